Background: an optimization exercise with open tools, aiming at small area, a short achievable clock period and few clock cycles per item. Do not read the settings as production practice.
At most, simulation tests tie the RTL to the original design; equivalence was not proved.
The runs stand in the order in which they began. Some may have run side by side, so a run need not build on the results above it, and the first need not be the original design.
Some runs may be left out. An edit can pass the tests and still lose a function that they never use.
The RTL of runs 2, 4 to 8, 11 and 14 was laid out without a check of its function.

### design/flow/design.v
package tpu_pkg;
    localparam int ARRAY_N   = 4;
    localparam int MAT_WORDS = ARRAY_N * ARRAY_N;
    localparam int OPERAND_W = 8;
    localparam int ACC_W     = 16;
    localparam int DRAIN_CYCLES = 2 * ARRAY_N;
    localparam int RUN_CYCLES   = 4 * ARRAY_N + 2;
    localparam int CNT_W        = $clog2(DRAIN_CYCLES);
    typedef logic [$clog2(MAT_WORDS)-1:0] addr_t;
    typedef logic [15:0]                  word_t;
    typedef logic signed [OPERAND_W-1:0]  operand_t;
    typedef logic [ACC_W-1:0]             acc_t;
    typedef logic [$clog2(ARRAY_N)-1:0]   index_t;
    typedef logic [CNT_W-1:0]             phase_cnt_t;
    typedef logic [ARRAY_N*OPERAND_W-1:0] operand_vec_t;
    typedef logic [MAT_WORDS*ACC_W-1:0]   acc_grid_t;
    typedef enum logic [1:0] {BANK_A, BANK_B, BANK_RESULT, BANK_NONE} bank_sel_t;
    typedef enum logic [2:0] {
        S_IDLE,
        S_CLEAR,
        S_FEED,
        S_DRAIN,
        S_STORE,
        S_DONE
    } ctrl_state_t;
endpackage
`timescale 1ns/10ps
module mac_pe (
    input  logic              clk,
    input  logic              rst_n,
    input  logic              acc_clear,
    input  logic              a_in_valid,
    input  logic              b_in_valid,
    input  tpu_pkg::operand_t a_in,
    input  tpu_pkg::operand_t b_in,
    output logic              a_out_valid,
    output logic              b_out_valid,
    output tpu_pkg::operand_t a_out,
    output tpu_pkg::operand_t b_out,
    output tpu_pkg::acc_t     acc
);
    tpu_pkg::acc_t product;
    assign product = a_in * b_in;
    always_ff @(posedge clk or negedge rst_n) begin
        if (!rst_n) begin
            acc         <= '0;
            a_out       <= '0;
            b_out       <= '0;
            a_out_valid <= 1'b0;
            b_out_valid <= 1'b0;
        end else if (acc_clear) begin
            acc         <= '0;
            a_out       <= '0;
            b_out       <= '0;
            a_out_valid <= 1'b0;
            b_out_valid <= 1'b0;
        end else begin
            a_out       <= a_in;
            b_out       <= b_in;
            a_out_valid <= a_in_valid;
            b_out_valid <= b_in_valid;
            if (a_in_valid && b_in_valid) begin
                acc <= acc + product;
            end
        end
    end
endmodule
`timescale 1ns/10ps
module systolic_array (
    input  logic                  clk,
    input  logic                  rst_n,
    input  logic                  acc_clear,
    input  logic                  feed_valid,
    input  tpu_pkg::operand_vec_t a_col,
    input  tpu_pkg::operand_vec_t b_row,
    output tpu_pkg::acc_grid_t    acc_grid
);
    tpu_pkg::operand_t a_link [tpu_pkg::ARRAY_N][tpu_pkg::ARRAY_N+1];
    logic              a_vld  [tpu_pkg::ARRAY_N][tpu_pkg::ARRAY_N+1];
    tpu_pkg::operand_t b_link [tpu_pkg::ARRAY_N+1][tpu_pkg::ARRAY_N];
    logic              b_vld  [tpu_pkg::ARRAY_N+1][tpu_pkg::ARRAY_N];
    for (genvar lane = 0; lane < tpu_pkg::ARRAY_N; lane++) begin : g_skew
        logic [2*tpu_pkg::OPERAND_W:0] lane_in;
        logic [2*tpu_pkg::OPERAND_W:0] lane_out;
        assign lane_in = {feed_valid,
                          a_col[lane*tpu_pkg::OPERAND_W +: tpu_pkg::OPERAND_W],
                          b_row[lane*tpu_pkg::OPERAND_W +: tpu_pkg::OPERAND_W]};
        if (lane == 0) begin : g_direct
            assign lane_out = lane_in;
        end else begin : g_delay
            logic [2*tpu_pkg::OPERAND_W:0] pipe [lane];
            always_ff @(posedge clk or negedge rst_n) begin
                if (!rst_n) begin
                    for (int s = 0; s < lane; s++) begin
                        pipe[s] <= '0;
                    end
                end else if (acc_clear) begin
                    for (int s = 0; s < lane; s++) begin
                        pipe[s] <= '0;
                    end
                end else begin
                    pipe[0] <= lane_in;
                    for (int s = 1; s < lane; s++) begin
                        pipe[s] <= pipe[s-1];
                    end
                end
            end
            assign lane_out = pipe[lane-1];
        end
        assign a_vld[lane][0]  = lane_out[2*tpu_pkg::OPERAND_W];
        assign a_link[lane][0] = lane_out[2*tpu_pkg::OPERAND_W-1:tpu_pkg::OPERAND_W];
        assign b_vld[0][lane]  = lane_out[2*tpu_pkg::OPERAND_W];
        assign b_link[0][lane] = lane_out[tpu_pkg::OPERAND_W-1:0];
    end
    for (genvar i = 0; i < tpu_pkg::ARRAY_N; i++) begin : g_row
        for (genvar j = 0; j < tpu_pkg::ARRAY_N; j++) begin : g_col
            mac_pe pe_inst (
                .clk         (clk),
                .rst_n       (rst_n),
                .acc_clear   (acc_clear),
                .a_in_valid  (a_vld[i][j]),
                .b_in_valid  (b_vld[i][j]),
                .a_in        (a_link[i][j]),
                .b_in        (b_link[i][j]),
                .a_out_valid (a_vld[i][j+1]),
                .b_out_valid (b_vld[i+1][j]),
                .a_out       (a_link[i][j+1]),
                .b_out       (b_link[i+1][j]),
                .acc         (acc_grid[(i*tpu_pkg::ARRAY_N+j)*tpu_pkg::ACC_W +: tpu_pkg::ACC_W])
            );
        end
    end
endmodule
`timescale 1ns/10ps
module matrix_banks (
    input  logic                  clk,
    input  logic                  rst_n,
    input  logic                  host_we,
    input  logic                  busy,
    input  tpu_pkg::bank_sel_t    host_bank,
    input  tpu_pkg::addr_t        host_addr,
    input  tpu_pkg::word_t        host_wdata,
    input  tpu_pkg::index_t       step,
    input  logic                  res_we,
    input  tpu_pkg::index_t       res_row,
    input  tpu_pkg::acc_grid_t    acc_grid,
    output tpu_pkg::word_t        host_rdata,
    output tpu_pkg::operand_vec_t a_col,
    output tpu_pkg::operand_vec_t b_row
);
    tpu_pkg::operand_t bank_a [tpu_pkg::MAT_WORDS];
    tpu_pkg::operand_t bank_b [tpu_pkg::MAT_WORDS];
    tpu_pkg::acc_t     bank_r [tpu_pkg::MAT_WORDS];
    always_ff @(posedge clk or negedge rst_n) begin
        if (!rst_n) begin
            for (int w = 0; w < tpu_pkg::MAT_WORDS; w++) begin
                bank_a[w] <= '0;
                bank_b[w] <= '0;
                bank_r[w] <= '0;
            end
        end else if (res_we) begin
            for (int c = 0; c < tpu_pkg::ARRAY_N; c++) begin
                bank_r[int'(res_row) * tpu_pkg::ARRAY_N + c] <=
                    acc_grid[(int'(res_row) * tpu_pkg::ARRAY_N + c) * tpu_pkg::ACC_W +:
                             tpu_pkg::ACC_W];
            end
        end else if (host_we && !busy) begin
            case (host_bank)
                tpu_pkg::BANK_A:      bank_a[host_addr] <= host_wdata[7:0];
                tpu_pkg::BANK_B:      bank_b[host_addr] <= host_wdata[7:0];
                tpu_pkg::BANK_RESULT: bank_r[host_addr] <= host_wdata;
                default: ;
            endcase
        end
    end
    always_comb begin
        case (host_bank)
            tpu_pkg::BANK_A:      host_rdata = {{8{bank_a[host_addr][7]}}, bank_a[host_addr]};
            tpu_pkg::BANK_B:      host_rdata = {{8{bank_b[host_addr][7]}}, bank_b[host_addr]};
            tpu_pkg::BANK_RESULT: host_rdata = bank_r[host_addr];
            default:              host_rdata = '0;
        endcase
    end
    always_comb begin
        for (int k = 0; k < tpu_pkg::ARRAY_N; k++) begin
            a_col[k * tpu_pkg::OPERAND_W +: tpu_pkg::OPERAND_W] =
                bank_a[k * tpu_pkg::ARRAY_N + int'(step)];
            b_row[k * tpu_pkg::OPERAND_W +: tpu_pkg::OPERAND_W] =
                bank_b[int'(step) * tpu_pkg::ARRAY_N + k];
        end
    end
endmodule
`timescale 1ns/10ps
module tpu_controller (
    input  logic            clk,
    input  logic            rst_n,
    input  logic            start_valid,
    output logic            start_ready,
    output logic            busy,
    output logic            done,
    output logic            acc_clear,
    output logic            feed_valid,
    output logic            res_we,
    output tpu_pkg::index_t step,
    output tpu_pkg::index_t res_row
);
    tpu_pkg::ctrl_state_t state;
    tpu_pkg::phase_cnt_t  cnt;
    tpu_pkg::index_t      phase_idx;
    always_ff @(posedge clk or negedge rst_n) begin
        if (!rst_n) begin
            state <= tpu_pkg::S_IDLE;
            cnt   <= '0;
        end else begin
            case (state)
                tpu_pkg::S_IDLE: begin
                    if (start_valid) begin
                        state <= tpu_pkg::S_CLEAR;
                    end
                end
                tpu_pkg::S_CLEAR: begin
                    state <= tpu_pkg::S_FEED;
                    cnt   <= tpu_pkg::phase_cnt_t'(tpu_pkg::ARRAY_N - 1);
                end
                tpu_pkg::S_FEED: begin
                    if (cnt == '0) begin
                        state <= tpu_pkg::S_DRAIN;
                        cnt   <= tpu_pkg::phase_cnt_t'(tpu_pkg::DRAIN_CYCLES - 1);
                    end else begin
                        cnt <= cnt - 1'b1;
                    end
                end
                tpu_pkg::S_DRAIN: begin
                    if (cnt == '0) begin
                        state <= tpu_pkg::S_STORE;
                        cnt   <= tpu_pkg::phase_cnt_t'(tpu_pkg::ARRAY_N - 1);
                    end else begin
                        cnt <= cnt - 1'b1;
                    end
                end
                tpu_pkg::S_STORE: begin
                    if (cnt == '0) begin
                        state <= tpu_pkg::S_DONE;
                    end else begin
                        cnt <= cnt - 1'b1;
                    end
                end
                tpu_pkg::S_DONE: begin
                    state <= tpu_pkg::S_IDLE;
                end
                default: begin
                    state <= tpu_pkg::S_IDLE;
                end
            endcase
        end
    end
    assign phase_idx = tpu_pkg::index_t'(tpu_pkg::ARRAY_N - 1) - tpu_pkg::index_t'(cnt);
    assign start_ready = (state == tpu_pkg::S_IDLE);
    assign busy        = (state != tpu_pkg::S_IDLE);
    assign done        = (state == tpu_pkg::S_DONE);
    assign acc_clear   = (state == tpu_pkg::S_CLEAR);
    assign feed_valid  = (state == tpu_pkg::S_FEED);
    assign res_we      = (state == tpu_pkg::S_STORE);
    assign step        = phase_idx;
    assign res_row     = phase_idx;
endmodule
`timescale 1ns/10ps
module tpu_top (
    input  logic               clk,
    input  logic               rst_n,
    input  logic               start_valid,
    input  logic               host_we,
    input  tpu_pkg::bank_sel_t host_bank,
    input  tpu_pkg::addr_t     host_addr,
    input  tpu_pkg::word_t     host_wdata,
    output logic               start_ready,
    output logic               busy,
    output logic               done,
    output tpu_pkg::word_t     host_rdata
);
    tpu_pkg::index_t       step;
    tpu_pkg::index_t       res_row;
    logic                  res_we;
    logic                  acc_clear;
    logic                  feed_valid;
    tpu_pkg::operand_vec_t a_col;
    tpu_pkg::operand_vec_t b_row;
    tpu_pkg::acc_grid_t    acc_grid;
    matrix_banks banks_inst (
        .clk        (clk),
        .rst_n      (rst_n),
        .host_we    (host_we),
        .busy       (busy),
        .host_bank  (host_bank),
        .host_addr  (host_addr),
        .host_wdata (host_wdata),
        .step       (step),
        .res_we     (res_we),
        .res_row    (res_row),
        .acc_grid   (acc_grid),
        .host_rdata (host_rdata),
        .a_col      (a_col),
        .b_row      (b_row)
    );
    tpu_controller ctrl_inst (
        .clk         (clk),
        .rst_n       (rst_n),
        .start_valid (start_valid),
        .start_ready (start_ready),
        .busy        (busy),
        .done        (done),
        .acc_clear   (acc_clear),
        .feed_valid  (feed_valid),
        .res_we      (res_we),
        .step        (step),
        .res_row     (res_row)
    );
    systolic_array array_inst (
        .clk        (clk),
        .rst_n      (rst_n),
        .acc_clear  (acc_clear),
        .feed_valid (feed_valid),
        .a_col      (a_col),
        .b_row      (b_row),
        .acc_grid   (acc_grid)
    );
endmodule
### design/flow/run.sh
#!/bin/bash
# synth_recipe.tcl (not shown) runs the flow's synth.tcl, then flattens the netlist and writes it again
# the make line also repeats each setting of config.mk as NAME=value (left out here)
make -C /OpenROAD-flow-scripts/flow DESIGN_CONFIG=/design/flow/config.mk WORK_HOME=/design/flow/orfs CLKGATE_MAP_FILE= SYNTH_SCRIPT=/design/flow/synth_recipe.tcl finish
### design/flow/config.mk
export PLATFORM = sky130hd
export DESIGN_NAME = tpu_top
export DESIGN_NICKNAME = tpu_top
export VERILOG_FILES = /design/flow/design.v
export SDC_FILE = /design/flow/constraint.sdc
export NUM_CORES = 4
export LEC_CHECK = 0
export CAP_MARGIN = 20
export CORE_MARGIN = 2
export CORE_UTILIZATION = 40
export SLEW_MARGIN = 20
### design/flow/constraint.sdc
create_clock -name core_clock -period 7.5 [get_ports {clk}]
set_input_delay 1.5000 -clock core_clock [delete_from_list [all_inputs] [get_ports {clk}]]
set_output_delay 1.5000 -clock core_clock [all_outputs]
set_load 0.01 [all_outputs]
==> results of run 1 <==
how the worst max path moves through the flow:
stage                                 startpoint                                                       end  slack (ps)  cells after the start
finish              ctrl_inst.cnt[0]$_DFFE_PN0P_  array_inst.g_row[0].g_col[0].pe_inst.acc[15]$_DFFE_PN0P_         640                     21
global route        ctrl_inst.cnt[0]$_DFFE_PN0P_  array_inst.g_row[0].g_col[0].pe_inst.acc[15]$_DFFE_PN0P_         440                     21
CTS                 ctrl_inst.cnt[0]$_DFFE_PN0P_  array_inst.g_row[0].g_col[0].pe_inst.acc[15]$_DFFE_PN0P_         830                     21
detailed placement  ctrl_inst.cnt[0]$_DFFE_PN0P_  array_inst.g_row[0].g_col[0].pe_inst.acc[15]$_DFFE_PN0P_         840                     21
global placement    ctrl_inst.cnt[0]$_DFFE_PN0P_  array_inst.g_row[0].g_col[0].pe_inst.acc[15]$_DFFE_PN0P_         850                     21
floorplan           ctrl_inst.cnt[1]$_DFFE_PN0P_  array_inst.g_row[0].g_col[0].pe_inst.acc[15]$_DFFE_PN0P_         520                     22
per-stage QoR:
stage / hold slack [ps] / utilization [%]
floorplan: 427.7 / -
global placement: 433.6 / 41.93
detailed placement: 435.2 / 41.93
CTS: 450.3 / 43.88
global route: 464.5 / 43.91
finish: 446.5 / 43.92
area by class of cell:
class / instances / area, µm² / area share [%]
Multi-Input combinational cell: 6358 / 60760 / 58.82
Sequential cell: 1068 / 26740 / 25.89
Inverter: 1466 / 5503 / 5.327
Tap cell: 3150 / 3941 / 3.816
Clock buffer: 169 / 3715 / 3.596
Timing Repair Buffer: 191 / 1674 / 1.621
Clock inverter: 64 / 877.1 / 0.8491
Antenna cell: 33 / 82.58 / 0.07995
metal layers:
layer / global-route usage [%] / vias to the layer above / share of wire (%)
li1: - / 29997 / -
met1: 38.32 / 36065 / 43
met2: 43.80 / 2605 / 46
met3: 4.357 / 588 / 6.6
met4: 11.99 / 8 / 4.8
met5: 0 / - / 0.014
flip-flops by register name, indices dropped and copies added, names as in the netlist:
register                                    cells
array_inst.g_row.g_col.pe_inst.acc            256
banks_inst.bank_r                             256
banks_inst.bank_a                             128
banks_inst.bank_b                             128
array_inst.g_row.g_col.pe_inst.a_out           96
array_inst.g_row.g_col.pe_inst.b_out           96
array_inst.g_skew.g_delay.pipe                 96
array_inst.g_row.g_col.pe_inst.a_out_valid      4
ctrl_inst.cnt                                   3
ctrl_inst.state                                 3
array_inst.g_row.g_col.pe_inst.b_out_valid      2
critical path, delay by kind of cell (launching register included):
family                     cells  cell delay (ps)
adders and majority gates      7             3120
AOI/OAI and AO/OA              7             2270
DFF                            1              440
buffers and inverters          3              400
and+or+nand+nor                3              360
xor gates and xnor gates       1              150
cells by family after synthesis:
group                      share of synthesized area, %
adders and majority gates                         31.92
xor gates and xnor gates                          2.545
muxes                                             7.670
and+or+nand+nor                                   12.64
buffers and inverters                             7.672
DFF                                               28.24
AOI/OAI and AO/OA                                 9.317
synth_stat cells, types with 42 or more instances:
cell type / number / area (µm²)
sky130_fd_sc_hd__a31oi_1: 89 / 556.8
sky130_fd_sc_hd__xnor2_1: 245 / 2146
sky130_fd_sc_hd__and2_1: 642 / 4016
sky130_fd_sc_hd__fa_1: 1136 / 22740
sky130_fd_sc_hd__a21o_1: 44 / 330.3
sky130_fd_sc_hd__a211oi_1: 46 / 345.3
sky130_fd_sc_hd__mux2_2: 242 / 2725
sky130_fd_sc_hd__nand3_1: 66 / 330.3
sky130_fd_sc_hd__or3_1: 42 / 262.8
sky130_fd_sc_hd__mux4_2: 65 / 1464
sky130_fd_sc_hd__clkbuf_1: 303 / 1137
sky130_fd_sc_hd__buf_2: 92 / 460.4
sky130_fd_sc_hd__o21ai_0: 200 / 1001
sky130_fd_sc_hd__ha_1: 597 / 7470
sky130_fd_sc_hd__nor3_1: 57 / 285.3
sky130_fd_sc_hd__mux2i_1: 174 / 1742
sky130_fd_sc_hd__dfrtp_1: 1068 / 26730
sky130_fd_sc_hd__o21a_1: 45 / 337.8
sky130_fd_sc_hd__a21oi_1: 374 / 1872
sky130_fd_sc_hd__o21ai_1: 72 / 360.4
sky130_fd_sc_hd__nor2_1: 526 / 1974
sky130_fd_sc_hd__a22oi_1: 191 / 1434
sky130_fd_sc_hd__inv_1: 1464 / 5495
sky130_fd_sc_hd__mux2_1: 118 / 1329
sky130_fd_sc_hd__nand2_1: 702 / 2635
sky130_fd_sc_hd__nand2b_1: 174 / 1089
sky130_fd_sc_hd__nor2b_1: 45 / 281.5
==> notes.md, run 1 <==
Run status:
- The run finished with no timing, DRC or antenna violations.

Logic synthesis:
- A synthesized cell averages 10.17 µm².
- The synthesized design contains 0 enable-type register cells.
- The mapped cell area is 94650 µm².
- The synthesized net count is 11070.
- For this run, the leading register cell type out of synthesis is sky130_fd_sc_hd__dfrtp_1.
- During synthesis, Yosys emitted a total of 21 warnings.
- The count of unique library cells instantiated by Yosys is 88.
- The synthesized flop and latch total is 1068.
- The proportion of register bits with asynchronous set or reset after synthesis is 100.0%.
- For this run, the register share of the synthesized area comes to 28.24%.
- The number of instances in the synthesized netlist is 9311.

Timing:
- The final hold violation count is 0.
- The final clock skew is 57.62 ps.
- The fmax is 145.8 MHz.
- The max-slew violation count was 0.
- The number of setup violations in the final report is 0.
- After layout, the minimum clock period comes to 6860 ps.
- The final setup TNS is 0 ps.
- Of the available clock period, the critical path in the final layout requires 91.46%.
- Setup repair after global routing left no endpoint under its margin.
- For the pin with the worst max-slew slack, the measured transition is 1259 ps.
- The relative slew slack is 15.18%.
- The post-layout worst setup margin is 640.3 ps.

Clocking:
- Clock-pin slew was measured on the worst setup and hold paths at 60 ps.
- The cell at the root of the clock tree is sky130_fd_sc_hd__clkbuf_16.
- Buffers added to address setup during post-CTS repair amount to 0.
- The depth of the CTS H-tree is 4.
- The maximum buffer depth of the clock tree is 3.
- TritonCTS built the clock tree.
- The clock reaches the later pin of the worst-skew pair after 820 ps.
- For this design, the CTS-stage hold fixing added 0 buffers.
- The number of gates resized after CTS is 0.
- The clock sink count is 1068.
- The clock buffer count from CTS is 130.

Global route:
- The initial antenna violation count is 31.
- Entering global routing, the biggest net connects 173 pins.
- The via count of the first global-routing pass was 72332.
- The first-pass GRT wire length is 496300 µm.
- Global routing finished with a remaining overflow of 0.
- Global routing used 27.90% of the available tracks.

Worst setup path:
- The worst setup path is of the reg -> reg kind.
- In this run the register-to-register setup slack is 640 ps.
- Measured in cells, the most critical reg-to-reg path has a length of 21.
- The library cell appearing most often on the critical path is sky130_fd_sc_hd__fa_1.
- Traced cell by cell, the critical path runs through inv_1 -> ha_2 -> a222oi_1 -> nand2_1 -> o21ai_1 -> inv_1 -> nand2_1 -> fa_1 -> fa_1 -> inv_1 -> fa_1 -> fa_1 -> fa_1 -> ha_1 -> o21ai_0 -> nor2_1 -> o41a_1 -> a211oi_1 -> a21oi_1 -> xnor2_1 -> a22o_1.
- The endpoint type of the worst setup path is a flip-flop.
- In this run the critical register-to-register path is captured at array_inst.g_row[0].g_col[0].pe_inst.acc[15]$_DFFE_PN0P_.
- For this run, the slowest stage of the critical path takes 710 ps.
- For this design, the slowest cell found on the critical path is sky130_fd_sc_hd__a222oi_1.
- STA puts the critical path data required time at 8190 ps.
- The critical path launch point type is a flip-flop.
- Data arrives at the worst endpoint at 7550 ps.
- The launching point of the worst reg2reg path is ctrl_inst.cnt[0]$_DFFE_PN0P_.
- The peak fanout along the critical path is 28.

Routing:
- The initial detailed-routing violation count is 5852.
- Once detail routing completed, the nets flagged for antenna violations numbered 0.
- The ratio of routed vias to standard cells is 5.541.
- After detailed routing, the average wire length per cell comes to 26.66 µm.
- The overall via count from detail_route is 69263.
- The routed wire length is 333200 µm.
- The number of detailed-routing iterations run before antenna repair is 9.
- The final routed DRC violation total is 0.

Min path:
- The worst hold path belongs to the class reg -> reg.
- The startpoint identified for the worst hold timing path is array_inst.g_skew[3].g_delay.pipe[1][9]$_DFF_PN0_.
- Along the worst hold path, the cell count comes to 1.
- The end point of the worst hold path is array_inst.g_skew[3].g_delay.pipe[2][9]$_DFF_PN0_.

Place:
- The count of buffers added on input and output ports is 44.
- The congestion estimate from routability-driven global placement came to 0.9705.
- The total instance count after detailed placement is 12233.
- The total cell area at the placement stage is 98620 µm².
- Prior to clock tree synthesis, the placed netlist has a worst setup slack of 838.2 ps.
- Detailed placement ended at an HPWL of 260100 µm.

Die:
- The height of the chip is 490.4 µm.
- Once the floorplan was initialized, standard cells occupied 40.24% of the core.
- The floorplan die width is 490.4 µm.
- The core region is 235200 µm².
- The number of rows in the core area is 178.
- The floorplan die area is 240500 µm².
- The total I/O pin count is 45.

Cells and area:
- The number of standard cells in the layout, taps in and fillers out is 12499.
- The library cell used most frequently in the layout, excluding fill and tap cells, is sky130_fd_sc_hd__inv_1.
- The layout overhead on the synthesized area is 9.132%.
- The final net count is 10974.
- The fraction of layout cells with a size suffix above 1 is 8.126%.
- After routing the design area is 103300 µm².
- The filler cells instantiated in the layout total 22578.
- Leaving out fill and tap cells, the most frequent cells in the layout are sky130_fd_sc_hd__inv_1, sky130_fd_sc_hd__fa_1, sky130_fd_sc_hd__dfrtp_1, sky130_fd_sc_hd__nand2_1, sky130_fd_sc_hd__and2_1.

Run:
- The tool flagged a number of max-cap violations equal to 0.
Testbench counts, summed over its fixed seeds: cycles 20,800, items 320.
Power of run 1 is not shown: the default activity estimate is doubtful for this run.
==> run 2: changes to the inputs <==
==> design/flow/design.v (replaced) <==
package tpu_pkg;
    typedef logic [3:0]  addr_t;
    typedef logic [15:0] word_t;
    typedef enum logic [1:0] {BANK_A, BANK_B, BANK_RESULT, BANK_NONE} bank_sel_t;
endpackage
`timescale 1ns/10ps
module mac_pe (
    input  logic [3:0]  neg,
    input  logic [3:0]  one,
    input  logic [3:0]  two,
    input  logic [7:0]  b,
    input  logic [15:0] acc,
    output logic [15:0] sum
);
    logic [8:0] bx;
    assign bx = {b[7], b};
    logic [8:0] pp0;
    logic [8:0] pp1;
    logic [8:0] pp2;
    logic [8:0] pp3;
    always_comb begin
        for (int t = 0; t < 9; t++) begin
            pp0[t] = ((one[0] & bx[t]) | (two[0] & ((t == 0) ? 1'b0 : bx[t-1]))) ^ neg[0];
        end
        pp0[8] = ~pp0[8];
        for (int t = 0; t < 9; t++) begin
            pp1[t] = ((one[1] & bx[t]) | (two[1] & ((t == 0) ? 1'b0 : bx[t-1]))) ^ neg[1];
        end
        pp1[8] = ~pp1[8];
        for (int t = 0; t < 9; t++) begin
            pp2[t] = ((one[2] & bx[t]) | (two[2] & ((t == 0) ? 1'b0 : bx[t-1]))) ^ neg[2];
        end
        pp2[8] = ~pp2[8];
        for (int t = 0; t < 9; t++) begin
            pp3[t] = ((one[3] & bx[t]) | (two[3] & ((t == 0) ? 1'b0 : bx[t-1]))) ^ neg[3];
        end
        pp3[8] = ~pp3[8];
    end
    logic [23:0] fs, fc;
    logic [11:0] hs, hc;
    assign hs[0] = acc[4] ^ neg[2];
    assign hc[0] = acc[4] & neg[2];
    assign hs[1] = acc[5] ^ pp0[5];
    assign hc[1] = acc[5] & pp0[5];
    assign fs[0] = acc[6] ^ neg[3] ^ pp0[6];
    assign fc[0] = (acc[6] & neg[3]) | (acc[6] & pp0[6]) | (neg[3] & pp0[6]);
    assign hs[2] = pp1[4] ^ pp2[2];
    assign hc[2] = pp1[4] & pp2[2];
    assign fs[1] = acc[7] ^ pp0[7] ^ pp1[5];
    assign fc[1] = (acc[7] & pp0[7]) | (acc[7] & pp1[5]) | (pp0[7] & pp1[5]);
    assign hs[3] = pp2[3] ^ pp3[1];
    assign hc[3] = pp2[3] & pp3[1];
    assign fs[2] = acc[8] ^ pp0[8] ^ pp1[6];
    assign fc[2] = (acc[8] & pp0[8]) | (acc[8] & pp1[6]) | (pp0[8] & pp1[6]);
    assign hs[4] = pp2[4] ^ pp3[2];
    assign hc[4] = pp2[4] & pp3[2];
    assign fs[3] = acc[9] ^ pp1[7] ^ pp2[5];
    assign fc[3] = (acc[9] & pp1[7]) | (acc[9] & pp2[5]) | (pp1[7] & pp2[5]);
    assign hs[5] = acc[10] ^ pp1[8];
    assign hc[5] = acc[10] & pp1[8];
    assign hs[6] = acc[2] ^ neg[1];
    assign hc[6] = acc[2] & neg[1];
    assign hs[7] = acc[3] ^ pp0[3];
    assign hc[7] = acc[3] & pp0[3];
    assign fs[4] = hs[0] ^ pp0[4] ^ pp1[2];
    assign fc[4] = (hs[0] & pp0[4]) | (hs[0] & pp1[2]) | (pp0[4] & pp1[2]);
    assign fs[5] = hc[0] ^ pp1[3] ^ pp2[1];
    assign fc[5] = (hc[0] & pp1[3]) | (hc[0] & pp2[1]) | (pp1[3] & pp2[1]);
    assign fs[6] = pp3[0] ^ hc[1] ^ hs[2];
    assign fc[6] = (pp3[0] & hc[1]) | (pp3[0] & hs[2]) | (hc[1] & hs[2]);
    assign fs[7] = hc[2] ^ hs[3] ^ fc[0];
    assign fc[7] = (hc[2] & hs[3]) | (hc[2] & fc[0]) | (hs[3] & fc[0]);
    assign fs[8] = hc[3] ^ hs[4] ^ fc[1];
    assign fc[8] = (hc[3] & hs[4]) | (hc[3] & fc[1]) | (hs[4] & fc[1]);
    assign fs[9] = pp3[3] ^ hc[4] ^ fc[2];
    assign fc[9] = (pp3[3] & hc[4]) | (pp3[3] & fc[2]) | (hc[4] & fc[2]);
    assign fs[10] = pp2[6] ^ pp3[4] ^ hs[5];
    assign fc[10] = (pp2[6] & pp3[4]) | (pp2[6] & hs[5]) | (pp3[4] & hs[5]);
    assign fs[11] = acc[11] ^ pp2[7] ^ pp3[5];
    assign fc[11] = (acc[11] & pp2[7]) | (acc[11] & pp3[5]) | (pp2[7] & pp3[5]);
    assign hs[8] = acc[12] ^ pp2[8];
    assign hc[8] = acc[12] & pp2[8];
    assign hs[9] = acc[0] ^ neg[0];
    assign hc[9] = acc[0] & neg[0];
    assign hs[10] = acc[1] ^ pp0[1];
    assign hc[10] = acc[1] & pp0[1];
    assign fs[12] = hs[6] ^ pp0[2] ^ pp1[0];
    assign fc[12] = (hs[6] & pp0[2]) | (hs[6] & pp1[0]) | (pp0[2] & pp1[0]);
    assign fs[13] = hc[6] ^ pp1[1] ^ hs[7];
    assign fc[13] = (hc[6] & pp1[1]) | (hc[6] & hs[7]) | (pp1[1] & hs[7]);
    assign fs[14] = pp2[0] ^ hc[7] ^ fs[4];
    assign fc[14] = (pp2[0] & hc[7]) | (pp2[0] & fs[4]) | (hc[7] & fs[4]);
    assign fs[15] = hs[1] ^ fc[4] ^ fs[5];
    assign fc[15] = (hs[1] & fc[4]) | (hs[1] & fs[5]) | (fc[4] & fs[5]);
    assign fs[16] = fc[5] ^ fs[0] ^ fs[6];
    assign fc[16] = (fc[5] & fs[0]) | (fc[5] & fs[6]) | (fs[0] & fs[6]);
    assign fs[17] = fs[1] ^ fc[6] ^ fs[7];
    assign fc[17] = (fs[1] & fc[6]) | (fs[1] & fs[7]) | (fc[6] & fs[7]);
    assign fs[18] = fs[2] ^ fc[7] ^ fs[8];
    assign fc[18] = (fs[2] & fc[7]) | (fs[2] & fs[8]) | (fc[7] & fs[8]);
    assign fs[19] = fs[3] ^ fc[8] ^ fs[9];
    assign fc[19] = (fs[3] & fc[8]) | (fs[3] & fs[9]) | (fc[8] & fs[9]);
    assign fs[20] = fc[3] ^ fs[10] ^ fc[9];
    assign fc[20] = (fc[3] & fs[10]) | (fc[3] & fc[9]) | (fs[10] & fc[9]);
    assign fs[21] = hc[5] ^ fs[11] ^ fc[10];
    assign fc[21] = (hc[5] & fs[11]) | (hc[5] & fc[10]) | (fs[11] & fc[10]);
    assign fs[22] = pp3[6] ^ hs[8] ^ fc[11];
    assign fc[22] = (pp3[6] & hs[8]) | (pp3[6] & fc[11]) | (hs[8] & fc[11]);
    assign fs[23] = acc[13] ^ pp3[7] ^ hc[8];
    assign fc[23] = (acc[13] & pp3[7]) | (acc[13] & hc[8]) | (pp3[7] & hc[8]);
    assign hs[11] = acc[14] ^ pp3[8];
    assign hc[11] = acc[14] & pp3[8];
    logic [15:0] row_a, row_b;
    assign row_a = {acc[15], fc[23], fc[22], fc[21], fc[20], fc[19], fc[18], fc[17], fc[16], fc[15], fc[14], fc[13], fc[12], hc[10], hc[9], pp0[0]};
    assign row_b = {hc[11], hs[11], fs[23], fs[22], fs[21], fs[20], fs[19], fs[18], fs[17], fs[16], fs[15], fs[14], fs[13], fs[12], hs[10], hs[9]};
    assign sum = row_a + row_b;
endmodule
`timescale 1ns/10ps
module tpu_top (
    input  logic               clk,
    input  logic               rst_n,
    input  logic               start_valid,
    input  logic               host_we,
    input  tpu_pkg::bank_sel_t host_bank,
    input  tpu_pkg::addr_t     host_addr,
    input  tpu_pkg::word_t     host_wdata,
    output logic               start_ready,
    output logic               busy,
    output logic               done,
    output tpu_pkg::word_t     host_rdata
);
    logic [7:0]  bank_a [16];
    logic [7:0]  bank_b [16];
    logic [15:0] bank_c [16];
    logic [3:0]  fidx;
    logic [3:0]  step;
    logic        calc;
    logic        done_r;
    always_ff @(posedge clk or negedge rst_n) begin
        if (!rst_n) begin
            busy   <= 1'b0;
            calc   <= 1'b0;
            done_r <= 1'b0;
            step   <= '0;
            fidx   <= '0;
        end else begin
            done_r <= calc && (step == 4'd15);
            if (!busy) begin
                if (start_valid) begin
                    busy <= 1'b1;
                    calc <= 1'b1;
                    fidx <= 4'd1;
                end
            end else begin
                if (calc) step <= step + 4'd1;
                if (fidx != 4'd0) fidx <= fidx + 4'd1;
                if (calc && step == 4'd15) calc <= 1'b0;
                if (done_r) busy <= 1'b0;
            end
        end
    end
    assign start_ready = ~busy;
    assign done        = done_r;
    logic host_wr;
    assign host_wr = host_we && !busy;
    logic [7:0]  fa_a;
    logic [3:0]  op_neg, op_one, op_two;
    logic [7:0]  op_b [4];
    logic [1:0]  fk;
    assign fk = fidx[1:0];
    assign fa_a = (host_wr && host_bank == tpu_pkg::BANK_A && host_addr == 4'd0) ?
                  host_wdata[7:0] : bank_a[fidx];
    always_ff @(posedge clk) begin
        for (int r = 0; r < 4; r++) begin
            logic hi, mid, lo;
            hi  = fa_a[2*r+1];
            mid = fa_a[2*r];
            lo  = (r == 0) ? 1'b0 : fa_a[2*r-1];
            op_neg[r] <= hi;
            op_one[r] <= mid ^ lo;
            op_two[r] <= (hi & ~mid & ~lo) | (~hi & mid & lo);
        end
        for (int j = 0; j < 4; j++) begin
            if (host_wr && host_bank == tpu_pkg::BANK_B && host_addr == 4'(j))
                op_b[j] <= host_wdata[7:0];
            else
                op_b[j] <= bank_b[{fk, 2'(j)}];
        end
    end
    logic [15:0] acc [4];
    logic [15:0] sum [4];
    logic        last;
    assign last = (step[1:0] == 2'd3);
    localparam logic [15:0] ACC_INIT = 16'hAC00;
    for (genvar j = 0; j < 4; j++) begin : g_mac
        mac_pe mac_inst (
            .neg (op_neg),
            .one (op_one),
            .two (op_two),
            .b   (op_b[j]),
            .acc (acc[j]),
            .sum (sum[j])
        );
    end
    always_ff @(posedge clk) begin
        for (int j = 0; j < 4; j++) acc[j] <= (calc && !last) ? sum[j] : ACC_INIT;
    end
    always_ff @(posedge clk or negedge rst_n) begin
        if (!rst_n) begin
            for (int w = 0; w < 16; w++) begin
                bank_a[w] <= '0;
                bank_b[w] <= '0;
                bank_c[w] <= '0;
            end
        end else begin
            for (int w = 0; w < 16; w++) begin
                if (host_wr && host_bank == tpu_pkg::BANK_A && host_addr == 4'(w))
                    bank_a[w] <= host_wdata[7:0];
                if (host_wr && host_bank == tpu_pkg::BANK_B && host_addr == 4'(w))
                    bank_b[w] <= host_wdata[7:0];
                if (host_wr && host_bank == tpu_pkg::BANK_RESULT && host_addr == 4'(w))
                    bank_c[w] <= host_wdata;
                else if (calc && last && step[3:2] == 2'(w / 4))
                    bank_c[w] <= sum[w % 4];
            end
        end
    end
    always_comb begin
        case (host_bank)
            tpu_pkg::BANK_A:      host_rdata = {{8{bank_a[host_addr][7]}}, bank_a[host_addr]};
            tpu_pkg::BANK_B:      host_rdata = {{8{bank_b[host_addr][7]}}, bank_b[host_addr]};
            tpu_pkg::BANK_RESULT: host_rdata = bank_c[host_addr];
            default:              host_rdata = '0;
        endcase
    end
endmodule
--- a/design/flow/config.mk
+++ b/design/flow/config.mk
@@ -8,4 +8,5 @@
 export CAP_MARGIN = 20
 export CORE_MARGIN = 2
-export CORE_UTILIZATION = 40
+export CORE_UTILIZATION = 60
+export SETUP_SLACK_MARGIN = 2.5
 export SLEW_MARGIN = 20
==> run 2 against run 1 <==
Against the previous run: still clean on timing, DRC and antenna; final area down 57%; utilization rose by 25 points; worst setup slack better by 1800 ps; fmax grew 35%; synthesized cell count shrank 54%; final cell count decreased by 58%; global-route usage grew 23 points; clock skew down 24 ps; critical path depth shrank 11; wire length fell by 48%; worst hold slack lost 1.2 ps; largest cell class unchanged; highest routed layer unchanged.
==> notes.md, run 2 <==
Run status:
- The flow ran to the end and the layout has no timing, DRC or antenna violations.

Timing:
- The slew at the pin closest to its max-slew limit is 1348 ps.
- For the final routed database, the setup TNS stands at 0 ps.
- Based on the critical path, the design can be clocked at up to 197.0 MHz.
- The fraction of the cycle the final worst path needs is 67.69%.
- The clock arrives with 33.68 ps of skew.
- Setup repair after global routing could not meet its margin everywhere.
- Setup violations remaining at the end of the flow were counted as 0.
- Headroom to the max-slew limit came out at 9.163%.
- The final hold violation count is 0.
- The max-slew violation count was 0.
- The worst path in the final design needs a cycle of 5076 ps, including I/O delays and setup.

Logic synthesis:
- By area the synthesized netlist is led by sky130_fd_sc_hd__dfrtp_1, sky130_fd_sc_hd__mux2_2, sky130_fd_sc_hd__dfxtp_1.
- In the synthesized netlist the dominant register cell turns out to be sky130_fd_sc_hd__dfrtp_1.
- By count the netlist is led by sky130_fd_sc_hd__nand2_1, sky130_fd_sc_hd__dfrtp_1, sky130_fd_sc_hd__nor2_1, sky130_fd_sc_hd__a21oi_1, sky130_fd_sc_hd__o21ai_0.
- The synthesized flop and latch total is 631.
- After synthesis, the largest area contributor takes up 33.37% of total cell area.
- For this run, the number of Yosys warnings is 13.
- The number of instances in the synthesized netlist is 4308.
- Summed over all instances, the cell type with the most area after synthesis is sky130_fd_sc_hd__dfrtp_1.
- The number of nets handed over by synthesis was 4548.
- After synthesis the cells add up to 39220 µm².
- The mean instance size in the synthesized netlist is 9.104 µm².
- The most common cell in the synthesized netlist is sky130_fd_sc_hd__nand2_1.
- The synthesized netlist contains 82 unique library cells.
- The number of enable-type register cells in the synthesized netlist is 0.
- After synthesis, the share of flip-flops with an asynchronous set or reset is 82.88%.
- The share of the Yosys chip area taken by registers is 38.88%.

Worst setup path:
- The endpoint type of the worst setup path is an output port.
- The critical path runs through a total of 10 cells.
- The peak fanout along the critical path is 8.
- The kind of cell adding the most delay to the critical path is compound AO/OA/AOI/OAI gates.
- The slowest stage cell on the critical path is sky130_fd_sc_hd__a222oi_1.
- For flop-to-flop paths, the worst setup slack is 2660 ps.
- In this run the worst setup path terminates at host_rdata[4].
- The number of buffers and inverters on the critical path is 4.
- For this run, the slowest stage of the critical path takes 340 ps.
- Tracing the worst setup path back leads to its startpoint at host_addr[2].
- Walking the worst path, the cells encountered are buf_16 -> clkbuf_16 -> nor2b_2 -> buf_4 -> a22o_1 -> a222oi_1 -> nand2_1 -> o21ai_4 -> nand3_2 -> clkdlybuf4s15_1.
- The launching point of the worst reg2reg path is op_neg[2]$_DFF_P_.
- STA classifies the critical path startpoint as an input port.
- The critical path data required time is 6000 ps.
- The worst reg2reg path depth is 12.
- The reg-to-reg critical path endpoint is bank_c[13][7]$_DFFE_PN0P_.
- The arrival time of data at the critical path endpoint is 3580 ps.
- The kind of critical path is in -> out.

Global route:
- Global routing finished with a remaining overflow of 0.
- The first global-routing pass estimated 247000 µm of wire.
- The via count of the first global-routing pass was 34774.
- Global routing used 51.04% of the available tracks.
- Entering global routing, the biggest net connects 157 pins.
- The initial antenna violation count came to 11.

Cells and area:
- The layout overhead on the synthesized area is 14.04%.
- Fill cells in the final layout number 5060.
- The final net count is 4552.
- In the final layout, the registers with the most flip-flops are bank_c (256), bank_a (128), bank_b (128).
- The register bank with the most flops is bank_c.
- The most common cell after layout, fill and taps aside is sky130_fd_sc_hd__nand2_1.
- The fraction of layout cells with a size suffix above 1 is 18.09%.
- In the final layout, flip-flops and latches occupy 15270 µm².
- The multi-input logic area is 22450 µm².
- In the layout the commonest cells are sky130_fd_sc_hd__nand2_1, sky130_fd_sc_hd__dfrtp_1, sky130_fd_sc_hd__nor2_1, sky130_fd_sc_hd__a21oi_1, sky130_fd_sc_hd__o21ai_0.
- The number of flip-flops in the largest register is 256.

Die:
- The placeable core region is 64580 µm².
- Pin placement for this block handled 45 I/O pins.
- The die covers 67430 µm².
- From left edge to right edge, the die measures 259.7 µm.
- For this configuration, the core starts out at a cell density of 60.73%.
- The number of rows in the core area is 93.
- Measured along the y axis, the die boundary spans 259.7 µm.

Clocking:
- The cell at the root of the clock tree is sky130_fd_sc_hd__clkbuf_16.
- TritonCTS built the clock tree.
- The clock latency on the worst-skew pair is 640 ps.
- The number of hold buffers added after cts is 0.
- The longest clock path from root to sink contains 3 buffers.
- The clock sink count is 631.
- The clock buffer count from CTS is 70.
- After clock tree synthesis, the clock-pin slew on the worst setup and hold paths is 60 ps.
- The H-tree was split into 3 levels.

Run:
- The number of max-cap violations is 0.

Routing:
- Dividing the detail-routed via count by the number of cells gives 7.144.
- The overall via count from detail_route is 37343.
- The number of detailed-routing iterations run before antenna repair is 10.
- The routed wire length is 173900 µm.
- The routed wirelength normalized by instance count is 33.27 µm.
- The final routed DRC violation total is 0.
- The number of routed nets with antenna violations is 0.
- The initial detailed-routing violation count is 6654.

Place:
- Detailed placement ended at an HPWL of 121100 µm.
- The final estimated routing congestion in global placement is 1.124.
- Port buffering added 44 buffers.

Min path:
- The class of the tightest hold or removal check is reg -> reg.
[run 2: metrics by stage]
step / hold WS [ps] / worst slack [ps] / area (µm²) / instances / util [%]
finish: 445.3 / 2424 / 44730 / 5227 / 69.26
global route: 470.5 / 2423 / 44710 / 5222 / 69.24
detailed placement: 438.1 / 1072 / 40280 / 4992 / 62.37
CTS: 446.3 / 2390 / 44050 / 5185 / 68.21
global placement: 428.6 / 1103 / 40270 / 4991 / 62.36
floorplan: 460.5 / 2834 / 39220 / 4308 / -
[run 2: worst min-delay path by stage]
stage	start	endpoint	slack (ps)	depth (start not counted)
after floorplan	bank_b[2][0]$_DFFE_PN0P_	bank_b[2][0]$_DFFE_PN0P_	460	2
after global placement	done_r$_DFF_PN0_	busy$_DFF_PN0_	430	1
after detailed placement	done_r$_DFF_PN0_	busy$_DFF_PN0_	440	1
after CTS	done_r$_DFF_PN0_	busy$_DFF_PN0_	450	1
after global routing	done_r$_DFF_PN0_	busy$_DFF_PN0_	470	1
final	done_r$_DFF_PN0_	busy$_DFF_PN0_	450	1
[run 2: layer usage]
metal | vias to the layer above | track usage [%] | wire length [µm]
li1 | 15282 | - | -
met1 | 18150 | 66.59 | 63510
met2 | 3178 | 69.51 | 68870
met3 | 715 | 24.17 | 29300
met4 | 18 | 27.62 | 11940
met5 | - | 2.208 | 297
[run 2: worst reg2reg max path, cell delays in order, from the launching register on]
cell and delay (ps):
sky130_fd_sc_hd__dfxtp_4 700, sky130_fd_sc_hd__buf_4 410, sky130_fd_sc_hd__ha_1 290, sky130_fd_sc_hd__fa_1 490, sky130_fd_sc_hd__inv_1 60, sky130_fd_sc_hd__fa_1 530, sky130_fd_sc_hd__inv_1 40, sky130_fd_sc_hd__ha_1 310
sky130_fd_sc_hd__o21a_1 200, sky130_fd_sc_hd__o21a_1 190, sky130_fd_sc_hd__a21oi_1 210, sky130_fd_sc_hd__xor2_1 970, sky130_fd_sc_hd__o21ai_0 270
[run 2: what timing repair did]
item / CTS / global route
pin swaps: 28 / 25
setup buffers: 59 / 32
endpoints found under the setup margin: 87 / 116
gates resized for setup: 218 / 59
gates cloned: 7 / 5
[run 2: layout make-up]
type / instances / area share [%]
clock inverter: 32 / 0.6826
antenna: 5 / 0.02798
timing repair buffer: 274 / 6.292
multi-input combinational: 3140 / 50.19
inverter: 195 / 1.676
sequential: 631 / 34.14
tap: 855 / 2.392
clock buffer: 95 / 4.608
[run 2: cell families (layout without fill, tap and decap cells)]
logic type	count (synthesis)	in the layout	share of synthesized area, %
muxes	310	310	8.917
other	0	5	0
xor gates and xnor gates	202	202	4.511
AOI/OAI and AO/OA	1249	1249	20.83
adders and majority gates	214	214	8.741
and+or+nand+nor	1165	1165	12.56
DFF	631	631	38.88
buffers and inverters	537	596	5.561
Power of run 2 is not shown: the default activity estimate is doubtful for this run.
==> run 3: changes to the inputs <==
==> design/flow/design.v (replaced) <==
package tpu_pkg;
    typedef logic [3:0]  addr_t;
    typedef logic [15:0] word_t;
    typedef enum logic [1:0] {BANK_A, BANK_B, BANK_RESULT, BANK_NONE} bank_sel_t;
endpackage
`timescale 1ns/10ps
module tpu_top (
    input  logic               clk,
    input  logic               rst_n,
    input  logic               start_valid,
    input  logic               host_we,
    input  tpu_pkg::bank_sel_t host_bank,
    input  tpu_pkg::addr_t     host_addr,
    input  tpu_pkg::word_t     host_wdata,
    output logic               start_ready,
    output logic               busy,
    output logic               done,
    output tpu_pkg::word_t     host_rdata
);
    logic [7:0]  bank_a [16];
    logic [7:0]  bank_b [16];
    logic [15:0] bank_c [16];
    logic [3:0]  fidx;
    logic [3:0]  step;
    logic        calc;
    logic        done_r;
    always_ff @(posedge clk or negedge rst_n) begin
        if (!rst_n) begin
            busy   <= 1'b0;
            calc   <= 1'b0;
            done_r <= 1'b0;
            step   <= '0;
            fidx   <= '0;
        end else begin
            done_r <= calc && (step == 4'd15);
            if (!busy) begin
                if (start_valid) begin
                    busy <= 1'b1;
                    calc <= 1'b1;
                    fidx <= 4'd1;
                end
            end else begin
                if (calc) step <= step + 4'd1;
                if (fidx != 4'd0) fidx <= fidx + 4'd1;
                if (calc && step == 4'd15) calc <= 1'b0;
                if (done_r) busy <= 1'b0;
            end
        end
    end
    assign start_ready = ~busy;
    assign done        = done_r;
    logic host_wr;
    assign host_wr = host_we && !busy;
    logic [7:0]  fa_a;
    logic [3:0]  op_neg, op_one, op_two;
    logic [7:0]  op_b [4];
    logic [1:0]  fk;
    assign fk = fidx[1:0];
    assign fa_a = (host_wr && host_bank == tpu_pkg::BANK_A && host_addr == 4'd0) ?
                  host_wdata[7:0] : bank_a[fidx];
    always_ff @(posedge clk) begin
        for (int r = 0; r < 4; r++) begin
            logic hi, mid, lo;
            hi  = fa_a[2*r+1];
            mid = fa_a[2*r];
            lo  = (r == 0) ? 1'b0 : fa_a[2*r-1];
            op_neg[r] <= hi;
            op_one[r] <= mid ^ lo;
            op_two[r] <= (hi & ~mid & ~lo) | (~hi & mid & lo);
        end
        for (int j = 0; j < 4; j++) begin
            if (host_wr && host_bank == tpu_pkg::BANK_B && host_addr == 4'(j))
                op_b[j] <= host_wdata[7:0];
            else
                op_b[j] <= bank_b[{fk, 2'(j)}];
        end
    end
    logic [15:0] acc [4];
    logic [15:0] sum [4];
    logic        last;
    assign last = (step[1:0] == 2'd3);
    localparam logic [15:0] ACC_INIT = 16'hAC00;
    always_comb begin
        for (int j = 0; j < 4; j++) begin
            logic [8:0]  bx;
            logic [8:0]  pp;
            logic [15:0] rows;
            bx = {op_b[j][7], op_b[j]};
            rows = acc[j];
            for (int r = 0; r < 4; r++) begin
                for (int t = 0; t < 9; t++) begin
                    pp[t] = ((op_one[r] & bx[t]) | (op_two[r] & ((t == 0) ? 1'b0 : bx[t-1]))) ^ op_neg[r];
                end
                pp[8] = ~pp[8];
                rows = rows + (16'(pp) << (2*r)) + (16'(op_neg[r]) << (2*r));
            end
            sum[j] = rows;
        end
    end
    always_ff @(posedge clk) begin
        for (int j = 0; j < 4; j++) acc[j] <= (calc && !last) ? sum[j] : ACC_INIT;
    end
    always_ff @(posedge clk or negedge rst_n) begin
        if (!rst_n) begin
            for (int w = 0; w < 16; w++) begin
                bank_a[w] <= '0;
                bank_b[w] <= '0;
                bank_c[w] <= '0;
            end
        end else begin
            for (int w = 0; w < 16; w++) begin
                if (host_wr && host_bank == tpu_pkg::BANK_A && host_addr == 4'(w))
                    bank_a[w] <= host_wdata[7:0];
                if (host_wr && host_bank == tpu_pkg::BANK_B && host_addr == 4'(w))
                    bank_b[w] <= host_wdata[7:0];
                if (host_wr && host_bank == tpu_pkg::BANK_RESULT && host_addr == 4'(w))
                    bank_c[w] <= host_wdata;
                else if (calc && last && step[3:2] == 2'(w / 4))
                    bank_c[w] <= sum[w % 4];
            end
        end
    end
    always_comb begin
        case (host_bank)
            tpu_pkg::BANK_A:      host_rdata = {{8{bank_a[host_addr][7]}}, bank_a[host_addr]};
            tpu_pkg::BANK_B:      host_rdata = {{8{bank_b[host_addr][7]}}, bank_b[host_addr]};
            tpu_pkg::BANK_RESULT: host_rdata = bank_c[host_addr];
            default:              host_rdata = '0;
        endcase
    end
endmodule
--- a/design/flow/config.mk
+++ b/design/flow/config.mk
@@ -8,5 +8,5 @@
 export CAP_MARGIN = 20
 export CORE_MARGIN = 2
-export CORE_UTILIZATION = 60
-export SETUP_SLACK_MARGIN = 2.5
+export CORE_UTILIZATION = 40
+export SETUP_SLACK_MARGIN = 2.0
 export SLEW_MARGIN = 20
==> run 3 against run 2 <==
Against the previous run: still clean on timing, DRC and antenna; via count is 8.0% lower; final cell count increased by 3.9%; register-to-register slack worse by 450 ps; critical path depth is 1 lower; wire length decreased by 5.1%; critical path type unchanged; flip-flop and latch count unchanged.
==> notes.md, run 3 <==
Run status:
- The flow ran to the end and the layout has no timing, DRC or antenna violations.

Logic synthesis:
- The share of synthesized area in the top cell type comes to 33.59%.
- The mean instance size in the synthesized netlist is 9.344 µm².
- The proportion of register bits with asynchronous set or reset after synthesis is 82.88%.
- The synthesized flop and latch total is 631.
- The number of enable-type register cells in the synthesized netlist is 0.
- After synthesis, the cell types taking the most area are sky130_fd_sc_hd__dfrtp_1, sky130_fd_sc_hd__mux2_2, sky130_fd_sc_hd__dfxtp_1.
- Yosys instantiated no cell more often than sky130_fd_sc_hd__dfrtp_1.
- The synthesized netlist contains 84 unique library cells.
- The cell count after synthesis came out at 4170.
- Sorting the synthesized cells by how often they occur yields sky130_fd_sc_hd__dfrtp_1, sky130_fd_sc_hd__nand2_1, sky130_fd_sc_hd__o21ai_0, sky130_fd_sc_hd__nor2_1, sky130_fd_sc_hd__mux2_2.
- The sequential cell area fraction in the yosys report is 39.14%.
- The count of synthesis-stage warnings from yosys is 7.
- The number of nets in the synthesized netlist is 4426.
- The most used flip-flop cell after synthesis is sky130_fd_sc_hd__dfrtp_1.
- The mapped cell area is 38960 µm².
- The synthesized design spends more area on one cell type than any other, namely sky130_fd_sc_hd__dfrtp_1.

Die:
- The floorplan die width is 316.1 µm.
- Once the floorplan was initialized, standard cells occupied 40.35% of the core.
- Pin placement for this block handled 45 I/O pins.
- The total area inside the core boundary comes to 96570 µm².
- The floorplan step defined a die boundary enclosing 99920 µm².
- The die is 316.1 µm tall.
- The number of rows in the core area is 114.

Global route:
- The total overflow left after global routing is 0.
- The first global-routing pass estimated 239200 µm of wire.
- The global-route usage over all layers is 32.95%.
- Entering global routing, the biggest net connects 136 pins.
- The via count of the first global-routing pass was 32640.
- The initial antenna violation count came to 9.

Worst setup path:
- The critical path launch point type is an input port.
- The arrival time of data at the critical path endpoint is 4050 ps.
- The startpoint identified for the worst register-to-register timing path is op_one[0]$_DFF_P_.
- The peak fanout along the critical path is 35.
- At the worst endpoint, the required time is 6000 ps.
- The launch point of the worst path is host_addr[2].
- The worst setup path is of the in -> out kind.
- The endpoint type of the worst setup path is an output port.

Cells and area:
- The number of flip-flops in the largest register is 256.
- The library cells used most frequently in the layout, excluding fill and tap cells, are sky130_fd_sc_hd__dfrtp_1, sky130_fd_sc_hd__nand2_1, sky130_fd_sc_hd__o21ai_0, sky130_fd_sc_hd__mux2_2, sky130_fd_sc_hd__nor2_1.
- The final layout contains 4352 nets.
- The most common cell after layout, fill and taps aside is sky130_fd_sc_hd__dfrtp_1.
- The fraction of layout cells with a size suffix above 1 is 17.26%.
- From synthesis to final layout, the design area changed by 13.11%.
- The register bank with the most flops is bank_c.
- The largest registers in the layout are bank_c (256), bank_a (128), bank_b (128).

Clocking:
- The clock slew seen by the registers of the worst setup and hold paths is 60 ps.
- TritonCTS built the clock tree.
- The cell at the root of the clock tree is sky130_fd_sc_hd__clkbuf_16.
- Counting along the longest clock path gives a buffer depth of 3.
- The clock buffer count from CTS is 74.
- The clock latency on the worst-skew pair is 670 ps.
- The depth of the CTS H-tree is 3.
- The clock net in this run drives a total of 631 sinks.

Routing:
- The ratio of routed vias to standard cells is 6.326.
- The uppermost signal routing layer after detailed routing is met5.
- The overall via count from detail_route is 34352.
- Dividing the detail-routed wire length by the instance count gives 30.40 µm.
- The routed design uses 69480 µm of met2 wire.
- The initial detailed-routing violation count is 4934.
- Once detail routing completed, the nets flagged for antenna violations numbered 0.
- Wires add up to 165100 µm.
- The final routed DRC violation total is 0.
- The routed length on met3 is 18030 µm.
- The first detailed-routing pass took 10 iterations.
- The detailed router put a total of 66440 µm of wire on met1.

Timing:
- The number of setup violations in the final report is 0.
- The final clock skew is 31.18 ps.
- The final setup TNS is 0 ps.
- The final critical path time including I/O delays and setup is 5554 ps.
- The fraction of the cycle the final worst path needs is 74.06%.
- The slew at the pin closest to its max-slew limit is 1219 ps.
- Based on the critical path, the design can be clocked at up to 180.0 MHz.
- The relative slew slack is 18.18%.
- The max-slew violation count is 0.
- The final hold violation count was 0.
- Setup repair after global routing could not meet its margin everywhere.

Place:
- Routability-driven placement finished with a final weighted congestion of 1.009.
- The count of buffers from port buffering is 44.
- The post-detailed-placement half-perimeter wirelength is 117300 µm.

Min path:
- In this run the worst hold path is classified as reg -> reg.
- The origin of the worst min-delay path is done_r$_DFF_PN0_.

Run:
- The number of max-cap violations is 0.
## run 3: layout make-up
type / instances / area (µm²)
antenna: 1 / 2.502
clock buffer: 99 / 2137
fill: 9165 / 52490
timing repair buffer: 197 / 1844
clock inverter: 34 / 401.6
inverter: 149 / 568.0
sequential: 631 / 15260
multi-input combinational: 3043 / 22260
tap: 1276 / 1597
## run 3: critical path: stages
cell and delay [ps]:
sky130_fd_sc_hd__buf_12 220, sky130_fd_sc_hd__nand2_2 290, sky130_fd_sc_hd__nor2_4 430, sky130_fd_sc_hd__a22oi_1 180, sky130_fd_sc_hd__o22ai_1 200, sky130_fd_sc_hd__a221oi_2 70, sky130_fd_sc_hd__a21oi_2 310, sky130_fd_sc_hd__or3_1 240
sky130_fd_sc_hd__clkdlybuf4s50_1 570
## run 3: metrics by stage
stage	setup WS [ps]	std cells	area [µm²]	util [%]	hold WS, ps
final	1946	5430	44070	45.64	447.9
after global routing	1928	5430	44070	45.64	456.1
after CTS	1977	5419	43770	45.33	432.3
after detailed placement	1068	5266	40610	42.05	451.6
after global placement	1118	5266	40580	42.02	448.1
after floorplan	2652	4170	38960	-	462.5
## run 3: cell families after synthesis
kind of cell,share of synthesized area [%]
mux,11.26
simple gates,11.57
buf+inv,5.221
compound gates,19.21
xor+xnor,4.451
flops,39.14
fa+ha+maj,9.158
## run 3: path summary, 6_finish.rpt
kind                                             end  slack, ps  cells after the start
hold reg to reg                       busy$_DFF_PN0_        450                      1
hold / removal                        busy$_DFF_PN0_        450                      1
setup / recovery                       host_rdata[0]       1950                      9
min in group asynchronous   bank_b[7][5]$_DFFE_PN0P_        860                      1
max in group asynchronous  bank_c[9][10]$_DFFE_PN0P_       5310                      2
setup reg to reg           bank_c[1][10]$_DFFE_PN0P_       2210                     14
## run 3: metal layers
layer | track usage (%) | vias up
met4 | 18.52 | 6
met2 | 47.91 | 2184
met3 | 7.888 | 468
met1 | 44.98 | 16993
met5 | 0 | -
li1 | - | 14701
## run 3: repair_timing
action                     CTS  global route
setup buffers               17             8
gates resized for setup    115            46
pin swaps                    5             7
hold buffers                 0             0
setup endpoints to repair   18            31
gates cloned                 3             2
Testbench counts for the RTL of run 3, summed over its fixed seeds: cycles 20,480, items 320.
Power of run 3 is not shown: the default activity estimate is doubtful for this run.
==> run 4: changes to the inputs <==
==> design/flow/design.v: back to that of run 2 <==
--- a/design/flow/config.mk
+++ b/design/flow/config.mk
@@ -6,7 +6,10 @@
 export NUM_CORES = 4
 export LEC_CHECK = 0
+export ABC_AREA = 1
 export CAP_MARGIN = 20
 export CORE_MARGIN = 2
-export CORE_UTILIZATION = 40
-export SETUP_SLACK_MARGIN = 2.0
+export CORE_UTILIZATION = 60
+export CTS_BUF_LIST = sky130_fd_sc_hd__clkbuf_8
+export CTS_CLUSTER_SIZE = 25
+export SETUP_SLACK_MARGIN = 2.5
 export SLEW_MARGIN = 20
==> run 4 against run 3 <==
Against the previous run: sequential share of layout area up 1.1 points; die area down 34%; first-iteration DRC count up 12%; global-route usage up 14 points; synthesized cell count up 18%.
==> notes.md, run 4 <==
Cells and area:
- The most common cell after layout, fill and taps aside is sky130_fd_sc_hd__nand2_1.
- Summing all flip-flop and latch instances after layout gives 15250 µm².
- In the layout the commonest cells are sky130_fd_sc_hd__nand2_1, sky130_fd_sc_hd__inv_1, sky130_fd_sc_hd__dfrtp_1, sky130_fd_sc_hd__o21ai_0, sky130_fd_sc_hd__nor2_1.
- The post-route netlist has 8.998% of its cells at a drive strength greater than 1.
- The multi-input combinational cells in the finished layout cover a total of 20310 µm².
- The layout has 5511 filler cells.
- The largest registers in the layout are bank_c (256), bank_a (128), bank_b (128).
- The register with the most flip-flops in the final layout is bank_c.
- Compared with the post-synthesis result, the final layout area differs by 11.40%.
- The number of flip-flops in the largest register is 256.
- Cells fill 67.67% of the core in the end.
- Once layout is done, the placed cells without fillers occupy 42690 µm².
- In the final design database the tool counted 5162 nets.

Worst setup path:
- The largest stage delay on the critical path is 340 ps.
- The reg-to-reg critical path endpoint is bank_c[13][11]$_DFFE_PN0P_.
- The critical path goes through buf_4 -> nand2_2 -> inv_1 -> nand2_1 -> buf_8 -> clkinvlp_4 -> buf_4 -> buf_6 -> nand2_1 -> nand4_1 -> o21bai_1 -> nand3_1 -> dlygate4sd2_1.
- The peak fanout along the critical path is 13.
- The worst setup path is captured at an output port.
- The launching point of the worst reg2reg path is op_neg[0]$_DFF_P_.
- In this design, the largest share of critical-path delay is due to buffers and inverters.
- The worst register-to-register path has a setup slack of 2610 ps.
- The kind of critical path is in -> out.
- STA classifies the critical path startpoint as an input port.
- The critical path data required time is 6000 ps.
- The worst reg2reg path depth is 16.
- The slowest stage cell on the critical path is sky130_fd_sc_hd__dlygate4sd2_1.
- Counting buffers and inverters, the worst setup path is 13 cells deep.
- Together, buffers and inverters on the worst path number 7.
- At the worst endpoint, the arrival time is 3550 ps.

Timing:
- The final critical path time including I/O delays and setup is 5045 ps.
- At the pin with the least slew margin, the transition time is 1238 ps.
- Derived from the worst setup path, the maximum achievable clock frequency is 198.2 MHz.
- The relative slew slack is 16.89%.
- The max-slew violation count was 0.
- The clock arrives with 39.70 ps of skew.
- The final setup TNS is 0 ps.
- Setup violations remaining at the end of the flow were counted as 0.
- The fraction of the cycle the final worst path needs is 67.27%.
- The tightest hold path in the finished design has a slack of 484.9 ps.
- The final hold violation count came to 0.
- Setup repair after global routing could not meet its margin everywhere.

Global route:
- The global-route usage over all layers is 46.94%.
- Entering global routing, the biggest net connects 152 pins.
- The via count of the first global-routing pass is 35742.
- The final global-route overflow total is 0.
- The initial antenna violation count is 4.
- The first-pass GRT wire length is 230900 µm.

Min path:
- Counting instances, the worst hold path has a depth of 2.
- The worst hold path terminates at bank_a[15][1]$_DFFE_PN0P_.
- The path class of the tightest hold or removal check is reg -> reg.
- The worst hold path begins at bank_a[15][1]$_DFFE_PN0P_.

Logic synthesis:
- The mapped netlist covers 38320 µm².
- Yosys instantiated no cell more often than sky130_fd_sc_hd__nand2_1.
- Synthesis produced a netlist with a net count of 5150.
- Synthesis handed over a netlist of 4910 instances.
- The most used flip-flop cell after synthesis is sky130_fd_sc_hd__dfrtp_1.
- The mean instance size in the synthesized netlist is 7.804 µm².
- By count the netlist is led by sky130_fd_sc_hd__nand2_1, sky130_fd_sc_hd__inv_1, sky130_fd_sc_hd__dfrtp_1, sky130_fd_sc_hd__o21ai_0, sky130_fd_sc_hd__nor2_1.
- The sequential cell area fraction in the yosys report is 39.80%.
- After synthesis the netlist holds a flip-flop and latch count of 631.
- The cell type contributing the most total cell area after synthesis is sky130_fd_sc_hd__dfrtp_1.
- The area fraction of the dominant cell type after synthesis is 34.15%.
- During synthesis, Yosys emitted a total of 13 warnings.
- The number of enable-type register cells in the synthesized netlist is 0.
- Counting distinct cell types in the post-synthesis netlist gives 46.
- The proportion of register bits with asynchronous set or reset after synthesis is 82.88%.
- Sorting the synthesized cells by area gives the leading types as sky130_fd_sc_hd__dfrtp_1, sky130_fd_sc_hd__nand2_1, sky130_fd_sc_hd__inv_1.

Die:
- The number of rows in the core area is 92.
- The floorplan step set the die height to 256.7 µm.
- The starting density of the core is 60.75%.
- The floorplan die area is 65900 µm².
- The placeable core region is 63080 µm².
- The floorplan die width is 256.7 µm.
- For this design the top-level I/O count stands at 45.

Routing:
- The final routed DRC violation total is 0.
- Dividing the detail-routed wire length by the instance count gives 26.48 µm.
- In this run the remaining antenna-violating nets after routing total 0.
- The number of detailed-routing iterations run before antenna repair is 7.
- The first routing iteration left 5529 violations.
- After detailed routing, the number of vias per cell comes to 6.416.
- The final layout contains routed wiring with a total length of 155200 µm.
- The final route contains 37599 vias.

Clocking:
- The maximum buffer depth of the clock tree is 3.
- TritonCTS built the clock tree.
- Buffers inserted during clock tree synthesis total 107.
- After clock tree synthesis, the clock-pin slew on the worst setup and hold paths is 60 ps.
- Clock tree synthesis selected as its root buffer the cell sky130_fd_sc_hd__clkbuf_8.
- The depth of the CTS H-tree is 3.
- The clock reaches the later pin of the worst-skew pair after 770 ps.
- The clock net in this run drives a total of 631 sinks.

Place:
- The count of buffers from port buffering is 44.
- Detailed placement finished with a half-perimeter wire length of 109500 µm.
- The total cell area at the placement stage is 39350 µm².
- The congestion estimate from routability-driven global placement came to 1.147.

Run:
- The tool flagged a number of max-cap violations equal to 0.

Run status:
- The run finished with no timing, DRC or antenna violations.
-- run 4: cell type report --
type / instances / share of cell area [%]
antenna: 2 / 0.01172
clock buffer: 138 / 4.450
clock inverter: 61 / 1.029
inverter: 613 / 5.455
multi-input combinational: 3422 / 47.58
sequential: 631 / 35.73
tap: 846 / 2.480
timing repair buffer: 146 / 3.251
timing repair inverter: 1 / 0.01466
-- run 4: timing repair --
| action | in CTS | in global routing |
|---|---|---|
| hold buffers | 0 | 0 |
| endpoints found under the setup margin | 83 | 47 |
| gates resized for setup | 156 | 31 |
| setup buffers | 32 | 12 |
| pin swaps | 18 | 12 |
| cloned | 1 | 0 |
-- run 4: cells by family after synthesis --
kind of cell               count (synthesis)  synth area share [%]
and+or+nand+nor                         1973                 21.15
DFF                                      631                 39.80
muxes                                      2               0.05551
adders and majority gates                214                 8.947
xor gates and xnor gates                 194                 4.434
buffers and inverters                    857                 8.591
AOI/OAI and AO/OA                       1039                 17.02
-- run 4: metrics by stage --
step / setup WS, ps / std cells
finish: 2455 / 5860
global placement: 1284 / 5614
global route: 2412 / 5859
CTS: 2486 / 5846
floorplan: 3229 / 4910
detailed placement: 1316 / 5614
-- run 4: routing by layer --
metal | up-vias | part of all wire [%] | GRT usage (%)
met1 | 17698 | 37 | 61.80
met4 | 4 | 8.5 | 31.96
met5 | - | 0.017 | 0
met3 | 704 | 13 | 11.24
li1 | 16308 | - | -
met2 | 2885 | 42 | 68.78
-- run 4: how the worst max path moves through the flow --
stage / end / startpoint
after global placement: host_rdata[7] / host_addr[3]
after CTS: host_rdata[7] / host_addr[0]
after detailed placement: host_rdata[7] / host_addr[3]
after floorplan: host_rdata[12] / host_addr[2]
final: host_rdata[0] / host_addr[3]
after global routing: host_rdata[7] / host_addr[3]
-- run 4: worst register-to-register path: stages (launching register included) --
cell,delay (ps)
sky130_fd_sc_hd__dfxtp_2,310
sky130_fd_sc_hd__buf_4,460
sky130_fd_sc_hd__clkinvlp_4,190
sky130_fd_sc_hd__buf_4,220
sky130_fd_sc_hd__buf_4,190
sky130_fd_sc_hd__xor2_1,170
sky130_fd_sc_hd__fa_1,400
sky130_fd_sc_hd__fa_1,470
sky130_fd_sc_hd__fa_1,510
sky130_fd_sc_hd__inv_1,40
sky130_fd_sc_hd__ha_1,380
sky130_fd_sc_hd__nand2_1,100
sky130_fd_sc_hd__nand2_1,70
sky130_fd_sc_hd__a31oi_1,240
sky130_fd_sc_hd__nand2_1,110
sky130_fd_sc_hd__xor2_1,750
sky130_fd_sc_hd__o21bai_1,130
Power of run 4 is left out: the tool's default activity adds up to more than one toggle a clock period on the data nets, which glitch-free logic cannot reach.
==> run 5: changes to the inputs <==
==> design/flow/flow/run.sh (new file) <==
#!/bin/bash
# The standard layout (standard.sh, synthesis included, unchanged),
# except that the port buffers are buf_4 cells: the default pick is a slow
# delay cell that repair_timing cannot swap out (footprint matching), and it
# sits on the host_addr -> host_rdata read path. Make's full output goes to
# flow_make.log here; each ORFS step also keeps its own log under orfs/logs.
set -euo pipefail
bash standard.sh BUFFER_PORTS_ARGS="-buffer_cell sky130_fd_sc_hd__buf_4" finish > flow_make.log 2>&1
==> design/flow/standard.sh (new file) <==
#!/bin/bash
# synth_recipe.tcl (not shown) runs the flow's synth.tcl, then flattens the netlist and writes it again
# the make line also repeats each setting of config.mk as NAME=value (left out here)
make -C /OpenROAD-flow-scripts/flow DESIGN_CONFIG=/design/flow/config.mk WORK_HOME=/design/flow/orfs CLKGATE_MAP_FILE= SYNTH_SCRIPT=/design/flow/synth_recipe.tcl "${@:-finish}"
removed: design/flow/run.sh
==> run 5 against run 4 <==
Against the previous run: synthesized cell count unchanged; worst setup slack better by 63 ps; clock skew increased by 2.9 ps; die area unchanged; global-route usage hardly changed; sequential share of layout area grew 0.56 points; first-iteration DRC count shrank 6.1%; fmax is 1.3% higher; non-clock buffer count down 30; worst hold slack lost 23 ps.
==> notes.md, run 5 <==
Run status:
- The run finished with no timing, DRC or antenna violations.

Place:
- At the end of routability-driven placement, the weighted congestion stood at 1.048.
- The post-detailed-placement half-perimeter wirelength is 109900 µm.
- In this run the tool buffered the top-level ports with 44 buffer cells.

Timing:
- For the pin with the worst max-slew slack, the measured transition is 1205 ps.
- The final hold violation count is 0.
- Between clock sinks in the finished design, the worst skew comes to 42.55 ps.
- Summed over all failing endpoints, the final setup total negative slack is 0 ps.
- Based on the critical path, the design can be clocked at up to 200.7 MHz.
- The relative slew slack is 19.09%.
- Setup violations remaining at the end of the flow were counted as 0.
- The fraction of the cycle the final worst path needs is 66.43%.
- The worst path needs 4982 ps of the cycle, external delays included.
- Setup repair after global routing could not meet its margin everywhere.
- The max-slew violation count is 0.

Global route:
- The via count of the first global-routing pass was 35827.
- The first-pass GRT wire length is 230900 µm.
- After global routing the overflow that remains totals 0.
- The global-route usage over all layers is 46.93%.
- The initial antenna violation count came to 4.
- The largest net degree at the start of global routing is 135.

Logic synthesis:
- The synthesized net count is 5150.
- The mean instance size in the synthesized netlist is 7.804 µm².
- After synthesis, the netlist uses 46 different library cells.
- In this run the cell area of the synthesized design comes to 38320 µm².
- Sequential cells were found to cover 39.80% of the synthesized design area.
- For this run, the number of Yosys warnings is 13.
- For this run, asynchronously set or reset flops after synthesis account for 82.88%.
- In this run the biggest area consumer among cell types represents 34.15% of the synthesized area.
- After synthesis, the most frequently instantiated cells are sky130_fd_sc_hd__nand2_1, sky130_fd_sc_hd__inv_1, sky130_fd_sc_hd__dfrtp_1, sky130_fd_sc_hd__o21ai_0, sky130_fd_sc_hd__nor2_1.
- sky130_fd_sc_hd__nand2_1 is the most common cell in the netlist.
- Counting flops with a built-in enable in the synthesized netlist gives 0.
- By area the synthesized netlist is led by sky130_fd_sc_hd__dfrtp_1, sky130_fd_sc_hd__nand2_1, sky130_fd_sc_hd__inv_1.
- The synthesized flop and latch total is 631.
- The leading register cell type out of synthesis is sky130_fd_sc_hd__dfrtp_1.
- Synthesis produced 4910 cells.
- The cell type contributing the most total cell area after synthesis is sky130_fd_sc_hd__dfrtp_1.

Cells and area:
- The sequential cells in the finished layout cover a total of 15250 µm².
- The fraction of layout cells with a size suffix above 1 is 8.241%.
- The layout has 5550 filler cells.
- Ranked by flip-flop count, first place goes to bank_c.
- The final layout contains 5131 nets.
- The largest registers in the layout are bank_c (256), bank_a (128), bank_b (128).
- From synthesis to final layout, the design area changed by 9.665%.
- Leaving out fill and tap cells, the most frequent cells in the layout are sky130_fd_sc_hd__nand2_1, sky130_fd_sc_hd__inv_1, sky130_fd_sc_hd__dfrtp_1, sky130_fd_sc_hd__o21ai_0, sky130_fd_sc_hd__nor2_1.
- Leaving out fill and tap cells, the most frequent cell in the layout is sky130_fd_sc_hd__nand2_1.
- The multi-input combinational cells in the finished layout cover a total of 20110 µm².
- The number of flip-flops in the largest register is 256.

Die:
- For this design the top-level I/O count stands at 45.
- The placeable core region is 63080 µm².
- For this configuration, the core starts out at a cell density of 60.75%.
- The height of the chip is 256.7 µm.
- The number of rows in the core area is 92.
- The floorplan die width is 256.7 µm.
- The floorplan die area is 65900 µm².

Routing:
- The detailed router finished its first iteration with 5189 violations.
- The final route contains 37337 vias.
- After detailed routing, the number of remaining DRC violations is 0.
- After detailed routing, the number of vias per cell comes to 6.412.
- The number of detailed-routing iterations run before antenna repair is 14.
- The routed wire length is 155500 µm.
- After detailed routing, the average wire length per cell comes to 26.70 µm.
- Once detail routing completed, the nets flagged for antenna violations numbered 0.

Worst setup path:
- The arrival time of data at the critical path endpoint is 3480 ps.
- The worst setup path is captured at an output port.
- Data on the critical path is required at its endpoint by 6000 ps.
- The critical path launch point type is an input port.
- The peak fanout along the critical path is 24.
- The kind of critical path is in -> out.

Clocking:
- The clock latency on the worst-skew pair is 770 ps.
- The clock tree from TritonCTS is built.
- CTS built an H-tree with a depth of 3.
- The clock sink count is 631.
- TritonCTS created 107 clock buffers.
- The cell at the root of the clock tree is sky130_fd_sc_hd__clkbuf_8.
- The maximum buffer depth of the clock tree is 3.
- The clock slew seen by the registers of the worst setup and hold paths is 60 ps.
- The number of hold buffers added after cts is 0.

Min path:
- The path class of the tightest hold or removal check is reg -> reg.

Run:
- The number of max-cap violations is 0.
[run 5: stage by stage]
| stage | hold slack, ps | area [µm²] | utilization [%] | cells | setup WS, ps |
|---|---|---|---|---|---|
| after global placement | 447.5 | 39220 | 62.18 | 5613 | 2076 |
| after detailed placement | 458.4 | 39220 | 62.18 | 5613 | 2008 |
| after global routing | 506.2 | 42020 | 66.62 | 5823 | 2428 |
| final | 462.3 | 42020 | 66.62 | 5823 | 2518 |
| after floorplan | 451.6 | 38320 | - | 4910 | 3229 |
| after CTS | 471.3 | 41670 | 66.06 | 5811 | 2503 |
[run 5: what timing repair did]
item / 4_1_cts / 5_1_grt
setup buffers: 5 / 10
cloned: 0 / 0
setup endpoints to repair: 19 / 79
pin swaps: 3 / 4
gates resized for setup: 30 / 45
[run 5: cell type report]
class,count,share of cell area [%]
diodes,2,0.01191
multi-input cells,3422,47.87
clock inverters,62,1.125
well taps,846,2.519
clock buffers,131,4.290
flip-flops and latches,631,36.30
repair buffers,116,2.349
inverters,613,5.541
[run 5: worst paths after layout]
check	from	to	slack [ps]	depth (start not counted)
min in group asynchronous	rst_n	bank_c[7][15]$_DFFE_PN0P_	760	1
max in group asynchronous	rst_n	bank_b[14][2]$_DFFE_PN0P_	5350	2
hold / removal	done_r$_DFF_PN0_	busy$_DFF_PN0_	460	1
setup reg to reg	op_one[3]$_DFF_P_	bank_c[14][8]$_DFFE_PN0P_	2570	15
setup / recovery	host_addr[0]	host_rdata[6]	2520	11
hold reg to reg	done_r$_DFF_PN0_	busy$_DFF_PN0_	460	1
[run 5: metal layers]
layer  vias up  track usage [%]  wire length, µm
met5         -                0               12
met4         2            35.21            14670
met3       798            11.87            19320
met2      2855            67.81            64400
met1     17494            60.87            57060
li1      16188                -                -
[run 5: logic make-up (layout without fill, tap and decap cells)]
| logic type | count (synthesis) | after routing | share of synthesized area (%) |
|---|---|---|---|
| AND/OR/NAND/NOR | 1973 | 1973 | 21.15 |
| AO/OA/AOI/OAI | 1039 | 1039 | 17.02 |
| buffers and inverters | 857 | 922 | 8.591 |
| flip-flops | 631 | 631 | 39.80 |
| adder cells (fa/ha/maj) | 214 | 214 | 8.947 |
| XOR/XNOR | 194 | 194 | 4.434 |
| multiplexers | 2 | 2 | 0.05551 |
| other | 0 | 2 | 0 |
[run 5: critical path: stages]
cell and delay [ps]:
sky130_fd_sc_hd__buf_4 140, sky130_fd_sc_hd__inv_1 90, sky130_fd_sc_hd__nor2_1 100, sky130_fd_sc_hd__nand2_1 80
sky130_fd_sc_hd__buf_4 370, sky130_fd_sc_hd__o21ai_0 200, sky130_fd_sc_hd__inv_1 100, sky130_fd_sc_hd__nand4_1 140
sky130_fd_sc_hd__o21bai_1 320, sky130_fd_sc_hd__nand3_1 210, sky130_fd_sc_hd__buf_4 200
Power of run 5 is left out for the same reason.
==> run 6: changes to the inputs <==
--- a/design/flow/config.mk
+++ b/design/flow/config.mk
@@ -9,7 +9,8 @@
 export CAP_MARGIN = 20
 export CORE_MARGIN = 2
-export CORE_UTILIZATION = 60
+export CORE_UTILIZATION = 50
 export CTS_BUF_LIST = sky130_fd_sc_hd__clkbuf_8
 export CTS_CLUSTER_SIZE = 25
-export SETUP_SLACK_MARGIN = 2.5
+export SETUP_SLACK_MARGIN = 3.0
 export SLEW_MARGIN = 20
+export TNS_END_PERCENT = 0
==> run 6 against run 5 <==
Against the previous run: register-to-register slack gained 270 ps; worst setup slack better by 81 ps; die area grew 20%; global-route usage decreased by 5.2 points; final cell count up 4.0%.
==> notes.md, run 6 <==
Run status:
- The run finished with no timing, DRC or antenna violations.

Timing:
- The slew at the pin closest to its max-slew limit is 1209 ps.
- Based on the critical path, the design can be clocked at up to 204.0 MHz.
- The fraction of the cycle the final worst path needs is 65.35%.
- The max-slew violation count was 0.
- The number of setup violations in the final report is 0.
- The final hold violation count is 0.
- The final setup TNS is 0 ps.
- The worst pin sits at a relative slew slack of 19.12%.
- Setup repair after global routing could not meet its margin everywhere.
- The final worst hold slack is 469.9 ps.
- The final critical path time including I/O delays and setup is 4901 ps.
- The final clock skew is 67.34 ps.

Cells and area:
- The most common cell after layout, fill and taps aside is sky130_fd_sc_hd__nand2_1.
- The register with the most flip-flops in the layout has 256 of them.
- The fill cell total of the finished layout is 7245.
- The largest registers in the layout are bank_c (256), bank_a (128), bank_b (128).
- The register bank with the most flops is bank_c.
- At the end of the flow, the number of nets in the layout was 5177.
- Leaving out fill and tap cells, the most frequent cells in the layout are sky130_fd_sc_hd__nand2_1, sky130_fd_sc_hd__inv_1, sky130_fd_sc_hd__dfrtp_1, sky130_fd_sc_hd__o21ai_0, sky130_fd_sc_hd__nor2_1.
- Of the cells placed in the final design, the portion with a size suffix greater than 1 is 10.15%.
- The layout overhead on the synthesized area is 12.41%.

Worst setup path:
- The slowest stage of the critical path is the sky130_fd_sc_hd__nor3_1 cell.
- On the worst path, the slowest cell contributes a delay of 300 ps.
- The arrival time of data at the critical path endpoint is 3400 ps.
- The critical path launch point type is an input port.
- The peak fanout along the critical path is 4.
- For flop-to-flop paths, the worst setup slack is 2840 ps.
- The launching point of the worst reg2reg path is op_one[2]$_DFF_P_.
- Walking the worst path, the cells encountered are buf_12 -> clkinvlp_4 -> nand2_4 -> nor2_4 -> buf_4 -> clkbuf_16 -> nand2_1 -> nand4_1 -> nor3_1 -> a21o_1 -> nand3_1 -> buf_4.
- STA classifies the critical path endpoint as an output port.
- The critical path depth in cells is 12.
- The library cell appearing most often on the critical path is sky130_fd_sc_hd__buf_4.
- The launch point of the worst path is host_addr[1].
- The buffering stage count on the worst path with inverters included is 5.
- The worst register-to-register path has a depth of 11.
- The reg-to-reg critical path endpoint is bank_c[10][7]$_DFFE_PN0P_.
- The kind of cell adding the most delay to the critical path is simple AND/OR/NAND/NOR gates.
- The critical path data required time is 6000 ps.
- The worst setup path is of the in -> out kind.
- The termination of the worst setup path is host_rdata[5].

Die:
- The number of rows in the core area is 101.
- The die is 280.8 µm tall.
- The total I/O pin count is 45.
- The die covers 78870 µm².
- The floorplan step defined a core boundary enclosing 75950 µm².
- The floorplan die width is 280.8 µm.
- The starting density of the core is 50.45%.

Place:
- Detailed placement finished with a half-perimeter wire length of 118400 µm.
- At the end of routability-driven placement, the weighted congestion stood at 1.069.
- Input and output buffers added on the ports amount to 44.

Global route:
- The first global-routing pass estimated 240200 µm of wire.
- The global-route usage over all layers is 41.76%.
- Entering global routing, the biggest net connects 139 pins.
- The final global-route overflow total is 0.
- The initial antenna violation count came to 5.
- The via count of the first global-routing pass came to 35246.

Clocking:
- CTS placed an instance of sky130_fd_sc_hd__clkbuf_8 at the clock tree root.
- The clock sink count is 631.
- The clock buffer count from CTS is 111.
- Clock-pin slew was measured on the worst setup and hold paths at 60 ps.
- The clock tree from TritonCTS is built.
- After clock tree synthesis, the flow added hold-fix buffers numbering 0.
- In this run the number of H-tree levels came out at 3.
- The maximum buffer depth of the clock tree is 3.
- The clock latency on the worst-skew pair is 790 ps.

Routing:
- The routed wire length is 165900 µm.
- The number of detailed-routing iterations run before antenna repair is 6.
- The routed wirelength normalized by instance count is 27.39 µm.
- The detail route stage leaves a number of antenna-violating nets equal to 0.
- The ratio of routed vias to standard cells is 6.137.
- The routed layout has 37179 vias.
- The first routing iteration left 5019 violations.
- The final routed DRC violation total is 0.

Logic synthesis:
- After synthesis, flip-flops and latches occupy 39.80% of the total area.
- Counting flops with a built-in enable in the synthesized netlist gives 0.
- The leading register cell type out of synthesis is sky130_fd_sc_hd__dfrtp_1.
- Of all cell types, the one taking the most synthesized area is sky130_fd_sc_hd__dfrtp_1.
- In this run the cell area of the synthesized design comes to 38320 µm².
- Among all cell types in the netlist, the one instantiated most often is sky130_fd_sc_hd__nand2_1.
- Ranked by total cell area, the synthesized netlist is headed by sky130_fd_sc_hd__dfrtp_1, sky130_fd_sc_hd__nand2_1, sky130_fd_sc_hd__inv_1.
- The count of unique library cells instantiated by Yosys is 46.
- The area fraction of the dominant cell type after synthesis is 34.15%.
- The synthesized flop and latch total is 631.
- By count the netlist is led by sky130_fd_sc_hd__nand2_1, sky130_fd_sc_hd__inv_1, sky130_fd_sc_hd__dfrtp_1, sky130_fd_sc_hd__o21ai_0, sky130_fd_sc_hd__nor2_1.
- The synthesized net count is 5150.
- The mean instance size in the synthesized netlist is 7.804 µm².
- The number of instances in the synthesized netlist is 4910.
- The count of synthesis-stage warnings from yosys is 13.
- Counting flops with an async set or reset pin after synthesis yields a share of 82.88%.

Run:
- The tool flagged a number of max-cap violations equal to 0.

Min path:
- The number of stages on the worst hold path is 1.
- The min-delay analysis places its worst path in the category reg -> reg.
==> run 6: cell counts after synthesis <==
No cell type changed its count.
==> run 6: cells by family (layout without fill, tap and decap cells) <==
| family | after synthesis | in the layout | share of synthesized area (%) |
|---|---|---|---|
| flip-flops | 631 | 631 | 39.80 |
| AO/OA/AOI/OAI | 1039 | 1039 | 17.02 |
| multiplexers | 2 | 2 | 0.05551 |
| buffers and inverters | 857 | 974 | 8.591 |
| AND/OR/NAND/NOR | 1973 | 1973 | 21.15 |
| XOR/XNOR | 194 | 194 | 4.434 |
| other | 0 | 1 | 0 |
| adder cells (fa/ha/maj) | 214 | 214 | 8.947 |
==> run 6: layout make-up <==
| class | count | area [µm²] | share of cell area, % |
|---|---|---|---|
| antenna | 1 | 2.502 | 0.005810 |
| clock buffer | 141 | 1941 | 4.505 |
| clock inverter | 62 | 385.4 | 0.8947 |
| inverter | 613 | 2357 | 5.473 |
| multi-input combinational | 3422 | 20360 | 47.26 |
| sequential | 631 | 15260 | 35.43 |
| tap | 1030 | 1289 | 2.992 |
| timing repair buffer | 157 | 1474 | 3.422 |
| timing repair inverter | 1 | 7.507 | 0.01743 |
==> run 6: timing repair <==
item | 4_1_cts | 5_1_grt
resized for setup | 81 | 100
setup buffers | 24 | 23
endpoints found under the setup margin | 177 | 207
pin swaps | 11 | 26
cloned | 1 | 3
==> run 6: stage by stage <==
stage / instances / setup WS, ps / instance area [µm²] / util (%)
global placement: 5803 / 1977 / 39490 / 51.99
CTS: 6031 / 2637 / 42430 / 55.86
finish: 6058 / 2599 / 43070 / 56.71
detailed placement: 5803 / 1959 / 39520 / 52.04
floorplan: 4910 / 3229 / 38320 / -
global route: 6058 / 2526 / 43070 / 56.71
==> run 6: metal layers <==
metal	vias up	GRT usage, %	share of wire, %	routed length (µm)
met5	-	0	0.015	25
li1	16312	-	-	-
met2	2335	61.74	42	70320
met3	662	8.754	10	17100
met1	17866	54.63	39	64110
met4	4	29.55	8.7	14370
==> run 6: worst min-delay path by stage <==
| stage | from | endpoint | slack [ps] |
|---|---|---|---|
| finish | done_r$_DFF_PN0_ | busy$_DFF_PN0_ | 470 |
| global route | bank_a[12][2]$_DFFE_PN0P_ | bank_a[12][2]$_DFFE_PN0P_ | 500 |
| CTS | done_r$_DFF_PN0_ | busy$_DFF_PN0_ | 470 |
| detailed placement | done_r$_DFF_PN0_ | busy$_DFF_PN0_ | 460 |
| global placement | done_r$_DFF_PN0_ | busy$_DFF_PN0_ | 450 |
| floorplan | bank_c[0][3]$_DFFE_PN0P_ | bank_c[0][3]$_DFFE_PN0P_ | 450 |
Power of run 6 is left out for the same reason.
==> run 7: changes to the inputs <==
--- a/design/flow/config.mk
+++ b/design/flow/config.mk
@@ -10,6 +10,7 @@
 export CORE_MARGIN = 2
 export CORE_UTILIZATION = 50
-export CTS_BUF_LIST = sky130_fd_sc_hd__clkbuf_8
-export CTS_CLUSTER_SIZE = 25
+export CTS_BUF_LIST = sky130_fd_sc_hd__clkbuf_16
+export CTS_CLUSTER_DIAMETER = 120
+export CTS_CLUSTER_SIZE = 22
 export SETUP_SLACK_MARGIN = 3.0
 export SLEW_MARGIN = 20
==> run 7 against run 6 <==
Against the previous run: utilization fell by 1.6 points; clock skew fell by 24 ps; final cell count fell by 2.5%; clock-buffer cell count fell by 105; area after synthesis did not move; via count fell by 1.6%; worst hold slack improved by 6.7 ps; final area fell by 2.8%; first-iteration DRC count rose by 1.2%.
==> notes.md, run 7 <==
Logic synthesis:
- After technology mapping, the gate count stands at 4910.
- The netlist uses 46 different library cells.
- The sequential cell area fraction in the yosys report is 39.80%.
- The cell type contributing the most total cell area after synthesis is sky130_fd_sc_hd__dfrtp_1.
- By instance count, the leading cell after synthesis is sky130_fd_sc_hd__nand2_1.
- A synthesized cell averages 7.804 µm².
- The mapped cell area is 38320 µm².
- When the netlist entered floorplanning its net count stood at 5150.
- The synthesized design devotes to its leading area cell type 34.15% of total area.
- The number of enable-type register cells in the synthesized netlist is 0.
- Sorting the synthesized cells by area gives the leading types as sky130_fd_sc_hd__dfrtp_1, sky130_fd_sc_hd__nand2_1, sky130_fd_sc_hd__inv_1.
- The count of synthesis-stage warnings from yosys is 13.
- The leading register cell type out of synthesis is sky130_fd_sc_hd__dfrtp_1.
- Counting flops and latches in the post-synthesis netlist gives 631.
- In the synthesized netlist the async set-or-reset flop fraction comes to 82.88%.
- The commonest cells after synthesis are sky130_fd_sc_hd__nand2_1, sky130_fd_sc_hd__inv_1, sky130_fd_sc_hd__dfrtp_1, sky130_fd_sc_hd__o21ai_0, sky130_fd_sc_hd__nor2_1.

Global route:
- Global routing used 41.40% of the available tracks across all layers.
- Global routing finished with a remaining overflow of 0.
- The initial antenna violation count is 2.
- Entering global routing, the biggest net connects 139 pins.
- The via count of the first global-routing pass is 34302.
- The first global-routing pass estimated 238000 µm of wire.

Routing:
- For this block, the routed nets add up to 164400 µm of wire.
- The number of routed nets with antenna violations is 0.
- The final routed DRC violation total is 0.
- After detailed routing, the number of vias per cell comes to 6.198.
- The routed wirelength normalized by instance count is 27.84 µm.
- For this run, the detailed router's first-pass iteration total came to 6.
- The initial detailed-routing violation count is 5081.
- The routed layout has 36601 vias.

Die:
- The floorplan step defined a core boundary enclosing 75950 µm².
- In this run the horizontal extent of the chip is 280.8 µm.
- The floorplan die area is 78870 µm².
- The height of the chip is 280.8 µm.
- The starting density of the core is 50.45%.
- The number of rows in the core area is 101.
- During I/O placement, the number of pins put on the boundary was 45.

Place:
- In this run the tool buffered the top-level ports with 44 buffer cells.
- The total instance count after detailed placement is 5803.
- The post-detailed-placement half-perimeter wirelength is 118400 µm.
- Routability-driven placement finished with a final weighted congestion of 1.069.
- OpenSTA, run right after detailed placement, puts the worst setup slack at 1959 ps.

Timing:
- Headroom to the max-slew limit came out at 17.76%.
- The final setup TNS is 0 ps.
- Setup repair after global routing could not meet its margin everywhere.
- Clock skew on the completed layout was measured at 43.04 ps.
- The final hold violation count is 0.
- The number of setup violations in the final report is 0.
- Derived from the worst setup path, the maximum achievable clock frequency is 206.0 MHz.
- The slew at the pin closest to its max-slew limit is 1229 ps.
- In the post-route analysis, the smallest setup slack over all paths is 2647 ps.
- The max-slew violation count is 0.
- The final critical path time including I/O delays and setup is 4853 ps.
- Of the available clock period, the critical path in the final layout requires 64.71%.

Worst setup path:
- The critical path launch point type is an input port.
- For the worst setup path, the data required time is 6000 ps.
- The endpoint type of the worst setup path is an output port.
- Walking the worst path, the cells encountered are buf_8 -> clkinvlp_4 -> nand2_4 -> nor2_2 -> buf_8 -> nand2_2 -> nand4_1 -> nor2_2 -> nand3_1 -> o211ai_1 -> nand3_2 -> buf_6.
- The critical path is of the in -> out type.
- In this design, the stage delay of the slowest critical-path cell is 230 ps.
- Of all nets on the critical path, the largest fanout is 21.
- For this design, the slowest cell found on the critical path is sky130_fd_sc_hd__nand3_2.
- The arrival time of data at the critical path endpoint is 3350 ps.

Cells and area:
- The register with the most flip-flops in the layout has 256 of them.
- In the final layout, flip-flops and latches occupy 15260 µm².
- The multi-input combinational cells in the finished layout cover a total of 20430 µm².
- The top cell types in the final layout, fill and taps aside, are sky130_fd_sc_hd__nand2_1, sky130_fd_sc_hd__inv_1, sky130_fd_sc_hd__dfrtp_1, sky130_fd_sc_hd__o21ai_0, sky130_fd_sc_hd__nor2_1.
- The largest registers in the layout are bank_c (256), bank_a (128), bank_b (128).
- The fill cell total of the finished layout is 7293.
- The number of antenna diodes in the final layout is 0.
- The number of standard cells in the layout, taps in and fillers out is 5905.
- The core occupancy in the finished layout is 55.10%.
- The most common cell after layout, fill and taps aside is sky130_fd_sc_hd__nand2_1.
- The layout overhead on the synthesized area is 9.208%.
- For this run, the post-layout net count is 5093.
- The register bank with the most flops is bank_c.
- Cells with a size suffix above 1 make up 8.062% of the layout.

Clocking:
- The number of clock buffers added by TritonCTS is 35.
- Counting every sink on the clock net gives 631.
- At the later pin of the worst-skew pair, clock insertion delay measures 630 ps.
- The number of hold buffers added after cts is 0.
- In this run the number of H-tree levels came out at 2.
- The tree is rooted in a sky130_fd_sc_hd__clkbuf_16.
- The clock slew seen by the registers of the worst setup and hold paths is 100 ps.
- The maximum buffer depth of the clock tree is 3.
- The clock tree from TritonCTS is built.

Run status:
- The flow ran to the end and the layout has no timing, DRC or antenna violations.

Run:
- The number of max-cap violations is 0.

Min path:
- The worst hold path belongs to the class reg -> reg.
## run 7: repair_timing
item                       in CTS  in global routing
setup buffers                  25                 15
gates cloned                    2                  1
pin swaps                      17                 16
setup endpoints to repair     178                207
gates resized for setup       104                 96
## run 7: cell type report
type	instances	area share [%]
repair inverters	1	0.01794
flip-flops and latches	631	36.46
clock buffers	36	2.153
repair buffers	149	3.444
inverters	613	5.612
multi-input cells	3422	48.82
clock inverters	23	0.4126
well taps	1030	3.080
## run 7: cells by family (layout without fill, tap and decap cells)
kind of cell	count (synthesis)	in the layout	share of synthesized area (%)
AND/OR/NAND/NOR	1973	1973	21.15
AO/OA/AOI/OAI	1039	1039	17.02
buffers and inverters	857	822	8.591
flip-flops	631	631	39.80
adder cells (fa/ha/maj)	214	214	8.947
XOR/XNOR	194	194	4.434
multiplexers	2	2	0.05551
## run 7: through the flow
stage,cell area [µm²],hold slack (ps)
detailed placement,39520,460.9
global route,41850,508.8
CTS,41320,475.8
global placement,39490,453.1
finish,41850,476.6
floorplan,38320,451.6
## run 7: metal layers
| layer | global-route usage (%) | vias up | routed length, µm |
|---|---|---|---|
| met4 | 27.12 | 4 | 13280 |
| met1 | 55.43 | 17692 | 65080 |
| met5 | 0 | - | 29 |
| met3 | 7.100 | 584 | 15320 |
| li1 | - | 16089 | - |
| met2 | 61.90 | 2232 | 70720 |
## run 7: worst max-delay path: cells and delay by family
family	cells	cell delay [ps]
AOI/OAI and AO/OA	1	210
buffers and inverters	4	650
and+or+nand+nor	7	970
## run 7: final timing paths
path | slack (ps) | start | to | depth (start not counted)
max | 2650 | host_addr[1] | host_rdata[7] | 12
min | 480 | done_r$_DFF_PN0_ | busy$_DFF_PN0_ | 1
max reg2reg | 2830 | op_one[0]$_DFF_P_ | acc[1][10]$_SDFF_PN1_ | 15
min reg2reg | 480 | done_r$_DFF_PN0_ | busy$_DFF_PN0_ | 1
max in group asynchronous | 5080 | rst_n | bank_b[1][7]$_DFFE_PN0P_ | 2
min in group asynchronous | 870 | rst_n | bank_c[3][10]$_DFFE_PN0P_ | 1
Power of run 7 is left out for the same reason.
==> run 8: changes to the inputs <==
--- a/design/flow/config.mk
+++ b/design/flow/config.mk
@@ -10,7 +10,7 @@
 export CORE_MARGIN = 2
 export CORE_UTILIZATION = 50
-export CTS_BUF_LIST = sky130_fd_sc_hd__clkbuf_16
-export CTS_CLUSTER_DIAMETER = 120
-export CTS_CLUSTER_SIZE = 22
+export CTS_BUF_LIST = sky130_fd_sc_hd__clkbuf_8
+export CTS_CLUSTER_DIAMETER = 100
+export CTS_CLUSTER_SIZE = 14
 export SETUP_SLACK_MARGIN = 3.0
 export SLEW_MARGIN = 20
==> run 8 against run 7 <==
Against the previous run: critical path depth is 1 higher; final cell count is 0.91% higher; first-iteration DRC count is 4.1% higher; non-clock buffer count is 14 higher; global-route usage is 0.052 points lower; wire length is 1.5% higher; synthesized cell count stayed put; utilization is 0.11 points higher; critical path type unchanged.
==> notes.md, run 8 <==
Min path:
- The end point of the worst hold path is busy$_DFF_PN0_.
- The worst hold path begins at done_r$_DFF_PN0_.
- Along the worst hold path, the cell count comes to 1.
- The class of the tightest hold or removal check is reg -> reg.

Place:
- Detailed placement finished with a half-perimeter wire length of 118400 µm.
- The congestion estimate from routability-driven global placement came to 1.069.
- The count of buffers from port buffering is 44.
- The worst setup timing slack at the placement stage is 1959 ps.

Logic synthesis:
- The most frequent cell after synthesis is sky130_fd_sc_hd__nand2_1.
- The count of synthesis-stage warnings from yosys is 13.
- The number of different library cells used by synthesis comes to 46.
- The synthesized net count is 5150.
- Yosys mapped a number of flops with a built-in enable equal to 0.
- Counting instances in the post-synthesis netlist gives the leading cell types as sky130_fd_sc_hd__nand2_1, sky130_fd_sc_hd__inv_1, sky130_fd_sc_hd__dfrtp_1, sky130_fd_sc_hd__o21ai_0, sky130_fd_sc_hd__nor2_1.
- The sequential cell area fraction in the yosys report is 39.80%.
- The share of synthesized area in the top cell type comes to 34.15%.
- The proportion of register bits with asynchronous set or reset after synthesis is 82.88%.
- Each instance of the synthesized netlist takes up on average 7.804 µm².
- The most used flip-flop cell after synthesis is sky130_fd_sc_hd__dfrtp_1.
- The cell type contributing the most total cell area after synthesis is sky130_fd_sc_hd__dfrtp_1.
- The mapped cell area is 38320 µm².
- By area the synthesized netlist is led by sky130_fd_sc_hd__dfrtp_1, sky130_fd_sc_hd__nand2_1, sky130_fd_sc_hd__inv_1.
- The synthesized flop and latch total is 631.
- The number of instances in the synthesized netlist is 4910.

Worst setup path:
- The endpoint type of the worst setup path is an output port.
- The reg-to-reg critical path endpoint is bank_c[6][7]$_DFFE_PN0P_.
- The arrival time of data at the critical path endpoint is 3330 ps.
- The critical path launch point type is an input port.
- In this run the worst path has a maximum fanout of 6.
- The kind of critical path is in -> out.
- The worst register-to-register path has a depth of 11.
- Data on the critical path is required at its endpoint by 6000 ps.
- The launching point of the worst reg2reg path is op_one[2]$_DFF_P_.
- For flop-to-flop paths, the worst setup slack is 2880 ps.

Global route:
- Across every metal layer, demand over resource in global routing totals 41.34%.
- The initial antenna violation count came to 4.
- The largest net degree at the start of global routing is 139.
- The final global-route overflow total is 0.
- The via count of the first global-routing pass is 34517.
- The first global-routing pass estimated 238000 µm of wire.

Clocking:
- The clock slew seen by the registers of the worst setup and hold paths is 100 ps.
- No sink is reached through more buffers than the 3 on the longest clock path.
- The clock buffer count from CTS is 53.
- TritonCTS built the clock tree.
- The clock sink count is 631.
- CTS built an H-tree with a depth of 2.
- The number of hold buffers added after cts is 0.
- The later pin in the worst-skew pair is clocked with a latency of 770 ps.
- Clock tree synthesis selected as its root buffer the cell sky130_fd_sc_hd__clkbuf_8.

Die:
- The floorplan die area is 78870 µm².
- The floorplan has 101 rows.
- From left edge to right edge, the die measures 280.8 µm.
- The starting density of the core is 50.45%.
- The height of the chip is 280.8 µm.
- The floorplan step defined a core boundary enclosing 75950 µm².
- The total I/O pin count is 45.

Timing:
- The final hold violation count was 0.
- Setup violations remaining at the end of the flow were counted as 0.
- Measured against its own limit, the worst slew margin works out to 18.45%.
- The post-layout worst setup margin is 2671 ps.
- In the finished design, the share of the clock period the worst path needs comes to 64.38%.
- The fmax is 207.1 MHz.
- Clock skew on the completed layout was measured at 77.04 ps.
- Setup repair after global routing could not meet its margin everywhere.
- The worst path needs 4829 ps of the cycle, external delays included.
- The max-slew violation count is 0.
- For the pin with the worst max-slew slack, the measured transition is 1219 ps.
- The final setup TNS is 0 ps.

Routing:
- The count of nets left with antenna violations once routing finished came out at 0.
- The initial detailed-routing violation count is 5291.
- Dividing the detail-routed via count by the number of cells gives 6.200.
- The routed wirelength normalized by instance count is 28.00 µm.
- The pre-antenna-repair detailed-routing pass consisted of 7 iterations.
- The final routed DRC violation total is 0.
- The routed layout has 36944 vias.
- The routed wire length is 166900 µm.

Cells and area:
- Ranked by flip-flop count, first place goes to bank_c.
- In the final layout, the registers with the most flip-flops are bank_c (256), bank_a (128), bank_b (128).
- The final net count is 5128.
- The fraction of layout cells with a size suffix above 1 is 8.753%.
- In the layout the commonest cells are sky130_fd_sc_hd__nand2_1, sky130_fd_sc_hd__inv_1, sky130_fd_sc_hd__dfrtp_1, sky130_fd_sc_hd__o21ai_0, sky130_fd_sc_hd__nor2_1.
- The layout overhead on the synthesized area is 9.420%.
- The filler cells instantiated in the layout total 7308.
- Leaving out fill and tap cells, the most frequent cell in the layout is sky130_fd_sc_hd__nand2_1.
- The register with the most flip-flops in the layout has 256 of them.

Run status:
- The run finished with no timing, DRC or antenna violations.

Run:
- Across the run, the number of max-cap violations was 0.
run 8: cell counts after synthesis:
Identical to the previous run, type by type.
run 8: layout make-up:
cell class	instances	area, µm²	share of cell area (%)
Multi-Input combinational cell	3423	20470	48.82
Sequential cell	631	15260	36.39
Inverter	613	2371	5.655
Timing Repair Buffer	163	1560	3.721
Tap cell	1030	1289	3.074
Clock buffer	54	743.2	1.773
Clock inverter	37	197.7	0.4715
Timing Repair inverter	3	25.02	0.05968
Antenna cell	5	12.51	0.02984
run 8: layer usage:
metal  GRT usage [%]  wire (µm)  vias to the layer above
met5               0         19                        -
met4           27.66      13800                        2
met3           6.958      16980                      606
met2           61.83      71070                     2364
met1           55.21      65000                    17820
li1                -          -                    16152
run 8: critical path, stage by stage:
cell	delay (ps)
sky130_fd_sc_hd__buf_8	130
sky130_fd_sc_hd__inv_8	70
sky130_fd_sc_hd__nor2_4	50
sky130_fd_sc_hd__nand2_4	70
sky130_fd_sc_hd__buf_12	110
sky130_fd_sc_hd__clkinvlp_4	120
sky130_fd_sc_hd__clkbuf_16	210
sky130_fd_sc_hd__buf_4	200
sky130_fd_sc_hd__nand2_1	70
sky130_fd_sc_hd__nand4_1	130
sky130_fd_sc_hd__o21bai_2	260
sky130_fd_sc_hd__nand3_1	190
sky130_fd_sc_hd__buf_4	190
run 8: kinds of logic (layout without fill, tap and decap cells):
kind of cell	Yosys count	after routing	synth area share, %
AND/OR/NAND/NOR	1973	1974	21.15
AO/OA/AOI/OAI	1039	1039	17.02
buffers and inverters	857	870	8.591
flip-flops	631	631	39.80
adder cells (fa/ha/maj)	214	214	8.947
XOR/XNOR	194	194	4.434
multiplexers	2	2	0.05551
other	0	5	0
run 8: through the flow:
stage	instances	util (%)	instance area, µm²	hold slack, ps
after floorplan	4910	-	38320	451.6
after global placement	5803	51.99	39490	453.1
after detailed placement	5803	52.04	39520	460.9
after CTS	5916	54.05	41050	476.2
after global routing	5957	55.20	41920	508.9
final	5959	55.21	41930	479.5
run 8: worst max-delay path by stage:
stage                           start                         end  slack (ps)
finish                   host_addr[1]               host_rdata[0]        2670
global route             host_addr[2]              host_rdata[10]        2660
CTS                 op_one[1]$_DFF_P_  bank_c[14][15]$_DFFE_PN0P_        2630
detailed placement       host_addr[3]               host_rdata[7]        1960
global placement         host_addr[3]               host_rdata[7]        1980
floorplan                host_addr[2]              host_rdata[12]        3230
run 8: repair_timing:
item / CTS / global route
setup buffers: 21 / 29
setup endpoints to repair: 182 / 208
pin swaps: 11 / 43
endpoints found under the hold margin: 0 / 0
gates resized for setup: 86 / 131
cloned: 1 / 9
Power of run 8 is left out for the same reason.
==> run 9: changes to the inputs <==
--- a/design/flow/design.v
+++ b/design/flow/design.v
@@ -206,4 +206,13 @@
         for (int j = 0; j < 4; j++) acc[j] <= (calc && !last) ? sum[j] : ACC_INIT;
     end
+    logic [15:0] c_wdata [4];
+    logic [15:0] c_we;
+    always_comb begin
+        for (int j = 0; j < 4; j++) c_wdata[j] = busy ? sum[j] : host_wdata;
+        for (int w = 0; w < 16; w++) begin
+            c_we[w] = (host_wr && host_bank == tpu_pkg::BANK_RESULT && host_addr == 4'(w)) ||
+                      (calc && last && step[3:2] == 2'(w / 4));
+        end
+    end
     always_ff @(posedge clk or negedge rst_n) begin
         if (!rst_n) begin
@@ -219,8 +228,6 @@
                 if (host_wr && host_bank == tpu_pkg::BANK_B && host_addr == 4'(w))
                     bank_b[w] <= host_wdata[7:0];
-                if (host_wr && host_bank == tpu_pkg::BANK_RESULT && host_addr == 4'(w))
-                    bank_c[w] <= host_wdata;
-                else if (calc && last && step[3:2] == 2'(w / 4))
-                    bank_c[w] <= sum[w % 4];
+                if (c_we[w])
+                    bank_c[w] <= c_wdata[w % 4];
             end
         end
--- a/design/flow/config.mk
+++ b/design/flow/config.mk
@@ -10,8 +10,8 @@
 export CORE_MARGIN = 2
 export CORE_UTILIZATION = 50
-export CTS_BUF_LIST = sky130_fd_sc_hd__clkbuf_8
-export CTS_CLUSTER_DIAMETER = 100
-export CTS_CLUSTER_SIZE = 14
-export SETUP_SLACK_MARGIN = 3.0
+export CTS_BUF_LIST = sky130_fd_sc_hd__clkbuf_16
+export CTS_CLUSTER_DIAMETER = 120
+export CTS_CLUSTER_SIZE = 22
+export SETUP_SLACK_MARGIN = 3.5
 export SLEW_MARGIN = 20
 export TNS_END_PERCENT = 0
==> run 9 against run 8 <==
Against the previous run: worst setup slack worse by 42 ps; critical endpoint is now host_rdata[4]; die area shrank 1.7%; sequential share of layout area increased by 0.41 points; largest cell class unchanged; utilization increased by 0.39 points; non-clock buffer count increased by 22.
==> notes.md, run 9 <==
Clocking:
- In this run the deepest clock path goes through 3 buffers.
- Hold repair after CTS inserted 0 buffers.
- TritonCTS built the clock tree.
- The cell at the root of the clock tree is sky130_fd_sc_hd__clkbuf_16.
- The H-tree generated during clock tree synthesis spans 2 levels.
- The clock sink count is 631.
- After clock tree synthesis, the clock-pin slew on the worst setup and hold paths is 110 ps.
- Clock tree synthesis inserted a total of 35 buffers.
- The later pin in the worst-skew pair is clocked with a latency of 630 ps.

Cells and area:
- The library cells used most frequently in the layout, excluding fill and tap cells, are sky130_fd_sc_hd__nand2_1, sky130_fd_sc_hd__inv_1, sky130_fd_sc_hd__dfrtp_1, sky130_fd_sc_hd__o21ai_0, sky130_fd_sc_hd__nor2_1.
- Cells fill 55.60% of the core in the end.
- The register with the most flip-flops in the final layout is bank_c.
- The register with the most flip-flops in the layout has 256 of them.
- The fraction of layout cells with a size suffix above 1 is 7.391%.
- The layout overhead on the synthesized area is 10.07%.
- The fill cell total of the finished layout is 7180.
- Excluding fillers, the count of instances in the completed layout stands at 6033.
- At the end of the flow, the number of nets in the layout was 5281.
- The most common cell after layout, fill and taps aside is sky130_fd_sc_hd__nand2_1.
- The largest registers in the layout are bank_c (256), bank_a (128), bank_b (128).

Timing:
- The fraction of the cycle the final worst path needs is 64.94%.
- In the final timing run, aggregate negative setup slack is 0 ps.
- Clock skew on the completed layout was measured at 35.60 ps.
- Setup repair after global routing could not meet its margin everywhere.
- The relative slew slack is 14.15%.
- The max-slew violation count is 0.
- The worst path in the final design needs a cycle of 4871 ps, including I/O delays and setup.
- Setup violations remaining at the end of the flow were counted as 0.
- For the pin with the worst max-slew slack, the measured transition is 1274 ps.
- The final hold violation count is 0.
- For this run, the top clock speed supported by timing is 205.3 MHz.

Routing:
- Dividing the detail-routed via count by the number of cells gives 5.896.
- The count of nets left with antenna violations once routing finished came out at 0.
- The final routed DRC violation total is 0.
- Across all layers, the routed design uses 35570 vias.
- The routed wirelength normalized by instance count is 24.70 µm.
- The final layout contains routed wiring with a total length of 149000 µm.
- Before antenna repair, the detailed router went through 8 iterations.
- The initial detailed-routing violation count is 4615.

Die:
- The core region is 74570 µm².
- The height of the chip is 278.5 µm.
- The floorplan step defined a die boundary enclosing 77550 µm².
- The starting density of the core is 50.51%.
- The die is 278.5 µm wide.
- In this run the count of I/O pins placed on the die edge is 45.
- The floorplan has 100 rows.

Logic synthesis:
- Synthesis inferred 631 register bits.
- The cell type contributing the most total cell area after synthesis is sky130_fd_sc_hd__dfrtp_1.
- The leading register cell type out of synthesis is sky130_fd_sc_hd__dfrtp_1.
- In the post-synthesis netlist, the biggest area contributors are sky130_fd_sc_hd__dfrtp_1, sky130_fd_sc_hd__nand2_1, sky130_fd_sc_hd__o21ai_0.
- The mapped cell area is 37670 µm².
- The synthesized net count is 5287.
- Of all flip-flops after synthesis, the portion carrying an async set or reset was 82.88%.
- After synthesis, flip-flops and latches occupy 40.48% of the total area.
- The mean instance size in the synthesized netlist is 7.463 µm².
- The synthesized design contains 0 enable-type register cells.
- The cell count after synthesis came out at 5047.
- Sorting the synthesized cells by how often they occur yields sky130_fd_sc_hd__nand2_1, sky130_fd_sc_hd__inv_1, sky130_fd_sc_hd__o21ai_0, sky130_fd_sc_hd__dfrtp_1, sky130_fd_sc_hd__nor2_1.
- The most frequent cell after synthesis is sky130_fd_sc_hd__nand2_1.
- Counting distinct cell types in the post-synthesis netlist gives 46.
- The count of synthesis-stage warnings from yosys is 15.
- The top cell type by area accounts for 34.75% of the synthesized area.

Worst setup path:
- For the worst setup path, the data arrival time is 3370 ps.
- The critical path launch point type is an input port.
- The kind of critical path is in -> out.
- STA classifies the critical path endpoint as an output port.
- For the worst setup path, the data required time is 6000 ps.
- Along the worst path, the maximum fanout reaches 12.

Run:
- Max-cap violations in this run came to 0.

Global route:
- The initial antenna violation count came to 2.
- The global-route usage over all layers is 37.90%.
- The final global-route overflow total is 0.
- The largest net degree at the start of global routing is 154.
- The first global-routing pass estimated 218700 µm of wire.
- The via count of the first global-routing pass is 33708.

Place:
- The total instance count after detailed placement is 5892.
- Port buffering added 44 buffers.
- Detailed placement ended at an HPWL of 103900 µm.
- The congestion estimate from routability-driven global placement came to 1.019.

Min path:
- The class of the tightest hold or removal check is reg -> reg.

Run status:
- The run finished with no timing, DRC or antenna violations.
run 9: final cells by class:
type / count / area, µm² / share of cell area, %
clock inverters: 21 / 121.4 / 0.2927
inverters: 585 / 2247 / 5.420
diodes: 4 / 10.01 / 0.02414
clock buffers: 35 / 875.8 / 2.113
flip-flops and latches: 631 / 15260 / 36.80
multi-input cells: 3603 / 19860 / 47.89
repair buffers: 185 / 1878 / 4.530
well taps: 969 / 1212 / 2.924
run 9: stage by stage:
stage	hold slack [ps]	area (µm²)	worst slack (ps)
2_1_floorplan	441.6	37740	3406
3_3_place_gp	462.8	38840	2017
3_5_place_dp	465.9	38840	2020
4_1_cts	473.5	40850	2711
5_1_grt	505.5	41450	2581
6_report	475.6	41460	2629
run 9: critical path: stages:
cell and delay [ps]:
sky130_fd_sc_hd__buf_6 140, sky130_fd_sc_hd__nor2_4 100, sky130_fd_sc_hd__nand2_4 160, sky130_fd_sc_hd__clkinvlp_4 180, sky130_fd_sc_hd__buf_4 250, sky130_fd_sc_hd__a21oi_1 160
sky130_fd_sc_hd__nand3_1 80, sky130_fd_sc_hd__nor2_1 160, sky130_fd_sc_hd__nand3_1 120, sky130_fd_sc_hd__nand3_2 150, sky130_fd_sc_hd__nand3_1 150, sky130_fd_sc_hd__buf_4 200
run 9: cells by family after synthesis:
group                    after synthesis  synth area share, %
AO/OA/AOI/OAI                        886                13.11
XOR/XNOR                             180                4.185
adder cells (fa/ha/maj)              214                9.101
buffers and inverters                816                8.434
flip-flops                           631                40.48
multiplexers                           1              0.02989
AND/OR/NAND/NOR                     2319                24.65
run 9: final timing paths:
check	cells after the start	start	slack, ps	to
max	12	host_addr[1]	2630	host_rdata[4]
min	1	done_r$_DFF_PN0_	480	busy$_DFF_PN0_
max reg2reg	19	op_neg[0]$_DFF_P_	2810	bank_c[15][14]$_DFFE_PN0P_
min reg2reg	1	done_r$_DFF_PN0_	480	busy$_DFF_PN0_
max in group asynchronous	2	rst_n	5190	bank_b[3][6]$_DFFE_PN0P_
min in group asynchronous	1	rst_n	900	bank_a[14][5]$_DFFE_PN0P_
run 9: what timing repair did:
action                                  CTS  global route
resized for setup                       110            74
gates cloned                              2             5
setup buffers                            53            21
endpoints found under the setup margin  252           259
pin swaps                                27            18
run 9: layer usage:
layer,vias to the layer above,wire length [µm],track usage [%]
met3,393,17840,8.328
met5,-,13,0
li1,16084,-,-
met4,2,6548,13.15
met2,2151,63820,57.24
met1,16940,60790,53.86
Testbench counts for the RTL of run 9, summed over its fixed seeds: cycles 20,480, items 320.
Power of run 9 is left out for the same reason.
==> run 10: changes to the inputs <==
--- a/design/flow/config.mk
+++ b/design/flow/config.mk
@@ -13,5 +13,5 @@
 export CTS_CLUSTER_DIAMETER = 120
 export CTS_CLUSTER_SIZE = 22
-export SETUP_SLACK_MARGIN = 3.5
+export SETUP_SLACK_MARGIN = 3.0
 export SLEW_MARGIN = 20
 export TNS_END_PERCENT = 0
==> run 10 against run 9 <==
Against the previous run: still clean; sequential share of layout area shrank 0.35 points; final area grew 0.99%; synthesized cell count is the same; final cell count is essentially flat; wire length shrank 0.15%; critical path depth grew 2; fmax grew 3.2%; clock-buffer cell count grew 2; critical path type unchanged.
==> notes.md, run 10 <==
Timing:
- The worst path uses 62.92% of the clock period.
- The relative slew slack is 13.49%.
- Setup violations remaining at the end of the flow were counted as 0.
- The max-slew violation count came to 0.
- Setup repair after global routing could not meet its margin everywhere.
- The final clock skew is 32.86 ps.
- Timing would allow up to 211.9 MHz.
- For the final routed database, the setup TNS stands at 0 ps.
- The final critical path time including I/O delays and setup is 4719 ps.
- The final hold violation count is 0.
- The final worst hold slack is 451.0 ps.
- For the pin with the worst max-slew slack, the measured transition is 1284 ps.

Place:
- The congestion estimate from routability-driven global placement came to 1.027.
- The count of buffers from port buffering is 44.
- Once detailed placement completed, the half-perimeter wirelength came to 104300 µm.
- The total instance count after detailed placement is 5895.

Routing:
- The routed wirelength normalized by instance count is 24.67 µm.
- The first TritonRoute pass finished after 7 iterations.
- The routed wire length is 148800 µm.
- The ratio of routed vias to standard cells is 5.906.
- The initial detailed-routing violation count is 4660.
- After detailed routing, the number of remaining DRC violations is 0.
- In this run the remaining antenna-violating nets after routing total 0.
- Across all layers, the routed design uses 35618 vias.

Logic synthesis:
- Synthesis produced a netlist with a net count of 5287.
- Sorting the synthesized cells by how often they occur yields sky130_fd_sc_hd__nand2_1, sky130_fd_sc_hd__inv_1, sky130_fd_sc_hd__o21ai_0, sky130_fd_sc_hd__dfrtp_1, sky130_fd_sc_hd__nor2_1.
- The mapped cell area is 37670 µm².
- The sequential cell area fraction in the yosys report is 40.48%.
- The proportion of register bits with asynchronous set or reset after synthesis is 82.88%.
- The most frequent cell after synthesis is sky130_fd_sc_hd__nand2_1.
- The leading register cell type out of synthesis is sky130_fd_sc_hd__dfrtp_1.
- In the synthesized netlist, mux cells make up 0.02990% of the area.
- The synthesized flop and latch total is 631.
- After Yosys synthesis, and, or, nand and nor cells account for 24.65% of the synthesized area.
- The count of synthesis-stage warnings from yosys is 15.
- The number of instances in the synthesized netlist is 5047.
- The fraction of the mapped netlist area in compound gates is 13.11%.
- The xor and xnor area share after synthesis is 4.185%.
- The number of enable-type register cells in the synthesized netlist is 0.
- The count of unique library cells instantiated by Yosys is 46.
- After synthesis, the mean cell area works out to 7.463 µm².
- Of the post-synthesis cell area, the dominant cell type holds 34.75%.
- Yosys attributes the largest share of cell area to sky130_fd_sc_hd__dfrtp_1, sky130_fd_sc_hd__nand2_1, sky130_fd_sc_hd__o21ai_0.
- The cell type contributing the most total cell area after synthesis is sky130_fd_sc_hd__dfrtp_1.
- By area, the combinational part of the netlist is dominated by simple AND/OR/NAND/NOR gates.
- The fraction of the mapped netlist area in adder cells is 9.101%.

Worst setup path:
- The reg-to-reg critical path endpoint is bank_c[2][14]$_DFFE_PN0P_.
- The critical path data required time is 6000 ps.
- The peak fanout along the critical path is 5.
- The worst reg2reg path depth is 18.
- The endpoint type of the worst setup path is an output port.
- The critical path launch point type is an input port.
- The arrival time of data at the critical path endpoint is 3220 ps.
- The launching point of the worst reg2reg path is op_neg[0]$_DFF_P_.
- The kind of critical path is in -> out.
- The flop-to-flop setup slack is 3000 ps.

Clocking:
- In this run, CTS created clock tree buffers numbering 35.
- The later pin in the worst-skew pair is clocked with a latency of 610 ps.
- The clock passes through at most 3 buffers.
- The clock tree from TritonCTS is built.
- The depth of the CTS H-tree is 2.
- Counting every sink on the clock net gives 631.
- The clock slew seen by the registers of the worst setup and hold paths is 120 ps.
- The cell at the root of the clock tree is sky130_fd_sc_hd__clkbuf_16.

Cells and area:
- For this run, the post-layout net count is 5286.
- The most common cell after layout, fill and taps aside is sky130_fd_sc_hd__nand2_1.
- The library cells used most frequently in the layout, excluding fill and tap cells, are sky130_fd_sc_hd__nand2_1, sky130_fd_sc_hd__inv_1, sky130_fd_sc_hd__dfrtp_1, sky130_fd_sc_hd__o21ai_0, sky130_fd_sc_hd__nor2_1.
- The register with the most flip-flops in the layout has 256 of them.
- The number of standard cells in the layout, taps in and fillers out is 6031.
- The fill cell total of the finished layout is 7123.
- Relative to the synthesized area, the layout overhead comes to 11.16%.
- The largest registers in the layout are bank_c (256), bank_a (128), bank_b (128).
- Cells with a size suffix above 1 make up 8.141% of the layout.
- The register bank with the most flops is bank_c.
- Measured on the finished design, the core utilization comes to 56.15%.

Die:
- For this configuration, the core starts out at a cell density of 50.51%.
- The floorplan step defined a core boundary enclosing 74570 µm².
- The total I/O pin count is 45.
- The floorplan step defined a die boundary enclosing 77550 µm².
- The die is 278.5 µm wide.
- The floorplan step set the die height to 278.5 µm.
- The initialized floorplan defines 100 standard-cell rows.

Global route:
- The via count of the first global-routing pass is 33619.
- The initial antenna violation count was 3.
- The final global-route overflow total is 0.
- Entering global routing, the biggest net connects 139 pins.
- The first-pass GRT wire length is 220200 µm.
- Across every metal layer, demand over resource in global routing totals 38.10%.

Min path:
- The path class of the tightest hold or removal check is reg -> reg.
- In this run the most critical hold path is launched from done_r$_DFF_PN0_.
- The number of stages on the worst hold path is 1.
- For hold timing, the worst endpoint is busy$_DFF_PN0_.

Run:
- The number of max-cap violations is 0.

Run status:
- The run finished with no timing, DRC or antenna violations.
run 10: final cells by class:
| cell class | instances | area, µm² | area share [%] |
|---|---|---|---|
| multi-input combinational | 3601 | 19960 | 47.68 |
| sequential | 631 | 15260 | 36.45 |
| inverter | 585 | 2265 | 5.409 |
| timing repair buffer | 192 | 2121 | 5.065 |
| tap | 969 | 1212 | 2.896 |
| clock buffer | 37 | 925.9 | 2.211 |
| clock inverter | 15 | 117.6 | 0.2809 |
| antenna | 1 | 2.502 | 0.005977 |
run 10: worst max-delay path by stage:
stage | start | end | slack (ps) | cells past startpoint
final | host_addr[2] | host_rdata[1] | 2780 | 14
after global routing | host_addr[0] | host_rdata[13] | 2800 | 12
after CTS | host_addr[1] | host_rdata[13] | 2880 | 14
after detailed placement | host_addr[2] | host_rdata[7] | 1910 | 10
after global placement | host_addr[0] | host_rdata[7] | 1960 | 10
after floorplan | host_addr[0] | host_rdata[4] | 3310 | 10
run 10: routing by layer:
metal,wire length (µm),track usage [%]
met5,117,0
met4,6511,13.39
met3,18550,10.02
met2,62020,55.65
met1,61590,54.60
run 10: kinds of logic (layout without fill, tap and decap cells):
logic type | Yosys count | after routing
buffers and inverters | 816 | 829
other | 0 | 1
DFF | 631 | 631
muxes | 1 | 1
AOI/OAI and AO/OA | 886 | 886
adders and majority gates | 214 | 214
xor gates and xnor gates | 180 | 180
and+or+nand+nor | 2319 | 2320
run 10: per-stage QoR:
stage / worst slack (ps) / instance area, µm²
3_3_place_gp: 1956 / 38820
4_1_cts: 2878 / 41340
6_report: 2781 / 41870
2_1_floorplan: 3307 / 37670
3_5_place_dp: 1908 / 38820
5_1_grt: 2798 / 41870
run 10: worst max-delay path, cell delays in order:
cell	delay, ps
sky130_fd_sc_hd__buf_12	130
sky130_fd_sc_hd__inv_8	50
sky130_fd_sc_hd__nand2_8	80
sky130_fd_sc_hd__nor2_4	50
sky130_fd_sc_hd__buf_12	130
sky130_fd_sc_hd__buf_12	140
sky130_fd_sc_hd__buf_4	160
sky130_fd_sc_hd__nand2_1	60
sky130_fd_sc_hd__nand2_1	70
sky130_fd_sc_hd__nor2_1	110
sky130_fd_sc_hd__nand4_1	120
sky130_fd_sc_hd__o21bai_2	300
sky130_fd_sc_hd__nand3_2	150
sky130_fd_sc_hd__buf_4	160
run 10: timing repair:
action	4_1_cts	5_1_grt
endpoints found under the setup margin	180	181
hold buffers	0	0
resized for setup	192	74
setup buffers	50	25
cloned	6	2
pin swaps	36	32
Power of run 10 is left out for the same reason.
==> run 11: changes to the inputs <==
--- a/design/flow/design.v
+++ b/design/flow/design.v
@@ -114,5 +114,26 @@
     assign row_a = {acc[15], fc[23], fc[22], fc[21], fc[20], fc[19], fc[18], fc[17], fc[16], fc[15], fc[14], fc[13], fc[12], hc[10], hc[9], pp0[0]};
     assign row_b = {hc[11], hs[11], fs[23], fs[22], fs[21], fs[20], fs[19], fs[18], fs[17], fs[16], fs[15], fs[14], fs[13], fs[12], hs[10], hs[9]};
-    assign sum = row_a + row_b;
+    logic [15:0] g0, p0, gc;
+    assign g0 = row_a & row_b;
+    assign p0 = row_a ^ row_b;
+    always_comb begin
+        logic [15:0] g, p;
+        g = g0;
+        p = p0;
+        for (int d = 1; d < 16; d = d * 2) begin
+            for (int i = 2*d - 1; i < 16; i += 2*d) begin
+                g[i] = g[i] | (p[i] & g[i-d]);
+                p[i] = p[i] & p[i-d];
+            end
+        end
+        for (int d = 4; d >= 1; d = d / 2) begin
+            for (int i = 3*d - 1; i < 16; i += 2*d) begin
+                g[i] = g[i] | (p[i] & g[i-d]);
+                p[i] = p[i] & p[i-d];
+            end
+        end
+        gc = g;
+    end
+    assign sum = p0 ^ {gc[14:0], 1'b0};
 endmodule
 `timescale 1ns/10ps
@@ -145,5 +166,5 @@
             fidx   <= '0;
         end else begin
-            done_r <= calc && (step == 4'd15);
+            done_r <= wr_row && (wr_idx == 2'd3);
             if (!busy) begin
                 if (start_valid) begin
@@ -190,6 +211,8 @@
     logic [15:0] acc [4];
     logic [15:0] sum [4];
-    logic        last;
-    assign last = (step[1:0] == 2'd3);
+    logic        first, last;
+    logic [15:0] acc_in [4];
+    assign first = (step[1:0] == 2'd0);
+    assign last  = (step[1:0] == 2'd3);
     localparam logic [15:0] ACC_INIT = 16'hAC00;
     for (genvar j = 0; j < 4; j++) begin : g_mac
@@ -199,18 +222,32 @@
             .two (op_two),
             .b   (op_b[j]),
-            .acc (acc[j]),
+            .acc (acc_in[j]),
             .sum (sum[j])
         );
     end
+    always_comb begin
+        for (int j = 0; j < 4; j++) acc_in[j] = first ? ACC_INIT : acc[j];
+    end
     always_ff @(posedge clk) begin
-        for (int j = 0; j < 4; j++) acc[j] <= (calc && !last) ? sum[j] : ACC_INIT;
+        for (int j = 0; j < 4; j++) acc[j] <= sum[j];
+    end
+    logic       wr_row;
+    logic [1:0] wr_idx;
+    always_ff @(posedge clk or negedge rst_n) begin
+        if (!rst_n) begin
+            wr_row <= 1'b0;
+            wr_idx <= '0;
+        end else begin
+            wr_row <= calc && last;
+            wr_idx <= step[3:2];
+        end
     end
     logic [15:0] c_wdata [4];
     logic [15:0] c_we;
     always_comb begin
-        for (int j = 0; j < 4; j++) c_wdata[j] = busy ? sum[j] : host_wdata;
+        for (int j = 0; j < 4; j++) c_wdata[j] = busy ? acc[j] : host_wdata;
         for (int w = 0; w < 16; w++) begin
             c_we[w] = (host_wr && host_bank == tpu_pkg::BANK_RESULT && host_addr == 4'(w)) ||
-                      (calc && last && step[3:2] == 2'(w / 4));
+                      (wr_row && wr_idx == 2'(w / 4));
         end
     end
==> run 11 against run 10 <==
Against the previous run: utilization fell by 0.21 points; register-to-register slack got worse by 60 ps; final cell count fell by 9.4%; die area shrank 3.0%.
==> notes.md, run 11 <==
Worst setup path:
- The worst setup path is launched from an input port.
- The worst setup path is of the in -> out kind.
- The critical path data required time is 6000 ps.
- STA classifies the critical path endpoint as an output port.
- In this run the worst path has a maximum fanout of 6.
- The arrival time of data at the critical path endpoint is 3300 ps.

Logic synthesis:
- The number of nets in the synthesized netlist is 4753.
- The leading register cell type out of synthesis is sky130_fd_sc_hd__dfrtp_1.
- By instance count, the leading cell after synthesis is sky130_fd_sc_hd__nand2_1.
- The top cell type by area accounts for 36.05% of the synthesized area.
- Summed over all instances, the cell type with the most area after synthesis is sky130_fd_sc_hd__dfrtp_1.
- The mapped cell area is 36510 µm².
- After synthesis, the cell types taking the most area are sky130_fd_sc_hd__dfrtp_1, sky130_fd_sc_hd__nand2_1, sky130_fd_sc_hd__o21ai_0.
- Counting flops with an async set or reset pin after synthesis yields a share of 82.97%.
- The number of instances in the synthesized netlist is 4492.
- The synthesized flop and latch total is 634.
- The mean instance size in the synthesized netlist is 8.127 µm².
- The number of different library cells used by synthesis comes to 44.
- The count of synthesis-stage warnings from yosys is 17.
- By count the netlist is led by sky130_fd_sc_hd__nand2_1, sky130_fd_sc_hd__inv_1, sky130_fd_sc_hd__o21ai_0, sky130_fd_sc_hd__dfrtp_1, sky130_fd_sc_hd__nor2_1.
- The sequential cell area fraction in the yosys report is 41.98%.
- Yosys mapped a number of flops with a built-in enable equal to 0.

Clocking:
- TritonCTS created 35 clock buffers.
- After clock tree synthesis, the clock-pin slew on the worst setup and hold paths is 90 ps.
- No sink is reached through more buffers than the 3 on the longest clock path.
- For this design, the CTS-stage hold fixing added 0 buffers.
- The clock latency on the worst-skew pair is 610 ps.
- CTS built an H-tree with a depth of 2.
- The clock sink count is 634.
- The cell at the root of the clock tree is sky130_fd_sc_hd__clkbuf_16.
- TritonCTS built the clock tree.

Routing:
- The routed wire length is 133700 µm.
- The final routed DRC violation total is 0.
- The ratio of routed vias to standard cells is 5.902.
- The number of detailed-routing iterations run before antenna repair is 10.
- The initial detailed-routing violation count is 3755.
- Detailed routing inserted a total of 32246 vias.
- The number of routed nets with antenna violations is 0.
- Dividing the detail-routed wire length by the instance count gives 24.47 µm.

Global route:
- The first global-routing pass estimated 199400 µm of wire.
- The total overflow left after global routing is 0.
- The initial antenna violation count is 7.
- The global-route usage over all layers is 35.68%.
- The via count of the first global-routing pass is 30503.
- Entering global routing, the biggest net connects 171 pins.

Place:
- The worst setup timing slack at the placement stage is 1808 ps.
- The total cell area at the placement stage is 37580 µm².
- The count of buffers from port buffering is 44.
- The post-detailed-placement half-perimeter wirelength is 88460 µm.
- At the end of routability-driven placement, the weighted congestion stood at 1.003.

Timing:
- The final setup TNS is 0 ps.
- For the pin with the worst max-slew slack, the measured transition is 1229 ps.
- The final critical path takes up 63.97% of the cycle.
- Setup repair after global routing could not meet its margin everywhere.
- The number of setup violations in the final report is 0.
- The final clock skew is 30.84 ps.
- The clock period could shrink to 4798 ps.
- The max-slew violation count was 0.
- The relative slew slack is 17.21%.
- The fmax is 208.4 MHz.
- Once routing completed, OpenROAD measured the worst setup slack at 2702 ps.
- The final hold violation count is 0.
- The final worst hold slack is 398.7 ps.

Min path:
- The class of the tightest hold or removal check is reg -> reg.

Cells and area:
- The area taken by flip-flops and latches is 15330 µm².
- The finished cells cover 40600 µm².
- In the final design database the tool counted 4751 nets.
- Leaving out fill and tap cells, the most frequent cell in the layout is sky130_fd_sc_hd__nand2_1.
- In the final layout, the share of cells above drive strength 1 is 9.945%.
- The multi-input combinational cells in the finished layout cover a total of 18570 µm².
- The largest registers in the layout are bank_c (256), bank_a (128), bank_b (128).
- The antenna diode count is 0.
- The register with the most flip-flops in the layout has 256 of them.
- bank_c holds more flip-flops than any other register.
- Relative to the synthesized area, the layout overhead comes to 11.21%.
- Counting the fill cells in the layout gives 6784.
- The library cells used most frequently in the layout, excluding fill and tap cells, are sky130_fd_sc_hd__nand2_1, sky130_fd_sc_hd__inv_1, sky130_fd_sc_hd__o21ai_0, sky130_fd_sc_hd__dfrtp_1, sky130_fd_sc_hd__nor2_1.

Die:
- For this configuration, the core starts out at a cell density of 50.29%.
- Row generation in the floorplan step produced 99 rows.
- The die is 274.2 µm wide.
- The height of the chip is 274.2 µm.
- Pin placement for this block handled 45 I/O pins.
- The core region is 72590 µm².
- The die covers 75190 µm².

Run status:
- The run finished with no timing, DRC or antenna violations.

Run:
- The number of max-cap violations is 0.
-- run 11: changes by cell type after synthesis, sizes merged, moves of 8 or more --
cell | previous run | this run
nand2 | 1733 | 1130
mux2 | 1 | 57
o21ai | 527 | 581
a21oi | 94 | 46
o22ai | 183 | 228
fa | 100 | 128
nand3 | 168 | 142
nor2 | 300 | 276
nand3b | 18 | 0
a31oi | 0 | 17
a211oi | 17 | 5
nor3 | 15 | 5
o2111ai | 2 | 10
xor2 | 153 | 161
-- run 11: repair_timing --
action	CTS	global route
setup buffers	64	14
cloned	9	1
setup endpoints to repair	48	31
pin swaps	34	21
gates resized for setup	195	50
-- run 11: kinds of logic after synthesis --
| kind of cell | synth area share, % |
|---|---|
| buf+inv | 8.774 |
| simple gates | 18.02 |
| compound gates | 14.42 |
| fa+ha+maj | 10.69 |
| flops | 41.98 |
| mux | 1.758 |
| xor+xnor | 4.366 |
-- run 11: metal layers --
layer	GRT usage (%)	wire [µm]	up-vias
met2	54.21	58100	1749
met4	17.79	7745	10
met3	6.454	12770	367
met5	0	64	-
met1	49.16	55010	15592
li1	-	-	14528
-- run 11: stage by stage --
stage,instances,utilization [%]
finish,5464,55.93
detailed placement,5324,51.77
CTS,5449,55.47
global placement,5324,51.77
floorplan,4492,-
global route,5464,55.93
-- run 11: worst max-delay path: stages --
cell                         delay, ps
sky130_fd_sc_hd__buf_12            120
sky130_fd_sc_hd__nor2_4             50
sky130_fd_sc_hd__buf_12            130
sky130_fd_sc_hd__nand2_4           100
sky130_fd_sc_hd__clkinvlp_4        160
sky130_fd_sc_hd__buf_4             180
sky130_fd_sc_hd__buf_12            120
sky130_fd_sc_hd__nand2_1            90
sky130_fd_sc_hd__o2111ai_1         150
sky130_fd_sc_hd__nor2_1            120
sky130_fd_sc_hd__nand2_1            70
sky130_fd_sc_hd__nand3_2           150
sky130_fd_sc_hd__nand3_2           180
sky130_fd_sc_hd__buf_6             170
-- run 11: worst paths after layout --
path	start	to	slack (ps)	cells past startpoint
min in group asynchronous	rst_n	bank_c[7][11]$_DFFE_PN0P_	890	1
setup / recovery	host_addr[3]	host_rdata[1]	2700	14
hold / removal	step[2]$_DFFE_PN0P_	wr_idx[0]$_DFF_PN0_	400	0
max in group asynchronous	rst_n	bank_b[4][4]$_DFFE_PN0P_	5150	2
hold reg to reg	step[2]$_DFFE_PN0P_	wr_idx[0]$_DFF_PN0_	400	0
setup reg to reg	step[1]$_DFFE_PN0P_	acc[1][15]$_DFF_P_	2940	22
-- run 11: area by class of cell --
class | count | area share [%]
multi-input cells | 3040 | 45.73
well taps | 959 | 2.955
clock inverters | 16 | 0.2404
inverters | 586 | 5.732
clock buffers | 36 | 2.219
repair inverters | 1 | 0.02157
flip-flops and latches | 634 | 37.76
repair buffers | 192 | 5.344
Power of run 11 is not shown: the default activity estimate is doubtful for this run.
==> run 12: changes to the inputs <==
--- a/design/flow/design.v
+++ b/design/flow/design.v
@@ -114,26 +114,5 @@
     assign row_a = {acc[15], fc[23], fc[22], fc[21], fc[20], fc[19], fc[18], fc[17], fc[16], fc[15], fc[14], fc[13], fc[12], hc[10], hc[9], pp0[0]};
     assign row_b = {hc[11], hs[11], fs[23], fs[22], fs[21], fs[20], fs[19], fs[18], fs[17], fs[16], fs[15], fs[14], fs[13], fs[12], hs[10], hs[9]};
-    logic [15:0] g0, p0, gc;
-    assign g0 = row_a & row_b;
-    assign p0 = row_a ^ row_b;
-    always_comb begin
-        logic [15:0] g, p;
-        g = g0;
-        p = p0;
-        for (int d = 1; d < 16; d = d * 2) begin
-            for (int i = 2*d - 1; i < 16; i += 2*d) begin
-                g[i] = g[i] | (p[i] & g[i-d]);
-                p[i] = p[i] & p[i-d];
-            end
-        end
-        for (int d = 4; d >= 1; d = d / 2) begin
-            for (int i = 3*d - 1; i < 16; i += 2*d) begin
-                g[i] = g[i] | (p[i] & g[i-d]);
-                p[i] = p[i] & p[i-d];
-            end
-        end
-        gc = g;
-    end
-    assign sum = p0 ^ {gc[14:0], 1'b0};
+    assign sum = row_a + row_b;
 endmodule
 `timescale 1ns/10ps
@@ -166,5 +145,5 @@
             fidx   <= '0;
         end else begin
-            done_r <= wr_row && (wr_idx == 2'd3);
+            done_r <= calc && (step == 4'd15);
             if (!busy) begin
                 if (start_valid) begin
@@ -211,8 +190,6 @@
     logic [15:0] acc [4];
     logic [15:0] sum [4];
-    logic        first, last;
-    logic [15:0] acc_in [4];
-    assign first = (step[1:0] == 2'd0);
-    assign last  = (step[1:0] == 2'd3);
+    logic        last;
+    assign last = (step[1:0] == 2'd3);
     localparam logic [15:0] ACC_INIT = 16'hAC00;
     for (genvar j = 0; j < 4; j++) begin : g_mac
@@ -222,32 +199,18 @@
             .two (op_two),
             .b   (op_b[j]),
-            .acc (acc_in[j]),
+            .acc (acc[j]),
             .sum (sum[j])
         );
     end
-    always_comb begin
-        for (int j = 0; j < 4; j++) acc_in[j] = first ? ACC_INIT : acc[j];
-    end
     always_ff @(posedge clk) begin
-        for (int j = 0; j < 4; j++) acc[j] <= sum[j];
-    end
-    logic       wr_row;
-    logic [1:0] wr_idx;
-    always_ff @(posedge clk or negedge rst_n) begin
-        if (!rst_n) begin
-            wr_row <= 1'b0;
-            wr_idx <= '0;
-        end else begin
-            wr_row <= calc && last;
-            wr_idx <= step[3:2];
-        end
+        for (int j = 0; j < 4; j++) acc[j] <= (calc && !last) ? sum[j] : ACC_INIT;
     end
     logic [15:0] c_wdata [4];
     logic [15:0] c_we;
     always_comb begin
-        for (int j = 0; j < 4; j++) c_wdata[j] = busy ? acc[j] : host_wdata;
+        for (int j = 0; j < 4; j++) c_wdata[j] = busy ? sum[j] : host_wdata;
         for (int w = 0; w < 16; w++) begin
             c_we[w] = (host_wr && host_bank == tpu_pkg::BANK_RESULT && host_addr == 4'(w)) ||
-                      (wr_row && wr_idx == 2'(w / 4));
+                      (calc && last && step[3:2] == 2'(w / 4));
         end
     end
@@ -257,5 +220,4 @@
                 bank_a[w] <= '0;
                 bank_b[w] <= '0;
-                bank_c[w] <= '0;
             end
         end else begin
@@ -265,8 +227,23 @@
                 if (host_wr && host_bank == tpu_pkg::BANK_B && host_addr == 4'(w))
                     bank_b[w] <= host_wdata[7:0];
-                if (c_we[w])
-                    bank_c[w] <= c_wdata[w % 4];
             end
         end
+    end
+    logic [15:0] c_val;
+    logic [15:0] c_data [16];
+    always_ff @(posedge clk or negedge rst_n) begin
+        if (!rst_n) begin
+            c_val <= '0;
+        end else begin
+            c_val <= c_val | c_we;
+        end
+    end
+    always_ff @(posedge clk) begin
+        for (int w = 0; w < 16; w++) begin
+            if (c_we[w]) c_data[w] <= c_wdata[w % 4];
+        end
+    end
+    always_comb begin
+        for (int w = 0; w < 16; w++) bank_c[w] = c_val[w] ? c_data[w] : 16'd0;
     end
     always_comb begin
==> run 12 against run 11 <==
Against the previous run: die area shrank 0.80%; first-iteration DRC count grew 1.1%; clock skew is essentially flat; register-to-register slack is essentially flat; largest cell class unchanged; highest routed layer is now met4.
==> notes.md, run 12 <==
Timing:
- The relative slew slack is 26.22%.
- For the pin with the worst max-slew slack, the measured transition is 1107 ps.
- The number of setup violations in the final report is 0.
- Across the routed clock network, the largest skew measured is 30.94 ps.
- The final hold violation count is 0.
- The final critical path takes up 63.44% of the cycle.
- The max-slew violation count is 0.
- The fmax is 210.2 MHz.
- For the final routed database, the setup TNS stands at 0 ps.
- The final critical path time including I/O delays and setup is 4758 ps.
- Setup repair after global routing could not meet its margin everywhere.
- The final worst hold slack is 474.5 ps.

Cells and area:
- Counting flops per register, the top entry is c_data.
- The area taken by flip-flops and latches is 16940 µm².
- In the final layout, the multi-input gates occupy 17640 µm².
- The area growth from synthesis to layout is 12.40%.
- Fill cells in the final layout number 6632.
- In the final design database the tool counted 4588 nets.
- The fraction of layout cells with a size suffix above 1 is 9.691%.
- Leaving out fill and tap cells, the most frequent cell in the layout is sky130_fd_sc_hd__nand2_1.
- The top cell types in the final layout, fill and taps aside, are sky130_fd_sc_hd__nand2_1, sky130_fd_sc_hd__inv_1, sky130_fd_sc_hd__o21ai_0, sky130_fd_sc_hd__dfrtp_1, sky130_fd_sc_hd__nor2_1.
- The register with the most flip-flops in the layout has 256 of them.
- The largest registers in the layout are c_data (256), bank_a (128), bank_b (128).
- The antenna diode count is 0.

Die:
- In this run the core area contains 98 standard-cell rows.
- From bottom edge to top edge, the die measures 273.1 µm.
- The starting density of the core is 50.57%.
- The die is 273.1 µm wide.
- The die covers 74590 µm².
- During I/O placement, the number of pins put on the boundary was 45.
- The placeable core region is 71610 µm².

Routing:
- After detailed routing, the average wire length per cell comes to 24.93 µm.
- Using the TritonRoute via totals, the vias-per-cell ratio works out to 5.835.
- The first detailed-routing pass took 7 iterations.
- The detail route stage leaves a number of antenna-violating nets equal to 0.
- The routed wire length is 132700 µm.
- After the first detailed-routing iteration, the DRC count stood at 3796.
- The final routed DRC violation total is 0.
- Across all layers, the routed design uses 31072 vias.

Logic synthesis:
- The sequential cell area fraction in the yosys report is 46.76%.
- Summing every instance area after synthesis gives 36210 µm².
- In this run, distinct cell masters in the synthesized netlist total 42.
- The number of enable-type register cells in the synthesized netlist is 256.
- A synthesized cell averages 8.437 µm².
- The share of synthesized area in the top cell type comes to 21.23%.
- The synthesized design spends more area on one cell type than any other, namely sky130_fd_sc_hd__edfxtp_1.
- Synthesis inferred 647 register bits.
- After synthesis, the share of flip-flops with an asynchronous set or reset is 43.74%.
- By count the netlist is led by sky130_fd_sc_hd__nand2_1, sky130_fd_sc_hd__o21ai_0, sky130_fd_sc_hd__inv_1, sky130_fd_sc_hd__dfrtp_1, sky130_fd_sc_hd__nor2_1.
- The count of synthesis-stage warnings from yosys is 17.
- Counting every instance in the synthesized netlist gives 4292.
- The synthesized net count is 4532.
- Ranked by total cell area, the synthesized netlist is headed by sky130_fd_sc_hd__edfxtp_1, sky130_fd_sc_hd__dfrtp_1, sky130_fd_sc_hd__nand2_1.
- The most frequent cell after synthesis is sky130_fd_sc_hd__nand2_1.
- For this run, the leading register cell type out of synthesis is sky130_fd_sc_hd__dfrtp_1.

Place:
- Port buffering added 44 buffers.
- The post-detailed-placement half-perimeter wirelength is 91800 µm.
- Routability-driven placement finished with a final weighted congestion of 0.9982.

Clocking:
- The cell at the root of the clock tree is sky130_fd_sc_hd__clkbuf_16.
- Buffers inserted to repair hold after CTS numbered 0.
- The clock tree from TritonCTS is built.
- The clock sink count is 647.
- The depth of the CTS H-tree is 2.
- The clock latency on the worst-skew pair is 620 ps.
- Counting the buffers created by CTS gives 36.
- The clock slew seen by the registers of the worst setup and hold paths is 90 ps.
- No sink is reached through more buffers than the 3 on the longest clock path.

Worst setup path:
- The worst setup path is launched from an input port.
- In this run the worst path has a maximum fanout of 7.
- The arrival time of data at the critical path endpoint is 3260 ps.
- The worst setup path is captured at an output port.
- The reg-to-reg critical path endpoint is c_data[4][8]$_DFFE_PP_.
- The critical path data required time is 6000 ps.
- The launching point of the worst reg2reg path is op_one[0]$_DFF_P_.
- The setup path with the least slack is of type in -> out.
- The flop-to-flop setup slack is 2940 ps.
- The worst reg2reg path depth is 13.

Min path:
- The startpoint identified for the worst hold timing path is c_val[14]$_DFF_PN0_.
- The class of the tightest hold or removal check is reg -> reg.
- The end point of the worst hold path is c_val[14]$_DFF_PN0_.
- Along the worst hold path, the cell count comes to 1.

Global route:
- The largest net degree at the start of global routing is 90.
- The global-route usage over all layers is 34.86%.
- The first-pass GRT wire length is 192400 µm.
- The final global-route overflow total is 0.
- The via count of the first global-routing pass is 29082.
- The initial antenna violation count came to 0.

Run:
- Max-cap violations in this run came to 0.

Run status:
- The run finished with no timing, DRC or antenna violations.
==> run 12: stage by stage <==
step	instances	utilization, %	worst slack, ps	cell area, µm²
3_5_place_dp	5164	52.39	2000	37510
5_1_grt	5325	56.84	2722	40700
3_3_place_gp	5164	52.38	2015	37510
4_1_cts	5273	55.36	2750	39640
2_1_floorplan	4292	-	3293	36210
6_report	5325	56.84	2742	40700
==> run 12: layout make-up <==
| class | instances | share of cell area [%] |
|---|---|---|
| multi-input combinational | 3035 | 43.34 |
| sequential | 647 | 41.62 |
| timing repair buffer | 196 | 5.229 |
| inverter | 431 | 4.193 |
| tap | 950 | 2.920 |
| clock buffer | 36 | 2.213 |
| clock inverter | 29 | 0.4672 |
| timing repair inverter | 1 | 0.02152 |
==> run 12: worst max-delay path: stages <==
cell and delay, ps:
sky130_fd_sc_hd__buf_12 120, sky130_fd_sc_hd__inv_6 70, sky130_fd_sc_hd__nor2_4 40, sky130_fd_sc_hd__buf_12 140
sky130_fd_sc_hd__nand2_8 90, sky130_fd_sc_hd__inv_6 50, sky130_fd_sc_hd__buf_12 140, sky130_fd_sc_hd__buf_4 130
sky130_fd_sc_hd__nand2_1 50, sky130_fd_sc_hd__nand4_1 190, sky130_fd_sc_hd__o21bai_2 380, sky130_fd_sc_hd__nand3_1 160
sky130_fd_sc_hd__buf_4 170
==> run 12: timing repair <==
action                                  4_1_cts  5_1_grt
setup buffers                                41       47
endpoints found under the setup margin      121      141
gates cloned                                  3        4
gates resized for setup                     130      117
pin swaps                                    26       40
==> run 12: worst max path at each step <==
stage / from / end / depth (start not counted)
floorplan: host_addr[0] / host_rdata[10] / 11
global placement: host_addr[0] / host_rdata[7] / 12
detailed placement: host_addr[0] / host_rdata[7] / 12
CTS: host_addr[3] / host_rdata[7] / 14
global route: host_addr[2] / host_rdata[0] / 13
finish: host_addr[3] / host_rdata[0] / 13
==> run 12: cells by family after synthesis <==
kind of cell    count (synthesis)  share of synthesized area, %
fa+ha+maj                     214                         9.468
xor+xnor                      192                         4.644
flops                         647                         46.76
buf+inv                       612                         6.531
compound gates                746                         11.50
simple gates                 1880                         21.07
mux                             1                       0.03110
==> run 12: metal layers <==
metal  vias to the layer above  global-route usage [%]  wire length, µm
met1                     14961                   48.30            53430
met5                         -                       0                0
met3                       331                   4.446            11650
met2                      1600                   54.77            60080
li1                      14180                       -                -
met4                         0                   16.05             7569
Testbench counts for the RTL of run 12, summed over its fixed seeds: cycles 20,480, items 320.
Power of run 12 is left out: the tool's default activity adds up to more than one toggle a clock period on the data nets, which glitch-free logic cannot reach.
==> run 13: changes to the inputs <==
--- a/design/flow/config.mk
+++ b/design/flow/config.mk
@@ -13,5 +13,5 @@
 export CTS_CLUSTER_DIAMETER = 120
 export CTS_CLUSTER_SIZE = 22
-export SETUP_SLACK_MARGIN = 3.0
+export SETUP_SLACK_MARGIN = 2.8
 export SLEW_MARGIN = 20
 export TNS_END_PERCENT = 0
==> run 13 against run 12 <==
Against the previous run: still clean on timing, DRC and antenna; die area unchanged; via count fell by 1.5%; synthesized cell count unchanged.
==> notes.md, run 13 <==
Cells and area:
- The antenna diode count is 0.
- Compared with the post-synthesis result, the final layout area differs by 9.364%.
- In the final layout, the share of cells above drive strength 1 is 7.954%.
- The final net count is 4538.
- The fill cell total of the finished layout is 6757.
- The largest registers in the layout are c_data (256), bank_a (128), bank_b (128).
- Registers take 16940 µm².
- The register bank with the most flops is c_data.
- The final instance area is 39600 µm².
- The most common cell after layout, fill and taps aside is sky130_fd_sc_hd__nand2_1.
- The top cell types in the final layout, fill and taps aside, are sky130_fd_sc_hd__nand2_1, sky130_fd_sc_hd__inv_1, sky130_fd_sc_hd__o21ai_0, sky130_fd_sc_hd__dfrtp_1, sky130_fd_sc_hd__nor2_1.
- Summing all multi-input logic gate instances after layout gives 17330 µm².
- The number of flip-flops in the largest register is 256.
- After the flow finishes, the layout carries non-filler instances totaling 5275.

Timing:
- The final clock skew is 28.04 ps.
- At the pin with the least slew margin, the transition time is 1139 ps.
- The max-slew violation count is 0.
- After layout, the worst path uses 64.76% of the clock period.
- The final worst hold slack is 473.9 ps.
- The final hold violation count is 0.
- Static timing analysis puts the maximum clock frequency at 205.9 MHz.
- Setup repair after global routing could not meet its margin everywhere.
- The worst path in the final design needs a cycle of 4857 ps, including I/O delays and setup.
- The worst pin sits at a relative slew slack of 24.05%.
- Summed over all failing endpoints, the final setup total negative slack is 0 ps.
- Setup violations remaining at the end of the flow were counted as 0.

Die:
- For this design the top-level I/O count stands at 45.
- The number of rows in the core area is 98.
- In this run the horizontal extent of the chip is 273.1 µm.
- Once the floorplan was initialized, standard cells occupied 50.57% of the core.
- The placeable core region is 71610 µm².
- The floorplan step defined a die boundary enclosing 74590 µm².
- The die is 273.1 µm tall.

Worst setup path:
- The arrival time of data at the critical path endpoint is 3360 ps.
- Setup slack on the worst reg-to-reg path comes out at 2800 ps.
- The reg-to-reg critical path endpoint is c_data[3][8]$_DFFE_PP_.
- The kind of critical path is in -> out.
- The critical path data required time is 6000 ps.
- The launching point of the worst reg2reg path is op_neg[0]$_DFF_P_.
- The endpoint type of the worst setup path is an output port.
- The worst setup path is launched from an input port.
- The peak fanout along the critical path is 8.
- The worst register-to-register path has a depth of 12.

Clocking:
- The clock slew seen by the registers of the worst setup and hold paths is 90 ps.
- The clock tree synthesis step divided the H-tree into 2 levels.
- The clock sink count is 647.
- Hold repair after CTS inserted 0 buffers.
- The clock buffer count from CTS is 36.
- The clock passes through at most 3 buffers.
- The clock tree from TritonCTS is built.
- The clock latency on the worst-skew pair is 620 ps.
- The cell at the root of the clock tree is sky130_fd_sc_hd__clkbuf_16.

Logic synthesis:
- The most frequent cell after synthesis is sky130_fd_sc_hd__nand2_1.
- Synthesis inferred 647 register bits.
- The mapped cell area is 36210 µm².
- In the synthesized netlist, the cells that appear most often are sky130_fd_sc_hd__nand2_1, sky130_fd_sc_hd__o21ai_0, sky130_fd_sc_hd__inv_1, sky130_fd_sc_hd__dfrtp_1, sky130_fd_sc_hd__nor2_1.
- The count of unique library cells instantiated by Yosys is 42.
- The number of enable-type register cells in the synthesized netlist is 256.
- Sorting the synthesized cells by area gives the leading types as sky130_fd_sc_hd__edfxtp_1, sky130_fd_sc_hd__dfrtp_1, sky130_fd_sc_hd__nand2_1.
- The number of nets handed over by synthesis was 4532.
- For this run, the leading register cell type out of synthesis is sky130_fd_sc_hd__dfrtp_1.
- The synthesized design devotes to its leading area cell type 21.23% of total area.
- The mean instance size in the synthesized netlist is 8.437 µm².
- sky130_fd_sc_hd__edfxtp_1 takes more of the synthesized area than any other cell.
- In the synthesized netlist the async set-or-reset flop fraction comes to 43.74%.
- The number of instances in the synthesized netlist is 4292.
- Sequential cells were found to cover 46.76% of the synthesized design area.
- The count of synthesis-stage warnings from yosys is 17.

Place:
- The post-detailed-placement half-perimeter wirelength is 91800 µm.
- The total instance count after detailed placement is 5164.
- Summing all placed instances gives a cell area of 37510 µm².
- The final estimated routing congestion in global placement is 0.9982.
- The count of buffers from port buffering is 44.

Min path:
- The worst hold path begins at c_val[14]$_DFF_PN0_.
- Counting instances, the worst hold path has a depth of 1.
- The class of the tightest hold or removal check is reg -> reg.
- For hold timing, the worst endpoint is c_val[14]$_DFF_PN0_.

Global route:
- Global routing consumed, over all layers together, 34.60% of the routing resources.
- The largest net degree at the start of global routing is 90.
- The first-pass GRT wire length is 191100 µm.
- Global routing finished with a remaining overflow of 0.
- The via count of the first global-routing pass is 28934.
- The initial antenna violation count is 0.

Routing:
- After detailed routing, the average wire length per cell comes to 24.60 µm.
- The ratio of routed vias to standard cells is 5.802.
- The pre-antenna-repair detailed-routing pass consisted of 6 iterations.
- The routed wire length is 129800 µm.
- After the first detailed-routing iteration, the DRC count stood at 3524.
- The final routed DRC violation total is 0.
- The overall via count from detail_route is 30607.
- The number of routed nets with antenna violations is 0.

Run status:
- The flow ran to the end and the layout has no timing, DRC or antenna violations.

Run:
- Across the run, the number of max-cap violations was 0.
## run 13: cell counts after synthesis
No cell type changed its count.
## run 13: cell type report
cell class	instances	share of cell area, %
Multi-Input combinational cell	3035	43.76
Clock inverter	29	0.4802
Tap cell	950	3.001
Inverter	431	4.196
Clock buffer	36	2.275
Timing Repair Buffer	147	3.513
Sequential cell	647	42.77
## run 13: worst max-delay path, cell delays in order
cell,delay [ps]
sky130_fd_sc_hd__buf_4,150
sky130_fd_sc_hd__inv_2,90
sky130_fd_sc_hd__nand2_2,100
sky130_fd_sc_hd__nor2_2,390
sky130_fd_sc_hd__buf_4,310
sky130_fd_sc_hd__nand2_1,70
sky130_fd_sc_hd__nand4_1,120
sky130_fd_sc_hd__nor2_1,100
sky130_fd_sc_hd__nand3_1,130
sky130_fd_sc_hd__nand3_1,90
sky130_fd_sc_hd__nand3_2,170
sky130_fd_sc_hd__buf_4,140
## run 13: how the worst max path moves through the flow
stage | depth (start not counted) | startpoint | end | slack (ps)
3_3_place_gp | 12 | host_addr[0] | host_rdata[7] | 2020
3_5_place_dp | 12 | host_addr[0] | host_rdata[7] | 2000
4_1_cts | 14 | host_addr[3] | host_rdata[7] | 2580
5_1_grt | 13 | host_addr[1] | host_rdata[1] | 2630
2_1_floorplan | 11 | host_addr[0] | host_rdata[10] | 3290
6_report | 12 | host_addr[3] | host_rdata[5] | 2640
## run 13: kinds of logic after synthesis
| group | share of synthesized area, % |
|---|---|
| AOI/OAI and AO/OA | 11.50 |
| xor gates and xnor gates | 4.644 |
| adders and majority gates | 9.468 |
| buffers and inverters | 6.531 |
| DFF | 46.76 |
| muxes | 0.03110 |
| and+or+nand+nor | 21.07 |
## run 13: stage by stage
step | utilization, % | setup WS (ps)
after global routing | 55.30 | 2628
final | 55.30 | 2643
after global placement | 52.38 | 2015
after CTS | 54.78 | 2581
after floorplan | - | 3293
after detailed placement | 52.39 | 2000
## run 13: repair_timing
| item | 4_1_cts | 5_1_grt |
|---|---|---|
| pin swaps | 15 | 11 |
| resized for setup | 57 | 70 |
| setup buffers | 33 | 9 |
| cloned | 1 | 2 |
| setup endpoints to repair | 88 | 120 |
## run 13: layer usage
| layer | share of wire [%] | global-route usage (%) | up-vias |
|---|---|---|---|
| li1 | - | - | 14082 |
| met1 | 41 | 47.96 | 14753 |
| met2 | 45 | 54.48 | 1505 |
| met3 | 8.3 | 4.402 | 267 |
| met4 | 5.3 | 15.65 | 0 |
| met5 | 0 | 0 | - |
Power of run 13 is left out for the same reason.
==> run 14: changes to the inputs <==
--- a/design/flow/design.v
+++ b/design/flow/design.v
@@ -137,4 +137,12 @@
     logic        calc;
     logic        done_r;
+    logic        pv;
+    logic        host_wr;
+    logic        hit0;
+    logic        quick;
+    assign host_wr = host_we && !busy;
+    assign hit0  = host_wr && ((host_bank == tpu_pkg::BANK_A && host_addr == 4'd0) ||
+                               (host_bank == tpu_pkg::BANK_B && host_addr[3:2] == 2'd0));
+    assign quick = !busy && start_valid && pv && !hit0;
     always_ff @(posedge clk or negedge rst_n) begin
         if (!rst_n) begin
@@ -144,5 +152,7 @@
             step   <= '0;
             fidx   <= '0;
+            pv     <= 1'b0;
         end else begin
+            pv     <= 1'b1;
             done_r <= calc && (step == 4'd15);
             if (!busy) begin
@@ -150,5 +160,6 @@
                     busy <= 1'b1;
                     calc <= 1'b1;
-                    fidx <= 4'd1;
+                    step <= quick ? 4'd1 : 4'd0;
+                    fidx <= quick ? 4'd2 : 4'd1;
                 end
             end else begin
@@ -162,13 +173,22 @@
     assign start_ready = ~busy;
     assign done        = done_r;
-    logic host_wr;
-    assign host_wr = host_we && !busy;
     logic [7:0]  fa_a;
+    logic [7:0]  fb [4];
     logic [3:0]  op_neg, op_one, op_two;
     logic [7:0]  op_b [4];
-    logic [1:0]  fk;
-    assign fk = fidx[1:0];
-    assign fa_a = (host_wr && host_bank == tpu_pkg::BANK_A && host_addr == 4'd0) ?
-                  host_wdata[7:0] : bank_a[fidx];
+    logic [3:0]  feff;
+    assign feff = busy ? fidx : {3'b000, quick};
+    always_comb begin
+        if (host_wr && host_bank == tpu_pkg::BANK_A && host_addr == feff)
+            fa_a = host_wdata[7:0];
+        else
+            fa_a = bank_a[feff];
+        for (int j = 0; j < 4; j++) begin
+            if (host_wr && host_bank == tpu_pkg::BANK_B && host_addr == {feff[1:0], 2'(j)})
+                fb[j] = host_wdata[7:0];
+            else
+                fb[j] = bank_b[{feff[1:0], 2'(j)}];
+        end
+    end
     always_ff @(posedge clk) begin
         for (int r = 0; r < 4; r++) begin
@@ -181,15 +201,12 @@
             op_two[r] <= (hi & ~mid & ~lo) | (~hi & mid & lo);
         end
-        for (int j = 0; j < 4; j++) begin
-            if (host_wr && host_bank == tpu_pkg::BANK_B && host_addr == 4'(j))
-                op_b[j] <= host_wdata[7:0];
-            else
-                op_b[j] <= bank_b[{fk, 2'(j)}];
-        end
+        for (int j = 0; j < 4; j++) op_b[j] <= fb[j];
     end
     logic [15:0] acc [4];
+    logic [15:0] acc_in [4];
     logic [15:0] sum [4];
-    logic        last;
-    assign last = (step[1:0] == 2'd3);
+    logic        first, last;
+    assign first = (step[1:0] == 2'd0);
+    assign last  = (step[1:0] == 2'd3);
     localparam logic [15:0] ACC_INIT = 16'hAC00;
     for (genvar j = 0; j < 4; j++) begin : g_mac
@@ -199,10 +216,13 @@
             .two (op_two),
             .b   (op_b[j]),
-            .acc (acc[j]),
+            .acc (acc_in[j]),
             .sum (sum[j])
         );
     end
+    always_comb begin
+        for (int j = 0; j < 4; j++) acc_in[j] = first ? ACC_INIT : acc[j];
+    end
     always_ff @(posedge clk) begin
-        for (int j = 0; j < 4; j++) acc[j] <= (calc && !last) ? sum[j] : ACC_INIT;
+        for (int j = 0; j < 4; j++) acc[j] <= sum[j];
     end
     logic [15:0] c_wdata [4];
==> run 14 against run 13 <==
Against the previous run: utilization grew 0.86 points; clock-buffer cell count shrank 1; worst setup slack lost 190 ps; register-to-register slack lost 140 ps; sequential share of layout area shrank 0.31 points; first-iteration DRC count grew 8.1%; fmax shrank 3.8%; flip-flop and latch count grew 1; final cell count shrank 3.8%; area after synthesis shrank 1.3%; worst hold slack gained 1.8 ps.
==> notes.md, run 14 <==
Routing:
- Once detail routing completed, the nets flagged for antenna violations numbered 0.
- The first detailed-routing pass ran for 8 iterations.
- The routed design has 137000 µm of wire.
- The ratio of routed vias to standard cells is 6.015.
- The overall via count from detail_route is 30514.
- The initial detailed-routing violation count is 3809.
- The routed wirelength normalized by instance count is 27.00 µm.
- After detailed routing, the number of remaining DRC violations is 0.

Timing:
- The final clock skew is 34.55 ps.
- Setup repair after global routing could not meet its margin everywhere.
- The fraction of the cycle the final worst path needs is 67.32%.
- Setup total negative slack on the finished layout was measured at 0 ps.
- The max-slew violation count is 0.
- For the pin with the worst max-slew slack, the measured transition is 1051 ps.
- The clock period could shrink to 5049 ps.
- In this run the tightest slew margin relative to its limit is 29.18%.
- The number of setup violations in the final report is 0.
- The final hold violation count is 0.
- Derived from the worst setup path, the maximum achievable clock frequency is 198.1 MHz.

Global route:
- The largest net degree at the start of global routing is 97.
- The initial antenna violation count is 5.
- The via count of the first global-routing pass is 29026.
- Summed over all layers, the global routing overflow is 0.
- The first global-routing pass estimated 199700 µm of wire.
- The global-route usage over all layers is 36.95%.

Clocking:
- The number of clock buffers added by TritonCTS is 35.
- The clock sink count is 648.
- The clock latency on the worst-skew pair is 620 ps.
- The clock passes through at most 3 buffers.
- The depth of the CTS H-tree is 2.
- Clock tree synthesis selected as its root buffer the cell sky130_fd_sc_hd__clkbuf_16.
- The number of hold buffers added after cts is 0.
- TritonCTS built the clock tree.
- After clock tree synthesis, the clock-pin slew on the worst setup and hold paths is 90 ps.

Logic synthesis:
- The number of enable-type register cells in the synthesized netlist is 256.
- The sequential cell area fraction in the yosys report is 47.42%.
- The synthesized net count is 4266.
- In the synthesized netlist the async set-or-reset flop fraction comes to 43.83%.
- Synthesis handed over a netlist of 4028 instances.
- The commonest cells after synthesis are sky130_fd_sc_hd__nand2_1, sky130_fd_sc_hd__inv_1, sky130_fd_sc_hd__o21ai_0, sky130_fd_sc_hd__dfrtp_1, sky130_fd_sc_hd__nor2_1.
- The mean instance size in the synthesized netlist is 8.877 µm².
- By instance count, the leading cell after synthesis is sky130_fd_sc_hd__nand2_1.
- sky130_fd_sc_hd__edfxtp_1 takes more of the synthesized area than any other cell.
- The count of synthesis-stage warnings from yosys is 21.
- For this run, the leading register cell type out of synthesis is sky130_fd_sc_hd__dfrtp_1.
- The count of unique library cells instantiated by Yosys is 56.
- The synthesized flop and latch total is 648.
- After synthesis the cells add up to 35760 µm².
- The area fraction of the dominant cell type after synthesis is 21.50%.
- After synthesis, the cell types taking the most area are sky130_fd_sc_hd__edfxtp_1, sky130_fd_sc_hd__dfrtp_1, sky130_fd_sc_hd__nand2_1.

Worst setup path:
- The flop-to-flop setup slack is 2660 ps.
- The endpoint identified for the worst register-to-register timing path is c_data[5][13]$_DFFE_PP_.
- The critical path launch point type is an input port.
- Data on the critical path arrives at its endpoint at 3550 ps.
- The worst reg2reg path depth is 19.
- The kind of critical path is in -> out.
- The worst setup path is captured at an output port.
- At the worst endpoint, the required time is 6000 ps.
- The peak fanout along the critical path is 6.
- The launching point of the worst reg2reg path is op_neg[1]$_DFF_P_.

Die:
- In this run the count of I/O pins placed on the die edge is 45.
- The floorplan die area is 73670 µm².
- The placeable core region is 71120 µm².
- The die is 271.4 µm wide.
- The height of the chip is 271.4 µm.
- The starting density of the core is 50.28%.
- The number of rows in the core area is 98.

Run status:
- The flow ran to the end and the layout has no timing, DRC or antenna violations.

Place:
- Once detailed placement completed, the half-perimeter wirelength came to 96020 µm.
- The count of buffers from port buffering is 44.
- Routability-driven placement finished with a final weighted congestion of 1.044.

Run:
- Max-cap violations in this run came to 0.

Cells and area:
- The layout overhead on the synthesized area is 11.70%.
- In the layout the commonest cells are sky130_fd_sc_hd__nand2_1, sky130_fd_sc_hd__inv_1, sky130_fd_sc_hd__o21ai_0, sky130_fd_sc_hd__dfrtp_1, sky130_fd_sc_hd__nor2_1.
- The library cell used most frequently in the layout, excluding fill and tap cells, is sky130_fd_sc_hd__nand2_1.
- The fraction of layout cells with a size suffix above 1 is 11.21%.
- The largest registers in the layout are c_data (256), bank_a (128), bank_b (128).
- The register with the most flip-flops in the layout has 256 of them.
- The register bank with the most flops is c_data.
- The final net count is 4336.

Min path:
- The startpoint identified for the worst hold timing path is c_val[4]$_DFF_PN0_.
- The worst hold path terminates at c_val[4]$_DFF_PN0_.
- The class of the tightest hold or removal check is reg -> reg.
- The number of stages on the worst hold path is 1.
-- run 14: changes by cell type after synthesis, moves of 17 or more --
cell / delta
sky130_fd_sc_hd__clkbuf_1: +29
sky130_fd_sc_hd__a221oi_1: +65
sky130_fd_sc_hd__o21bai_1: -37
sky130_fd_sc_hd__nor2_2: -26
sky130_fd_sc_hd__nand3_1: -47
sky130_fd_sc_hd__buf_2: -25
sky130_fd_sc_hd__inv_1: +61
sky130_fd_sc_hd__o211ai_1: +19
sky130_fd_sc_hd__o21ai_0: -52
sky130_fd_sc_hd__a21oi_1: +21
sky130_fd_sc_hd__nand2_1: -341
sky130_fd_sc_hd__xor2_1: +17
-- run 14: critical path, stage by stage --
cell and delay, ps:
sky130_fd_sc_hd__buf_12 110, sky130_fd_sc_hd__inv_12 50, sky130_fd_sc_hd__nand2_8 90, sky130_fd_sc_hd__nor2_4 40, sky130_fd_sc_hd__buf_8 140, sky130_fd_sc_hd__nand2_4 70
sky130_fd_sc_hd__clkinvlp_4 240, sky130_fd_sc_hd__buf_6 210, sky130_fd_sc_hd__buf_6 120, sky130_fd_sc_hd__a221oi_4 240, sky130_fd_sc_hd__nand4_1 130, sky130_fd_sc_hd__nand3_2 150
sky130_fd_sc_hd__o211ai_1 230, sky130_fd_sc_hd__buf_4 220
-- run 14: cell type report --
type / instances / area (µm²)
antenna: 1 / 2.502
fill: 6585 / 31180
sequential: 648 / 16960
inverter: 497 / 1998
multi-input combinational: 2704 / 16880
clock inverter: 26 / 150.1
timing repair buffer: 212 / 1883
clock buffer: 35 / 875.8
tap: 950 / 1189
-- run 14: cell families after synthesis --
kind of cell / synth area share [%]
flops: 47.42
buf+inv: 7.296
simple gates: 17.12
compound gates: 13.56
other cells: 0.01049
fa+ha+maj: 9.518
xor+xnor: 5.071
-- run 14: worst max-delay path by stage --
stage,slack (ps),from,end
CTS,2570,host_addr[0],host_rdata[6]
floorplan,3010,step[0]$_DFFE_PN0P_,c_data[11][13]$_DFFE_PP_
detailed placement,1200,host_addr[2],host_rdata[9]
global placement,1330,host_addr[2],host_rdata[9]
global route,2440,host_addr[2],host_rdata[5]
finish,2450,host_addr[2],host_rdata[2]
-- run 14: metrics by stage --
| step | hold slack [ps] | cell area (µm²) | instances | setup WS (ps) | util (%) |
|---|---|---|---|---|---|
| finish | 475.7 | 39940 | 5073 | 2451 | 56.16 |
| global route | 494.9 | 39940 | 5072 | 2436 | 56.16 |
| CTS | 478.0 | 39690 | 5066 | 2567 | 55.81 |
| detailed placement | 453.0 | 37130 | 4910 | 1198 | 52.21 |
| global placement | 450.6 | 37130 | 4910 | 1325 | 52.21 |
| floorplan | 439.6 | 35760 | 4028 | 3007 | - |
-- run 14: routing by layer --
layer / GRT usage [%] / vias to the layer above / share of wire (%)
met1: 51.00 / 14801 / 41
met4: 18.77 / 6 / 6.4
met5: 0 / - / 0.025
li1: - / 13571 / -
met2: 56.83 / 1730 / 44
met3: 5.705 / 406 / 8.9
-- run 14: timing repair --
action | CTS | global route
gates cloned | 1 | 0
setup buffers | 94 | 6
gates resized for setup | 191 | 52
setup endpoints to repair | 157 | 179
pin swaps | 33 | 24
Power of run 14 is not shown: the default activity estimate is doubtful for this run.
==> run 15: changes to the inputs <==
==> design/flow/design.v: back to that of run 12 <==
--- a/design/flow/config.mk
+++ b/design/flow/config.mk
@@ -9,5 +9,5 @@
 export CAP_MARGIN = 20
 export CORE_MARGIN = 2
-export CORE_UTILIZATION = 50
+export CORE_UTILIZATION = 40
 export CTS_BUF_LIST = sky130_fd_sc_hd__clkbuf_16
 export CTS_CLUSTER_DIAMETER = 120
==> run 15 against run 14 <==
Against the previous run: wire length is 3.3% lower; synthesized cell count grew 6.6%; utilization fell by 12 points; global-route usage fell by 9.0 points; clock skew rose by 10 ps.
==> notes.md, run 15 <==
Logic synthesis:
- The mean instance size in the synthesized netlist is 8.437 µm².
- The synthesized design contains 256 enable-type register cells.
- In this run the cell area of the synthesized design comes to 36210 µm².
- The count of synthesis-stage warnings from yosys is 17.
- The number of instances in the synthesized netlist is 4292.
- The synthesized net count is 4532.
- sky130_fd_sc_hd__nand2_1 is the most common cell in the netlist.
- The sequential cell area fraction in the yosys report is 46.76%.
- Of the post-synthesis cell area, the dominant cell type holds 21.23%.
- In the synthesized netlist, the cells that appear most often are sky130_fd_sc_hd__nand2_1, sky130_fd_sc_hd__o21ai_0, sky130_fd_sc_hd__inv_1, sky130_fd_sc_hd__dfrtp_1, sky130_fd_sc_hd__nor2_1.
- The leading register cell type out of synthesis is sky130_fd_sc_hd__dfrtp_1.
- The count of unique library cells instantiated by Yosys is 42.
- sky130_fd_sc_hd__edfxtp_1 takes more of the synthesized area than any other cell.
- The synthesized flop and latch total is 647.
- The proportion of register bits with asynchronous set or reset after synthesis is 43.74%.
- By area the synthesized netlist is led by sky130_fd_sc_hd__edfxtp_1, sky130_fd_sc_hd__dfrtp_1, sky130_fd_sc_hd__nand2_1.

Worst setup path:
- The kind of cell adding the most delay to the critical path is simple AND/OR/NAND/NOR gates.
- The slowest stage cell on the critical path is sky130_fd_sc_hd__nor3_1.
- The critical path launch point type is an input port.
- The worst register-to-register path has a depth of 12.
- Data on the critical path is required at its endpoint by 6000 ps.
- In this run the critical register-to-register path is captured at c_data[14][6]$_DFFE_PP_.
- Walking the worst path, the cells encountered are buf_4 -> nand2_2 -> inv_2 -> nand2_2 -> inv_4 -> nand2_1 -> nand2_1 -> nor3_1 -> nand2_1 -> nand2_1 -> nand3_1 -> buf_4.
- At the worst endpoint, the arrival time is 3440 ps.
- The largest single stage delay on the critical path is 290 ps.
- The critical path contains buffers and inverters numbering 4 combined.
- By instance count, the cell type seen most on the critical path is sky130_fd_sc_hd__nand2_1.
- The worst register-to-register path begins at op_one[2]$_DFF_P_.
- Setup slack on the worst reg-to-reg path comes out at 2710 ps.
- The kind of critical path is in -> out.
- The peak fanout along the critical path is 18.
- The worst setup path is captured at an output port.

Global route:
- The global-route usage over all layers is 27.99%.
- The initial antenna violation count is 4.
- After global routing the overflow that remains totals 0.
- The via count of the first global-routing pass is 29078.
- Entering global routing, the biggest net connects 123 pins.
- The first global-routing pass estimated 194400 µm of wire.

Cells and area:
- The library cell used most frequently in the layout, excluding fill and tap cells, is sky130_fd_sc_hd__nand2_1.
- In the layout the commonest cells are sky130_fd_sc_hd__nand2_1, sky130_fd_sc_hd__inv_1, sky130_fd_sc_hd__o21ai_0, sky130_fd_sc_hd__dfrtp_1, sky130_fd_sc_hd__nor2_1.
- The largest registers in the layout are c_data (256), bank_a (128), bank_b (128).
- The post-route netlist has 7.542% of its cells at a drive strength greater than 1.
- The number of flip-flops in the largest register is 256.
- The layout overhead on the synthesized area is 9.499%.
- The register bank with the most flops is c_data.
- The final net count is 4527.

Routing:
- The overall via count from detail_route is 30722.
- The ratio of routed vias to standard cells is 5.600.
- For this block, the routed nets add up to 132500 µm of wire.
- The routed wirelength normalized by instance count is 24.15 µm.
- For this block, wires on met1 add up to 55070 µm.
- The detailed router finished its first iteration with 3538 violations.
- The final routed DRC violation total is 0.
- Summed over all nets, wire length on met3 after detailed routing comes to 12540 µm.
- The routed design uses 58090 µm of met2 wire.
- In this run the remaining antenna-violating nets after routing total 0.
- The number of detailed-routing iterations run before antenna repair is 6.
- Signal routing reaches up to met5.

Place:
- The count of buffers from port buffering is 44.
- Routability-driven placement finished with a final weighted congestion of 1.032.
- The post-detailed-placement half-perimeter wirelength is 93550 µm.

Timing:
- The slew at the pin closest to its max-slew limit is 1183 ps.
- The worst path in the final design needs a cycle of 4943 ps, including I/O delays and setup.
- The max-slew violation count is 0.
- The worst pin sits at a relative slew slack of 20.31%.
- Setup violations remaining at the end of the flow were counted as 0.
- Setup repair after global routing could not meet its margin everywhere.
- For the final database, setup skew stands at 44.67 ps.
- The fmax is 202.3 MHz.
- The fraction of the cycle the final worst path needs is 65.91%.
- The final hold violation count came to 0.
- The final setup TNS is 0 ps.

Die:
- Measured along the y axis, the die boundary spans 304.9 µm.
- The total area inside the core boundary comes to 89870 µm².
- The floorplan die width is 304.9 µm.
- The starting density of the core is 40.29%.
- The floorplan step defined a die boundary enclosing 92950 µm².
- The total I/O pin count is 45.
- After floorplanning, the core was divided into 110 placement rows.

Clocking:
- TritonCTS created 35 clock buffers.
- The clock tree from TritonCTS is built.
- Clock tree synthesis selected as its root buffer the cell sky130_fd_sc_hd__clkbuf_16.
- Clock-pin slew was measured on the worst setup and hold paths at 90 ps.
- In this run the deepest clock path goes through 3 buffers.
- The clock reaches the later pin of the worst-skew pair after 640 ps.
- Counting every sink on the clock net gives 647.
- The depth of the CTS H-tree is 2.

Min path:
- The origin of the worst min-delay path is c_val[11]$_DFF_PN0_.
- The worst hold path belongs to the class reg -> reg.
- For hold timing, the worst endpoint is c_val[11]$_DFF_PN0_.
- Along the worst hold path, the cell count comes to 1.

Run status:
- The flow ran to the end and the layout has no timing, DRC or antenna violations.

Run:
- The number of max-cap violations is 0.
## run 15: worst reg2reg max path: stages (launching register included)
cell and delay [ps]:
sky130_fd_sc_hd__dfxtp_1 650, sky130_fd_sc_hd__inv_4 290, sky130_fd_sc_hd__o22ai_1 230, sky130_fd_sc_hd__xor2_1 130, sky130_fd_sc_hd__fa_1 560, sky130_fd_sc_hd__inv_1 50, sky130_fd_sc_hd__fa_1 520, sky130_fd_sc_hd__inv_1 40
sky130_fd_sc_hd__ha_1 320, sky130_fd_sc_hd__a21oi_1 180, sky130_fd_sc_hd__a21boi_0 410, sky130_fd_sc_hd__xor2_1 210, sky130_fd_sc_hd__o21ai_0 870
## run 15: per-stage QoR
step | setup WS, ps | instance area [µm²] | hold slack, ps | std cells | utilization, %
finish | 2557 | 39650 | 475.9 | 5486 | 44.12
floorplan | 3293 | 36210 | 439.6 | 4292 | -
CTS | 2508 | 39350 | 478.0 | 5477 | 43.78
detailed placement | 1950 | 37830 | 454.6 | 5389 | 42.09
global placement | 1958 | 37800 | 450.0 | 5388 | 42.06
global route | 2526 | 39650 | 493.3 | 5485 | 44.12
## run 15: worst max-delay path by stage
stage / start / endpoint / slack [ps] / depth (start not counted)
after detailed placement: host_addr[1] / host_rdata[3] / 1950 / 11
after global placement: host_addr[1] / host_rdata[3] / 1960 / 11
final: host_addr[2] / host_rdata[5] / 2560 / 12
after floorplan: host_addr[0] / host_rdata[10] / 3290 / 11
after global routing: host_addr[2] / host_rdata[5] / 2530 / 12
after CTS: host_addr[2] / host_rdata[5] / 2510 / 12
## run 15: cells by family after synthesis
| group | after synthesis | synth area share (%) |
|---|---|---|
| simple gates | 1880 | 21.07 |
| compound gates | 746 | 11.50 |
| flops | 647 | 46.76 |
| buf+inv | 612 | 6.531 |
| fa+ha+maj | 214 | 9.468 |
| xor+xnor | 192 | 4.644 |
| mux | 1 | 0.03110 |
## run 15: per-layer routing
metal / global-route usage [%] / up-vias
met5: 0 / -
met4: 12.47 / 4
li1: - / 14048
met1: 39.58 / 14752
met2: 42.64 / 1636
met3: 4.082 / 282
## run 15: layout make-up
class	count	area, µm²
inverters	431	1642
repair buffers	138	1234
well taps	1176	1471
flip-flops and latches	647	16940
clock inverters	24	167.7
diodes	1	2.502
multi-input cells	3034	17320
fillers	8907	50220
clock buffers	35	875.8
## run 15: what timing repair did
| item | CTS | global route |
|---|---|---|
| pin swaps | 12 | 5 |
| setup buffers | 29 | 7 |
| gates resized for setup | 39 | 75 |
| hold buffers | 0 | 0 |
| cloned | 0 | 1 |
| endpoints found under the setup margin | 104 | 135 |
Testbench counts for the RTL of run 15, summed over its fixed seeds: cycles 20,480, items 320.
Power of run 15 is not shown: default switching activity piles up to over one toggle a cycle in this logic, so the estimate is an artifact.
==> run 16: changes to the inputs <==
--- a/design/flow/config.mk
+++ b/design/flow/config.mk
@@ -9,5 +9,5 @@
 export CAP_MARGIN = 20
 export CORE_MARGIN = 2
-export CORE_UTILIZATION = 40
+export CORE_UTILIZATION = 60
 export CTS_BUF_LIST = sky130_fd_sc_hd__clkbuf_16
 export CTS_CLUSTER_DIAMETER = 120
==> run 16 against run 15 <==
Against the previous run: still clean on timing, DRC and antenna; clock skew fell by 13 ps; global-route usage rose by 13 points; final cell count fell by 6.7%; die area fell by 33%; area after synthesis did not move; final area rose by 0.15%; register-to-register slack improved by 90 ps; critical path depth did not move; wire length fell by 2.5%; clock-buffer cell count did not move; first-iteration DRC count rose by 7.2%; sequential share of layout area fell by 0.054 points; critical path type unchanged; largest cell class unchanged.
==> notes.md, run 16 <==
Worst setup path:
- The setup check on the worst reg-to-reg path leaves a slack of 2800 ps.
- The largest stage delay on the critical path is 250 ps.
- The launch point of the worst path is host_addr[0].
- The arrival time of data at the critical path endpoint is 3350 ps.
- The signal on the critical path passes through buf_4 -> nand2_2 -> inv_4 -> nand2_8 -> inv_4 -> nand2_2 -> nand2_1 -> nor2_1 -> nand4_1 -> o21bai_1 -> nand3_2 -> buf_4.
- STA classifies the critical path startpoint as an input port.
- The worst register-to-register path has a depth of 16.
- The slowest stage of the critical path is the sky130_fd_sc_hd__o21bai_1 cell.
- In this run the critical register-to-register path is launched from op_one[1]$_DFF_P_.
- The critical path is of the in -> out type.
- The peak fanout along the critical path is 12.
- In this run the critical register-to-register path is captured at c_data[12][13]$_DFFE_PP_.
- The worst setup path is captured at an output port.
- STA puts the critical path data required time at 6000 ps.

Timing:
- The fraction of the cycle the final worst path needs is 64.60%.
- At the pin with the least slew margin, the transition time is 1149 ps.
- The final setup TNS is 0 ps.
- After layout, the worst setup slack is 2655 ps.
- Setup repair after global routing could not meet its margin everywhere.
- The number of setup violations in the final report is 0.
- The fmax is 206.4 MHz.
- The relative slew slack is 23.42%.
- The final hold violation count came to 0.
- The final worst hold slack is 481.8 ps.
- The max-slew violation count is 0.
- The final critical path time including I/O delays and setup is 4845 ps.
- For the final database, setup skew stands at 31.42 ps.

Min path:
- The path with the worst hold slack has its endpoint at c_val[3]$_DFF_PN0_.
- In this run the most critical hold path is launched from c_val[3]$_DFF_PN0_.
- The class of the tightest hold or removal check is reg -> reg.
- Counting instances, the worst hold path has a depth of 1.

Cells and area:
- The post-route netlist has 8.370% of its cells at a drive strength greater than 1.
- For this run, the post-layout net count is 4551.
- The top cell types in the final layout, fill and taps aside, are sky130_fd_sc_hd__nand2_1, sky130_fd_sc_hd__inv_1, sky130_fd_sc_hd__o21ai_0, sky130_fd_sc_hd__dfrtp_1, sky130_fd_sc_hd__nor2_1.
- The number of flip-flops in the largest register is 256.
- The register bank with the most flops is c_data.
- The largest registers in the layout are c_data (256), bank_a (128), bank_b (128).
- The layout overhead on the synthesized area is 9.661%.
- Leaving out fill and tap cells, the most frequent cell in the layout is sky130_fd_sc_hd__nand2_1.
- The core occupancy in the finished layout is 66.16%.

Logic synthesis:
- Of the post-synthesis cell area, the dominant cell type holds 21.23%.
- Counting instances in the post-synthesis netlist gives the leading cell types as sky130_fd_sc_hd__nand2_1, sky130_fd_sc_hd__o21ai_0, sky130_fd_sc_hd__inv_1, sky130_fd_sc_hd__dfrtp_1, sky130_fd_sc_hd__nor2_1.
- Counting flops with a built-in enable in the synthesized netlist gives 256.
- The proportion of register bits with asynchronous set or reset after synthesis is 43.74%.
- By area the synthesized netlist is led by sky130_fd_sc_hd__edfxtp_1, sky130_fd_sc_hd__dfrtp_1, sky130_fd_sc_hd__nand2_1.
- The synthesized flop and latch total is 647.
- The number of instances in the synthesized netlist is 4292.
- The cell type contributing the most total cell area after synthesis is sky130_fd_sc_hd__edfxtp_1.
- Sequential elements use 46.76% of the synthesized area.
- The mapped cell area is 36210 µm².
- Counting every net in the synthesized netlist gives 4532.
- Dividing the synthesized area by the synthesized cell count gives 8.437 µm².
- The count of unique library cells instantiated by Yosys is 42.
- The most used flip-flop cell after synthesis is sky130_fd_sc_hd__dfrtp_1.
- The count of synthesis-stage warnings from yosys is 17.
- sky130_fd_sc_hd__nand2_1 is the most common cell in the netlist.

Global route:
- Global routing consumed, over all layers together, 40.71% of the routing resources.
- The final global-route overflow total is 0.
- The initial antenna violation count came to 0.
- The via count of the first global-routing pass was 29826.
- Entering global routing, the biggest net connects 142 pins.
- The first global-routing pass estimated 189100 µm of wire.

Routing:
- The final routed DRC violation total is 0.
- The number of routed nets with antenna violations is 0.
- The overall via count from detail_route is 31578.
- After detailed routing, the number of vias per cell comes to 6.168.
- The routed wirelength normalized by instance count is 25.22 µm.
- The routed wire length is 129100 µm.
- Before antenna repair, the detailed router went through 6 iterations.
- The initial detailed-routing violation count is 3792.

Clocking:
- The depth of the CTS H-tree is 2.
- The number of clock buffers added by TritonCTS is 35.
- The number of hold buffers added after cts is 0.
- After clock tree synthesis, the clock-pin slew on the worst setup and hold paths is 100 ps.
- The clock passes through at most 3 buffers.
- TritonCTS built the clock tree.
- In this run the clock root is driven by a sky130_fd_sc_hd__clkbuf_16.
- Clock latency on the worst-skew pair, taken at its later pin, is 610 ps.
- The clock sink count is 647.

Die:
- The floorplan has 90 rows.
- The floorplan die area is 62330 µm².
- For this configuration, the core starts out at a cell density of 60.33%.
- The floorplan die width is 249.7 µm.
- The height of the chip is 249.7 µm.
- Pin placement for this block handled 45 I/O pins.
- After floorplanning, the core was sized to cover 60020 µm².

Place:
- Timing analysis after detailed placement gives a worst setup slack of 1584 ps.
- The final estimated routing congestion in global placement is 1.017.
- Detailed placement finished with a half-perimeter wire length of 90300 µm.
- The count of buffers from port buffering is 44.

Run status:
- The flow ran to the end and the layout has no timing, DRC or antenna violations.

Run:
- The number of max-cap violations is 0.
run 16: changes by cell type in the layout (fill, tap and decap cells not counted), moves of 4 or more:
cell	before	now
sky130_fd_sc_hd__buf_12	11	18
sky130_fd_sc_hd__buf_4	119	126
sky130_fd_sc_hd__buf_6	3	8
sky130_fd_sc_hd__inv_2	20	13
sky130_fd_sc_hd__inv_4	8	14
sky130_fd_sc_hd__nand2_2	15	10
sky130_fd_sc_hd__nand2_8	3	7
sky130_fd_sc_hd__nand3_1	143	136
sky130_fd_sc_hd__nand3_2	3	9
sky130_fd_sc_hd__o21ai_0	400	405
sky130_fd_sc_hd__o21ai_1	31	24
run 16: final cells by class:
class	instances	area [µm²]
Inverter	431	1677
Clock buffer	35	875.8
Fill cell	5091	20310
Timing Repair Buffer	160	1559
Antenna cell	1	2.502
Clock inverter	28	177.7
Sequential cell	647	16940
Timing Repair inverter	1	7.507
Multi-Input combinational cell	3035	17490
Tap cell	782	978.4
run 16: worst max-delay path by stage:
stage                           endpoint  slack, ps  cells past startpoint
after floorplan           host_rdata[10]       3290                     11
after global placement     host_rdata[7]       1620                      9
final                      host_rdata[2]       2650                     12
after CTS                  host_rdata[3]       2570                     12
after global routing       host_rdata[2]       2670                     12
after detailed placement   host_rdata[7]       1580                      9
run 16: timing repair:
item	4_1_cts	5_1_grt
resized for setup	56	108
gates cloned	2	4
pin swaps	17	20
endpoints found under the setup margin	96	134
setup buffers	43	16
run 16: critical path: cells and delay by family:
| kind | cells | cell delay (ps) |
|---|---|---|
| buffers and inverters | 4 | 590 |
| AOI/OAI and AO/OA | 1 | 250 |
| and+or+nand+nor | 7 | 1000 |
run 16: metal layers:
layer | wire length [µm] | part of all wire (%) | track usage (%) | up-vias
met5 | 0 | 0 | 0 | -
met4 | 9060 | 7.0 | 23.80 | 0
met3 | 13470 | 10 | 7.468 | 431
met2 | 57700 | 45 | 62.86 | 2001
met1 | 48880 | 38 | 54.17 | 15039
li1 | - | - | - | 14107
run 16: metrics by stage:
stage | area [µm²] | std cells
2_1_floorplan | 36210 | 4292
3_3_place_gp | 37250 | 4988
3_5_place_dp | 37260 | 4988
4_1_cts | 38980 | 5096
5_1_grt | 39710 | 5119
6_report | 39710 | 5120
run 16: cells by family after synthesis:
group / share of synthesized area, %
and+or+nand+nor: 21.07
AOI/OAI and AO/OA: 11.50
DFF: 46.76
buffers and inverters: 6.531
adders and majority gates: 9.468
xor gates and xnor gates: 4.644
muxes: 0.03110
Power of run 16 is left out for the same reason.
==> run 17: changes to the inputs <==
--- a/design/flow/config.mk
+++ b/design/flow/config.mk
@@ -9,9 +9,9 @@
 export CAP_MARGIN = 20
 export CORE_MARGIN = 2
-export CORE_UTILIZATION = 60
+export CORE_UTILIZATION = 50
 export CTS_BUF_LIST = sky130_fd_sc_hd__clkbuf_16
 export CTS_CLUSTER_DIAMETER = 120
 export CTS_CLUSTER_SIZE = 22
-export SETUP_SLACK_MARGIN = 2.8
+export SETUP_SLACK_MARGIN = 2.7
 export SLEW_MARGIN = 20
 export TNS_END_PERCENT = 0
==> run 17 against run 16 <==
Against the previous run: fmax is 1.3% lower; via count is 2.8% lower; synthesized cell count stayed put; worst hold slack worse by 7.3 ps; final cell count grew 3.0%; global-route usage is 6.1 points lower; wire length up 0.46%; clock-buffer cell count is 1 higher; area after synthesis unchanged; final area decreased by 0.64%; utilization shrank 11 points; first-iteration DRC count fell by 7.3%; critical endpoint is now host_rdata[5]; highest routed layer unchanged.
==> notes.md, run 17 <==
Clocking:
- In this run the number of H-tree levels came out at 2.
- The clock slew seen by the registers of the worst setup and hold paths is 90 ps.
- The number of hold buffers added after cts is 0.
- The clock latency on the worst-skew pair is 620 ps.
- The tree is rooted in a sky130_fd_sc_hd__clkbuf_16.
- TritonCTS built the clock tree.
- The clock buffer count from CTS is 36.
- The maximum buffer depth of the clock tree is 3.
- The clock sink count is 647.

Die:
- The floorplan step defined a core boundary enclosing 71610 µm².
- The starting density of the core is 50.57%.
- The floorplan has 98 rows.
- The die is 273.1 µm tall.
- The die is 273.1 µm wide.
- The die covers 74590 µm².
- The total I/O pin count is 45.

Logic synthesis:
- Counting every net in the synthesized netlist gives 4532.
- The number of enable-type register cells in the synthesized netlist is 256.
- Each instance of the synthesized netlist takes up on average 8.437 µm².
- The most common cell in the synthesized netlist is sky130_fd_sc_hd__nand2_1.
- sky130_fd_sc_hd__edfxtp_1 takes more of the synthesized area than any other cell.
- For this run, the leading register cell type out of synthesis is sky130_fd_sc_hd__dfrtp_1.
- The count of unique library cells instantiated by Yosys is 42.
- In the post-synthesis netlist, the biggest area contributors are sky130_fd_sc_hd__edfxtp_1, sky130_fd_sc_hd__dfrtp_1, sky130_fd_sc_hd__nand2_1.
- The proportion of register bits with asynchronous set or reset after synthesis is 43.74%.
- The sequential cell area fraction in the yosys report is 46.76%.
- In the synthesized netlist, the cells that appear most often are sky130_fd_sc_hd__nand2_1, sky130_fd_sc_hd__o21ai_0, sky130_fd_sc_hd__inv_1, sky130_fd_sc_hd__dfrtp_1, sky130_fd_sc_hd__nor2_1.
- After synthesis, the largest area contributor takes up 21.23% of total cell area.
- The count of synthesis-stage warnings from yosys is 17.
- The mapped cell area is 36210 µm².
- Synthesis produced a netlist whose cell count is 4292.
- The synthesized design contains 647 register bits.

Cells and area:
- The library cell used most frequently in the layout, excluding fill and tap cells, is sky130_fd_sc_hd__nand2_1.
- The register with the most flip-flops in the final layout is c_data.
- 0 antenna diodes ended up in the layout.
- In the final design database the tool counted 4536 nets.
- Compared with the post-synthesis result, the final layout area differs by 8.956%.
- The fill cell total of the finished layout is 6776.
- In the layout the commonest cells are sky130_fd_sc_hd__nand2_1, sky130_fd_sc_hd__inv_1, sky130_fd_sc_hd__o21ai_0, sky130_fd_sc_hd__dfrtp_1, sky130_fd_sc_hd__nor2_1.
- The largest registers in the layout are c_data (256), bank_a (128), bank_b (128).
- The number of flip-flops in the largest register is 256.
- Of the cells placed in the final design, the portion with a size suffix greater than 1 is 7.680%.

Routing:
- The overall via count from detail_route is 30693.
- The ratio of routed vias to standard cells is 5.821.
- The detailed router finished its first iteration with 3514 violations.
- The number of detailed-routing iterations run before antenna repair is 6.
- The final routed DRC violation total is 0.
- The detail route stage leaves a number of antenna-violating nets equal to 0.
- The routed wire length is 129700 µm.
- After detailed routing, the average wire length per cell comes to 24.60 µm.

Timing:
- For the pin with the worst max-slew slack, the measured transition is 1155 ps.
- The final hold violation count came to 0.
- The fraction of the cycle the final worst path needs is 65.49%.
- The fmax is 203.6 MHz.
- In the final timing run, aggregate negative setup slack is 0 ps.
- Between clock sinks in the finished design, the worst skew comes to 30.20 ps.
- Setup violations remaining at the end of the flow were counted as 0.
- Setup repair after global routing could not meet its margin everywhere.
- After layout, the minimum clock period comes to 4912 ps.
- The max-slew violation count was 0.
- Headroom to the max-slew limit came out at 22.98%.

Global route:
- The first-pass GRT wire length is 191100 µm.
- The via count of the first global-routing pass is 28934.
- The largest net degree at the start of global routing is 90.
- The global-route usage over all layers is 34.60%.
- The final global-route overflow total is 0.
- The initial antenna violation count is 0.

Run:
- Max-cap violations in this run came to 0.

Min path:
- The path class of the tightest hold or removal check is reg -> reg.

Worst setup path:
- The peak fanout along the critical path is 8.
- The worst setup path is captured at an output port.
- For the worst setup path, the data arrival time is 3410 ps.
- The kind of critical path is in -> out.
- STA puts the critical path data required time at 6000 ps.
- The critical path launch point type is an input port.

Run status:
- The flow ran to the end and the layout has no timing, DRC or antenna violations.

Place:
- The count of buffers from port buffering is 44.
- Once detailed placement completed, the half-perimeter wirelength came to 91800 µm.
- At the end of routability-driven placement, the weighted congestion stood at 0.9982.
[run 17: changes by cell type in the layout (fill, tap and decap cells not counted), sizes merged]
| cell | before | now |
|---|---|---|
| inv | 449 | 456 |
| clkbuf | 38 | 36 |
| clkinvlp | 4 | 0 |
| clkinv | 6 | 3 |
| diode | 1 | 0 |
| buf | 157 | 145 |
[run 17: metrics by stage]
step / setup WS (ps) / std cells / utilization (%) / cell area [µm²] / hold WS (ps)
3_3_place_gp: 2015 / 5164 / 52.38 / 37510 / 449.9
3_5_place_dp: 2000 / 5164 / 52.39 / 37510 / 452.8
5_1_grt: 2553 / 5273 / 55.10 / 39450 / 490.9
4_1_cts: 2581 / 5263 / 54.78 / 39220 / 475.4
2_1_floorplan: 3293 / 4292 / - / 36210 / 439.6
6_report: 2588 / 5273 / 55.10 / 39450 / 474.5
[run 17: cells by family (layout without fill, tap and decap cells)]
kind of cell	Yosys count	in the layout	synth area share [%]
XOR/XNOR	192	192	4.644
multiplexers	1	1	0.03110
AO/OA/AOI/OAI	746	746	11.50
flip-flops	647	647	46.76
AND/OR/NAND/NOR	1880	1882	21.07
buffers and inverters	612	641	6.531
adder cells (fa/ha/maj)	214	214	9.468
[run 17: timing repair]
action / 4_1_cts / 5_1_grt
pin swaps: 15 / 5
setup buffers: 33 / 8
endpoints found under the hold margin: 0 / 0
cloned: 1 / 1
endpoints found under the setup margin: 76 / 100
gates resized for setup: 57 / 40
[run 17: metal layers]
layer | global-route usage, % | part of all wire, % | up-vias | wire length, µm
met5 | 0 | 0 | - | 0
met4 | 15.65 | 5.3 | 0 | 6902
met3 | 4.402 | 8.0 | 275 | 10410
met2 | 54.48 | 45 | 1499 | 58540
met1 | 47.96 | 42 | 14852 | 53860
li1 | - | - | 14067 | -
[run 17: critical path, cell delays in order]
cell                      delay, ps
sky130_fd_sc_hd__buf_4          150
sky130_fd_sc_hd__inv_2           80
sky130_fd_sc_hd__nand2_1        140
sky130_fd_sc_hd__nor2_2         410
sky130_fd_sc_hd__buf_4          310
sky130_fd_sc_hd__nand2_1         70
sky130_fd_sc_hd__nand4_1        120
sky130_fd_sc_hd__nor2_1         100
sky130_fd_sc_hd__nand3_1        130
sky130_fd_sc_hd__nand3_1         90
sky130_fd_sc_hd__nand3_2        170
sky130_fd_sc_hd__buf_4          140
[run 17: final timing paths]
check	cells past startpoint	endpoint	startpoint	slack [ps]
min in group asynchronous	1	bank_b[1][2]$_DFFE_PN0P_	rst_n	900
worst max register to register	14	c_data[13][12]$_DFFE_PP_	op_neg[0]$_DFF_P_	2720
worst min-delay path	1	c_val[14]$_DFF_PN0_	c_val[14]$_DFF_PN0_	470
max in group asynchronous	2	c_val[0]$_DFF_PN0_	rst_n	5240
worst max-delay path	12	host_rdata[5]	host_addr[3]	2590
worst min register to register	1	c_val[14]$_DFF_PN0_	c_val[14]$_DFF_PN0_	470
[run 17: cell type report]
cell class                      count  area, µm²  share of cell area [%]
Timing Repair Buffer              145       1329                   3.368
Sequential cell                   647      16940                   42.93
Multi-Input combinational cell   3035      17260                   43.75
Clock buffer                       36      900.9                   2.283
Inverter                          431       1648                   4.177
Clock inverter                     29      190.2                  0.4820
Tap cell                          950       1189                   3.013
Power of run 17 is left out for the same reason.
==> run 18: changes to the inputs <==
--- a/design/flow/config.mk
+++ b/design/flow/config.mk
@@ -13,5 +13,5 @@
 export CTS_CLUSTER_DIAMETER = 120
 export CTS_CLUSTER_SIZE = 22
-export SETUP_SLACK_MARGIN = 2.7
+export SETUP_SLACK_MARGIN = 2.9
 export SLEW_MARGIN = 20
 export TNS_END_PERCENT = 0
==> run 18 against run 17 <==
Against the previous run: die area did not move; critical path depth increased by 3; via count is 0.55% higher.
==> notes.md, run 18 <==
Run status:
- The run finished with no timing, DRC or antenna violations.

Logic synthesis:
- The leading register cell type out of synthesis is sky130_fd_sc_hd__dfrtp_1.
- Yosys attributes the largest share of cell area to sky130_fd_sc_hd__edfxtp_1, sky130_fd_sc_hd__dfrtp_1, sky130_fd_sc_hd__nand2_1.
- The mapped cell area is 36210 µm².
- When the netlist entered floorplanning its net count stood at 4532.
- By area, the combinational part of the netlist is dominated by simple AND/OR/NAND/NOR gates.
- The xor and xnor area share after synthesis is 4.644%.
- The commonest cells after synthesis are sky130_fd_sc_hd__nand2_1, sky130_fd_sc_hd__o21ai_0, sky130_fd_sc_hd__inv_1, sky130_fd_sc_hd__dfrtp_1, sky130_fd_sc_hd__nor2_1.
- Counting flops with a built-in enable in the synthesized netlist gives 256.
- After synthesis, the netlist uses 42 different library cells.
- The most frequent cell after synthesis is sky130_fd_sc_hd__nand2_1.
- The sequential cell area fraction in the yosys report is 46.76%.
- The top cell type by area accounts for 21.23% of the synthesized area.
- The number of instances in the synthesized netlist is 4292.
- The fraction of the mapped netlist area in compound gates is 11.50%.
- The synthesized netlist devotes 21.07% of its cell area to simple gates.
- During synthesis, Yosys emitted a total of 17 warnings.
- The largest total area in the synthesized netlist belongs to sky130_fd_sc_hd__edfxtp_1.
- The proportion of register bits with asynchronous set or reset after synthesis is 43.74%.
- In this run the mean area of a mapped cell was 8.437 µm².
- The synthesized flop and latch total is 647.
- The share of synthesized area spent on multiplexers is 0.03110%.
- Of the total synthesized cell area, the portion taken by full adders, half adders and majority gates is 9.468%.

Cells and area:
- Ranked by flip-flop count, first place goes to c_data.
- The final net count is 4551.
- The area taken by flip-flops and latches is 16940 µm².
- The most common cell after layout, fill and taps aside is sky130_fd_sc_hd__nand2_1.
- The number of flip-flops in the largest register is 256.
- The fraction of layout cells with a size suffix above 1 is 8.437%.
- 0 antenna diodes ended up in the layout.
- In the final layout, the registers with the most flip-flops are c_data (256), bank_a (128), bank_b (128).
- The fill cell total of the finished layout is 6718.
- The layout overhead on the synthesized area is 10.42%.
- The multi-input logic area is 17490 µm².
- The core occupancy in the finished layout is 55.84%.
- Leaving out fill and tap cells, the most frequent cells in the layout are sky130_fd_sc_hd__nand2_1, sky130_fd_sc_hd__inv_1, sky130_fd_sc_hd__o21ai_0, sky130_fd_sc_hd__dfrtp_1, sky130_fd_sc_hd__nor2_1.

Clocking:
- The depth of the CTS H-tree is 2.
- The cell at the root of the clock tree is sky130_fd_sc_hd__clkbuf_16.
- Clock latency on the worst-skew pair, taken at its later pin, is 620 ps.
- The clock buffer count from CTS is 36.
- TritonCTS built the clock tree.
- In this run, post-CTS hold repair placed 0 buffers.
- The maximum buffer depth of the clock tree is 3.
- After clock tree synthesis, the clock-pin slew on the worst setup and hold paths is 90 ps.
- The clock sink count is 647.

Global route:
- The initial antenna violation count is 0.
- The via count of the first global-routing pass is 29090.
- The peak-usage layer in the global routing report is met2.
- The first-pass GRT wire length is 191900 µm.
- Global routing consumed, on the met1 layer, 48.14% of the routing resources.
- Entering global routing, the biggest net connects 90 pins.
- Global routing consumed, on the met2 layer, 54.66% of the routing resources.
- The final global-route overflow total is 0.
- The met3 track demand over resource is 4.472%.
- The global-route usage over all layers is 34.76%.

Die:
- The core region is 71610 µm².
- After floorplanning, the core was divided into 98 placement rows.
- The floorplan die width is 273.1 µm.
- The initial utilization of the core area, before any placement, comes to 50.57%.
- The total I/O pin count is 45.
- The height of the chip is 273.1 µm.
- The floorplan die area is 74590 µm².

Worst setup path:
- The kind of cell adding the most delay to the critical path is buffers and inverters.
- The peak fanout along the critical path is 10.
- The arrival time of data at the critical path endpoint is 3340 ps.
- Traced cell by cell, the critical path runs through buf_4 -> inv_2 -> nor2_4 -> buf_12 -> nand2_8 -> nor2_4 -> buf_12 -> buf_12 -> nand2_1 -> nand2_1 -> nor2_1 -> nand2_1 -> o21bai_2 -> nand3_2 -> buf_4.
- The flop-to-flop setup slack is 2890 ps.
- The largest stage delay on the critical path is 280 ps.
- The critical path is of the in -> out type.
- The number of buffers and inverters on the critical path is 6.
- For the worst setup path, the data required time is 6000 ps.
- The critical path launch point type is an input port.
- The slowest stage of the critical path is the sky130_fd_sc_hd__o21bai_2 cell.
- STA classifies the critical path endpoint as an output port.

Timing:
- Headroom to the max-slew limit came out at 25.10%.
- Setup total negative slack on the finished layout was measured at 0 ps.
- The final hold violation count is 0.
- The slew at the pin closest to its max-slew limit is 1124 ps.
- The fmax is 206.6 MHz.
- After layout, the worst setup slack is 2659 ps.
- The fraction of the cycle the final worst path needs is 64.54%.
- The max-slew violation count was 0.
- Setup repair after global routing could not meet its margin everywhere.
- The final critical path time including I/O delays and setup is 4841 ps.
- The number of setup violations in the final report is 0.
- The clock arrives with 33.39 ps of skew.

Place:
- The post-detailed-placement half-perimeter wirelength is 91800 µm.
- At the end of routability-driven placement, the weighted congestion stood at 0.9982.
- OpenSTA, run right after detailed placement, puts the worst setup slack at 2000 ps.
- The count of buffers from port buffering is 44.

Routing:
- The detailed router finished its first iteration with 3830 violations.
- After detailed routing, the average wire length per cell comes to 24.75 µm.
- In this run the remaining antenna-violating nets after routing total 0.
- The overall via count from detail_route is 30862.
- The final routed DRC violation total is 0.
- For this run, the detailed router's first-pass iteration total came to 8.
- The routed wire length is 130900 µm.
- The ratio of routed vias to standard cells is 5.836.

Run:
- The number of max-cap violations is 0.

Min path:
- The class of the tightest hold or removal check is reg -> reg.
## run 18: cell types whose count changed in the layout (fill, tap and decap cells not counted), moves of 4 or more
cell	before	now
sky130_fd_sc_hd__inv_2	17	13
sky130_fd_sc_hd__nand2_1	1284	1278
sky130_fd_sc_hd__buf_12	14	23
sky130_fd_sc_hd__nand3_1	141	137
sky130_fd_sc_hd__nand2_8	1	6
sky130_fd_sc_hd__inv_4	8	12
sky130_fd_sc_hd__nand2_2	15	5
sky130_fd_sc_hd__o21ai_0	411	406
sky130_fd_sc_hd__nand2_4	3	14
sky130_fd_sc_hd__o21ai_1	21	25
## run 18: routing by layer
| metal | up-vias | wire length [µm] |
|---|---|---|
| li1 | 14109 | - |
| met4 | 0 | 6844 |
| met1 | 14850 | 53270 |
| met3 | 295 | 11270 |
| met5 | - | 0 |
| met2 | 1608 | 59480 |
## run 18: logic make-up after synthesis
family,count (synthesis)
fa+ha+maj,214
buf+inv,612
flops,647
compound gates,746
simple gates,1880
xor+xnor,192
mux,1
## run 18: worst register-to-register path, cell delays in order, from the launching register on
cell and delay, ps:
sky130_fd_sc_hd__dfxtp_1 420, sky130_fd_sc_hd__inv_4 340, sky130_fd_sc_hd__o22ai_1 180, sky130_fd_sc_hd__xor2_1 180, sky130_fd_sc_hd__fa_1 440, sky130_fd_sc_hd__fa_1 540, sky130_fd_sc_hd__inv_1 50, sky130_fd_sc_hd__fa_1 520
sky130_fd_sc_hd__inv_1 40, sky130_fd_sc_hd__ha_1 350, sky130_fd_sc_hd__nand2_1 120, sky130_fd_sc_hd__nor2_1 150, sky130_fd_sc_hd__nand3_1 100, sky130_fd_sc_hd__nand3_1 160, sky130_fd_sc_hd__xor2_2 360, sky130_fd_sc_hd__o21ai_0 310
## run 18: layout make-up
type / instances / area share, %
inverters: 431 / 4.187
well taps: 950 / 2.973
clock buffers: 36 / 2.253
clock inverters: 29 / 0.4757
multi-input cells: 3035 / 43.75
flip-flops and latches: 647 / 42.36
repair buffers: 160 / 3.996
## run 18: worst paths after layout
path                                     start                       end  depth (start not counted)
setup / recovery                  host_addr[2]             host_rdata[5]                         15
hold / removal             c_val[14]$_DFF_PN0_       c_val[14]$_DFF_PN0_                          1
setup reg to reg             op_one[1]$_DFF_P_  c_data[15][12]$_DFFE_PP_                         15
hold reg to reg            c_val[14]$_DFF_PN0_       c_val[14]$_DFF_PN0_                          1
max in group asynchronous                rst_n        c_val[0]$_DFF_PN0_                          2
min in group asynchronous                rst_n  bank_b[8][2]$_DFFE_PN0P_                          1
## run 18: through the flow
stage / hold slack [ps] / std cells / instance area, µm²
final: 474.1 / 5288 / 39980
after global routing: 491.2 / 5288 / 39980
after CTS: 475.4 / 5271 / 39470
after detailed placement: 452.8 / 5164 / 37510
after global placement: 449.9 / 5164 / 37510
after floorplan: 439.6 / 4292 / 36210
## run 18: what timing repair did
action / in CTS / in global routing
pin swaps: 21 / 21
setup buffers: 40 / 15
endpoints found under the hold margin: 0 / 0
resized for setup: 95 / 83
endpoints found under the setup margin: 112 / 134
cloned: 2 / 1
Power of run 18 is left out for the same reason.
==> run 19: changes to the inputs <==
==> design/flow/run.sh (new file) <==
#!/bin/bash
# synth_recipe.tcl (not shown) runs the flow's synth.tcl, then flattens the netlist and writes it again
# the make line also repeats each setting of config.mk as NAME=value (left out here)
make -C /OpenROAD-flow-scripts/flow DESIGN_CONFIG=/design/flow/config.mk WORK_HOME=/design/flow/orfs CLKGATE_MAP_FILE= SYNTH_SCRIPT=/design/flow/synth_recipe.tcl finish
--- a/design/flow/config.mk
+++ b/design/flow/config.mk
@@ -13,5 +13,5 @@
 export CTS_CLUSTER_DIAMETER = 120
 export CTS_CLUSTER_SIZE = 22
-export SETUP_SLACK_MARGIN = 2.9
+export SETUP_SLACK_MARGIN = 2.8
 export SLEW_MARGIN = 20
 export TNS_END_PERCENT = 0
removed: design/flow/flow/run.sh
removed: design/flow/standard.sh
==> run 19 against run 18 <==
Against the previous run: critical endpoint is now host_rdata[9]; first-iteration DRC count is 8.1% lower; critical path depth is 1 higher; worst setup slack better by 31 ps; sequential share of layout area is 0.34 points lower; clock-buffer cell count stayed put; final area is 0.85% higher; final cell count is 0.30% higher; via count is 0.29% higher; flip-flop and latch count stayed put; fmax is 0.64% higher; wire length is 1.1% higher.
==> notes.md, run 19 <==
Run status:
- The run finished with no timing, DRC or antenna violations.

Timing:
- Setup violations remaining at the end of the flow were counted as 0.
- The relative slew slack is 22.55%.
- The fraction of the cycle the final worst path needs is 64.13%.
- Between clock sinks in the finished design, the worst skew comes to 60.04 ps.
- The final critical path time including I/O delays and setup is 4810 ps.
- The final setup TNS is 0 ps.
- The final hold violation count was 0.
- Setup repair after global routing could not meet its margin everywhere.
- Static timing analysis puts the maximum clock frequency at 207.9 MHz.
- The max-slew violation count came to 0.
- For the pin with the worst max-slew slack, the measured transition is 1157 ps.

Global route:
- The first global-routing pass estimated 195900 µm of wire.
- Entering global routing, the biggest net connects 123 pins.
- The via count of the first global-routing pass is 30012.
- The initial antenna violation count is 1.
- The total overflow left after global routing is 0.
- In the global route stage, overall resource usage came out at 35.50%.

Die:
- The height of the chip is 273.1 µm.
- Once the floorplan was initialized, standard cells occupied 50.57% of the core.
- The placeable core region is 71610 µm².
- The floorplan die area is 74590 µm².
- The floorplan has 98 rows.
- The floorplan die width is 273.1 µm.
- The total I/O pin count is 45.

Min path:
- The class of the tightest hold or removal check is reg -> reg.
- The worst hold path terminates at c_val[3]$_DFF_PN0_.
- The origin of the worst min-delay path is c_val[3]$_DFF_PN0_.
- Counting instances, the worst hold path has a depth of 1.

Cells and area:
- The fraction of layout cells with a size suffix above 1 is 8.297%.
- Leaving out fill and tap cells, the most frequent cell in the layout is sky130_fd_sc_hd__nand2_1.
- The register bank with the most flops is c_data.
- The number of flip-flops in the largest register is 256.
- Fill cells in the final layout number 6718.
- The largest registers in the layout are c_data (256), bank_a (128), bank_b (128).
- From synthesis to final layout, the design area changed by 11.35%.
- Measured on the finished design, the core utilization comes to 56.31%.
- In the final design database the tool counted 4565 nets.
- In the layout the commonest cells are sky130_fd_sc_hd__nand2_1, sky130_fd_sc_hd__inv_1, sky130_fd_sc_hd__o21ai_0, sky130_fd_sc_hd__dfrtp_1, sky130_fd_sc_hd__nor2_1.

Worst setup path:
- For flop-to-flop paths, the worst setup slack is 2830 ps.
- The critical path data required time is 6000 ps.
- Data on the critical path arrives at its endpoint at 3310 ps.
- The kind of critical path is in -> out.
- STA classifies the critical path startpoint as an input port.
- In this run the worst path has a maximum fanout of 6.
- The worst register-to-register path begins at op_one[1]$_DFF_P_.
- In this run the critical register-to-register path is captured at c_data[15][12]$_DFFE_PP_.
- The worst reg2reg path depth is 15.
- The endpoint type of the worst setup path is an output port.

Clocking:
- Buffers inserted during clock tree synthesis total 36.
- The clock slew seen by the registers of the worst setup and hold paths is 100 ps.
- The H-tree was split into 2 levels.
- The maximum buffer depth of the clock tree is 3.
- The number of hold buffers added after cts is 0.
- TritonCTS built the clock tree.
- The clock sink count is 647.
- The clock latency on the worst-skew pair is 630 ps.
- The tree is rooted in a sky130_fd_sc_hd__clkbuf_16.

Logic synthesis:
- The sequential cell area fraction in the yosys report is 46.76%.
- In the post-synthesis netlist, the biggest area contributors are sky130_fd_sc_hd__edfxtp_1, sky130_fd_sc_hd__dfrtp_1, sky130_fd_sc_hd__nand2_1.
- In the synthesized netlist, the number of instances is 4292.
- The mean instance size in the synthesized netlist is 8.437 µm².
- The count of unique library cells instantiated by Yosys is 42.
- Among all flip-flop cells after synthesis, the most frequent one is sky130_fd_sc_hd__dfrtp_1.
- Counting every net in the synthesized netlist gives 4532.
- The number of enable-type register cells in the synthesized netlist is 256.
- The area fraction of the dominant cell type after synthesis is 21.23%.
- The mapped cell area is 36210 µm².
- The most common cell in the synthesized netlist is sky130_fd_sc_hd__nand2_1.
- The synthesized flop and latch total is 647.
- The count of synthesis-stage warnings from yosys is 17.
- The proportion of register bits with asynchronous set or reset after synthesis is 43.74%.
- Summed over all instances, the cell type with the most area after synthesis is sky130_fd_sc_hd__edfxtp_1.
- By count the netlist is led by sky130_fd_sc_hd__nand2_1, sky130_fd_sc_hd__o21ai_0, sky130_fd_sc_hd__inv_1, sky130_fd_sc_hd__dfrtp_1, sky130_fd_sc_hd__nor2_1.

Place:
- Port buffering added 44 buffers.
- The congestion estimate from routability-driven global placement came to 1.003.
- After legalization and detailed placement, the total HPWL measured 93690 µm.

Run:
- The tool flagged a number of max-cap violations equal to 0.

Routing:
- The detail route stage leaves a number of antenna-violating nets equal to 0.
- For this run, the detailed router's first-pass iteration total came to 6.
- After detailed routing, the average wire length per cell comes to 24.93 µm.
- After detailed routing, the number of remaining DRC violations is 0.
- The detailed router finished its first iteration with 3521 violations.
- Using the TritonRoute via totals, the vias-per-cell ratio works out to 5.835.
- The detailed router placed 30951 vias in this run.
- The routed wire length is 132300 µm.
[run 19: cell counts after synthesis]
Identical to the previous run, type by type.
[run 19: stage by stage]
stage	setup WS [ps]	hold WS, ps	instance area [µm²]	instances
5_1_grt	2645	491.6	40320	5302
4_1_cts	2488	476.6	39870	5286
3_5_place_dp	1285	453.3	37720	5172
6_report	2690	474.4	40320	5304
2_1_floorplan	3293	439.6	36210	4292
3_3_place_gp	1335	449.2	37690	5172
[run 19: critical path, stage by stage]
cell and delay [ps]:
sky130_fd_sc_hd__buf_12 130, sky130_fd_sc_hd__inv_6 50, sky130_fd_sc_hd__nor2_4 40, sky130_fd_sc_hd__buf_12 130
sky130_fd_sc_hd__nand2_8 70, sky130_fd_sc_hd__clkinvlp_4 90, sky130_fd_sc_hd__buf_8 140, sky130_fd_sc_hd__buf_4 140
sky130_fd_sc_hd__nand2_1 50, sky130_fd_sc_hd__nand2_1 50, sky130_fd_sc_hd__nor3_1 180, sky130_fd_sc_hd__nand3_1 140
sky130_fd_sc_hd__nand2_4 160, sky130_fd_sc_hd__buf_4 200, sky130_fd_sc_hd__nand3_1 90, sky130_fd_sc_hd__clkbuf_2 140
[run 19: cells by family after synthesis]
kind of cell | Yosys count | share of synthesized area (%)
adder cells (fa/ha/maj) | 214 | 9.468
multiplexers | 1 | 0.03110
flip-flops | 647 | 46.76
buffers and inverters | 612 | 6.531
XOR/XNOR | 192 | 4.644
AO/OA/AOI/OAI | 746 | 11.50
AND/OR/NAND/NOR | 1880 | 21.07
[run 19: area by class of cell]
class	instances	area [µm²]	share of cell area (%)
Antenna cell	3	7.507	0.01862
Multi-Input combinational cell	3034	17570	43.58
Tap cell	950	1189	2.948
Clock buffer	36	900.9	2.234
Sequential cell	647	16950	42.02
Timing Repair Buffer	175	1826	4.527
Inverter	431	1690	4.192
Clock inverter	28	192.7	0.4779
[run 19: worst max path at each step]
| stage | depth (start not counted) | startpoint | endpoint | slack, ps |
|---|---|---|---|---|
| 5_1_grt | 17 | host_addr[1] | host_rdata[14] | 2650 |
| 4_1_cts | 16 | op_one[3]$_DFF_P_ | c_data[10][13]$_DFFE_PP_ | 2490 |
| 3_3_place_gp | 12 | host_addr[2] | host_rdata[6] | 1340 |
| 3_5_place_dp | 12 | host_addr[0] | host_rdata[3] | 1280 |
| 2_1_floorplan | 11 | host_addr[0] | host_rdata[10] | 3290 |
| 6_report | 16 | host_addr[1] | host_rdata[9] | 2690 |
[run 19: routing by layer]
layer,up-vias,GRT usage [%],share of wire [%]
li1,14152,-,-
met1,14901,48.03,41
met2,1539,54.68,44
met3,359,5.694,8.2
met4,0,19.57,6.4
met5,-,0,0
[run 19: timing repair]
| action | in CTS | in global routing |
|---|---|---|
| setup buffers | 48 | 13 |
| endpoints found under the setup margin | 114 | 159 |
| pin swaps | 29 | 21 |
| gates cloned | 2 | 1 |
| gates resized for setup | 187 | 114 |
Power of run 19 is left out for the same reason.

[separate check: timing with driven ports]
The flow's constraints put no driver on any port. The routed layouts listed below were extracted and timed again, unchanged, in two steps.
Step 1: set_driving_cell puts a clkbuf_16 on clk and a buf_2 on each other input, an assumption about the parent block.
Step 2 also shifts input and output timing later by t, the mid clock arrival at the registers, as if the neighbouring blocks saw the same clock.
Three values: ideal ports, drivers, drivers and shift; two values: the first two.
run | shift t [ns] | setup WS [ns] | worst slew at a driven data input, ns | pins driven straight from the clock port
run 1 | 0.891 | 0.640 / 0.640 / 0.640 | 0.05 | 1
run 2 | 0.692 | 2.424 / 2.177 / 2.177 | 0.28 | 1
run 3 | 0.720 | 1.946 / 1.855 / 1.855 | 0.19 | 1
run 4 | 0.819 | 2.455 / 2.420 / 2.420 | 0.05 | 1
run 5 | 0.816 | 2.518 / 2.476 / 2.476 | 0.05 | 1
run 6 | 0.830 | 2.599 / 2.528 / 2.528 | 0.07 | 1
run 7 | 0.674 | 2.647 / 2.590 / 2.590 | 0.07 | 1
run 8 | 0.795 | 2.671 / 2.627 / 2.627 | 0.07 | 1
run 9 | 0.683 | 2.629 / 2.558 / 2.558 | 0.08 | 1
run 10 | 0.668 | 2.781 / 2.699 / 2.699 | 0.08 | 1
run 11 | 0.658 | 2.702 / 2.615 / 2.615 | 0.08 | 1
run 12 | 0.676 | 2.742 / 2.670 / 2.670 | 0.10 | 1
run 13 | 0.674 | 2.643 / 2.598 / 2.598 | 0.07 | 1
run 14 | 0.685 | 2.451 / 2.383 / 1.807 | 0.07 | 1
run 15 | 0.686 | 2.557 / 2.476 / 2.476 | 0.09 | 1
run 16 | 0.655 | 2.655 / 2.618 / 2.618 | 0.05 | 1
run 17 | 0.675 | 2.588 / 2.541 / 2.541 | 0.07 | 1
run 18 | 0.677 | 2.659 / 2.613 / 2.613 | 0.07 | 1
run 19 | 0.669 | 2.690 / 2.626 / 2.626 | 0.09 | 1
After both steps setup and hold are still met in every run listed. For run 14, which loses most, drivers alone change the setup slack by -0.068 ns; drivers and shift together by -0.644 ns.
